From an optimization exercise on the open Yosys and OpenROAD flow, aimed at small area, a short achievable clock period and few clock cycles per item; shortcuts taken in it are not production practice.
At most, simulation tests tie the RTL to the original design; equivalence was not proved.
The runs stand in the order in which they began. Some may have run side by side, so a run need not build on the results above it, and the first need not be the original design.
The series may have gaps, and a smaller design here may also do less where the tests do not look.
Only the layout flow was run in runs 2 to 5 and 7 to 11; the RTL was not checked for function there.
Power is estimated from default activity; no workload was simulated.

===== flow/config.mk =====
export PLATFORM = sky130hd
export DESIGN_NAME = ex_top
export DESIGN_NICKNAME = ex_top
export VERILOG_FILES = /design/flow/design.v
export SDC_FILE = /design/flow/constraint.sdc
export NUM_CORES = 4
export LEC_CHECK = 0
export CAP_MARGIN = 20
export CORE_MARGIN = 2
export CORE_UTILIZATION = 40
export PLACE_DENSITY = 0.6
export SLEW_MARGIN = 20

===== flow/constraint.sdc =====
create_clock -name core_clock -period 12.0 [get_ports {clk}]
set_input_delay 2.4000 -clock core_clock [delete_from_list [all_inputs] [get_ports {clk}]]
set_output_delay 2.4000 -clock core_clock [all_outputs]
set_load 0.01 [all_outputs]

===== flow/design.v =====
`default_nettype none
package ex_pkg;
    localparam int unsigned DATA_WIDTH = 32;
    typedef enum logic [4:0] {
        OP_ADD    = 5'd0,
        OP_SUB    = 5'd1,
        OP_SLL    = 5'd2,
        OP_SLT    = 5'd3,
        OP_SLTU   = 5'd4,
        OP_XOR    = 5'd5,
        OP_SRL    = 5'd6,
        OP_SRA    = 5'd7,
        OP_OR     = 5'd8,
        OP_AND    = 5'd9,
        OP_LUI    = 5'd10,
        OP_BEQ    = 5'd11,   
        OP_BNE    = 5'd12,
        OP_BLT    = 5'd13,
        OP_BGE    = 5'd14,
        OP_BLTU   = 5'd15,
        OP_BGEU   = 5'd16,
        OP_JAL    = 5'd17,
        OP_JALR   = 5'd18,
        OP_MUL    = 5'd19,   
        OP_MULH   = 5'd20,
        OP_MULHSU = 5'd21,
        OP_MULHU  = 5'd22,
        OP_DIV    = 5'd23,
        OP_DIVU   = 5'd24,
        OP_REM    = 5'd25,
        OP_REMU   = 5'd26
    } alu_op_e;
    function automatic logic is_muldiv(input logic [4:0] op);
        is_muldiv = (op >= 5'd19) && (op <= 5'd26);
    endfunction
endpackage
`default_nettype wire
`timescale 1ns/10ps
`default_nettype none
module ex_alu (
    input  wire ex_pkg::alu_op_e                op,
    input  wire logic [ex_pkg::DATA_WIDTH-1:0]  a,
    input  wire logic [ex_pkg::DATA_WIDTH-1:0]  b,
    input  wire logic [ex_pkg::DATA_WIDTH-1:0]  rs1_data,
    input  wire logic [ex_pkg::DATA_WIDTH-1:0]  rs2_data,
    input  wire logic [ex_pkg::DATA_WIDTH-1:0]  pc,
    input  wire logic [ex_pkg::DATA_WIDTH-1:0]  imm,
    output logic      [ex_pkg::DATA_WIDTH-1:0]  result,
    output logic                                taken,
    output logic      [ex_pkg::DATA_WIDTH-1:0]  target
);
    localparam int W = ex_pkg::DATA_WIDTH;
    logic [W-1:0] br_target;
    logic [W-1:0] jalr_sum;
    logic [W-1:0] link;
    assign br_target = pc + imm;
    assign jalr_sum  = rs1_data + imm;
    assign link      = pc + W'(4);
    always_comb begin
        result = '0;
        taken  = 1'b0;
        target = '0;
        case (op)
            ex_pkg::OP_ADD:  result = a + b;
            ex_pkg::OP_SUB:  result = a - b;
            ex_pkg::OP_SLL:  result = a << b[4:0];
            ex_pkg::OP_SLT:  result = W'($signed(a) < $signed(b));
            ex_pkg::OP_SLTU: result = W'(a < b);
            ex_pkg::OP_XOR:  result = a ^ b;
            ex_pkg::OP_SRL:  result = a >> b[4:0];
            ex_pkg::OP_SRA:  result = $signed(a) >>> b[4:0];
            ex_pkg::OP_OR:   result = a | b;
            ex_pkg::OP_AND:  result = a & b;
            ex_pkg::OP_LUI:  result = b;   
            ex_pkg::OP_BEQ:  taken = (rs1_data == rs2_data);
            ex_pkg::OP_BNE:  taken = (rs1_data != rs2_data);
            ex_pkg::OP_BLT:  taken = ($signed(rs1_data) < $signed(rs2_data));
            ex_pkg::OP_BGE:  taken = ($signed(rs1_data) >= $signed(rs2_data));
            ex_pkg::OP_BLTU: taken = (rs1_data < rs2_data);
            ex_pkg::OP_BGEU: taken = (rs1_data >= rs2_data);
            ex_pkg::OP_JAL: begin
                result = link;
                taken  = 1'b1;
            end
            ex_pkg::OP_JALR: begin
                result = link;
                taken  = 1'b1;
                target = {jalr_sum[W-1:1], 1'b0};
            end
            default: result = '0;   
        endcase
        if ((op == ex_pkg::OP_BEQ) || (op == ex_pkg::OP_BNE) || (op == ex_pkg::OP_BLT) ||
            (op == ex_pkg::OP_BGE) || (op == ex_pkg::OP_BLTU) || (op == ex_pkg::OP_BGEU) ||
            (op == ex_pkg::OP_JAL)) begin
            target = br_target;
        end
    end
endmodule
`default_nettype wire
`timescale 1ns/10ps
`default_nettype none
module ex_muldiv (
    input  wire logic                           clk,
    input  wire logic                           rst_n,
    input  wire logic                           start,
    input  wire ex_pkg::alu_op_e                op,
    input  wire logic [ex_pkg::DATA_WIDTH-1:0]  a,
    input  wire logic [ex_pkg::DATA_WIDTH-1:0]  b,
    output logic                                done,
    output logic      [ex_pkg::DATA_WIDTH-1:0]  result
);
    localparam int W  = ex_pkg::DATA_WIDTH;
    localparam int CW = $clog2(W);
    typedef enum logic [1:0] {
        DIV_IDLE,
        DIV_RUN,
        DIV_DONE
    } div_state_e;
    div_state_e state;
    logic                  a_signed;
    logic                  b_signed;
    logic                  is_div;
    logic [W:0]            a_ext;
    logic [W:0]            b_ext;
    logic signed [2*W+1:0] product;
    logic [W-1:0]          a_mag;
    logic [W-1:0]          b_mag;
    logic [CW-1:0]         cnt;
    logic [W-1:0]          quo;
    logic [W-1:0]          rem;
    logic [W-1:0]          dvs;
    logic                  neg_q;
    logic                  neg_r;
    logic                  want_rem;
    logic                  b_zero;
    logic [W:0]            rem_shift;
    logic [W:0]            rem_diff;
    always_comb begin
        a_signed = (op == ex_pkg::OP_MULH) || (op == ex_pkg::OP_MULHSU) ||
                   (op == ex_pkg::OP_DIV) || (op == ex_pkg::OP_REM);
        b_signed = (op == ex_pkg::OP_MULH) || (op == ex_pkg::OP_DIV) || (op == ex_pkg::OP_REM);
        is_div   = (op == ex_pkg::OP_DIV) || (op == ex_pkg::OP_DIVU) ||
                   (op == ex_pkg::OP_REM) || (op == ex_pkg::OP_REMU);
        a_ext    = {a_signed & a[W-1], a};
        b_ext    = {b_signed & b[W-1], b};
        product  = $signed(a_ext) * $signed(b_ext);   
        a_mag    = (a_signed && a[W-1]) ? -a : a;
        b_mag    = (b_signed && b[W-1]) ? -b : b;
    end
    assign rem_shift = {rem, quo[W-1]};
    assign rem_diff  = rem_shift - {1'b0, dvs};
    always_ff @(posedge clk) begin
        if (!rst_n) begin
            state <= DIV_IDLE;
            done  <= 1'b0;
        end else begin
            done <= 1'b0;
            case (state)
                DIV_IDLE: begin
                    if (start && is_div) begin
                        state <= DIV_RUN;
                    end else if (start) begin
                        done <= 1'b1;   
                    end
                end
                DIV_RUN: begin
                    if (cnt == CW'(W - 1)) state <= DIV_DONE;
                end
                default: begin
                    state <= DIV_IDLE;
                    done  <= 1'b1;
                end
            endcase
        end
    end
    always_ff @(posedge clk) begin
        if (state == DIV_IDLE && start) begin
            cnt      <= '0;
            quo      <= a_mag;
            rem      <= '0;
            dvs      <= b_mag;
            neg_q    <= a_signed & (a[W-1] ^ b[W-1]);
            neg_r    <= a_signed & a[W-1];
            want_rem <= (op == ex_pkg::OP_REM) || (op == ex_pkg::OP_REMU);
            b_zero   <= (b == '0);
            if (!is_div) begin
                result <= (op == ex_pkg::OP_MUL) ? product[W-1:0] : product[2*W-1:W];
            end
        end else if (state == DIV_RUN) begin
            cnt <= cnt + 1'b1;
            if (!rem_diff[W]) begin
                rem <= rem_diff[W-1:0];
                quo <= {quo[W-2:0], 1'b1};
            end else begin
                rem <= rem_shift[W-1:0];
                quo <= {quo[W-2:0], 1'b0};
            end
        end else if (state == DIV_DONE) begin
            if (want_rem) begin
                result <= neg_r ? -rem : rem;
            end else begin
                result <= b_zero ? '1 : (neg_q ? -quo : quo);   
            end
        end
    end
endmodule
`default_nettype wire
`timescale 1ns/10ps
`default_nettype none
module ex_lane (
    input  wire logic                           clk,
    input  wire logic                           rst_n,
    input  wire logic                           in_valid,
    output logic                                in_ready,
    input  wire ex_pkg::alu_op_e                op,
    input  wire logic [ex_pkg::DATA_WIDTH-1:0]  rs1_data,
    input  wire logic [ex_pkg::DATA_WIDTH-1:0]  rs2_data,
    input  wire logic [ex_pkg::DATA_WIDTH-1:0]  pc,
    input  wire logic [ex_pkg::DATA_WIDTH-1:0]  imm,
    input  wire logic                           sel_pc,
    input  wire logic                           sel_imm,
    output logic                                out_valid,
    input  wire logic                           out_ready,
    output logic      [ex_pkg::DATA_WIDTH-1:0]  result,
    output logic      [ex_pkg::DATA_WIDTH-1:0]  target,
    output logic                                taken
);
    localparam int W = ex_pkg::DATA_WIDTH;
    logic [W-1:0] opa;
    logic [W-1:0] opb;
    logic [W-1:0] alu_result;
    logic [W-1:0] alu_target;
    logic         alu_taken;
    logic [W-1:0] md_result;
    logic         md_done;
    logic         accept;
    logic         xfer;
    logic         full;
    logic         m_ready;   
    logic         is_m;
    logic [W-1:0] res_q;
    logic [W-1:0] target_q;
    logic         taken_q;
    assign opa = sel_pc ? pc : rs1_data;
    assign opb = sel_imm ? imm : rs2_data;
    assign in_ready  = !full;
    assign accept    = in_valid && !full;
    assign out_valid = full && (!is_m || m_ready || md_done);
    assign xfer      = out_valid && out_ready;
    assign result    = is_m ? md_result : res_q;
    assign target    = target_q;
    assign taken     = taken_q;
    ex_alu u_alu (
        .op       (op),
        .a        (opa),
        .b        (opb),
        .rs1_data (rs1_data),
        .rs2_data (rs2_data),
        .pc       (pc),
        .imm      (imm),
        .result   (alu_result),
        .taken    (alu_taken),
        .target   (alu_target)
    );
    ex_muldiv u_muldiv (
        .clk    (clk),
        .rst_n  (rst_n),
        .start  (accept && ex_pkg::is_muldiv(op)),
        .op     (op),
        .a      (opa),
        .b      (opb),
        .done   (md_done),
        .result (md_result)
    );
    always_ff @(posedge clk) begin
        if (!rst_n) begin
            full    <= 1'b0;
            m_ready <= 1'b0;
        end else begin
            if (accept) full <= 1'b1;
            else if (xfer) full <= 1'b0;
            if (accept || xfer) m_ready <= 1'b0;
            else if (md_done) m_ready <= 1'b1;
        end
    end
    always_ff @(posedge clk) begin
        if (accept) begin
            is_m     <= ex_pkg::is_muldiv(op);
            res_q    <= alu_result;
            target_q <= alu_target;
            taken_q  <= alu_taken;
        end
    end
endmodule
`default_nettype wire
`timescale 1ns/10ps
`default_nettype none
module ex_issue #(
    parameter int LANES = 2
) (
    input  wire logic              clk,
    input  wire logic              rst_n,
    input  wire logic              in_valid,
    output logic                   in_ready,
    output logic [LANES-1:0]       lane_in_valid,
    input  wire logic [LANES-1:0]  lane_in_ready
);
    localparam int PTR_W = (LANES > 1) ? $clog2(LANES) : 1;
    logic [PTR_W-1:0] ptr;
    logic             xfer;
    assign in_ready = lane_in_ready[ptr];
    assign xfer     = in_valid && in_ready;
    always_comb begin
        lane_in_valid      = '0;
        lane_in_valid[ptr] = in_valid;
    end
    always_ff @(posedge clk) begin
        if (!rst_n) begin
            ptr <= '0;
        end else if (xfer) begin
            if (ptr == PTR_W'(LANES - 1)) begin
                ptr <= '0;
            end else begin
                ptr <= ptr + 1'b1;
            end
        end
    end
endmodule
`default_nettype wire
`timescale 1ns/10ps
`default_nettype none
module ex_retire #(
    parameter int LANES = 2
) (
    input  wire logic                                       clk,
    input  wire logic                                       rst_n,
    input  wire logic [LANES-1:0]                           lane_out_valid,
    input  wire logic [LANES-1:0][ex_pkg::DATA_WIDTH-1:0]   lane_result,
    input  wire logic [LANES-1:0][ex_pkg::DATA_WIDTH-1:0]   lane_target,
    input  wire logic [LANES-1:0]                           lane_taken,
    output logic      [LANES-1:0]                           lane_out_ready,
    output logic                                            out_valid,
    input  wire logic                                       out_ready,
    output logic      [ex_pkg::DATA_WIDTH-1:0]              result,
    output logic      [ex_pkg::DATA_WIDTH-1:0]              target,
    output logic                                            taken
);
    localparam int PTR_W = (LANES > 1) ? $clog2(LANES) : 1;
    logic [PTR_W-1:0] ptr;
    assign out_valid = lane_out_valid[ptr];
    assign result    = lane_result[ptr];
    assign target    = lane_target[ptr];
    assign taken     = lane_taken[ptr];
    always_comb begin
        lane_out_ready      = '0;
        lane_out_ready[ptr] = out_ready;   
    end
    always_ff @(posedge clk) begin
        if (!rst_n) begin
            ptr <= '0;
        end else if (out_valid && out_ready) begin
            if (ptr == PTR_W'(LANES - 1)) begin
                ptr <= '0;
            end else begin
                ptr <= ptr + 1'b1;
            end
        end
    end
endmodule
`default_nettype wire
`timescale 1ns/10ps
`default_nettype none
module ex_top #(
    parameter int LANES = 2
) (
    input  wire logic                           clk,
    input  wire logic                           rst_n,
    input  wire logic                           in_valid,
    output logic                                in_ready,
    input  wire logic [4:0]                     op,   
    input  wire logic [ex_pkg::DATA_WIDTH-1:0]  rs1_data,
    input  wire logic [ex_pkg::DATA_WIDTH-1:0]  rs2_data,
    input  wire logic [ex_pkg::DATA_WIDTH-1:0]  pc,
    input  wire logic [ex_pkg::DATA_WIDTH-1:0]  imm,
    input  wire logic                           sel_pc,
    input  wire logic                           sel_imm,
    output logic                                out_valid,
    input  wire logic                           out_ready,
    output logic      [ex_pkg::DATA_WIDTH-1:0]  result,
    output logic                                branch_taken,
    output logic      [ex_pkg::DATA_WIDTH-1:0]  branch_target
);
    logic [LANES-1:0]                         lane_in_valid;
    logic [LANES-1:0]                         lane_in_ready;
    logic [LANES-1:0]                         lane_out_valid;
    logic [LANES-1:0]                         lane_out_ready;
    logic [LANES-1:0]                         lane_taken;
    logic [LANES-1:0][ex_pkg::DATA_WIDTH-1:0] lane_result;
    logic [LANES-1:0][ex_pkg::DATA_WIDTH-1:0] lane_target;
    ex_issue #(.LANES(LANES)) u_issue (
        .clk           (clk),
        .rst_n         (rst_n),
        .in_valid      (in_valid),
        .in_ready      (in_ready),
        .lane_in_valid (lane_in_valid),
        .lane_in_ready (lane_in_ready)
    );
    for (genvar i = 0; i < LANES; i++) begin : g_lane
        ex_lane u_lane (
            .clk       (clk),
            .rst_n     (rst_n),
            .in_valid  (lane_in_valid[i]),
            .in_ready  (lane_in_ready[i]),
            .op        (ex_pkg::alu_op_e'(op)),
            .rs1_data  (rs1_data),
            .rs2_data  (rs2_data),
            .pc        (pc),
            .imm       (imm),
            .sel_pc    (sel_pc),
            .sel_imm   (sel_imm),
            .out_valid (lane_out_valid[i]),
            .out_ready (lane_out_ready[i]),
            .result    (lane_result[i]),
            .target    (lane_target[i]),
            .taken     (lane_taken[i])
        );
    end
    ex_retire #(.LANES(LANES)) u_retire (
        .clk            (clk),
        .rst_n          (rst_n),
        .lane_out_valid (lane_out_valid),
        .lane_result    (lane_result),
        .lane_target    (lane_target),
        .lane_taken     (lane_taken),
        .lane_out_ready (lane_out_ready),
        .out_valid      (out_valid),
        .out_ready      (out_ready),
        .result         (result),
        .target         (branch_target),
        .taken          (branch_taken)
    );
endmodule
`default_nettype wire

===== flow/run.sh =====
#!/bin/bash
# synth_recipe.tcl (not shown) runs the flow's synth.tcl, then flattens the netlist and writes it again
# the make line also repeats each setting of config.mk as NAME=value (left out here)
make -C /OpenROAD-flow-scripts/flow DESIGN_CONFIG=/design/flow/config.mk WORK_HOME=/design/flow/orfs CLKGATE_MAP_FILE= SYNTH_SCRIPT=/design/flow/synth_recipe.tcl finish

==> impl_metrics.py, run 1 <==
metrics = {
    "run_status": {
        "outcome": "no timing/DRC/antenna violations",
    },
    "worst_setup_path": {
        "cpMostUsedCell": "fa_1",
        "slowest_stage": "fa_1",
        "crit_path_end_kind": "flip-flop",
        "cp-start-kind": "primary input",
        "rrSetupSlack_ps": 7280,
        "r2r-end": "g_lane[1].u_lane.u_muldiv.rem[0]",
        "required_ps": 12410,
        "crit_type": "primary input to flip-flop",
        "crit_fanout": 32,
        "reg2reg_depth": 14,
        "slowest_delay_ps": 640,
        "critPathArrivalTime_ps": 12070,
        "r2r-start": "g_lane[1].u_lane.u_muldiv.quo[31]",
        "path_delay_family": "adder cells",
        "crit_buf_inv": 10,
    },
    "clock_tree": {
        "post_cts_resized": 0,
        "cts_sinks": 418,
        "cts_tree": "done",
        "max-clock-path-buffers": 3,
        "clk_latency_ps": 700,
        "cts_setup_buffers": 0,
        "cts.clk_slew.worst_paths_ps": 60,
        "ctsHoldBuffers": 0,
        "numCtsBuffers": 50,
        "root_buffer": "clkbuf_16",
        "htree_levels": 2,
    },
    "die": {
        "start_util": 0.402,
        "die_h_um": 438,
        "core-area_mm2": 0.187,
        "die-area_mm2": 0.192,
        "io_pins": 206,
        "fp.dieW_um": 438,
        "rows": 159,
    },
    "place": {
        "dp_hpwl_um": 299000,
        "place_congestion": 1.09,
        "port_buffers": 205,
        "dp_cells": 11600,
    },
    "timing": {
        "rsz0062_at_grt": "no",
        "min_period_over_period": 0.971,
        "relSlewSlack": 0.0667,
        "finalHoldViolCount": 0,
        "worst_pin_slew_ps": 1390,
        "clock.fmax_mhz": 85.8,
        "clock-skew-final_ps": 40.7,
        "setup_violations": 0,
        "slew_violations": 0,
        "layout_min_cycle_time_ps": 11660,
    },
    "global_routing": {
        "grt_max_degree": 71,
        "grt_overflow": 0,
        "grt_pass1_wl_um": 511000,
        "grt_usage": 0.372,
        "grt_pass1_vias": 69600,
        "antenna_found_initial": 33,
    },
    "cells_and_area": {
        "n_fill_cell": 18300,
        "final_core_util": 0.459,
        "mostFrequentLayoutCells": "1408 x inv_1, 1394 x nand2_1, 1131 x fa_1",
        "drive_above_1_share": 0.0972,
        "layout.cells.non_filler": 11700,
        "area_delta_synth_final_pct": 14.2,
        "nets": 10900,
        "layout_commonest_cell": "inv_1",
    },
    "drt": {
        "drc": 0,
        "wire_per_inst_um": 30.8,
        "via_count": 68400,
        "drtIter0Drc": 7091,
        "drt_pass1_iterations": 8,
        "drt-total-wl_um": 359000,
        "vias_per_cell": 5.87,
        "ant_nets": 0,
    },
    "synth": {
        "synth_seq_cells": 418,
        "synth_mux_area_frac": 0.0365,
        "synthSimpleGateAreaFrac": 0.145,
        "synth_nets": 10500,
        "synth_ff_type": "edfxtp_1",
        "avgSynthCellArea_um2": 8.61,
        "synthArstFlopShare": 0,
        "netlist_instances": 8736,
        "synth-edff-count": 332,
        "synth.distinct_cells": 97,
        "yosysWarnings": 5,
        "seq_area_frac_synth": 0.155,
        "synth_compound_area_frac": 0.141,
        "synth_comb_area_leader": "adder cells",
        "syn_area_mm2": 0.0752,
        "synthXorXnorAreaFrac": 0.0447,
        "synth_fa_ha_area_frac": 0.380,
    },
    "min_path": {
        "min-delay-start": "g_lane[1].u_lane.u_muldiv.cnt[4]",
        "hold_class": "flip-flop to flip-flop",
        "min_to": "g_lane[1].u_lane.u_muldiv.cnt[4]",
        "min_path_cells": 2,
    },
    "run": {
        "cap_violations": 0,
    },
}
-- flip-flops by register name (all words and copies together) (netlist names) --
name and flops:
g_lane.u_lane.u_muldiv.state 4, g_lane.u_lane.full 2, g_lane.u_lane.target_q 64, g_lane.u_lane.u_muldiv.cnt 10
u_issue.ptr 1, g_lane.u_lane.u_muldiv.rem 64, u_retire.ptr 1, g_lane.u_lane.u_muldiv.dvs 64
g_lane.u_lane.u_muldiv.want_rem 2, g_lane.u_lane.u_muldiv.done 2, g_lane.u_lane.taken_q 2, g_lane.u_lane.u_muldiv.neg_r 2
g_lane.u_lane.u_muldiv.b_zero 2, g_lane.u_lane.m_ready 2, g_lane.u_lane.res_q 64, g_lane.u_lane.u_muldiv.result 64
g_lane.u_lane.is_m 2, g_lane.u_lane.u_muldiv.neg_q 2, g_lane.u_lane.u_muldiv.quo 64
-- cell type report --
type	instances	area, um2	share of cell area
antenna	10	25.0	0.000291
clock buffer	58	1280	0.0149
clock inverter	36	492	0.00572
inverter	1429	5370	0.0625
multi-input combinational	6390	56500	0.657
sequential	418	11700	0.136
tap	2495	3120	0.0363
timing repair buffer	824	7470	0.0869
-- metal layers --
| layer | GRT usage | up-vias | wire length [um] |
|---|---|---|---|
| met3 | 0.0934 | 849 | 34500 |
| met1 | 0.487 | 34800 | 145000 |
| met5 | 0 | - | 183 |
| li1 | - | 29400 | - |
| met4 | 0.217 | 28 | 26200 |
| met2 | 0.557 | 3395 | 152000 |
-- worst register-to-register path: cells and delay by family, from the launching register on --
family / cells / cell delay (ps)
multiplexers: 1 / 470
adder cells (fa/ha/maj): 2 / 710
AND/OR/NAND/NOR: 1 / 200
buffers and inverters: 2 / 660
flip-flops: 1 / 330
AO/OA/AOI/OAI: 8 / 2270
-- cell families (layout without fill, tap and decap cells) --
logic type                 count (synthesis)  in the layout
and+or+nand+nor                         2531           2531
adders and majority gates               1608           1608
AOI/OAI and AO/OA                       1605           1605
DFF                                      418            418
muxes                                    262            262
xor gates and xnor gates                 384            384
buffers and inverters                   1928           2347
other                                      0             10
-- cells in the mapped netlist, drive strengths merged (75+ instances only) --
| library cell | n | area, um2 |
|---|---|---|
| dfxtp | 86 | 1720 |
| a21o | 113 | 848 |
| a211oi | 84 | 631 |
| fa | 1131 | 22600 |
| buf | 136 | 563 |
| xnor2 | 203 | 1780 |
| inv | 1417 | 5320 |
| ha | 477 | 5970 |
| nor2b | 75 | 469 |
| xor2 | 181 | 1590 |
| nor2 | 527 | 1980 |
| nor3 | 93 | 465 |
| mux2i | 199 | 2040 |
| a21oi | 366 | 1830 |
| nand2 | 1395 | 5240 |
| nand3 | 98 | 490 |
| clkbuf | 363 | 1370 |
| o21ai | 387 | 1940 |
| edfxtp | 332 | 9970 |
-- how the worst max path moves through the flow --
stage	from	to	slack, ps	cells past startpoint
final	op[2]	g_lane[0].u_lane.u_muldiv.result[21]	340	31
after global routing	op[1]	g_lane[0].u_lane.u_muldiv.result[21]	80	33
after CTS	rs2_data[4]	g_lane[1].u_lane.u_muldiv.result[11]	560	31
after detailed placement	op[2]	g_lane[0].u_lane.u_muldiv.result[21]	-110	31
after global placement	op[2]	g_lane[0].u_lane.u_muldiv.result[21]	-200	35
after floorplan	sel_imm	g_lane[1].u_lane.u_muldiv.result[19]	10	37
-- metrics by stage --
stage | TNS, ps | setup WS (ps) | instance area (um2) | hold slack, ps
after global placement | -551 | -203 | 84100 | 448
after global routing | 0 | 82.5 | 85900 | 508
after floorplan | 0 | 12.1 | 75200 | 440
after detailed placement | -300 | -114 | 84100 | 464
final | 0 | 343 | 85900 | 473
after CTS | 0 | 559 | 85900 | 472
Testbench counts, summed over its fixed seeds: cycles 197,026, items 80,000.
Power of run 1 is not shown: default switching activity piles up to over one toggle a cycle in this logic, so the estimate is an artifact.
==> run 2: changes to the inputs <==
==> flow/design.v (replaced) <==
`default_nettype none
package ex_pkg;
    localparam int unsigned DATA_WIDTH = 32;
    typedef enum logic [4:0] {
        OP_ADD    = 5'd0,
        OP_SUB    = 5'd1,
        OP_SLL    = 5'd2,
        OP_SLT    = 5'd3,
        OP_SLTU   = 5'd4,
        OP_XOR    = 5'd5,
        OP_SRL    = 5'd6,
        OP_SRA    = 5'd7,
        OP_OR     = 5'd8,
        OP_AND    = 5'd9,
        OP_LUI    = 5'd10,
        OP_BEQ    = 5'd11,   
        OP_BNE    = 5'd12,
        OP_BLT    = 5'd13,
        OP_BGE    = 5'd14,
        OP_BLTU   = 5'd15,
        OP_BGEU   = 5'd16,
        OP_JAL    = 5'd17,
        OP_JALR   = 5'd18,
        OP_MUL    = 5'd19,   
        OP_MULH   = 5'd20,
        OP_MULHSU = 5'd21,
        OP_MULHU  = 5'd22,
        OP_DIV    = 5'd23,
        OP_DIVU   = 5'd24,
        OP_REM    = 5'd25,
        OP_REMU   = 5'd26
    } alu_op_e;
    function automatic logic is_muldiv(input logic [4:0] op);
        is_muldiv = (op >= 5'd19) && (op <= 5'd26);
    endfunction
endpackage
`default_nettype wire
`timescale 1ns/10ps
`default_nettype none
module ex_alu (
    input  wire logic [4:0]   op,
    input  wire logic [31:0]  rs1,
    input  wire logic [31:0]  rs2,
    input  wire logic [31:0]  pc,
    input  wire logic [31:0]  imm,
    input  wire logic         a_pc,    
    input  wire logic         b_imm,   
    input  wire logic         sub,     
    input  wire logic         jalr,
    output logic      [31:0]  a,
    output logic      [31:0]  b,
    output logic      [31:0]  result,
    output logic              taken,
    output logic      [31:0]  target
);
    logic [31:0] bx;
    logic [32:0] sum;
    logic [31:0] diff;
    logic        ltu;
    logic        lt;
    logic        eq;
    logic        left;
    logic [31:0] sin;
    logic [31:0] sout;
    logic [32:0] sr;
    logic [31:0] shres;
    logic [31:0] link;
    logic [31:0] tsum;
    assign a  = a_pc ? pc : rs1;
    assign b  = b_imm ? imm : rs2;
    assign bx = b ^ {32{sub}};
    assign sum  = {1'b0, a} + {1'b0, bx} + {32'd0, sub};
    assign diff = sum[31:0];
    assign ltu  = !sum[32];
    assign lt   = (a[31] ^ b[31]) ? a[31] : diff[31];
    assign eq   = (diff == 32'd0);
    assign left = (op == 5'd2);
    always_comb begin
        for (int i = 0; i < 32; i++) sin[i] = left ? a[31-i] : a[i];
    end
    assign sr = $signed({(op == 5'd7) & a[31], sin}) >>> b[4:0];
    always_comb begin
        for (int i = 0; i < 32; i++) sout[i] = left ? sr[31-i] : sr[i];
    end
    assign shres = sout;
    assign link = {pc[31:2] + 30'd1, pc[1:0]};
    assign tsum = (jalr ? rs1 : pc) + imm;
    always_comb begin
        result = '0;
        taken  = 1'b0;
        target = '0;
        case (op)
            5'd0:  result = diff;
            5'd1:  result = diff;
            5'd2:  result = shres;
            5'd3:  result = {31'd0, lt};
            5'd4:  result = {31'd0, ltu};
            5'd5:  result = a ^ b;
            5'd6:  result = shres;
            5'd7:  result = shres;
            5'd8:  result = a | b;
            5'd9:  result = a & b;
            5'd10: result = b;
            5'd11: taken = eq;
            5'd12: taken = !eq;
            5'd13: taken = lt;
            5'd14: taken = !lt;
            5'd15: taken = ltu;
            5'd16: taken = !ltu;
            5'd17: begin
                result = link;
                taken  = 1'b1;
            end
            5'd18: begin
                result = link;
                taken  = 1'b1;
            end
            default: result = '0;
        endcase
        if ((op >= 5'd11) && (op <= 5'd18)) target = {tsum[31:1], tsum[0] & !jalr};
    end
endmodule
`default_nettype wire
`timescale 1ns/10ps
`default_nettype none
module ex_muldiv (
    input  wire logic         clk,
    input  wire logic         rst_n,
    input  wire logic         act,      
    input  wire logic [4:0]   op,
    input  wire logic [31:0]  a,
    input  wire logic [31:0]  b,
    input  wire logic         adv,      
    output logic              fin,
    output logic      [31:0]  result
);
    localparam logic [2:0] S_IDLE = 3'd0;
    localparam logic [2:0] S_MUL  = 3'd1;
    localparam logic [2:0] S_DN   = 3'd2;
    localparam logic [2:0] S_DIT  = 3'd3;
    localparam logic [2:0] S_FIN  = 3'd4;
    logic [2:0]  state;
    logic [4:0]  cnt;
    logic [39:0] r1;      
    logic [39:0] r2;      
    logic [31:0] r3;      
    logic [31:0] r4;      
    logic        bprev;   
    logic        cy;      
    logic is_div, a_signed, b_signed, want_rem, mul_lo;
    assign is_div   = (op >= 5'd23);
    assign a_signed = (op == 5'd20) || (op == 5'd21) || (op == 5'd23) || (op == 5'd25);
    assign b_signed = (op == 5'd20) || (op == 5'd23) || (op == 5'd25);
    assign want_rem = (op == 5'd25) || (op == 5'd26);
    assign mul_lo   = (op == 5'd19);
    logic sa, sb;
    assign sa = a_signed & a[31];
    assign sb = b_signed & b[31];
    function automatic void csa(input logic [47:0] x, input logic [47:0] y, input logic [47:0] z,
                                output logic [47:0] s, output logic [47:0] c);
        s = x ^ y ^ z;
        c = ((x & y) | (x & z) | (y & z)) << 1;
    endfunction
    logic        first;
    logic        last;
    logic [8:0]  bb;
    logic [32:0] aext;
    logic [47:0] row [7];
    logic [3:0]  negd;
    logic [47:0] sA, cA, sB, cB, sC, cC, sD, cD, s5, c5;
    logic [8:0]  low;
    assign first = (state == S_IDLE);
    assign last  = (state == S_MUL) && (cnt[1:0] == 2'd3);
    assign bb    = first ? {b[7:0], 1'b0} : {r4[7:0], bprev};
    assign aext  = {a_signed & a[31], a};
    always_comb begin
        logic        bn, one, two;
        logic [33:0] sel;
        logic [47:0] px;
        for (int j = 0; j < 4; j++) begin
            bn      = bb[2*j+2] & !(bb[2*j+1] & bb[2*j]);
            one     = bb[2*j+1] ^ bb[2*j];
            two     = (bb[2*j+2] & !bb[2*j+1] & !bb[2*j]) | (!bb[2*j+2] & bb[2*j+1] & bb[2*j]);
            sel     = one ? {aext[32], aext} : (two ? {aext, 1'b0} : 34'd0);
            px      = {{14{sel[33] ^ bn}}, sel ^ {34{bn}}};
            negd[j] = bn;
            row[j+2] = px << (2*j);
        end
        row[0] = first ? 48'd0 : {{8{r1[39]}}, r1};
        row[1] = first ? 48'd0 : {{8{r2[39]}}, r2};
        row[3][0] = negd[0];
        row[4][2] = negd[1];
        row[5][4] = negd[2];
        row[6] = ((last && !b_signed && r4[7]) ? ({{15{aext[32]}}, aext} << 8) : 48'd0)
                 | (48'(negd[3]) << 6);
        csa(row[0], row[1], row[6], sA, cA);
        csa(row[2], row[3], row[4], sB, cB);
        csa(sA, cA, row[5], sC, cC);
        csa(sC, cC, sB, sD, cD);
        csa(sD, cD, cB, s5, c5);
    end
    assign low = {1'b0, s5[7:0]} + {1'b0, c5[7:0]} + {8'd0, cy & !first};
    logic [31:0] ma, mb;
    logic [5:0]  lza, lzb;
    logic        bz;
    logic [32:0] ddiff;
    assign ma = sa ? -a : a;
    assign mb = sb ? -b : b;
    assign bz = (b == 32'd0);
    function automatic logic [5:0] clz32(input logic [31:0] v);
        clz32 = 6'd32;
        for (int i = 0; i < 32; i++) if (v[i]) clz32 = 6'(31 - i);
    endfunction
    assign lza   = clz32(ma);
    assign lzb   = clz32(mb);
    assign ddiff = {1'b0, r1[31:0]} - {1'b0, r2[31:0]};
    logic [31:0] fx, fy, fsum, dres;
    logic        fneg;
    assign dres = want_rem ? r1[31:0] : r3;
    assign fneg = want_rem ? sa : (sa ^ sb);
    assign fx   = is_div ? 32'd0 : r1[31:0];
    assign fy   = is_div ? (dres ^ {32{fneg}}) : r2[31:0];
    assign fsum = fx + fy + {31'd0, is_div ? fneg : cy};
    assign fin    = (state == S_FIN);
    assign result = is_div ? ((bz && !want_rem) ? 32'hffff_ffff : fsum) : (mul_lo ? r3 : fsum);
    always_ff @(posedge clk) begin
        if (!rst_n) begin
            state <= S_IDLE;
        end else begin
            case (state)
                S_IDLE: if (act) state <= is_div ? ((bz || (lza > lzb)) ? S_FIN : S_DN) : S_MUL;
                S_MUL:  if (cnt[1:0] == 2'd3) state <= S_FIN;
                S_DN:   state <= S_DIT;
                S_DIT:  if (cnt == 5'd0) state <= S_FIN;
                default: if (adv) state <= S_IDLE;
            endcase
        end
    end
    always_ff @(posedge clk) begin
        if ((first && act && !is_div) || (state == S_MUL)) begin
            cnt   <= first ? 5'd1 : cnt + 5'd1;
            r1    <= s5[47:8];
            r2    <= c5[47:8];
            r3    <= {low[7:0], r3[31:8]};
            cy    <= low[8];
            r4    <= (first ? b : r4) >> 8;
            bprev <= bb[8];
        end else if (first && act) begin
            cnt <= 5'(lzb - lza);
            r1  <= {8'd0, ma};
            r2  <= {8'd0, mb};
            r3  <= '0;
        end else if (state == S_DN) begin
            r2 <= {8'd0, r2[31:0] << cnt};
        end else if (state == S_DIT) begin
            cnt <= cnt - 5'd1;
            if (!ddiff[32]) r1 <= {8'd0, ddiff[31:0]};
            r3 <= {r3[30:0], !ddiff[32]};
            r2 <= {9'd0, r2[31:1]};
        end
    end
endmodule
`default_nettype wire
`timescale 1ns/10ps
`default_nettype none
module ex_top #(
    parameter int LANES = 1
) (
    input  wire logic                           clk,
    input  wire logic                           rst_n,
    input  wire logic                           in_valid,
    output logic                                in_ready,
    input  wire logic [4:0]                     op,   
    input  wire logic [ex_pkg::DATA_WIDTH-1:0]  rs1_data,
    input  wire logic [ex_pkg::DATA_WIDTH-1:0]  rs2_data,
    input  wire logic [ex_pkg::DATA_WIDTH-1:0]  pc,
    input  wire logic [ex_pkg::DATA_WIDTH-1:0]  imm,
    input  wire logic                           sel_pc,
    input  wire logic                           sel_imm,
    output logic                                out_valid,
    input  wire logic                           out_ready,
    output logic      [ex_pkg::DATA_WIDTH-1:0]  result,
    output logic                                branch_taken,
    output logic      [ex_pkg::DATA_WIDTH-1:0]  branch_target
);
    logic        x_valid;
    logic [4:0]  x_op;
    logic [31:0] x_rs1, x_rs2, x_pc, x_imm;
    logic        x_apc, x_bimm, x_sub, x_jalr;
    logic        x_ism;
    logic        x_done;
    logic        x_adv;
    logic        br_in;
    assign br_in = (op >= 5'd11) && (op <= 5'd16);
    always_ff @(posedge clk) begin
        if (in_ready) begin
            x_op   <= op;
            x_rs1  <= rs1_data;
            x_rs2  <= rs2_data;
            x_pc   <= pc;
            x_imm  <= imm;
            x_apc  <= sel_pc & !br_in;
            x_bimm <= sel_imm & !br_in;
            x_sub  <= (op == 5'd1) || (op == 5'd3) || (op == 5'd4) || br_in;
            x_jalr <= (op == 5'd18);
        end
    end
    always_ff @(posedge clk) begin
        if (!rst_n) x_valid <= 1'b0;
        else if (in_ready) x_valid <= in_valid;
    end
    logic [31:0] a, b;
    logic [31:0] alu_result, alu_target;
    logic        alu_taken;
    logic        m_fin;
    logic [31:0] m_result;
    ex_alu u_alu (
        .op     (x_op),
        .rs1    (x_rs1),
        .rs2    (x_rs2),
        .pc     (x_pc),
        .imm    (x_imm),
        .a_pc   (x_apc),
        .b_imm  (x_bimm),
        .sub    (x_sub),
        .jalr   (x_jalr),
        .a      (a),
        .b      (b),
        .result (alu_result),
        .taken  (alu_taken),
        .target (alu_target)
    );
    assign x_ism = (x_op >= 5'd19);
    ex_muldiv u_md (
        .clk    (clk),
        .rst_n  (rst_n),
        .act    (x_valid && x_ism),
        .op     (x_op),
        .a      (a),
        .b      (b),
        .adv    (x_adv),
        .fin    (m_fin),
        .result (m_result)
    );
    logic        o_valid, s_valid;
    logic [64:0] o_data, s_data, x_data;
    assign x_done   = !x_ism || m_fin;
    assign x_adv    = x_valid && x_done && !s_valid;
    assign in_ready = !x_valid || (x_done && !s_valid);
    assign x_data   = x_ism ? {m_result, 1'b0, 32'd0} : {alu_result, alu_taken, alu_target};
    always_ff @(posedge clk) begin
        if (!rst_n) begin
            o_valid <= 1'b0;
            s_valid <= 1'b0;
        end else begin
            if (!o_valid || out_ready) begin
                o_valid <= s_valid || x_adv;
                s_valid <= 1'b0;
            end else if (x_adv) begin
                s_valid <= 1'b1;
            end
        end
    end
    always_ff @(posedge clk) begin
        if (!o_valid || out_ready) begin
            o_data <= s_valid ? s_data : x_data;
        end
        if (o_valid && !out_ready && x_adv) begin
            s_data <= x_data;
        end
    end
    assign out_valid     = o_valid;
    assign result        = o_data[64:33];
    assign branch_taken  = o_data[32];
    assign branch_target = o_data[31:0];
endmodule
`default_nettype wire
==> impl_metrics.py, run 2 <==
metrics = {
    "die": {
        "rows": 120,
        "start_util": 0.404,
        "core-area_mm2": 0.107,
        "die-area_mm2": 0.111,
        "fp.dieW_um": 333,
        "die_h_um": 333,
        "io_pins": 206,
    },
    "synth": {
        "synth_nets": 5405,
        "seq_area_frac_synth": 0.282,
        "synth-edff-count": 403,
        "synth_ff_type": "edfxtp_1",
        "synthArstFlopShare": 0,
        "synth_most_common_cell": "o21ai_0",
        "yosysWarnings": 4,
        "synth.distinct_cells": 100,
        "synth_area_leaders": "edfxtp_1 28%, fa_1 9.0%, ha_1 6.7%, o21ai_0 5.4%, xnor2_1 4.6%",
        "netlist_instances": 4840,
        "ys_top_cells_by_count": "469 x o21ai_0, 403 x edfxtp_1, 383 x nor2_1",
        "avgSynthCellArea_um2": 8.96,
        "synth_seq_cells": 409,
        "yosysTopAreaCell": "edfxtp_1",
        "synth_top_area_share": 0.279,
        "syn_area_mm2": 0.0434,
    },
    "timing": {
        "worst_pin_slew_ps": 1210,
        "clock-skew-final_ps": 34.1,
        "setup_violations": 0,
        "fin_tns_setup_ps": 0,
        "rsz0062_at_grt": "no",
        "clock.fmax_mhz": 128,
        "finalHoldViolCount": 0,
        "min_period_over_period": 0.650,
        "relSlewSlack": 0.191,
        "slew_violations": 0,
        "layout_min_cycle_time_ps": 7800,
    },
    "clock_tree": {
        "ctsHoldBuffers": 0,
        "cts_sinks": 409,
        "root_buffer": "clkbuf_16",
        "numCtsBuffers": 49,
        "htree_levels": 2,
        "cts_setup_buffers": 0,
        "post_cts_resized": 0,
        "cts_tree": "done",
        "max-clock-path-buffers": 3,
        "cts.clk_slew.worst_paths_ps": 70,
        "clk_latency_ps": 660,
    },
    "cells_and_area": {
        "drive_above_1_share": 0.0933,
        "layout_commonest_cell": "o21ai_0",
        "nets": 5498,
        "largestRegisters": "o_data: 65 flops, s_data: 65 flops, u_md.r2: 37 flops",
        "mostFrequentLayoutCells": "466 x o21ai_0, 403 x edfxtp_1, 375 x nor2_1",
        "area_delta_synth_final_pct": 12.8,
    },
    "global_routing": {
        "top_usage_layer": "met2",
        "grt_usage": 0.359,
        "antenna_found_initial": 14,
        "use_met2": 0.542,
        "grt_util_met3": 0.0938,
        "grt_pass1_wl_um": 288000,
        "grt_util_met1": 0.461,
        "grt_overflow": 0,
        "grt_max_degree": 84,
        "grt_pass1_vias": 38700,
    },
    "worst_setup_path": {
        "critPathArrivalTime_ps": 8390,
        "slowest_delay_ps": 900,
        "required_ps": 12590,
        "crit_buf_inv": 1,
        "crit_path_end_kind": "flip-flop",
        "path_delay_family": "compound AO/OA/AOI/OAI gates",
        "slowest_stage": "mux2i_4",
        "crit_type": "flip-flop to flip-flop",
        "cp-start-kind": "flip-flop",
        "crit_fanout": 48,
    },
    "drt": {
        "drt-total-wl_um": 203000,
        "drc": 0,
        "drtIter0Drc": 5343,
        "via_count": 40300,
        "ant_nets": 0,
        "wire_per_inst_um": 31.9,
        "drt_pass1_iterations": 9,
        "vias_per_cell": 6.32,
    },
    "place": {
        "port_buffers": 205,
        "dp_hpwl_um": 158000,
        "place_congestion": 1.04,
    },
    "run_status": {
        "outcome": "no timing/DRC/antenna violations",
    },
    "min_path": {
        "hold_class": "flip-flop to flip-flop",
    },
    "run": {
        "cap_violations": 0,
    },
}
run 2: path summary, 6_finish.rpt:
kind,cells past startpoint,endpoint,from,slack (ps)
hold / removal,2,u_md.r4[7],u_md.r4[15],530
setup reg to reg,26,u_md.state[1],x_apc,4200
setup / recovery,26,u_md.state[1],x_apc,4200
hold reg to reg,2,u_md.r4[7],u_md.r4[15],530
run 2: final cells by class:
class | instances | area, um2
fillers | 10400 | 58400
multi-input cells | 3778 | 28900
flip-flops and latches | 409 | 12200
repair buffers | 349 | 3130
well taps | 1403 | 1760
inverters | 346 | 1300
clock buffers | 54 | 1270
clock inverters | 37 | 382
diodes | 2 | 5.00
run 2: kinds of logic after synthesis:
family	synth area share
and+or+nand+nor	0.137
xor gates and xnor gates	0.0795
buffers and inverters	0.0579
AOI/OAI and AO/OA	0.202
muxes	0.0855
DFF	0.282
adders and majority gates	0.156
run 2: tightest hold or removal path: cells and delay by family, from the launching register on:
family / cells / cell delay (ps)
simple gates: 1 / 40
compound gates: 1 / 60
flops: 1 / 320
run 2: stage by stage:
stage                     setup slack, ps  area (um2)  std cells  hold WS [ps]  utilization
after detailed placement             4390       47300       6285           508        0.441
after global placement               4480       47300       6284           506        0.440
after CTS                            4330       48900       6376           524        0.456
after floorplan                      2110       43400       4840           496            -
final                                4200       48900       6378           529        0.456
after global routing                 3770       48900       6376           552        0.456
run 2: metal layers:
metal	part of all wire	up-vias
met5	0.00039	-
met4	0.075	12
met3	0.11	581
met2	0.43	2427
met1	0.39	19600
li1	-	17700
Power of run 2 is left out for the same reason.
==> run 3: changes to the inputs <==
--- a/flow/design.v
+++ b/flow/design.v
@@ -132,6 +132,12 @@
     input  wire logic [31:0]  b,
     input  wire logic         adv,      
+    input  wire logic         hold,     
+    input  wire logic         park,     
+    input  wire logic [64:0]  pdata,
+    output logic      [64:0]  pout,
     output logic              fin,
-    output logic      [31:0]  result
+    output logic      [31:0]  result,
+    output logic              b_wr,     
+    output logic      [31:0]  b_nxt
 );
     localparam logic [2:0] S_IDLE = 3'd0;
@@ -144,6 +150,6 @@
     logic [39:0] r1;      
     logic [39:0] r2;      
-    logic [31:0] r3;      
-    logic [31:0] r4;      
+    logic        sbq;     
+    logic        bzq;     
     logic        bprev;   
     logic        cy;      
@@ -172,5 +178,5 @@
     assign first = (state == S_IDLE);
     assign last  = (state == S_MUL) && (cnt[1:0] == 2'd3);
-    assign bb    = first ? {b[7:0], 1'b0} : {r4[7:0], bprev};
+    assign bb    = {b[7:0], bprev & !first};
     assign aext  = {a_signed & a[31], a};
     always_comb begin
@@ -192,5 +198,5 @@
         row[4][2] = negd[1];
         row[5][4] = negd[2];
-        row[6] = ((last && !b_signed && r4[7]) ? ({{15{aext[32]}}, aext} << 8) : 48'd0)
+        row[6] = ((last && !b_signed && b[7]) ? ({{15{aext[32]}}, aext} << 8) : 48'd0)
                  | (48'(negd[3]) << 6);
         csa(row[0], row[1], row[6], sA, cA);
@@ -217,11 +223,16 @@
     logic [31:0] fx, fy, fsum, dres;
     logic        fneg;
-    assign dres = want_rem ? r1[31:0] : r3;
-    assign fneg = want_rem ? sa : (sa ^ sb);
+    assign dres = want_rem ? r1[31:0] : b;
+    assign fneg = want_rem ? sa : (sa ^ sbq);
     assign fx   = is_div ? 32'd0 : r1[31:0];
     assign fy   = is_div ? (dres ^ {32{fneg}}) : r2[31:0];
     assign fsum = fx + fy + {31'd0, is_div ? fneg : cy};
     assign fin    = (state == S_FIN);
-    assign result = is_div ? ((bz && !want_rem) ? 32'hffff_ffff : fsum) : (mul_lo ? r3 : fsum);
+    assign result = is_div ? ((bzq && !want_rem) ? 32'hffff_ffff : fsum) : (mul_lo ? b : fsum);
+    assign pout = {r1[32:0], r2[31:0]};
+    logic mstep;
+    assign mstep = (first && act && !hold && !is_div) || (state == S_MUL);
+    assign b_wr  = mstep || (first && act && !hold) || (state == S_DIT);
+    assign b_nxt = mstep ? {low[7:0], b[31:8]} : ((state == S_DIT) ? {b[30:0], !ddiff[32]} : 32'd0);
     always_ff @(posedge clk) begin
         if (!rst_n) begin
@@ -229,5 +240,5 @@
         end else begin
             case (state)
-                S_IDLE: if (act) state <= is_div ? ((bz || (lza > lzb)) ? S_FIN : S_DN) : S_MUL;
+                S_IDLE: if (act && !hold) state <= is_div ? ((bz || (lza > lzb)) ? S_FIN : S_DN) : S_MUL;
                 S_MUL:  if (cnt[1:0] == 2'd3) state <= S_FIN;
                 S_DN:   state <= S_DIT;
@@ -238,17 +249,19 @@
     end
     always_ff @(posedge clk) begin
-        if ((first && act && !is_div) || (state == S_MUL)) begin
+        if (park) begin
+            r1 <= {7'd0, pdata[64:32]};
+            r2 <= {8'd0, pdata[31:0]};
+        end else if (mstep) begin
             cnt   <= first ? 5'd1 : cnt + 5'd1;
             r1    <= s5[47:8];
             r2    <= c5[47:8];
-            r3    <= {low[7:0], r3[31:8]};
             cy    <= low[8];
-            r4    <= (first ? b : r4) >> 8;
             bprev <= bb[8];
-        end else if (first && act) begin
+        end else if (first && act && !hold) begin
             cnt <= 5'(lzb - lza);
             r1  <= {8'd0, ma};
             r2  <= {8'd0, mb};
-            r3  <= '0;
+            sbq <= sb;
+            bzq <= bz;
         end else if (state == S_DN) begin
             r2 <= {8'd0, r2[31:0] << cnt};
@@ -256,5 +269,4 @@
             cnt <= cnt - 5'd1;
             if (!ddiff[32]) r1 <= {8'd0, ddiff[31:0]};
-            r3 <= {r3[30:0], !ddiff[32]};
             r2 <= {9'd0, r2[31:1]};
         end
@@ -297,7 +309,5 @@
             x_op   <= op;
             x_rs1  <= rs1_data;
-            x_rs2  <= rs2_data;
             x_pc   <= pc;
-            x_imm  <= imm;
             x_apc  <= sel_pc & !br_in;
             x_bimm <= sel_imm & !br_in;
@@ -307,4 +317,13 @@
     end
     always_ff @(posedge clk) begin
+        if (in_ready) begin
+            x_rs2 <= rs2_data;
+            x_imm <= imm;
+        end else if (m_bwr) begin
+            if (x_bimm) x_imm <= m_bnxt;
+            else x_rs2 <= m_bnxt;
+        end
+    end
+    always_ff @(posedge clk) begin
         if (!rst_n) x_valid <= 1'b0;
         else if (in_ready) x_valid <= in_valid;
@@ -315,4 +334,10 @@
     logic        m_fin;
     logic [31:0] m_result;
+    logic        m_bwr;
+    logic [31:0] m_bnxt;
+    logic        o_valid, s_valid;
+    logic [64:0] o_data, x_data;
+    logic        park;
+    logic [64:0] m_pout;
     ex_alu u_alu (
         .op     (x_op),
@@ -340,10 +365,15 @@
         .b      (b),
         .adv    (x_adv),
+        .hold   (s_valid),
+        .park   (park),
+        .pdata  (x_data),
+        .pout   (m_pout),
         .fin    (m_fin),
-        .result (m_result)
+        .result (m_result),
+        .b_wr   (m_bwr),
+        .b_nxt  (m_bnxt)
     );
-    logic        o_valid, s_valid;
-    logic [64:0] o_data, s_data, x_data;
     assign x_done   = !x_ism || m_fin;
+    assign park     = o_valid && !out_ready && x_adv;
     assign x_adv    = x_valid && x_done && !s_valid;
     assign in_ready = !x_valid || (x_done && !s_valid);
@@ -364,8 +394,5 @@
     always_ff @(posedge clk) begin
         if (!o_valid || out_ready) begin
-            o_data <= s_valid ? s_data : x_data;
-        end
-        if (o_valid && !out_ready && x_adv) begin
-            s_data <= x_data;
+            o_data <= s_valid ? m_pout : x_data;
         end
     end
--- a/flow/config.mk
+++ b/flow/config.mk
@@ -10,3 +10,4 @@
 export CORE_UTILIZATION = 40
 export PLACE_DENSITY = 0.6
+export SETUP_SLACK_MARGIN = 5
 export SLEW_MARGIN = 20
==> impl_metrics.py, run 3 <==
metrics = {
    "min_path": {
        "min_to": "u_md.r2[38]",
        "min_path_cells": 2,
        "hold_class": "flip-flop to flip-flop",
        "min-delay-start": "u_md.r2[38]",
    },
    "place": {
        "placed_area_mm2": 0.0451,
        "port_buffers": 205,
        "dp_hpwl_um": 189000,
        "place_congestion": 1.07,
        "dp_cells": 6376,
    },
    "worst_setup_path": {
        "r2r-end": "o_data[64]",
        "crit_fanout": 40,
        "cp-start-kind": "flip-flop",
        "required_ps": 12370,
        "critPathArrivalTime_ps": 7160,
        "rrSetupSlack_ps": 5210,
        "reg2reg_depth": 22,
        "r2r-start": "x_apc",
        "crit_type": "flip-flop to flip-flop",
        "crit_path_end_kind": "flip-flop",
    },
    "drt": {
        "drt-total-wl_um": 244000,
        "wire_per_inst_um": 37.7,
        "drc": 0,
        "vias_per_cell": 6.72,
        "ant_nets": 0,
        "drtIter0Drc": 6910,
        "via_count": 43500,
        "drt_pass1_iterations": 9,
    },
    "global_routing": {
        "grt_overflow": 0,
        "use_met2": 0.616,
        "grt_usage": 0.449,
        "top_usage_layer": "met2",
        "grt_max_degree": 81,
        "grt_pass1_wl_um": 331000,
        "grt_util_met1": 0.593,
        "grt_pass1_vias": 40200,
        "grt_util_met3": 0.147,
        "antenna_found_initial": 24,
    },
    "die": {
        "die_h_um": 324,
        "die-area_mm2": 0.105,
        "fp.dieW_um": 324,
        "core-area_mm2": 0.102,
        "io_pins": 206,
        "rows": 117,
        "start_util": 0.403,
    },
    "synth": {
        "synth_compound_area_frac": 0.260,
        "synth_ff_type": "edfxtp_1",
        "syn_area_mm2": 0.0411,
        "synth_seq_cells": 290,
        "seq_area_frac_synth": 0.209,
        "synth_most_common_cell": "o21ai_0",
        "synth_area_leaders": "edfxtp_1 20%, fa_1 9.5%, ha_1 7.2%, o21ai_0 6.5%, xnor2_1 5.8%",
        "avgSynthCellArea_um2": 8.27,
        "synth.distinct_cells": 99,
        "synthSimpleGateAreaFrac": 0.142,
        "synth_nets": 5534,
        "synth_top_area_share": 0.202,
        "netlist_instances": 4965,
        "yosysWarnings": 4,
        "synth_mux_area_frac": 0.0734,
        "synthArstFlopShare": 0,
        "synth_fa_ha_area_frac": 0.166,
        "synth-edff-count": 276,
        "synth_comb_area_leader": "compound AO/OA/AOI/OAI gates",
        "yosysTopAreaCell": "edfxtp_1",
        "ys_top_cells_by_count": "533 x o21ai_0, 369 x nor2_1, 361 x inv_1",
        "synthXorXnorAreaFrac": 0.0831,
    },
    "cells_and_area": {
        "area_delta_synth_final_pct": 13.9,
        "layout.cells.non_filler": 6475,
        "largest_register_ffs": 65,
        "largest_register": "o_data",
        "largestRegisters": "o_data: 65 flops, u_md.r2: 37 flops, u_md.r1: 36 flops",
        "nets": 5632,
        "mostFrequentLayoutCells": "530 x o21ai_0, 362 x nor2_1, 358 x nand2_1",
        "regArea_mm2": 0.00857,
        "multiInputGateArea_mm2": 0.0301,
        "layout_commonest_cell": "o21ai_0",
        "drive_above_1_share": 0.0930,
        "n_fill_cell": 10200,
        "final_area_mm2": 0.0468,
    },
    "clock_tree": {
        "root_buffer": "clkbuf_16",
        "cts.clk_slew.worst_paths_ps": 60,
        "htree_levels": 2,
        "max-clock-path-buffers": 3,
        "cts_sinks": 290,
        "clk_latency_ps": 660,
        "ctsHoldBuffers": 0,
        "cts_tree": "done",
        "numCtsBuffers": 41,
    },
    "timing": {
        "relSlewSlack": 0.203,
        "clock-skew-final_ps": 64.8,
        "holdWs_ps": 449,
        "layout_min_cycle_time_ps": 6790,
        "min_period_over_period": 0.566,
        "finalHoldViolCount": 0,
        "setup_violations": 0,
        "rsz0062_at_grt": "no",
        "slew_violations": 0,
        "clock.fmax_mhz": 147,
        "fin_tns_setup_ps": 0,
        "worst_pin_slew_ps": 1190,
    },
    "run": {
        "cap_violations": 0,
    },
    "run_status": {
        "outcome": "no timing/DRC/antenna violations",
    },
}
[run 3: worst max-delay path, stage by stage, from the launching register on]
cell	delay [ps]
edfxtp_1	340
clkbuf_8	410
mux2_2	590
o211ai_1	180
buf_6	370
xnor2_2	190
buf_12	290
xnor2_1	150
nor2_1	50
a21oi_1	180
fa_2	370
nand2b_1	170
a21oi_1	100
o41ai_1	290
buf_4	200
o2111a_1	260
o31a_1	280
o21ai_1	140
a31oi_1	660
o311a_1	300
mux2_2	370
or4_1	510
o311a_1	120
[run 3: kinds of logic after synthesis]
logic type	Yosys count
compound gates	1657
simple gates	1239
buf+inv	716
mux	243
xor+xnor	390
fa+ha+maj	430
flops	290
[run 3: worst max path at each step]
stage	to	slack (ps)	start
floorplan	u_md.state[2]	5500	x_bimm
global placement	u_md.r1[15]	4050	x_apc
detailed placement	u_md.r1[15]	4390	x_apc
CTS	o_data[64]	5020	x_op[2]
global route	o_data[32]	5020	x_bimm
finish	o_data[64]	5210	x_apc
[run 3: final cells by class]
| cell class | instances | area share |
|---|---|---|
| well taps | 1368 | 0.0366 |
| clock inverters | 26 | 0.00799 |
| flip-flops and latches | 290 | 0.183 |
| clock buffers | 49 | 0.0230 |
| diodes | 12 | 0.000642 |
| repair buffers | 392 | 0.0750 |
| multi-input cells | 3960 | 0.643 |
| inverters | 378 | 0.0304 |
[run 3: what timing repair did]
item                       CTS  global route
setup endpoints to repair   13            32
pin swaps                    0             2
cloned                       0             1
setup buffers                0             9
gates resized for setup      9            13
[run 3: through the flow]
| step | setup WS (ps) | utilization |
|---|---|---|
| 3_3_place_gp | 4050 | 0.442 |
| 3_5_place_dp | 4390 | 0.443 |
| 6_report | 5210 | 0.459 |
| 5_1_grt | 5020 | 0.459 |
| 2_1_floorplan | 5500 | - |
| 4_1_cts | 5020 | 0.457 |
[run 3: per-layer routing]
layer | share of wire | wire length (um) | up-vias
met3 | 0.13 | 32900 | 696
li1 | - | - | 18200
met5 | 0.00034 | 84 | -
met4 | 0.083 | 20300 | 12
met2 | 0.39 | 95700 | 3298
met1 | 0.39 | 95400 | 21300
Power of run 3 is not shown: the default activity estimate is doubtful for this run.
==> run 4: changes to the inputs <==
--- a/flow/design.v
+++ b/flow/design.v
@@ -40,14 +40,10 @@
 module ex_alu (
     input  wire logic [4:0]   op,
-    input  wire logic [31:0]  rs1,
-    input  wire logic [31:0]  rs2,
+    input  wire logic [31:0]  a,
+    input  wire logic [31:0]  b,
     input  wire logic [31:0]  pc,
     input  wire logic [31:0]  imm,
-    input  wire logic         a_pc,    
-    input  wire logic         b_imm,   
     input  wire logic         sub,     
     input  wire logic         jalr,
-    output logic      [31:0]  a,
-    output logic      [31:0]  b,
     output logic      [31:0]  result,
     output logic              taken,
@@ -64,9 +60,6 @@
     logic [31:0] sout;
     logic [32:0] sr;
-    logic [31:0] shres;
     logic [31:0] link;
     logic [31:0] tsum;
-    assign a  = a_pc ? pc : rs1;
-    assign b  = b_imm ? imm : rs2;
     assign bx = b ^ {32{sub}};
     assign sum  = {1'b0, a} + {1'b0, bx} + {32'd0, sub};
@@ -74,5 +67,5 @@
     assign ltu  = !sum[32];
     assign lt   = (a[31] ^ b[31]) ? a[31] : diff[31];
-    assign eq   = (diff == 32'd0);
+    assign eq   = (a == b);
     assign left = (op == 5'd2);
     always_comb begin
@@ -83,7 +76,6 @@
         for (int i = 0; i < 32; i++) sout[i] = left ? sr[31-i] : sr[i];
     end
-    assign shres = sout;
     assign link = {pc[31:2] + 30'd1, pc[1:0]};
-    assign tsum = (jalr ? rs1 : pc) + imm;
+    assign tsum = (jalr ? a : pc) + imm;
     always_comb begin
         result = '0;
@@ -93,10 +85,10 @@
             5'd0:  result = diff;
             5'd1:  result = diff;
-            5'd2:  result = shres;
+            5'd2:  result = sout;
             5'd3:  result = {31'd0, lt};
             5'd4:  result = {31'd0, ltu};
             5'd5:  result = a ^ b;
-            5'd6:  result = shres;
-            5'd7:  result = shres;
+            5'd6:  result = sout;
+            5'd7:  result = sout;
             5'd8:  result = a | b;
             5'd9:  result = a & b;
@@ -141,4 +133,6 @@
     output logic      [31:0]  b_nxt
 );
+    localparam int W = 45;   
+    localparam int R = 37;   
     localparam logic [2:0] S_IDLE = 3'd0;
     localparam logic [2:0] S_MUL  = 3'd1;
@@ -146,12 +140,12 @@
     localparam logic [2:0] S_DIT  = 3'd3;
     localparam logic [2:0] S_FIN  = 3'd4;
-    logic [2:0]  state;
-    logic [4:0]  cnt;
-    logic [39:0] r1;      
-    logic [39:0] r2;      
-    logic        sbq;     
-    logic        bzq;     
-    logic        bprev;   
-    logic        cy;      
+    logic [2:0]   state;
+    logic [6:0]   cnt;
+    logic [R-1:0] r1;      
+    logic [R-1:0] r2;      
+    logic         bprev;   
+    logic         cy;      
+    logic         sbq;     
+    logic         bzq;     
     logic is_div, a_signed, b_signed, want_rem, mul_lo;
     assign is_div   = (op >= 5'd23);
@@ -163,41 +157,44 @@
     assign sa = a_signed & a[31];
     assign sb = b_signed & b[31];
-    function automatic void csa(input logic [47:0] x, input logic [47:0] y, input logic [47:0] z,
-                                output logic [47:0] s, output logic [47:0] c);
+    logic first, start, mstep;
+    assign first = (state == S_IDLE);
+    assign start = first && act && !hold;
+    assign mstep = (start && !is_div) || (state == S_MUL);
+    function automatic void csa(input logic [W-1:0] x, input logic [W-1:0] y,
+                                input logic [W-1:0] z,
+                                output logic [W-1:0] s, output logic [W-1:0] c);
         s = x ^ y ^ z;
         c = ((x & y) | (x & z) | (y & z)) << 1;
     endfunction
-    logic        first;
-    logic        last;
-    logic [8:0]  bb;
-    logic [32:0] aext;
-    logic [47:0] row [7];
-    logic [3:0]  negd;
-    logic [47:0] sA, cA, sB, cB, sC, cC, sD, cD, s5, c5;
-    logic [8:0]  low;
-    assign first = (state == S_IDLE);
-    assign last  = (state == S_MUL) && (cnt[1:0] == 2'd3);
-    assign bb    = {b[7:0], bprev & !first};
-    assign aext  = {a_signed & a[31], a};
+    logic         last;
+    logic [8:0]   bb;
+    logic [32:0]  aext;
+    logic [W-1:0] row [7];
+    logic [3:0]   negd;
+    logic [W-1:0] sA, cA, sB, cB, sC, cC, sD, cD, s5, c5;
+    logic [8:0]   low;
+    assign last = (state == S_MUL) && (cnt[1:0] == 2'd3);
+    assign bb   = {b[7:0], bprev & !first};
+    assign aext = {a_signed & a[31], a};
     always_comb begin
-        logic        bn, one, two;
-        logic [33:0] sel;
-        logic [47:0] px;
+        logic         bn, one, two;
+        logic [33:0]  sel;
+        logic [W-1:0] px;
         for (int j = 0; j < 4; j++) begin
-            bn      = bb[2*j+2] & !(bb[2*j+1] & bb[2*j]);
-            one     = bb[2*j+1] ^ bb[2*j];
-            two     = (bb[2*j+2] & !bb[2*j+1] & !bb[2*j]) | (!bb[2*j+2] & bb[2*j+1] & bb[2*j]);
-            sel     = one ? {aext[32], aext} : (two ? {aext, 1'b0} : 34'd0);
-            px      = {{14{sel[33] ^ bn}}, sel ^ {34{bn}}};
-            negd[j] = bn;
+            bn       = bb[2*j+2] & !(bb[2*j+1] & bb[2*j]);
+            one      = bb[2*j+1] ^ bb[2*j];
+            two      = (bb[2*j+2] & !bb[2*j+1] & !bb[2*j]) | (!bb[2*j+2] & bb[2*j+1] & bb[2*j]);
+            sel      = one ? {aext[32], aext} : (two ? {aext, 1'b0} : 34'd0);
+            px       = {{(W-34){sel[33] ^ bn}}, sel ^ {34{bn}}};
+            negd[j]  = bn;
             row[j+2] = px << (2*j);
         end
-        row[0] = first ? 48'd0 : {{8{r1[39]}}, r1};
-        row[1] = first ? 48'd0 : {{8{r2[39]}}, r2};
+        row[0] = first ? '0 : {{(W-R){r1[R-1]}}, r1};
+        row[1] = first ? '0 : {{(W-R){r2[R-1]}}, r2};
         row[3][0] = negd[0];
         row[4][2] = negd[1];
         row[5][4] = negd[2];
-        row[6] = ((last && !b_signed && b[7]) ? ({{15{aext[32]}}, aext} << 8) : 48'd0)
-                 | (48'(negd[3]) << 6);
+        row[6] = ((last && !b_signed && b[7]) ? ({{(W-33){aext[32]}}, aext} << 8) : '0)
+                 | (W'(negd[3]) << 6);
         csa(row[0], row[1], row[6], sA, cA);
         csa(row[2], row[3], row[4], sB, cB);
@@ -207,18 +204,21 @@
     end
     assign low = {1'b0, s5[7:0]} + {1'b0, c5[7:0]} + {8'd0, cy & !first};
-    logic [31:0] ma, mb;
-    logic [5:0]  lza, lzb;
+    logic [31:0] ma;
+    logic [5:0]  la, lb;
     logic        bz;
-    logic [32:0] ddiff;
-    assign ma = sa ? -a : a;
-    assign mb = sb ? -b : b;
-    assign bz = (b == 32'd0);
+    logic [33:0] bsh;
+    logic [33:0] ddiff;
+    logic        ge;
     function automatic logic [5:0] clz32(input logic [31:0] v);
         clz32 = 6'd32;
         for (int i = 0; i < 32; i++) if (v[i]) clz32 = 6'(31 - i);
     endfunction
-    assign lza   = clz32(ma);
-    assign lzb   = clz32(mb);
-    assign ddiff = {1'b0, r1[31:0]} - {1'b0, r2[31:0]};
+    assign ma = sa ? -a : a;
+    assign bz = (b == 32'd0);
+    assign la = clz32(a ^ {32{sa}});
+    assign lb = clz32(b ^ {32{sb}});
+    assign bsh   = {{2{sb}}, b} << cnt[5:0];
+    assign ddiff = {2'b00, r1[31:0]} + r2[33:0] + {33'd0, !sbq};
+    assign ge    = !ddiff[33];
     logic [31:0] fx, fy, fsum, dres;
     logic        fneg;
@@ -230,9 +230,7 @@
     assign fin    = (state == S_FIN);
     assign result = is_div ? ((bzq && !want_rem) ? 32'hffff_ffff : fsum) : (mul_lo ? b : fsum);
-    assign pout = {r1[32:0], r2[31:0]};
-    logic mstep;
-    assign mstep = (first && act && !hold && !is_div) || (state == S_MUL);
-    assign b_wr  = mstep || (first && act && !hold) || (state == S_DIT);
-    assign b_nxt = mstep ? {low[7:0], b[31:8]} : ((state == S_DIT) ? {b[30:0], !ddiff[32]} : 32'd0);
+    assign pout   = {r1[32:0], r2[31:0]};
+    assign b_wr  = mstep || (state == S_DN) || (state == S_DIT);
+    assign b_nxt = mstep ? {low[7:0], b[31:8]} : ((state == S_DIT) ? {b[30:0], ge} : 32'd0);
     always_ff @(posedge clk) begin
         if (!rst_n) begin
@@ -240,8 +238,8 @@
         end else begin
             case (state)
-                S_IDLE: if (act && !hold) state <= is_div ? ((bz || (lza > lzb)) ? S_FIN : S_DN) : S_MUL;
+                S_IDLE: if (start) state <= is_div ? S_DN : S_MUL;
                 S_MUL:  if (cnt[1:0] == 2'd3) state <= S_FIN;
-                S_DN:   state <= S_DIT;
-                S_DIT:  if (cnt == 5'd0) state <= S_FIN;
+                S_DN:   state <= (cnt[6] || bzq) ? S_FIN : S_DIT;
+                S_DIT:  if (cnt[5:0] == 6'd0) state <= S_FIN;
                 default: if (adv) state <= S_IDLE;
             endcase
@@ -250,24 +248,23 @@
     always_ff @(posedge clk) begin
         if (park) begin
-            r1 <= {7'd0, pdata[64:32]};
-            r2 <= {8'd0, pdata[31:0]};
+            r1 <= R'(pdata[64:32]);
+            r2 <= R'(pdata[31:0]);
         end else if (mstep) begin
-            cnt   <= first ? 5'd1 : cnt + 5'd1;
-            r1    <= s5[47:8];
-            r2    <= c5[47:8];
+            cnt   <= first ? 7'd1 : cnt + 7'd1;
+            r1    <= s5[W-1:8];
+            r2    <= c5[W-1:8];
             cy    <= low[8];
             bprev <= bb[8];
-        end else if (first && act && !hold) begin
-            cnt <= 5'(lzb - lza);
-            r1  <= {8'd0, ma};
-            r2  <= {8'd0, mb};
+        end else if (start) begin
+            cnt <= 7'({1'b0, lb}) - 7'({1'b0, la}) + 7'(sa);
+            r1  <= R'(ma);
             sbq <= sb;
             bzq <= bz;
         end else if (state == S_DN) begin
-            r2 <= {8'd0, r2[31:0] << cnt};
+            r2 <= R'(sbq ? bsh : ~bsh);
         end else if (state == S_DIT) begin
-            cnt <= cnt - 5'd1;
-            if (!ddiff[32]) r1 <= {8'd0, ddiff[31:0]};
-            r2 <= {9'd0, r2[31:1]};
+            cnt <= cnt - 7'd1;
+            if (ge) r1 <= R'(ddiff[31:0]);
+            r2 <= R'($signed(r2[33:0]) >>> 1);
         end
     end
@@ -298,30 +295,33 @@
     logic        x_valid;
     logic [4:0]  x_op;
-    logic [31:0] x_rs1, x_rs2, x_pc, x_imm;
-    logic        x_apc, x_bimm, x_sub, x_jalr;
+    logic [31:0] x_a, x_b, x_pc, x_imm;
+    logic        x_sub, x_jalr;
     logic        x_ism;
     logic        x_done;
     logic        x_adv;
-    logic        br_in;
-    assign br_in = (op >= 5'd11) && (op <= 5'd16);
+    logic        br_in, jalr_in;
+    assign br_in   = (op >= 5'd11) && (op <= 5'd16);
+    assign jalr_in = (op == 5'd18);
+    logic        m_fin;
+    logic [31:0] m_result;
+    logic        m_bwr;
+    logic [31:0] m_bnxt;
+    logic        o_valid, s_valid;
+    logic [64:0] o_data, x_data;
+    logic        park;
+    logic [64:0] m_pout;
     always_ff @(posedge clk) begin
         if (in_ready) begin
             x_op   <= op;
-            x_rs1  <= rs1_data;
+            x_a    <= (sel_pc && !br_in && !jalr_in) ? pc : rs1_data;
             x_pc   <= pc;
-            x_apc  <= sel_pc & !br_in;
-            x_bimm <= sel_imm & !br_in;
+            x_imm  <= imm;
             x_sub  <= (op == 5'd1) || (op == 5'd3) || (op == 5'd4) || br_in;
-            x_jalr <= (op == 5'd18);
+            x_jalr <= jalr_in;
         end
     end
     always_ff @(posedge clk) begin
-        if (in_ready) begin
-            x_rs2 <= rs2_data;
-            x_imm <= imm;
-        end else if (m_bwr) begin
-            if (x_bimm) x_imm <= m_bnxt;
-            else x_rs2 <= m_bnxt;
-        end
+        if (in_ready) x_b <= (sel_imm && !br_in) ? imm : rs2_data;
+        else if (m_bwr) x_b <= m_bnxt;
     end
     always_ff @(posedge clk) begin
@@ -329,27 +329,14 @@
         else if (in_ready) x_valid <= in_valid;
     end
-    logic [31:0] a, b;
     logic [31:0] alu_result, alu_target;
     logic        alu_taken;
-    logic        m_fin;
-    logic [31:0] m_result;
-    logic        m_bwr;
-    logic [31:0] m_bnxt;
-    logic        o_valid, s_valid;
-    logic [64:0] o_data, x_data;
-    logic        park;
-    logic [64:0] m_pout;
     ex_alu u_alu (
         .op     (x_op),
-        .rs1    (x_rs1),
-        .rs2    (x_rs2),
+        .a      (x_a),
+        .b      (x_b),
         .pc     (x_pc),
         .imm    (x_imm),
-        .a_pc   (x_apc),
-        .b_imm  (x_bimm),
         .sub    (x_sub),
         .jalr   (x_jalr),
-        .a      (a),
-        .b      (b),
         .result (alu_result),
         .taken  (alu_taken),
@@ -362,6 +349,6 @@
         .act    (x_valid && x_ism),
         .op     (x_op),
-        .a      (a),
-        .b      (b),
+        .a      (x_a),
+        .b      (x_b),
         .adv    (x_adv),
         .hold   (s_valid),
==> impl_metrics.py, run 4 <==
metrics = {
    "drt": {
        "drt-total-wl_um": 200000,
        "wire_per_inst_um": 32.5,
        "drtIter0Drc": 6073,
        "via_count": 40000,
        "drt_pass1_iterations": 8,
        "vias_per_cell": 6.50,
        "drc": 0,
        "ant_nets": 0,
    },
    "clock_tree": {
        "htree_levels": 2,
        "clk_latency_ps": 630,
        "numCtsBuffers": 39,
        "root_buffer": "clkbuf_16",
        "max-clock-path-buffers": 3,
        "cts_tree": "done",
        "cts_sinks": 290,
        "cts.clk_slew.worst_paths_ps": 60,
    },
    "cells_and_area": {
        "area_delta_synth_final_pct": 11.9,
        "largestRegisters": "o_data: 65 flops, u_md.r2: 37 flops, u_md.r1: 36 flops",
        "layout.cells.non_filler": 6150,
        "largest_register_ffs": 65,
        "drive_above_1_share": 0.0843,
        "layout_commonest_cell": "nand2_1",
        "nets": 5385,
        "largest_register": "o_data",
        "mostFrequentLayoutCells": "497 x nand2_1, 368 x nor2_1, 343 x o21ai_0",
        "n_fill_cell": 9886,
    },
    "synth": {
        "synth_seq_cells": 290,
        "yosysWarnings": 4,
        "synth_area_leaders": "edfxtp_1 21%, fa_1 9.7%, ha_1 7.2%, mux2i_1 5.8%, xnor2_1 5.2%",
        "synth_most_common_cell": "nand2_1",
        "synthArstFlopShare": 0,
        "netlist_instances": 4808,
        "yosysTopAreaCell": "edfxtp_1",
        "avgSynthCellArea_um2": 8.35,
        "ys_top_cells_by_count": "499 x nand2_1, 374 x nor2_1, 344 x o21ai_0",
        "synth-edff-count": 276,
        "synth_top_area_share": 0.206,
        "synth_ff_type": "edfxtp_1",
        "seq_area_frac_synth": 0.213,
        "synth_nets": 5372,
        "syn_area_mm2": 0.0402,
        "synth.distinct_cells": 96,
    },
    "place": {
        "place_congestion": 1.08,
        "dp_hpwl_um": 150000,
        "port_buffers": 205,
        "dp_cells": 6077,
    },
    "timing": {
        "min_period_over_period": 0.555,
        "finalHoldViolCount": 0,
        "fin_tns_setup_ps": 0,
        "worst_pin_slew_ps": 1370,
        "rsz0062_at_grt": "yes",
        "setup_violations": 0,
        "slew_violations": 0,
        "clock.fmax_mhz": 150,
        "clock-skew-final_ps": 32.9,
        "relSlewSlack": 0.0810,
        "layout_min_cycle_time_ps": 6660,
    },
    "global_routing": {
        "grt_max_degree": 89,
        "antenna_found_initial": 8,
        "grt_usage": 0.378,
        "grt_overflow": 0,
        "grt_pass1_wl_um": 278000,
        "grt_pass1_vias": 37000,
    },
    "die": {
        "start_util": 0.402,
        "io_pins": 206,
        "core-area_mm2": 0.0999,
        "die-area_mm2": 0.103,
        "rows": 116,
        "fp.dieW_um": 321,
        "die_h_um": 321,
    },
    "power_and_ir_drop": {
        "leakage_nw": 18.3,
        "power_density_mw_per_mm2": 234,
        "ir_worst_vdd_uv": 217,
    },
    "worst_setup_path": {
        "cp-start-kind": "flip-flop",
        "rrSetupSlack_ps": 5340,
        "path_delay_family": "compound AO/OA/AOI/OAI gates",
        "required_ps": 12320,
        "crit_path_end_kind": "flip-flop",
        "slowest_stage": "edfxtp_1",
        "crit_buf_inv": 2,
        "crit_chain": "nand2b_2 -> o21ai_2 -> and2_2 -> clkbuf_8 -> xnor2_2 -> buf_8 -> xor2_1 -> nor2_1 -> a21oi_1 -> fa_1 -> nor2b_1 -> o21ai_0 -> a21boi_0 -> o21ai_0 -> a21boi_1 -> o211ai_1 -> o41a_1 -> nor4_1 -> nor3_1 -> xor2_1 -> a221oi_1 -> a2111oi_1 -> a21oi_1",
        "slowest_delay_ps": 610,
        "crit_type": "flip-flop to flip-flop",
        "crit_fanout": 50,
        "critPathArrivalTime_ps": 6990,
    },
    "run": {
        "cap_violations": 0,
    },
    "min_path": {
        "hold_class": "flip-flop to flip-flop",
    },
    "run_status": {
        "outcome": "no timing/DRC/antenna violations",
    },
}
-- run 4: area by class of cell --
cell class              instances  area (um2)  share of cell area
inverters                     337        1270              0.0283
repair buffers                354        3190              0.0709
clock inverters                26         298             0.00663
multi-input cells            3799       29000               0.645
clock buffers                  43        1000              0.0223
well taps                    1298        1620              0.0361
diodes                          3        7.51            0.000167
flip-flops and latches        290        8570               0.191
-- run 4: what timing repair did --
| action | 4_1_cts | 5_1_grt |
|---|---|---|
| resized for setup | 0 | 7 |
| setup buffers | 0 | 1 |
| setup endpoints to repair | 0 | 20 |
| hold buffers | 0 | 0 |
-- run 4: stage by stage --
step	hold slack (ps)	power [mW]	utilization	cell area [um2]	setup slack, ps
final	481	10.5	0.450	44900	5340
after global routing	496	11.0	0.450	44900	4990
after CTS	481	10.3	0.450	44900	5120
after detailed placement	460	8.94	0.437	43600	5190
after global placement	470	8.93	0.436	43600	5320
after floorplan	425	5.92	-	40200	5560
-- run 4: routing by layer --
layer,part of all wire,track usage
met1,0.38,0.500
met2,0.39,0.519
met3,0.13,0.112
met4,0.089,0.275
met5,0.00017,0
-- run 4: final timing paths --
path / cells past startpoint / from / endpoint
worst min-delay path: 1 / u_md.r1[34] / u_md.r1[34]
worst max-delay path: 23 / x_op[3] / o_data[62]
worst max register to register: 23 / x_op[3] / o_data[62]
worst min register to register: 1 / u_md.r1[34] / u_md.r1[34]
-- run 4: where the power goes --
| part | switching (mW) | internal [mW] | total [mW] |
|---|---|---|---|
| registers | 0.248 | 1.42 | 1.67 |
| clock network | 0.526 | 0.731 | 1.26 |
| logic | 4.83 | 2.77 | 7.60 |
| total | 5.60 | 4.92 | 10.5 |
-- run 4: kinds of logic (layout without fill, tap and decap cells) --
| kind of cell | after synthesis | after routing | synth area share |
|---|---|---|---|
| AOI/OAI and AO/OA | 1262 | 1262 | 0.200 |
| xor gates and xnor gates | 418 | 418 | 0.0912 |
| adders and majority gates | 425 | 425 | 0.169 |
| buffers and inverters | 719 | 760 | 0.0693 |
| DFF | 290 | 290 | 0.213 |
| muxes | 359 | 359 | 0.106 |
| other | 0 | 3 | 0 |
| and+or+nand+nor | 1335 | 1335 | 0.151 |
==> run 5: changes to the inputs <==
==> flow/flow/run.sh (new file) <==
#!/bin/bash
set -e
cp config.mk config.orig.mk
sed -i '/SETUP_SLACK_MARGIN/d' config.mk
echo "export SETUP_SLACK_MARGIN = ${MARGIN:-7}" >> config.mk
cp standard.sh standard.copy.sh
bash standard.sh > standard.log 2>&1
==> flow/standard.sh (new file) <==
#!/bin/bash
# synth_recipe.tcl (not shown) runs the flow's synth.tcl, then flattens the netlist and writes it again
# the make line also repeats each setting of config.mk as NAME=value (left out here)
make -C /OpenROAD-flow-scripts/flow DESIGN_CONFIG=/design/flow/config.mk WORK_HOME=/design/flow/orfs CLKGATE_MAP_FILE= SYNTH_SCRIPT=/design/flow/synth_recipe.tcl "${@:-finish}"
--- a/flow/config.mk
+++ b/flow/config.mk
@@ -10,4 +10,4 @@
 export CORE_UTILIZATION = 40
 export PLACE_DENSITY = 0.6
-export SETUP_SLACK_MARGIN = 5
 export SLEW_MARGIN = 20
+export SETUP_SLACK_MARGIN = 7
removed: flow/run.sh
==> impl_metrics.py, run 5 <==
metrics = {
    "run_status": {
        "outcome": "no timing/DRC/antenna violations",
    },
    "worst_setup_path": {
        "required_ps": 12380,
        "crit_start": "x_op[2]",
        "critPathArrivalTime_ps": 5630,
        "crit_fanout": 4,
        "r2r-start": "x_op[2]",
        "rrSetupSlack_ps": 6750,
        "reg2reg_depth": 24,
        "cp-start-kind": "flip-flop",
        "r2r-end": "o_data[61]",
        "crit_type": "flip-flop to flip-flop",
        "crit_path_end_kind": "flip-flop",
        "cp-endpoint": "o_data[61]",
    },
    "synth": {
        "avgSynthCellArea_um2": 8.35,
        "seq_area_frac_synth": 0.213,
        "synthArstFlopShare": 0,
        "synth_top_area_share": 0.206,
        "synth_seq_cells": 290,
        "synth_nets": 5372,
        "synth_area_leaders": "edfxtp_1 21%, fa_1 9.7%, ha_1 7.2%, mux2i_1 5.8%, xnor2_1 5.2%",
        "yosysTopAreaCell": "edfxtp_1",
        "ys_top_cells_by_count": "499 x nand2_1, 374 x nor2_1, 344 x o21ai_0",
        "netlist_instances": 4808,
        "yosysWarnings": 4,
        "synth_ff_type": "edfxtp_1",
        "synth_most_common_cell": "nand2_1",
        "synth.distinct_cells": 96,
        "syn_area_mm2": 0.0402,
        "synth-edff-count": 276,
    },
    "die": {
        "rows": 116,
        "io_pins": 206,
        "fp.dieW_um": 321,
        "start_util": 0.402,
        "die_h_um": 321,
        "core-area_mm2": 0.0999,
        "die-area_mm2": 0.103,
    },
    "global_routing": {
        "grt_pass1_wl_um": 297000,
        "grt_max_degree": 89,
        "antenna_found_initial": 12,
        "grt_usage": 0.407,
        "grt_pass1_vias": 38200,
        "grt_overflow": 0,
    },
    "place": {
        "port_buffers": 205,
        "place_congestion": 1.07,
        "dp_slack_ps": 4710,
        "dp_hpwl_um": 157000,
    },
    "power_and_ir_drop": {
        "clkPwrFrac": 0.104,
        "p_int_mw": 5.29,
        "pwr-share-comb": 0.749,
        "power_density_mw_per_mm2": 233,
        "switching_share": 0.534,
        "ir_worst_vdd_uv": 214,
        "power_switching_mw": 6.07,
        "seq_power_share": 0.147,
        "leakage_nw": 19.9,
    },
    "drt": {
        "vias_per_cell": 6.53,
        "wire_per_inst_um": 34.5,
        "ant_nets": 0,
        "drt_pass1_iterations": 9,
        "via_count": 41400,
        "drt-total-wl_um": 219000,
        "drc": 0,
        "drtIter0Drc": 6348,
    },
    "cells_and_area": {
        "drive_above_1_share": 0.156,
        "largest_register_ffs": 65,
        "area_delta_synth_final_pct": 21.4,
        "nets": 5583,
        "mostFrequentLayoutCells": "491 x nand2_1, 365 x nor2_1, 321 x inv_1",
        "largestRegisters": "o_data: 65 flops, u_md.r2: 37 flops, u_md.r1: 36 flops",
        "largest_register": "o_data",
        "layout_commonest_cell": "nand2_1",
    },
    "timing": {
        "finalHoldViolCount": 0,
        "rsz0062_at_grt": "yes",
        "clock-skew-final_ps": 42.3,
        "holdWs_ps": 476,
        "clock.fmax_mhz": 190,
        "worst_pin_slew_ps": 1190,
        "layout_min_cycle_time_ps": 5250,
        "fin_tns_setup_ps": 0,
        "relSlewSlack": 0.203,
        "min_period_over_period": 0.438,
        "setup_violations": 0,
        "fin_ws_ps": 6750,
        "slew_violations": 0,
    },
    "run": {
        "cap_violations": 0,
    },
    "clock_tree": {
        "cts_tree": "done",
        "cts.clk_slew.worst_paths_ps": 60,
        "htree_levels": 2,
        "cts_sinks": 290,
        "numCtsBuffers": 38,
        "max-clock-path-buffers": 3,
        "ctsHoldBuffers": 0,
        "root_buffer": "clkbuf_16",
        "clk_latency_ps": 640,
    },
    "min_path": {
        "hold_class": "flip-flop to flip-flop",
    },
}
[run 5: critical path, cell delays in order (launching register included)]
cell,delay (ps)
edfxtp_1,460
buf_6,170
nand4bb_4,260
o21ai_4,120
and2_4,190
buf_12,100
xnor2_4,70
buf_12,140
xor2_1,150
nor2_1,130
a21oi_2,60
fa_2,390
fa_2,370
nor2b_2,150
o21ai_2,80
a21boi_2,210
o21a_4,200
o211ai_1,230
a31o_2,330
a211o_1,340
a21oi_2,160
xor2_1,80
o221ai_1,150
o211ai_1,180
mux2_2,310
[run 5: metrics by stage]
step            util  cell area [um2]  instances  total power [mW]
2_1_floorplan      -            40200       4808              5.93
3_3_place_gp   0.437            43700       6083              9.07
3_5_place_dp   0.437            43700       6084              9.06
4_1_cts        0.472            47100       6286              10.6
5_1_grt        0.488            48700       6346              11.8
6_report       0.488            48700       6349              11.4
[run 5: cell families (layout without fill, tap and decap cells)]
| kind of cell | count (synthesis) | count (layout) | share of synthesized area |
|---|---|---|---|
| and+or+nand+nor | 1335 | 1335 | 0.151 |
| AOI/OAI and AO/OA | 1262 | 1262 | 0.200 |
| buffers and inverters | 719 | 957 | 0.0693 |
| adders and majority gates | 425 | 425 | 0.169 |
| xor gates and xnor gates | 418 | 418 | 0.0912 |
| muxes | 359 | 359 | 0.106 |
| DFF | 290 | 290 | 0.213 |
| other | 0 | 5 | 0 |
[run 5: power by group through the flow]
stage / logic (mW) / registers, mW / clock network (mW)
2_1_floorplan: 4.34 / 1.59 / 0
3_3_place_gp: 7.40 / 1.68 / 0
3_5_place_dp: 7.38 / 1.67 / 0
4_1_cts: 7.79 / 1.65 / 1.19
5_1_grt: 8.86 / 1.67 / 1.23
6_report: 8.50 / 1.67 / 1.18
[run 5: worst min path at each step]
stage                            from           to  depth (start not counted)
after detailed placement  u_md.r1[35]  u_md.r1[35]                          1
after global placement    u_md.r1[35]  u_md.r1[35]                          1
after CTS                 u_md.r1[35]  u_md.r1[35]                          1
after floorplan           u_md.r1[34]  u_md.r1[34]                          1
final                     u_md.r1[35]  u_md.r1[35]                          1
after global routing      u_md.r1[35]  u_md.r1[35]                          1
[run 5: area by class of cell]
class                   instances  area [um2]
flip-flops and latches        290        8570
repair buffers                549        5690
repair inverters                4        30.0
fillers                      9651       51100
well taps                    1298        1620
clock inverters                22         215
inverters                     337        1310
diodes                          5        12.5
clock buffers                  45         998
multi-input cells            3799       30300
[run 5: what timing repair did]
item                                    CTS  global route
gates cloned                             17             9
setup buffers                           118            49
gates resized for setup                 224           228
endpoints found under the setup margin  162           139
pin swaps                                61            90
[run 5: metal layers]
layer / vias up / global-route usage / share of wire
li1: 17500 / - / -
met1: 20000 / 0.519 / 0.37
met2: 3172 / 0.575 / 0.40
met3: 713 / 0.156 / 0.15
met4: 16 / 0.259 / 0.083
met5: - / 0 / 0.00044
==> run 6: changes to the inputs <==
--- a/flow/design.v
+++ b/flow/design.v
@@ -46,4 +46,7 @@
     input  wire logic         sub,     
     input  wire logic         jalr,
+    input  wire logic         sh_ovr,   
+    input  wire logic [4:0]   sh_amt,
+    output logic      [31:0]  sh_out,
     output logic      [31:0]  result,
     output logic              taken,
@@ -72,8 +75,9 @@
         for (int i = 0; i < 32; i++) sin[i] = left ? a[31-i] : a[i];
     end
-    assign sr = $signed({(op == 5'd7) & a[31], sin}) >>> b[4:0];
+    assign sr = $signed({(op == 5'd7) & a[31], sin}) >>> (sh_ovr ? sh_amt : b[4:0]);
     always_comb begin
         for (int i = 0; i < 32; i++) sout[i] = left ? sr[31-i] : sr[i];
     end
+    assign sh_out = sout;
     assign link = {pc[31:2] + 30'd1, pc[1:0]};
     assign tsum = (jalr ? a : pc) + imm;
@@ -131,5 +135,10 @@
     output logic      [31:0]  result,
     output logic              b_wr,     
-    output logic      [31:0]  b_nxt
+    output logic      [31:0]  b_nxt,
+    output logic              a_wr,     
+    output logic      [31:0]  a_nxt,
+    output logic              sh_ovr,   
+    output logic      [4:0]   sh_amt,
+    input  wire logic [31:0]  sh_out
 );
     localparam int W = 45;   
@@ -146,6 +155,8 @@
     logic         bprev;   
     logic         cy;      
+    logic         saq;     
     logic         sbq;     
     logic         bzq;     
+    logic         abit;    
     logic is_div, a_signed, b_signed, want_rem, mul_lo;
     assign is_div   = (op >= 5'd23);
@@ -207,7 +218,9 @@
     logic [5:0]  la, lb;
     logic        bz;
-    logic [33:0] bsh;
-    logic [33:0] ddiff;
+    logic        early;
+    logic [32:0] remx;
+    logic [33:0] dsum;
     logic        ge;
+    logic [4:0]  nidx;
     function automatic logic [5:0] clz32(input logic [31:0] v);
         clz32 = 6'd32;
@@ -218,11 +231,15 @@
     assign la = clz32(a ^ {32{sa}});
     assign lb = clz32(b ^ {32{sb}});
-    assign bsh   = {{2{sb}}, b} << cnt[5:0];
-    assign ddiff = {2'b00, r1[31:0]} + r2[33:0] + {33'd0, !sbq};
-    assign ge    = !ddiff[33];
+    assign early  = cnt[6] || bzq;
+    assign sh_ovr = (state == S_DN);
+    assign sh_amt = cnt[4:0] + 5'd1;
+    assign nidx   = (state == S_DN) ? cnt[4:0] : cnt[4:0] - 5'd1;
+    assign remx = {r2[31:0], abit};
+    assign dsum = {1'b0, remx} + (sbq ? {2'b11, b} : ~{2'b00, b}) + {33'd0, !sbq};
+    assign ge   = !dsum[33];
     logic [31:0] fx, fy, fsum, dres;
     logic        fneg;
-    assign dres = want_rem ? r1[31:0] : b;
-    assign fneg = want_rem ? sa : (sa ^ sbq);
+    assign dres = want_rem ? r2[31:0] : r1[31:0];
+    assign fneg = want_rem ? saq : (saq ^ sbq);
     assign fx   = is_div ? 32'd0 : r1[31:0];
     assign fy   = is_div ? (dres ^ {32{fneg}}) : r2[31:0];
@@ -231,6 +248,8 @@
     assign result = is_div ? ((bzq && !want_rem) ? 32'hffff_ffff : fsum) : (mul_lo ? b : fsum);
     assign pout   = {r1[32:0], r2[31:0]};
-    assign b_wr  = mstep || (state == S_DN) || (state == S_DIT);
-    assign b_nxt = mstep ? {low[7:0], b[31:8]} : ((state == S_DIT) ? {b[30:0], ge} : 32'd0);
+    assign b_wr  = mstep;
+    assign b_nxt = {low[7:0], b[31:8]};
+    assign a_wr  = start && is_div;
+    assign a_nxt = ma;
     always_ff @(posedge clk) begin
         if (!rst_n) begin
@@ -240,5 +259,5 @@
                 S_IDLE: if (start) state <= is_div ? S_DN : S_MUL;
                 S_MUL:  if (cnt[1:0] == 2'd3) state <= S_FIN;
-                S_DN:   state <= (cnt[6] || bzq) ? S_FIN : S_DIT;
+                S_DN:   state <= early ? S_FIN : S_DIT;
                 S_DIT:  if (cnt[5:0] == 6'd0) state <= S_FIN;
                 default: if (adv) state <= S_IDLE;
@@ -258,13 +277,16 @@
         end else if (start) begin
             cnt <= 7'({1'b0, lb}) - 7'({1'b0, la}) + 7'(sa);
-            r1  <= R'(ma);
+            saq <= sa;
             sbq <= sb;
             bzq <= bz;
         end else if (state == S_DN) begin
-            r2 <= R'(sbq ? bsh : ~bsh);
+            r1   <= '0;
+            r2   <= early ? R'(a) : ((cnt[5:0] >= 6'd31) ? '0 : R'(sh_out));
+            abit <= !cnt[5] && a[nidx];
         end else if (state == S_DIT) begin
-            cnt <= cnt - 7'd1;
-            if (ge) r1 <= R'(ddiff[31:0]);
-            r2 <= R'($signed(r2[33:0]) >>> 1);
+            cnt  <= cnt - 7'd1;
+            r1   <= R'({r1[30:0], ge});
+            r2   <= R'(ge ? dsum[31:0] : remx[31:0]);
+            abit <= a[nidx];
         end
     end
@@ -311,8 +333,12 @@
     logic        park;
     logic [64:0] m_pout;
+    logic        m_awr;
+    logic [31:0] m_anxt;
+    logic        sh_ovr;
+    logic [4:0]  sh_amt;
+    logic [31:0] sh_out;
     always_ff @(posedge clk) begin
         if (in_ready) begin
             x_op   <= op;
-            x_a    <= (sel_pc && !br_in && !jalr_in) ? pc : rs1_data;
             x_pc   <= pc;
             x_imm  <= imm;
@@ -322,4 +348,8 @@
     end
     always_ff @(posedge clk) begin
+        if (in_ready) x_a <= (sel_pc && !br_in && !jalr_in) ? pc : rs1_data;
+        else if (m_awr) x_a <= m_anxt;
+    end
+    always_ff @(posedge clk) begin
         if (in_ready) x_b <= (sel_imm && !br_in) ? imm : rs2_data;
         else if (m_bwr) x_b <= m_bnxt;
@@ -339,4 +369,7 @@
         .sub    (x_sub),
         .jalr   (x_jalr),
+        .sh_ovr (sh_ovr),
+        .sh_amt (sh_amt),
+        .sh_out (sh_out),
         .result (alu_result),
         .taken  (alu_taken),
@@ -359,5 +392,10 @@
         .result (m_result),
         .b_wr   (m_bwr),
-        .b_nxt  (m_bnxt)
+        .b_nxt  (m_bnxt),
+        .a_wr   (m_awr),
+        .a_nxt  (m_anxt),
+        .sh_ovr (sh_ovr),
+        .sh_amt (sh_amt),
+        .sh_out (sh_out)
     );
     assign x_done   = !x_ism || m_fin;
==> impl_metrics.py, run 6 <==
metrics = {
    "synth": {
        "yosysTopAreaCell": "edfxtp_1",
        "ys_top_cells_by_count": "571 x nand2_1, 382 x o21ai_0, 342 x nor2_1",
        "syn_area_mm2": 0.0397,
        "synth_seq_cells": 292,
        "seq_area_frac_synth": 0.217,
        "synth.distinct_cells": 100,
        "synth_area_leaders": "edfxtp_1 21%, fa_1 9.8%, ha_1 7.2%, mux2i_1 6.6%, nand2_1 5.4%",
        "synth_ff_type": "edfxtp_1",
        "synth_most_common_cell": "nand2_1",
        "synth_top_area_share": 0.210,
        "synthArstFlopShare": 0,
        "yosysWarnings": 4,
        "synth_nets": 5419,
        "synth-edff-count": 278,
        "netlist_instances": 4856,
        "avgSynthCellArea_um2": 8.18,
    },
    "clock_tree": {
        "ctsHoldBuffers": 0,
        "cts.clk_slew.worst_paths_ps": 60,
        "max-clock-path-buffers": 3,
        "root_buffer": "clkbuf_16",
        "cts_sinks": 292,
        "numCtsBuffers": 39,
        "clk_latency_ps": 620,
        "cts_tree": "done",
        "htree_levels": 2,
    },
    "place": {
        "dp_hpwl_um": 146000,
        "place_congestion": 1.03,
        "dp_slack_ps": 5690,
        "port_buffers": 205,
    },
    "worst_setup_path": {
        "cp.depth": 24,
        "path_delay_family": "compound AO/OA/AOI/OAI gates",
        "crit_type": "flip-flop to flip-flop",
        "crit_chain": "buf_6 -> xnor2_4 -> nor2_4 -> and3_4 -> buf_12 -> or3_4 -> buf_12 -> buf_16 -> o22ai_2 -> a31oi_1 -> ha_2 -> a21o_1 -> a21o_1 -> a21o_1 -> a21o_1 -> a21o_1 -> a31o_2 -> a21o_1 -> a31o_1 -> a22o_1 -> or4_4 -> a21oi_2 -> o21ai_2 -> mux2_4",
        "crit_start": "x_op[0]",
        "crit_buf_inv": 4,
        "slowest_stage": "or4_4",
        "crit_fanout": 6,
        "r2r-end": "o_data[64]",
        "rrSetupSlack_ps": 6730,
        "slowest_delay_ps": 490,
        "cp-endpoint": "o_data[64]",
        "reg2reg_depth": 24,
        "critPathArrivalTime_ps": 5630,
        "required_ps": 12360,
        "r2r-start": "x_op[0]",
        "cpMostUsedCell": "a21o_1",
        "crit_path_end_kind": "flip-flop",
        "cp-start-kind": "flip-flop",
    },
    "run_status": {
        "outcome": "no timing/DRC/antenna violations",
    },
    "cells_and_area": {
        "largest_register_ffs": 65,
        "largestRegisters": "o_data: 65 flops, u_md.r2: 37 flops, u_md.r1: 36 flops",
        "nets": 5534,
        "mostFrequentLayoutCells": "567 x nand2_1, 360 x o21ai_0, 331 x nor2_1",
        "layout_commonest_cell": "nand2_1",
        "largest_register": "o_data",
        "area_delta_synth_final_pct": 17.8,
        "drive_above_1_share": 0.122,
    },
    "global_routing": {
        "grt_pass1_vias": 37800,
        "grt_pass1_wl_um": 276000,
        "antenna_found_initial": 11,
        "grt_usage": 0.377,
        "grt_overflow": 0,
        "grt_max_degree": 92,
    },
    "timing": {
        "fin_ws_ps": 6730,
        "finalHoldViolCount": 0,
        "fin_tns_setup_ps": 0,
        "clock.fmax_mhz": 190,
        "relSlewSlack": 0.153,
        "rsz0062_at_grt": "yes",
        "worst_pin_slew_ps": 1260,
        "setup_violations": 0,
        "layout_min_cycle_time_ps": 5270,
        "slew_violations": 0,
        "clock-skew-final_ps": 32.8,
        "min_period_over_period": 0.439,
    },
    "min_path": {
        "hold_class": "flip-flop to flip-flop",
    },
    "die": {
        "die-area_mm2": 0.102,
        "io_pins": 206,
        "start_util": 0.404,
        "fp.dieW_um": 319,
        "rows": 115,
        "die_h_um": 319,
        "core-area_mm2": 0.0984,
    },
    "drt": {
        "drc": 0,
        "drt-total-wl_um": 199000,
        "drtIter0Drc": 5320,
        "wire_per_inst_um": 31.7,
        "ant_nets": 0,
        "drt_pass1_iterations": 8,
        "via_count": 40000,
        "vias_per_cell": 6.35,
    },
    "run": {
        "cap_violations": 0,
    },
}
==> run 6: cell types whose count changed in the layout (fill, tap and decap cells not counted), sizes merged, moves of 30 or more <==
cell,previous run,this run
o21ai,357,401
a221oi,90,34
nand2,499,572
buf,323,229
nor4,64,34
and2,45,114
nor3,50,95
nor2,376,342
a21oi,332,275
a31oi,34,64
mux2i,233,263
mux4,43,12
nor2b,85,30
==> run 6: metal layers <==
| metal | GRT usage | wire length (um) | vias to the layer above |
|---|---|---|---|
| li1 | - | - | 17300 |
| met1 | 0.475 | 75200 | 19300 |
| met2 | 0.570 | 84700 | 2685 |
| met3 | 0.113 | 24900 | 661 |
| met4 | 0.222 | 14300 | 12 |
| met5 | 0 | 84 | - |
==> run 6: layout make-up <==
class	instances	area, um2
Timing Repair Buffer	444	4400
Antenna cell	3	7.51
Fill cell	9699	51600
Multi-Input combinational cell	3857	29600
Clock inverter	23	224
Tap cell	1287	1610
Clock buffer	46	1030
Inverter	337	1280
Sequential cell	292	8640
==> run 6: through the flow <==
step / instance area [um2] / utilization / instances / hold WS, ps
finish: 46800 / 0.476 / 6289 / 450
global route: 46800 / 0.476 / 6286 / 469
CTS: 45700 / 0.464 / 6253 / 455
detailed placement: 43000 / 0.437 / 6101 / 440
global placement: 43000 / 0.437 / 6101 / 431
floorplan: 39800 / - / 4856 / 417
==> run 6: kinds of logic (layout without fill, tap and decap cells) <==
family	Yosys count	after routing	share of synthesized area
simple gates	1451	1451	0.168
other cells	0	3	0
xor+xnor	409	409	0.0901
flops	292	292	0.217
mux	331	331	0.0890
compound gates	1240	1242	0.196
buf+inv	709	850	0.0699
fa+ha+maj	424	424	0.170
==> run 6: what timing repair did <==
item,in CTS,in global routing
resized for setup,132,168
setup buffers,73,31
endpoints found under the setup margin,131,141
gates cloned,10,2
pin swaps,38,92
==> run 6: worst min path at each step <==
stage	startpoint	cells after the start	slack, ps	endpoint
detailed placement	u_md.r2[33]	2	440	u_md.r2[33]
global placement	u_md.r2[35]	2	430	u_md.r2[35]
global route	u_md.r2[33]	2	470	u_md.r2[33]
CTS	u_md.r2[33]	2	450	u_md.r2[33]
floorplan	u_md.r1[33]	2	420	u_md.r1[33]
finish	u_md.r2[33]	2	450	u_md.r2[33]
==> run 6: worst min-delay path, cell delays in order (launching register included) <==
cell and delay (ps):
dfxtp_1 320, nand2_1 50, o21ai_0 50
Testbench counts for the RTL of run 6, summed over its fixed seeds: cycles 141,602, items 80,000.
Power of run 6 is not shown: the default activity estimate is doubtful for this run.
==> run 7: changes to the inputs <==
--- a/flow/design.v
+++ b/flow/design.v
@@ -39,11 +39,23 @@
 `default_nettype none
 module ex_alu (
-    input  wire logic [4:0]   op,
     input  wire logic [31:0]  a,
     input  wire logic [31:0]  b,
     input  wire logic [31:0]  pc,
     input  wire logic [31:0]  imm,
-    input  wire logic         sub,     
+    input  wire logic         sub,      
     input  wire logic         jalr,
+    input  wire logic         f_add,    
+    input  wire logic         f_sh,     
+    input  wire logic         f_left,   
+    input  wire logic         f_sra,    
+    input  wire logic         f_slt,
+    input  wire logic         f_sltu,
+    input  wire logic         f_xor,
+    input  wire logic         f_or,
+    input  wire logic         f_and,
+    input  wire logic         f_lui,
+    input  wire logic         f_link,   
+    input  wire logic         f_tgt,    
+    input  wire logic [5:0]   f_br,     
     input  wire logic         sh_ovr,   
     input  wire logic [4:0]   sh_amt,
@@ -59,5 +71,4 @@
     logic        lt;
     logic        eq;
-    logic        left;
     logic [31:0] sin;
     logic [31:0] sout;
@@ -71,49 +82,22 @@
     assign lt   = (a[31] ^ b[31]) ? a[31] : diff[31];
     assign eq   = (a == b);
-    assign left = (op == 5'd2);
     always_comb begin
-        for (int i = 0; i < 32; i++) sin[i] = left ? a[31-i] : a[i];
+        for (int i = 0; i < 32; i++) sin[i] = f_left ? a[31-i] : a[i];
     end
-    assign sr = $signed({(op == 5'd7) & a[31], sin}) >>> (sh_ovr ? sh_amt : b[4:0]);
+    assign sr = $signed({f_sra & a[31], sin}) >>> (sh_ovr ? sh_amt : b[4:0]);
     always_comb begin
-        for (int i = 0; i < 32; i++) sout[i] = left ? sr[31-i] : sr[i];
+        for (int i = 0; i < 32; i++) sout[i] = f_left ? sr[31-i] : sr[i];
     end
     assign sh_out = sout;
     assign link = {pc[31:2] + 30'd1, pc[1:0]};
     assign tsum = (jalr ? a : pc) + imm;
-    always_comb begin
-        result = '0;
-        taken  = 1'b0;
-        target = '0;
-        case (op)
-            5'd0:  result = diff;
-            5'd1:  result = diff;
-            5'd2:  result = sout;
-            5'd3:  result = {31'd0, lt};
-            5'd4:  result = {31'd0, ltu};
-            5'd5:  result = a ^ b;
-            5'd6:  result = sout;
-            5'd7:  result = sout;
-            5'd8:  result = a | b;
-            5'd9:  result = a & b;
-            5'd10: result = b;
-            5'd11: taken = eq;
-            5'd12: taken = !eq;
-            5'd13: taken = lt;
-            5'd14: taken = !lt;
-            5'd15: taken = ltu;
-            5'd16: taken = !ltu;
-            5'd17: begin
-                result = link;
-                taken  = 1'b1;
-            end
-            5'd18: begin
-                result = link;
-                taken  = 1'b1;
-            end
-            default: result = '0;
-        endcase
-        if ((op >= 5'd11) && (op <= 5'd18)) target = {tsum[31:1], tsum[0] & !jalr};
-    end
+    assign result = ({32{f_add}} & diff) | ({32{f_sh}} & sout) |
+                    {31'd0, (f_slt & lt) | (f_sltu & ltu)} |
+                    ({32{f_xor}} & (a ^ b)) | ({32{f_or}} & (a | b)) |
+                    ({32{f_and}} & (a & b)) | ({32{f_lui}} & b) |
+                    ({32{f_link}} & link);
+    assign taken  = (f_br[0] & eq) | (f_br[1] & !eq) | (f_br[2] & lt) | (f_br[3] & !lt) |
+                    (f_br[4] & ltu) | (f_br[5] & !ltu) | f_link;
+    assign target = {32{f_tgt}} & {tsum[31:1], tsum[0] & !jalr};
 endmodule
 `default_nettype wire
@@ -124,5 +108,9 @@
     input  wire logic         rst_n,
     input  wire logic         act,      
-    input  wire logic [4:0]   op,
+    input  wire logic         is_div,   
+    input  wire logic         a_signed,
+    input  wire logic         b_signed,
+    input  wire logic         want_rem,
+    input  wire logic         mul_lo,   
     input  wire logic [31:0]  a,
     input  wire logic [31:0]  b,
@@ -159,10 +147,4 @@
     logic         bzq;     
     logic         abit;    
-    logic is_div, a_signed, b_signed, want_rem, mul_lo;
-    assign is_div   = (op >= 5'd23);
-    assign a_signed = (op == 5'd20) || (op == 5'd21) || (op == 5'd23) || (op == 5'd25);
-    assign b_signed = (op == 5'd20) || (op == 5'd23) || (op == 5'd25);
-    assign want_rem = (op == 5'd25) || (op == 5'd26);
-    assign mul_lo   = (op == 5'd19);
     logic sa, sb;
     assign sa = a_signed & a[31];
@@ -316,7 +298,10 @@
 );
     logic        x_valid;
-    logic [4:0]  x_op;
     logic [31:0] x_a, x_b, x_pc, x_imm;
     logic        x_sub, x_jalr;
+    logic        f_add, f_sh, f_left, f_sra, f_slt, f_sltu, f_xor, f_or, f_and, f_lui;
+    logic        f_link, f_tgt;
+    logic [5:0]  f_br;
+    logic        m_div, m_asg, m_bsg, m_rem, m_lo;
     logic        x_ism;
     logic        x_done;
@@ -340,5 +325,23 @@
     always_ff @(posedge clk) begin
         if (in_ready) begin
-            x_op   <= op;
+            x_ism  <= (op >= 5'd19);
+            f_add  <= (op == 5'd0) || (op == 5'd1);
+            f_sh   <= (op == 5'd2) || (op == 5'd6) || (op == 5'd7);
+            f_left <= (op == 5'd2);
+            f_sra  <= (op == 5'd7);
+            f_slt  <= (op == 5'd3);
+            f_sltu <= (op == 5'd4);
+            f_xor  <= (op == 5'd5);
+            f_or   <= (op == 5'd8);
+            f_and  <= (op == 5'd9);
+            f_lui  <= (op == 5'd10);
+            f_link <= (op == 5'd17) || (op == 5'd18);
+            f_tgt  <= (op >= 5'd11) && (op <= 5'd18);
+            for (int i = 0; i < 6; i++) f_br[i] <= (op == 5'(11 + i));
+            m_div  <= (op >= 5'd23);
+            m_asg  <= (op == 5'd20) || (op == 5'd21) || (op == 5'd23) || (op == 5'd25);
+            m_bsg  <= (op == 5'd20) || (op == 5'd23) || (op == 5'd25);
+            m_rem  <= (op == 5'd25) || (op == 5'd26);
+            m_lo   <= (op == 5'd19);
             x_pc   <= pc;
             x_imm  <= imm;
@@ -362,5 +365,4 @@
     logic        alu_taken;
     ex_alu u_alu (
-        .op     (x_op),
         .a      (x_a),
         .b      (x_b),
@@ -369,4 +371,17 @@
         .sub    (x_sub),
         .jalr   (x_jalr),
+        .f_add  (f_add),
+        .f_sh   (f_sh),
+        .f_left (f_left),
+        .f_sra  (f_sra),
+        .f_slt  (f_slt),
+        .f_sltu (f_sltu),
+        .f_xor  (f_xor),
+        .f_or   (f_or),
+        .f_and  (f_and),
+        .f_lui  (f_lui),
+        .f_link (f_link),
+        .f_tgt  (f_tgt),
+        .f_br   (f_br),
         .sh_ovr (sh_ovr),
         .sh_amt (sh_amt),
@@ -376,10 +391,13 @@
         .target (alu_target)
     );
-    assign x_ism = (x_op >= 5'd19);
     ex_muldiv u_md (
         .clk    (clk),
         .rst_n  (rst_n),
         .act    (x_valid && x_ism),
-        .op     (x_op),
+        .is_div   (m_div),
+        .a_signed (m_asg),
+        .b_signed (m_bsg),
+        .want_rem (m_rem),
+        .mul_lo   (m_lo),
         .a      (x_a),
         .b      (x_b),
@@ -403,5 +421,5 @@
     assign x_adv    = x_valid && x_done && !s_valid;
     assign in_ready = !x_valid || (x_done && !s_valid);
-    assign x_data   = x_ism ? {m_result, 1'b0, 32'd0} : {alu_result, alu_taken, alu_target};
+    assign x_data   = {alu_result | ({32{x_ism}} & m_result), alu_taken, alu_target};
     always_ff @(posedge clk) begin
         if (!rst_n) begin
==> impl_metrics.py, run 7 <==
metrics = {
    "clock_tree": {
        "ctsHoldBuffers": 0,
        "cts_tree": "done",
        "cts.clk_slew.worst_paths_ps": 70,
        "root_buffer": "clkbuf_16",
        "htree_levels": 2,
        "numCtsBuffers": 42,
        "max-clock-path-buffers": 3,
        "clk_latency_ps": 660,
        "cts_sinks": 311,
    },
    "timing": {
        "rsz0062_at_grt": "yes",
        "fin_tns_setup_ps": 0,
        "clock-skew-final_ps": 32.5,
        "min_period_over_period": 0.434,
        "relSlewSlack": 0.188,
        "finalHoldViolCount": 0,
        "setup_violations": 0,
        "layout_min_cycle_time_ps": 5210,
        "clock.fmax_mhz": 192,
        "slew_violations": 0,
        "worst_pin_slew_ps": 1210,
    },
    "cells_and_area": {
        "layout_commonest_cell": "nand2_1",
        "area_delta_synth_final_pct": 14.8,
        "largestRegisters": "o_data: 65 flops, u_md.r2: 37 flops, u_md.r1: 36 flops",
        "mostFrequentLayoutCells": "528 x nand2_1, 348 x o21ai_0, 321 x inv_1",
        "largest_register": "o_data",
        "nets": 5567,
        "largest_register_ffs": 65,
        "drive_above_1_share": 0.0919,
    },
    "worst_setup_path": {
        "rrSetupSlack_ps": 6790,
        "crit_type": "flip-flop to flip-flop",
        "cp-start-kind": "flip-flop",
        "required_ps": 12360,
        "r2r-start": "u_md.cnt[0]",
        "reg2reg_depth": 12,
        "r2r-end": "u_md.r1[11]",
        "crit_path_end_kind": "flip-flop",
        "crit_fanout": 33,
        "critPathArrivalTime_ps": 5570,
    },
    "global_routing": {
        "grt_pass1_wl_um": 304000,
        "grt_util_met1": 0.492,
        "grt_pass1_vias": 38800,
        "grt_usage": 0.407,
        "use_met2": 0.559,
        "antenna_found_initial": 32,
        "grt_max_degree": 75,
        "grt_overflow": 0,
        "grt_util_met3": 0.192,
        "top_usage_layer": "met2",
    },
    "drt": {
        "vias_per_cell": 6.63,
        "ant_nets": 0,
        "drc": 0,
        "via_count": 42600,
        "wire_per_inst_um": 34.8,
        "drtIter0Drc": 7351,
        "drt_pass1_iterations": 13,
        "drt-total-wl_um": 224000,
    },
    "die": {
        "die-area_mm2": 0.106,
        "io_pins": 206,
        "die_h_um": 325,
        "core-area_mm2": 0.102,
        "rows": 117,
        "start_util": 0.404,
        "fp.dieW_um": 325,
    },
    "synth": {
        "ys_top_cells_by_count": "532 x nand2_1, 356 x o21ai_0, 327 x inv_1",
        "netlist_instances": 4963,
        "syn_area_mm2": 0.0412,
        "synth_top_area_share": 0.216,
        "synth_ff_type": "edfxtp_1",
        "synth_seq_cells": 311,
        "avgSynthCellArea_um2": 8.30,
        "synthArstFlopShare": 0,
        "seq_area_frac_synth": 0.223,
        "synth_nets": 5526,
        "synth.distinct_cells": 92,
        "synth_area_leaders": "edfxtp_1 22%, fa_1 9.4%, ha_1 7.0%, mux2i_1 5.8%, xnor2_1 5.0%",
        "yosysWarnings": 4,
        "synth-edff-count": 297,
        "synth_most_common_cell": "nand2_1",
        "yosysTopAreaCell": "edfxtp_1",
    },
    "place": {
        "place_congestion": 1.12,
        "dp_hpwl_um": 165000,
        "port_buffers": 205,
    },
    "min_path": {
        "min-delay-start": "u_md.r1[34]",
        "hold_class": "flip-flop to flip-flop",
        "min_path_cells": 2,
        "min_to": "u_md.r1[34]",
    },
    "run_status": {
        "outcome": "no timing/DRC/antenna violations",
    },
    "run": {
        "cap_violations": 0,
    },
}
## run 7: how the worst max path moves through the flow
stage                     slack, ps     endpoint        start  cells past startpoint
after floorplan                7020   u_md.r1[0]    out_ready                      6
after global placement         5870   u_md.r2[8]     u_md.sbq                     15
after detailed placement       5850   u_md.r2[8]     u_md.sbq                     15
after CTS                      7000      x_b[31]       x_b[4]                     17
after global routing           6810  u_md.cnt[6]      x_a[31]                     22
final                          6790  u_md.r1[11]  u_md.cnt[0]                     12
## run 7: area by class of cell
class | count | area [um2]
Fill cell | 10100 | 54700
Clock inverter | 26 | 384
Multi-Input combinational cell | 3932 | 29900
Inverter | 339 | 1300
Timing Repair inverter | 1 | 5.00
Timing Repair Buffer | 377 | 3620
Tap cell | 1368 | 1710
Sequential cell | 311 | 9200
Antenna cell | 20 | 50.0
Clock buffer | 50 | 1100
## run 7: kinds of logic (layout without fill, tap and decap cells)
logic type                 Yosys count  after routing  synth area share
adders and majority gates          424            424             0.164
buffers and inverters              723            793            0.0669
xor gates and xnor gates           402            402            0.0855
other                                0             20                 0
and+or+nand+nor                   1477           1478             0.167
muxes                              325            327            0.0900
AOI/OAI and AO/OA                 1301           1301             0.203
DFF                                311            311             0.223
## run 7: worst max-delay path, stage by stage, from the launching register on
cell	delay, ps
edfxtp_1	540
ha_1	470
nand2_1	100
buf_4	290
nor4_1	940
fa_1	560
inv_1	110
fa_1	460
fa_1	510
inv_1	50
fa_1	490
a211oi_1	310
a21oi_1	80
## run 7: metal layers
metal,up-vias,routed length [um],part of all wire
met1,20300,79700,0.36
li1,17800,-,-
met3,912,35200,0.16
met5,-,517,0.0023
met2,3517,87900,0.39
met4,22,20300,0.091
## run 7: stage by stage
step / util / cell area, um2 / setup slack (ps) / instances / hold slack, ps
after floorplan: - / 41200 / 7020 / 4963 / 417
after global placement: 0.438 / 44600 / 5870 / 6288 / 429
after detailed placement: 0.438 / 44700 / 5850 / 6288 / 438
after CTS: 0.457 / 46600 / 7000 / 6381 / 451
after global routing: 0.463 / 47300 / 6810 / 6407 / 468
final: 0.464 / 47300 / 6790 / 6424 / 456
## run 7: timing repair
action | in CTS | in global routing
cloned | 2 | 6
setup buffers | 15 | 14
hold endpoints to repair | 0 | 0
pin swaps | 3 | 7
setup endpoints to repair | 111 | 66
resized for setup | 83 | 81
Power of run 7 is not shown: the default activity estimate is doubtful for this run.
==> run 8: changes to the inputs <==
--- a/flow/design.v
+++ b/flow/design.v
@@ -121,4 +121,5 @@
     output logic      [64:0]  pout,
     output logic              fin,
+    output logic              fin_n,    
     output logic      [31:0]  result,
     output logic              b_wr,     
@@ -234,17 +235,21 @@
     assign a_wr  = start && is_div;
     assign a_nxt = ma;
-    always_ff @(posedge clk) begin
+    logic [2:0] state_n;
+    always_comb begin
+        state_n = state;
         if (!rst_n) begin
-            state <= S_IDLE;
+            state_n = S_IDLE;
         end else begin
             case (state)
-                S_IDLE: if (start) state <= is_div ? S_DN : S_MUL;
-                S_MUL:  if (cnt[1:0] == 2'd3) state <= S_FIN;
-                S_DN:   state <= early ? S_FIN : S_DIT;
-                S_DIT:  if (cnt[5:0] == 6'd0) state <= S_FIN;
-                default: if (adv) state <= S_IDLE;
+                S_IDLE: if (start) state_n = is_div ? S_DN : S_MUL;
+                S_MUL:  if (cnt[1:0] == 2'd3) state_n = S_FIN;
+                S_DN:   state_n = early ? S_FIN : S_DIT;
+                S_DIT:  if (cnt[5:0] == 6'd0) state_n = S_FIN;
+                default: if (adv) state_n = S_IDLE;
             endcase
         end
     end
+    assign fin_n = (state_n == S_FIN);
+    always_ff @(posedge clk) state <= state_n;
     always_ff @(posedge clk) begin
         if (park) begin
@@ -283,5 +288,5 @@
     input  wire logic                           rst_n,
     input  wire logic                           in_valid,
-    output logic                                in_ready,
+    output logic                                in_ready,   
     input  wire logic [4:0]                     op,   
     input  wire logic [ex_pkg::DATA_WIDTH-1:0]  rs1_data,
@@ -298,4 +303,6 @@
 );
     logic        x_valid;
+    logic        x_free;     
+    logic        x_valid_n, s_valid_n, x_ism_n, m_fin_n;
     logic [31:0] x_a, x_b, x_pc, x_imm;
     logic        x_sub, x_jalr;
@@ -324,5 +331,5 @@
     logic [31:0] sh_out;
     always_ff @(posedge clk) begin
-        if (in_ready) begin
+        if (x_free) begin
             x_ism  <= (op >= 5'd19);
             f_add  <= (op == 5'd0) || (op == 5'd1);
@@ -351,14 +358,13 @@
     end
     always_ff @(posedge clk) begin
-        if (in_ready) x_a <= (sel_pc && !br_in && !jalr_in) ? pc : rs1_data;
+        if (x_free) x_a <= (sel_pc && !br_in && !jalr_in) ? pc : rs1_data;
         else if (m_awr) x_a <= m_anxt;
     end
     always_ff @(posedge clk) begin
-        if (in_ready) x_b <= (sel_imm && !br_in) ? imm : rs2_data;
+        if (x_free) x_b <= (sel_imm && !br_in) ? imm : rs2_data;
         else if (m_bwr) x_b <= m_bnxt;
     end
     always_ff @(posedge clk) begin
-        if (!rst_n) x_valid <= 1'b0;
-        else if (in_ready) x_valid <= in_valid;
+        x_valid <= x_valid_n;
     end
     logic [31:0] alu_result, alu_target;
@@ -408,4 +414,5 @@
         .pout   (m_pout),
         .fin    (m_fin),
+        .fin_n  (m_fin_n),
         .result (m_result),
         .b_wr   (m_bwr),
@@ -420,5 +427,11 @@
     assign park     = o_valid && !out_ready && x_adv;
     assign x_adv    = x_valid && x_done && !s_valid;
-    assign in_ready = !x_valid || (x_done && !s_valid);
+    assign x_free   = !x_valid || (x_done && !s_valid);
+    assign x_valid_n = rst_n && (x_free ? in_valid : x_valid);
+    assign x_ism_n   = x_free ? (op >= 5'd19) : x_ism;
+    assign s_valid_n = rst_n && !(!o_valid || out_ready) && (x_adv || s_valid);
+    always_ff @(posedge clk) begin
+        in_ready <= !x_valid_n || ((!x_ism_n || m_fin_n) && !s_valid_n);
+    end
     assign x_data   = {alu_result | ({32{x_ism}} & m_result), alu_taken, alu_target};
     always_ff @(posedge clk) begin
@@ -427,10 +440,6 @@
             s_valid <= 1'b0;
         end else begin
-            if (!o_valid || out_ready) begin
-                o_valid <= s_valid || x_adv;
-                s_valid <= 1'b0;
-            end else if (x_adv) begin
-                s_valid <= 1'b1;
-            end
+            if (!o_valid || out_ready) o_valid <= s_valid || x_adv;
+            s_valid <= s_valid_n;
         end
     end
==> impl_metrics.py, run 8 <==
metrics = {
    "timing": {
        "clock-skew-final_ps": 48.3,
        "slew_violations": 0,
        "layout_min_cycle_time_ps": 5030,
        "clock.fmax_mhz": 199,
        "worst_pin_slew_ps": 1260,
        "min_period_over_period": 0.420,
        "relSlewSlack": 0.150,
        "holdWs_ps": 447,
        "fin_ws_ps": 6970,
        "rsz0062_at_grt": "yes",
        "setup_violations": 0,
        "fin_tns_setup_ps": 0,
        "finalHoldViolCount": 0,
    },
    "drt": {
        "via_count": 40400,
        "drt-total-wl_um": 197000,
        "vias_per_cell": 6.38,
        "drc": 0,
        "ant_nets": 0,
        "wire_per_inst_um": 31.1,
        "drt_pass1_iterations": 9,
        "drtIter0Drc": 6053,
    },
    "worst_setup_path": {
        "slowest_stage": "clkinv_1",
        "crit_fanout": 21,
        "cp-start-kind": "flip-flop",
        "slowest_delay_ps": 480,
        "crit_path_end_kind": "flip-flop",
        "crit_chain": "buf_4 -> clkinv_1 -> mux2_2 -> o22ai_1 -> o21ai_0 -> a22oi_1 -> a21oi_1 -> o22ai_1 -> o21ai_0 -> a311oi_1 -> a21oi_1 -> ha_4 -> fa_2 -> a21o_1 -> a21oi_2 -> o21bai_1 -> a21oi_1 -> xor2_1 -> a221oi_1 -> a21oi_1",
        "critPathArrivalTime_ps": 5410,
        "cpMostUsedCell": "a21oi_1",
        "crit_type": "flip-flop to flip-flop",
        "required_ps": 12370,
    },
    "synth": {
        "netlist_instances": 4863,
        "synth_top_area_share": 0.220,
        "synth_compound_area_frac": 0.199,
        "synth_most_common_cell": "nand2_1",
        "synth_fa_ha_area_frac": 0.167,
        "synth_area_leaders": "edfxtp_1 22%, fa_1 9.6%, ha_1 7.1%, nand2_1 5.8%, xnor2_1 5.3%",
        "synth-edff-count": 296,
        "synth.distinct_cells": 91,
        "synth_seq_cells": 312,
        "yosysTopAreaCell": "edfxtp_1",
        "synthArstFlopShare": 0,
        "synth_mux_area_frac": 0.0880,
        "synthXorXnorAreaFrac": 0.0898,
        "synth_nets": 5426,
        "seq_area_frac_synth": 0.227,
        "ys_top_cells_by_count": "624 x nand2_1, 392 x o21ai_0, 318 x inv_1",
        "syn_area_mm2": 0.0405,
        "synth_ff_type": "edfxtp_1",
        "synth_comb_area_leader": "compound AO/OA/AOI/OAI gates",
        "avgSynthCellArea_um2": 8.33,
        "synthSimpleGateAreaFrac": 0.161,
        "yosysWarnings": 4,
    },
    "global_routing": {
        "antenna_found_initial": 10,
        "grt_pass1_vias": 37300,
        "grt_max_degree": 78,
        "grt_pass1_wl_um": 275000,
        "grt_overflow": 0,
        "grt_usage": 0.369,
    },
    "place": {
        "dp_slack_ps": 6050,
        "placed_area_mm2": 0.0439,
        "place_congestion": 1.05,
        "port_buffers": 205,
        "dp_hpwl_um": 145000,
    },
    "power_and_ir_drop": {
        "leakage_nw": 18.9,
        "power_density_mw_per_mm2": 257,
        "ir_worst_vdd_uv": 165,
    },
    "die": {
        "fp.dieW_um": 322,
        "die-area_mm2": 0.104,
        "io_pins": 206,
        "start_util": 0.404,
        "rows": 116,
        "core-area_mm2": 0.100,
        "die_h_um": 322,
    },
    "cells_and_area": {
        "final_area_mm2": 0.0471,
        "drive_above_1_share": 0.108,
        "largest_register_ffs": 65,
        "area_delta_synth_final_pct": 16.3,
        "largest_register": "o_data",
        "nets": 5510,
        "layout_commonest_cell": "nand2_1",
        "final_core_util": 0.470,
        "largestRegisters": "o_data: 65 flops, u_md.r2: 37 flops, u_md.r1: 36 flops",
        "mostFrequentLayoutCells": "622 x nand2_1, 377 x o21ai_0, 312 x inv_1",
    },
    "clock_tree": {
        "htree_levels": 2,
        "max-clock-path-buffers": 3,
        "cts_tree": "done",
        "clk_latency_ps": 650,
        "numCtsBuffers": 40,
        "cts.clk_slew.worst_paths_ps": 70,
        "cts_sinks": 312,
        "ctsHoldBuffers": 0,
        "root_buffer": "clkbuf_16",
    },
    "run_status": {
        "outcome": "no timing/DRC/antenna violations",
    },
    "run": {
        "cap_violations": 0,
    },
    "min_path": {
        "hold_class": "flip-flop to flip-flop",
    },
}
## run 8: cell types whose count changed in the layout (fill, tap and decap cells not counted), sizes merged, moves of 32 or more
cell,change
nor2,-55
and2,-75
nand2,+91
o211ai,-32
o21ai,+44
buf,+46
nor2b,+73
mux2i,-37
## run 8: per-stage QoR
stage	power (mW)	std cells
floorplan	7.08	4863
global placement	10.0	6181
detailed placement	10.0	6181
CTS	11.5	6284
global route	12.8	6335
finish	12.1	6338
## run 8: layout make-up
class	count	area, um2
Antenna cell	3	7.51
Clock buffer	51	1140
Clock inverter	22	256
Fill cell	9820	53200
Inverter	328	1250
Multi-Input combinational cell	3835	29300
Sequential cell	312	9220
Tap cell	1357	1700
Timing Repair Buffer	430	4240
## run 8: kinds of logic (layout without fill, tap and decap cells)
kind of cell | Yosys count | after routing
and+or+nand+nor | 1430 | 1430
AOI/OAI and AO/OA | 1258 | 1258
buffers and inverters | 716 | 831
adders and majority gates | 424 | 424
xor gates and xnor gates | 415 | 415
DFF | 312 | 312
muxes | 308 | 308
other | 0 | 3
## run 8: worst paths after layout
| path | startpoint | endpoint | slack, ps | depth (start not counted) |
|---|---|---|---|---|
| setup / recovery | x_a[11] | u_md.cnt[6] | 6970 | 20 |
| hold reg to reg | u_md.r2[33] | u_md.r2[33] | 450 | 2 |
| setup reg to reg | x_a[11] | u_md.cnt[6] | 6970 | 20 |
| hold / removal | u_md.r2[33] | u_md.r2[33] | 450 | 2 |
## run 8: routing by layer
metal  wire [um]  track usage  vias to the layer above
met1       76900        0.495                    19500
met4       13100        0.192                       12
met3       25900        0.105                      592
met5         230            0                        -
met2       81200        0.537                     2869
li1            -            -                    17400
## run 8: repair_timing
action,CTS,global route
setup endpoints to repair,117,76
cloned,5,5
setup buffers,25,44
resized for setup,83,117
pin swaps,17,51
## run 8: critical path, delay by kind of cell, from the launching register on
| kind | cells | cell delay, ps |
|---|---|---|
| XOR/XNOR | 1 | 90 |
| adder cells (fa/ha/maj) | 2 | 680 |
| multiplexers | 1 | 430 |
| AO/OA/AOI/OAI | 14 | 2390 |
| buffers and inverters | 2 | 860 |
| flip-flops | 1 | 320 |
## run 8: where the power goes
group | switching, mW | total, mW | leakage (nW) | internal [mW]
Combinational | 5.36 | 8.82 | 15.0 | 3.45
Clock | 0.563 | 1.32 | 0.666 | 0.762
Sequential | 0.370 | 1.97 | 3.21 | 1.60
==> run 9: changes to the inputs <==
--- a/flow/config.mk
+++ b/flow/config.mk
@@ -8,6 +8,6 @@
 export CAP_MARGIN = 20
 export CORE_MARGIN = 2
-export CORE_UTILIZATION = 40
-export PLACE_DENSITY = 0.6
+export CORE_UTILIZATION = 60
+export PLACE_DENSITY = 0.75
 export SLEW_MARGIN = 20
 export SETUP_SLACK_MARGIN = 7
==> impl_metrics.py, run 9 <==
metrics = {
    "cells_and_area": {
        "largestRegisters": "o_data: 65 flops, u_md.r2: 37 flops, u_md.r1: 36 flops",
        "drive_above_1_share": 0.106,
        "layout_commonest_cell": "nand2_1",
        "mostFrequentLayoutCells": "620 x nand2_1, 377 x o21ai_0, 310 x inv_1",
        "largest_register_ffs": 65,
        "final_area_mm2": 0.0464,
        "largest_register": "o_data",
        "nets": 5502,
        "area_delta_synth_final_pct": 14.6,
    },
    "global_routing": {
        "grt_max_degree": 74,
        "grt_pass1_wl_um": 264000,
        "grt_overflow": 0,
        "antenna_found_initial": 11,
        "grt_usage": 0.519,
        "grt_pass1_vias": 38900,
    },
    "run": {
        "cap_violations": 0,
    },
    "synth": {
        "synthXorXnorAreaFrac": 0.0898,
        "netlist_instances": 4863,
        "ys_top_cells_by_count": "624 x nand2_1, 392 x o21ai_0, 318 x inv_1",
        "synth_mux_area_frac": 0.0880,
        "synth_fa_ha_area_frac": 0.167,
        "seq_area_frac_synth": 0.227,
        "synthSimpleGateAreaFrac": 0.161,
        "synth_top_area_share": 0.220,
        "syn_area_mm2": 0.0405,
        "synth_ff_type": "edfxtp_1",
        "synth_comb_area_leader": "compound AO/OA/AOI/OAI gates",
        "synthArstFlopShare": 0,
        "synth_most_common_cell": "nand2_1",
        "synth_compound_area_frac": 0.199,
        "synth_area_leaders": "edfxtp_1 22%, fa_1 9.6%, ha_1 7.1%, nand2_1 5.8%, xnor2_1 5.3%",
        "synth_nets": 5426,
        "synth-edff-count": 296,
        "synth.distinct_cells": 91,
        "yosysTopAreaCell": "edfxtp_1",
        "yosysWarnings": 4,
        "avgSynthCellArea_um2": 8.33,
        "synth_seq_cells": 312,
    },
    "timing": {
        "holdWs_ps": 464,
        "worst_pin_slew_ps": 1260,
        "finalHoldViolCount": 0,
        "clock-skew-final_ps": 42.7,
        "slew_violations": 0,
        "rsz0062_at_grt": "yes",
        "min_period_over_period": 0.424,
        "relSlewSlack": 0.153,
        "fin_tns_setup_ps": 0,
        "layout_min_cycle_time_ps": 5090,
        "clock.fmax_mhz": 196,
        "setup_violations": 0,
    },
    "run_status": {
        "outcome": "no timing/DRC/antenna violations",
    },
    "worst_setup_path": {
        "crit_type": "flip-flop to flip-flop",
        "crit_chain": "buf_12 -> mux2_2 -> ha_1 -> fa_1 -> a21oi_1 -> o21bai_1 -> a21oi_1 -> o21bai_1 -> a21oi_1 -> o21ai_1 -> a2111oi_4 -> buf_4 -> nor4_2 -> o221ai_2 -> xnor2_1 -> nand2_1 -> mux2_2 -> o21ai_0",
        "slowest_delay_ps": 580,
        "critPathArrivalTime_ps": 5530,
        "crit_start": "x_jalr",
        "cpMostUsedCell": "a21oi_1",
        "cp-start-kind": "flip-flop",
        "r2r-start": "x_jalr",
        "reg2reg_depth": 18,
        "crit_fanout": 34,
        "required_ps": 12440,
        "slowest_stage": "xnor2_1",
        "crit_path_end_kind": "flip-flop",
    },
    "min_path": {
        "hold_class": "flip-flop to flip-flop",
        "min_path_cells": 2,
        "min-delay-start": "u_md.r2[33]",
    },
    "place": {
        "place_congestion": 1.10,
        "dp_hpwl_um": 135000,
        "placed_area_mm2": 0.0433,
        "port_buffers": 205,
    },
    "drt": {
        "drtIter0Drc": 7262,
        "via_count": 41900,
        "wire_per_inst_um": 32.0,
        "drt-total-wl_um": 187000,
        "vias_per_cell": 7.17,
        "drc": 0,
        "ant_nets": 0,
        "drt_pass1_iterations": 17,
    },
    "die": {
        "core-area_mm2": 0.0670,
        "start_util": 0.604,
        "rows": 95,
        "io_pins": 206,
        "die-area_mm2": 0.0696,
        "fp.dieW_um": 264,
        "die_h_um": 264,
    },
    "clock_tree": {
        "cts.clk_slew.worst_paths_ps": 60,
        "max-clock-path-buffers": 3,
        "cts_sinks": 312,
        "htree_levels": 2,
        "clk_latency_ps": 620,
        "root_buffer": "clkbuf_16",
        "numCtsBuffers": 39,
        "cts_tree": "done",
    },
    "power_and_ir_drop": {
        "leakage_nw": 18.8,
        "ir_worst_vdd_uv": 207,
        "power_density_mw_per_mm2": 260,
    },
}
==> run 9: where the power goes <==
group / internal, mW / switching (mW)
registers: 1.60 / 0.334
clock network: 0.748 / 0.549
logic: 3.38 / 5.45
total: 5.72 / 6.33
==> run 9: repair_timing <==
| item | 4_1_cts | 5_1_grt |
|---|---|---|
| setup endpoints to repair | 135 | 85 |
| hold buffers | 0 | 0 |
| gates resized for setup | 108 | 106 |
| setup buffers | 38 | 35 |
| cloned | 8 | 3 |
| pin swaps | 20 | 38 |
| hold endpoints to repair | 0 | 0 |
==> run 9: path summary, 6_finish.rpt <==
kind,endpoint,slack (ps)
setup / recovery,u_md.r2[28],6910
hold / removal,u_md.r2[33],460
setup reg to reg,u_md.r2[28],6910
hold reg to reg,u_md.r2[33],460
==> run 9: per-layer routing <==
layer  share of wire  global-route usage
met1            0.34               0.622
met2            0.39               0.728
met3            0.18               0.267
met5          0.0010                   0
met4           0.090               0.338
==> run 9: per-stage QoR <==
| stage | setup WS (ps) | util | total power [mW] | std cells |
|---|---|---|---|---|
| final | 6910 | 0.692 | 12.1 | 5847 |
| after global routing | 6790 | 0.692 | 12.6 | 5844 |
| after CTS | 7000 | 0.680 | 11.4 | 5805 |
| after detailed placement | 5780 | 0.645 | 9.94 | 5687 |
| after global placement | 5910 | 0.645 | 9.81 | 5687 |
| after floorplan | 7000 | - | 7.08 | 4863 |
==> run 9: final cells by class <==
type / instances / area (um2)
multi-input cells: 3835 / 29300
fillers: 5562 / 20600
flip-flops and latches: 312 / 9220
repair buffers: 422 / 4170
inverters: 328 / 1260
well taps: 873 / 1090
clock buffers: 46 / 1020
clock inverters: 26 / 334
diodes: 4 / 10.0
repair inverters: 1 / 5.00
==> run 9: cells by family (layout without fill, tap and decap cells) <==
family | after synthesis | in the layout
muxes | 308 | 308
AOI/OAI and AO/OA | 1258 | 1258
adders and majority gates | 424 | 424
and+or+nand+nor | 1430 | 1430
DFF | 312 | 312
xor gates and xnor gates | 415 | 415
other | 0 | 4
buffers and inverters | 716 | 823
==> run 9: critical path, delay by kind of cell (launching register included) <==
kind | cells | cell delay (ps)
DFF | 1 | 430
and+or+nand+nor | 2 | 600
AOI/OAI and AO/OA | 9 | 1620
muxes | 2 | 560
adders and majority gates | 2 | 700
buffers and inverters | 2 | 400
xor gates and xnor gates | 1 | 580
==> run 10: changes to the inputs <==
--- a/flow/design.v
+++ b/flow/design.v
@@ -41,8 +41,6 @@
     input  wire logic [31:0]  a,
     input  wire logic [31:0]  b,
-    input  wire logic [31:0]  pc,
-    input  wire logic [31:0]  imm,
+    input  wire logic [31:0]  t,
     input  wire logic         sub,      
-    input  wire logic         jalr,
     input  wire logic         f_add,    
     input  wire logic         f_sh,     
@@ -55,6 +53,7 @@
     input  wire logic         f_and,
     input  wire logic         f_lui,
-    input  wire logic         f_link,   
+    input  wire logic         f_jump,   
     input  wire logic         f_tgt,    
+    input  wire logic         f_jalr,
     input  wire logic [5:0]   f_br,     
     input  wire logic         sh_ovr,   
@@ -74,6 +73,4 @@
     logic [31:0] sout;
     logic [32:0] sr;
-    logic [31:0] link;
-    logic [31:0] tsum;
     assign bx = b ^ {32{sub}};
     assign sum  = {1'b0, a} + {1'b0, bx} + {32'd0, sub};
@@ -90,14 +87,12 @@
     end
     assign sh_out = sout;
-    assign link = {pc[31:2] + 30'd1, pc[1:0]};
-    assign tsum = (jalr ? a : pc) + imm;
     assign result = ({32{f_add}} & diff) | ({32{f_sh}} & sout) |
                     {31'd0, (f_slt & lt) | (f_sltu & ltu)} |
                     ({32{f_xor}} & (a ^ b)) | ({32{f_or}} & (a | b)) |
                     ({32{f_and}} & (a & b)) | ({32{f_lui}} & b) |
-                    ({32{f_link}} & link);
+                    ({32{f_jalr}} & t);
     assign taken  = (f_br[0] & eq) | (f_br[1] & !eq) | (f_br[2] & lt) | (f_br[3] & !lt) |
-                    (f_br[4] & ltu) | (f_br[5] & !ltu) | f_link;
-    assign target = {32{f_tgt}} & {tsum[31:1], tsum[0] & !jalr};
+                    (f_br[4] & ltu) | (f_br[5] & !ltu) | f_jump;
+    assign target = ({32{f_tgt}} & t) | ({32{f_jalr}} & {diff[31:1], 1'b0});
 endmodule
 `default_nettype wire
@@ -152,5 +147,6 @@
     assign sb = b_signed & b[31];
     logic first, start, mstep;
-    assign first = (state == S_IDLE);
+    logic idle_q, dn_q, mlast;   
+    assign first = idle_q;
     assign start = first && act && !hold;
     assign mstep = (start && !is_div) || (state == S_MUL);
@@ -168,5 +164,5 @@
     logic [W-1:0] sA, cA, sB, cB, sC, cC, sD, cD, s5, c5;
     logic [8:0]   low;
-    assign last = (state == S_MUL) && (cnt[1:0] == 2'd3);
+    assign last = mlast;
     assign bb   = {b[7:0], bprev & !first};
     assign aext = {a_signed & a[31], a};
@@ -215,7 +211,7 @@
     assign lb = clz32(b ^ {32{sb}});
     assign early  = cnt[6] || bzq;
-    assign sh_ovr = (state == S_DN);
-    assign sh_amt = cnt[4:0] + 5'd1;
-    assign nidx   = (state == S_DN) ? cnt[4:0] : cnt[4:0] - 5'd1;
+    assign sh_ovr = dn_q;
+    assign sh_amt = cnt[4:0];
+    assign nidx   = dn_q ? cnt[4:0] : cnt[4:0] - 5'd1;
     assign remx = {r2[31:0], abit};
     assign dsum = {1'b0, remx} + (sbq ? {2'b11, b} : ~{2'b00, b}) + {33'd0, !sbq};
@@ -251,5 +247,10 @@
     end
     assign fin_n = (state_n == S_FIN);
-    always_ff @(posedge clk) state <= state_n;
+    always_ff @(posedge clk) begin
+        state  <= state_n;
+        idle_q <= (state_n == S_IDLE);
+        dn_q   <= (state_n == S_DN);
+        mlast  <= rst_n && mstep && !first && (cnt[1:0] == 2'd2);
+    end
     always_ff @(posedge clk) begin
         if (park) begin
@@ -269,5 +270,5 @@
         end else if (state == S_DN) begin
             r1   <= '0;
-            r2   <= early ? R'(a) : ((cnt[5:0] >= 6'd31) ? '0 : R'(sh_out));
+            r2   <= early ? R'(a) : (cnt[5] ? '0 : R'(sh_out[31:1]));
             abit <= !cnt[5] && a[nidx];
         end else if (state == S_DIT) begin
@@ -305,8 +306,8 @@
     logic        x_free;     
     logic        x_valid_n, s_valid_n, x_ism_n, m_fin_n;
-    logic [31:0] x_a, x_b, x_pc, x_imm;
-    logic        x_sub, x_jalr;
+    logic [31:0] x_a, x_b, x_t;
+    logic        x_sub;
     logic        f_add, f_sh, f_left, f_sra, f_slt, f_sltu, f_xor, f_or, f_and, f_lui;
-    logic        f_link, f_tgt;
+    logic        f_jump, f_tgt, f_jalr;
     logic [5:0]  f_br;
     logic        m_div, m_asg, m_bsg, m_rem, m_lo;
@@ -314,6 +315,7 @@
     logic        x_done;
     logic        x_adv;
-    logic        br_in, jalr_in;
+    logic        br_in, jal_in, jalr_in;
     assign br_in   = (op >= 5'd11) && (op <= 5'd16);
+    assign jal_in  = (op == 5'd17);
     assign jalr_in = (op == 5'd18);
     logic        m_fin;
@@ -333,5 +335,5 @@
         if (x_free) begin
             x_ism  <= (op >= 5'd19);
-            f_add  <= (op == 5'd0) || (op == 5'd1);
+            f_add  <= (op == 5'd0) || (op == 5'd1) || jal_in;
             f_sh   <= (op == 5'd2) || (op == 5'd6) || (op == 5'd7);
             f_left <= (op == 5'd2);
@@ -343,6 +345,7 @@
             f_and  <= (op == 5'd9);
             f_lui  <= (op == 5'd10);
-            f_link <= (op == 5'd17) || (op == 5'd18);
-            f_tgt  <= (op >= 5'd11) && (op <= 5'd18);
+            f_jump <= jal_in || jalr_in;
+            f_tgt  <= (op >= 5'd11) && (op <= 5'd17);
+            f_jalr <= jalr_in;
             for (int i = 0; i < 6; i++) f_br[i] <= (op == 5'(11 + i));
             m_div  <= (op >= 5'd23);
@@ -351,16 +354,14 @@
             m_rem  <= (op == 5'd25) || (op == 5'd26);
             m_lo   <= (op == 5'd19);
-            x_pc   <= pc;
-            x_imm  <= imm;
+            x_t    <= jalr_in ? {pc[31:2] + 30'd1, pc[1:0]} : pc + imm;
             x_sub  <= (op == 5'd1) || (op == 5'd3) || (op == 5'd4) || br_in;
-            x_jalr <= jalr_in;
         end
     end
     always_ff @(posedge clk) begin
-        if (x_free) x_a <= (sel_pc && !br_in && !jalr_in) ? pc : rs1_data;
+        if (x_free) x_a <= ((sel_pc && !br_in && !jalr_in) || jal_in) ? pc : rs1_data;
         else if (m_awr) x_a <= m_anxt;
     end
     always_ff @(posedge clk) begin
-        if (x_free) x_b <= (sel_imm && !br_in) ? imm : rs2_data;
+        if (x_free) x_b <= jal_in ? 32'd4 : (((sel_imm || jalr_in) && !br_in) ? imm : rs2_data);
         else if (m_bwr) x_b <= m_bnxt;
     end
@@ -373,8 +374,6 @@
         .a      (x_a),
         .b      (x_b),
-        .pc     (x_pc),
-        .imm    (x_imm),
+        .t      (x_t),
         .sub    (x_sub),
-        .jalr   (x_jalr),
         .f_add  (f_add),
         .f_sh   (f_sh),
@@ -387,6 +386,7 @@
         .f_and  (f_and),
         .f_lui  (f_lui),
-        .f_link (f_link),
+        .f_jump (f_jump),
         .f_tgt  (f_tgt),
+        .f_jalr (f_jalr),
         .f_br   (f_br),
         .sh_ovr (sh_ovr),
--- a/flow/config.mk
+++ b/flow/config.mk
@@ -8,6 +8,6 @@
 export CAP_MARGIN = 20
 export CORE_MARGIN = 2
-export CORE_UTILIZATION = 60
-export PLACE_DENSITY = 0.75
+export CORE_UTILIZATION = 40
+export PLACE_DENSITY = 0.6
 export SLEW_MARGIN = 20
 export SETUP_SLACK_MARGIN = 7
==> impl_metrics.py, run 10 <==
metrics = {
    "run_status": {
        "outcome": "no timing/DRC/antenna violations",
    },
    "die": {
        "die_h_um": 320,
        "die-area_mm2": 0.102,
        "fp.dieW_um": 320,
        "io_pins": 206,
        "rows": 115,
        "core-area_mm2": 0.0987,
        "start_util": 0.405,
    },
    "clock_tree": {
        "numCtsBuffers": 39,
        "htree_levels": 2,
        "ctsHoldBuffers": 0,
        "max-clock-path-buffers": 3,
        "clk_latency_ps": 600,
        "cts_tree": "done",
        "root_buffer": "clkbuf_16",
        "cts.clk_slew.worst_paths_ps": 60,
        "cts_sinks": 283,
    },
    "synth": {
        "syn_area_mm2": 0.0399,
        "synth_most_common_cell": "nand2_1",
        "yosysTopAreaCell": "edfxtp_1",
        "avgSynthCellArea_um2": 8.12,
        "ys_top_cells_by_count": "528 x nand2_1, 358 x nor2_1, 357 x o21ai_0",
        "synth_nets": 5482,
        "yosysWarnings": 4,
        "synth.distinct_cells": 97,
        "synth_area_leaders": "edfxtp_1 20%, fa_1 9.7%, ha_1 7.2%, nand2_1 5.0%, xnor2_1 4.9%",
        "synth_seq_cells": 283,
        "synthArstFlopShare": 0,
        "synth_ff_type": "edfxtp_1",
        "synth_top_area_share": 0.199,
        "netlist_instances": 4918,
        "synth-edff-count": 264,
        "seq_area_frac_synth": 0.208,
    },
    "global_routing": {
        "grt_overflow": 0,
        "grt_max_degree": 108,
        "grt_usage": 0.370,
        "antenna_found_initial": 6,
        "grt_pass1_vias": 38000,
        "grt_pass1_wl_um": 276000,
    },
    "drt": {
        "drc": 0,
        "via_count": 41200,
        "ant_nets": 0,
        "drtIter0Drc": 5729,
        "wire_per_inst_um": 31.4,
        "drt_pass1_iterations": 7,
        "drt-total-wl_um": 199000,
        "vias_per_cell": 6.52,
    },
    "place": {
        "port_buffers": 205,
        "dp_hpwl_um": 147000,
        "place_congestion": 1.08,
        "dp_slack_ps": 5540,
    },
    "timing": {
        "worst_pin_slew_ps": 1220,
        "rsz0062_at_grt": "yes",
        "finalHoldViolCount": 0,
        "layout_min_cycle_time_ps": 5020,
        "setup_violations": 0,
        "clock.fmax_mhz": 199,
        "fin_tns_setup_ps": 0,
        "min_period_over_period": 0.418,
        "clock-skew-final_ps": 28.0,
        "slew_violations": 0,
        "holdWs_ps": 455,
        "relSlewSlack": 0.187,
        "fin_ws_ps": 6980,
    },
    "cells_and_area": {
        "mostFrequentLayoutCells": "524 x nand2_1, 348 x nor2_1, 335 x o21ai_0",
        "largest_register": "o_data",
        "n_fill_cell": 9721,
        "area_delta_synth_final_pct": 16.8,
        "nets": 5561,
        "layout_commonest_cell": "nand2_1",
        "largest_register_ffs": 65,
        "largestRegisters": "o_data: 65 flops, u_md.r2: 37 flops, u_md.r1: 36 flops",
        "drive_above_1_share": 0.114,
    },
    "worst_setup_path": {
        "critPathArrivalTime_ps": 5470,
        "required_ps": 12450,
        "crit_path_end_kind": "flip-flop",
        "crit_fanout": 4,
        "cp-start-kind": "primary input",
        "crit_type": "primary input to flip-flop",
        "rrSetupSlack_ps": 7050,
        "reg2reg_depth": 15,
    },
    "power_and_ir_drop": {
        "leakage_nw": 18.7,
        "power_density_mw_per_mm2": 251,
        "ir_worst_vdd_uv": 171,
    },
    "min_path": {
        "hold_class": "flip-flop to flip-flop",
        "min_path_cells": 2,
    },
    "run": {
        "cap_violations": 0,
    },
}
## run 10: path summary, 6_finish.rpt
path | start | to
min reg2reg | u_md.r2[33] | u_md.r2[33]
min | u_md.r2[33] | u_md.r2[33]
max reg2reg | x_b[15] | o_data[28]
max | imm[5] | x_t[31]
## run 10: cell type report
| cell class | count | area [um2] | area share |
|---|---|---|---|
| multi-input combinational | 3882 | 29800 | 0.638 |
| timing repair buffer | 432 | 4230 | 0.0907 |
| inverter | 358 | 1370 | 0.0294 |
| clock inverter | 25 | 259 | 0.00555 |
| tap | 1287 | 1610 | 0.0345 |
| timing repair inverter | 1 | 7.51 | 0.000161 |
| sequential | 283 | 8320 | 0.178 |
| antenna | 1 | 2.50 | 0.0000536 |
| clock buffer | 47 | 1090 | 0.0234 |
## run 10: kinds of logic (layout without fill, tap and decap cells)
| kind of cell | Yosys count | after routing | synth area share |
|---|---|---|---|
| buffers and inverters | 753 | 863 | 0.0720 |
| multiplexers | 242 | 242 | 0.0711 |
| other | 0 | 1 | 0 |
| XOR/XNOR | 395 | 395 | 0.0866 |
| AND/OR/NAND/NOR | 1435 | 1435 | 0.164 |
| AO/OA/AOI/OAI | 1385 | 1385 | 0.229 |
| flip-flops | 283 | 283 | 0.208 |
| adder cells (fa/ha/maj) | 425 | 425 | 0.170 |
## run 10: stage by stage
stage | instance area (um2) | instances | power (mW) | utilization
after global placement | 43300 | 6144 | 9.73 | 0.439
after CTS | 45600 | 6263 | 11.2 | 0.462
after detailed placement | 43300 | 6146 | 9.77 | 0.439
after global routing | 46700 | 6315 | 12.3 | 0.473
final | 46700 | 6316 | 11.7 | 0.473
after floorplan | 40000 | 4918 | 6.68 | -
## run 10: report_power, final
group / leakage, nW / switching (mW) / internal, mW
registers: 2.89 / 0.347 / 1.45
logic: 15.1 / 5.36 / 3.28
clock network: 0.659 / 0.520 / 0.739
## run 10: critical path, stage by stage
cell and delay (ps):
dlygate4sd2_1 290, ha_4 240, o21a_1 110, o21ai_2 140, or2_4 160, o221ai_4 120
o311ai_4 420, o221ai_2 190, o41a_1 440, nand4_1 140, a31oi_2 120, mux2i_1 140
nor2_1 140, mux2_4 310, a21oi_2 90
## run 10: per-layer routing
metal  wire (um)  part of all wire  vias up  track usage
li1            -                 -    17700            -
met1       76000              0.38    19600        0.494
met2       80300              0.40     3138        0.537
met3       28000              0.14      668        0.116
met4       14300             0.072        4        0.189
met5          23           0.00012        -            0
## run 10: timing repair
action,4_1_cts,5_1_grt
resized for setup,163,139
gates cloned,4,8
endpoints found under the setup margin,192,84
setup buffers,41,44
pin swaps,26,55
==> run 11: changes to the inputs <==
--- a/flow/design.v
+++ b/flow/design.v
@@ -110,4 +110,6 @@
     input  wire logic [31:0]  a,
     input  wire logic [31:0]  b,
+    input  wire logic         cap,      
+    input  wire logic [7:0]   b_cap,    
     input  wire logic         adv,      
     input  wire logic         hold,     
@@ -137,9 +139,9 @@
     logic [R-1:0] r1;      
     logic [R-1:0] r2;      
-    logic         bprev;   
+    logic [11:0]  bc;      
     logic         cy;      
-    logic         saq;     
+    logic         fneg;    
+    logic         ones;    
     logic         sbq;     
-    logic         bzq;     
     logic         abit;    
     logic sa, sb;
@@ -158,5 +160,4 @@
     endfunction
     logic         last;
-    logic [8:0]   bb;
     logic [32:0]  aext;
     logic [W-1:0] row [7];
@@ -165,5 +166,15 @@
     logic [8:0]   low;
     assign last = mlast;
-    assign bb   = {b[7:0], bprev & !first};
+    function automatic logic [11:0] booth_enc(input logic [8:0] bb);
+        for (int j = 0; j < 4; j++) begin
+            booth_enc[3*j+2] = bb[2*j+2] & !(bb[2*j+1] & bb[2*j]);
+            booth_enc[3*j+1] = (bb[2*j+2] & !bb[2*j+1] & !bb[2*j]) | (!bb[2*j+2] & bb[2*j+1] & bb[2*j]);
+            booth_enc[3*j]   = bb[2*j+1] ^ bb[2*j];
+        end
+    endfunction
+    always_ff @(posedge clk) begin
+        if (cap) bc <= booth_enc({b_cap, 1'b0});
+        else if (mstep) bc <= booth_enc(b[15:7]);
+    end
     assign aext = {a_signed & a[31], a};
     always_comb begin
@@ -172,7 +183,7 @@
         logic [W-1:0] px;
         for (int j = 0; j < 4; j++) begin
-            bn       = bb[2*j+2] & !(bb[2*j+1] & bb[2*j]);
-            one      = bb[2*j+1] ^ bb[2*j];
-            two      = (bb[2*j+2] & !bb[2*j+1] & !bb[2*j]) | (!bb[2*j+2] & bb[2*j+1] & bb[2*j]);
+            bn       = bc[3*j+2];
+            two      = bc[3*j+1];
+            one      = bc[3*j];
             sel      = one ? {aext[32], aext} : (two ? {aext, 1'b0} : 34'd0);
             px       = {{(W-34){sel[33] ^ bn}}, sel ^ {34{bn}}};
@@ -203,6 +214,26 @@
     logic [4:0]  nidx;
     function automatic logic [5:0] clz32(input logic [31:0] v);
-        clz32 = 6'd32;
-        for (int i = 0; i < 32; i++) if (v[i]) clz32 = 6'(31 - i);
+        logic [15:0] z1;  logic [15:0] c1;        
+        logic [7:0]  z2;  logic [7:0][1:0] c2;    
+        logic [3:0]  z3;  logic [3:0][2:0] c3;    
+        logic [1:0]  z4;  logic [1:0][3:0] c4;    
+        for (int i = 0; i < 16; i++) begin
+            z1[i] = !(v[2*i+1] | v[2*i]);
+            c1[i] = !v[2*i+1];
+        end
+        for (int i = 0; i < 8; i++) begin
+            z2[i] = z1[2*i+1] & z1[2*i];
+            c2[i] = z1[2*i+1] ? {1'b1, c1[2*i]} : {1'b0, c1[2*i+1]};
+        end
+        for (int i = 0; i < 4; i++) begin
+            z3[i] = z2[2*i+1] & z2[2*i];
+            c3[i] = z2[2*i+1] ? {1'b1, c2[2*i]} : {1'b0, c2[2*i+1]};
+        end
+        for (int i = 0; i < 2; i++) begin
+            z4[i] = z3[2*i+1] & z3[2*i];
+            c4[i] = z3[2*i+1] ? {1'b1, c3[2*i]} : {1'b0, c3[2*i+1]};
+        end
+        if (z4[1] & z4[0]) clz32 = 6'd32;
+        else clz32 = z4[1] ? {2'b01, c4[0]} : {2'b00, c4[1]};
     endfunction
     assign ma = sa ? -a : a;
@@ -210,5 +241,7 @@
     assign la = clz32(a ^ {32{sa}});
     assign lb = clz32(b ^ {32{sb}});
-    assign early  = cnt[6] || bzq;
+    logic [6:0]  kk;
+    assign kk     = 7'({1'b0, lb}) - 7'({1'b0, la}) + 7'(sa);
+    assign early  = kk[6] || bz;   
     assign sh_ovr = dn_q;
     assign sh_amt = cnt[4:0];
@@ -218,12 +251,10 @@
     assign ge   = !dsum[33];
     logic [31:0] fx, fy, fsum, dres;
-    logic        fneg;
     assign dres = want_rem ? r2[31:0] : r1[31:0];
-    assign fneg = want_rem ? saq : (saq ^ sbq);
     assign fx   = is_div ? 32'd0 : r1[31:0];
     assign fy   = is_div ? (dres ^ {32{fneg}}) : r2[31:0];
     assign fsum = fx + fy + {31'd0, is_div ? fneg : cy};
     assign fin    = (state == S_FIN);
-    assign result = is_div ? ((bzq && !want_rem) ? 32'hffff_ffff : fsum) : (mul_lo ? b : fsum);
+    assign result = mul_lo ? b : (fsum | {32{is_div && ones}});
     assign pout   = {r1[32:0], r2[31:0]};
     assign b_wr  = mstep;
@@ -238,7 +269,7 @@
         end else begin
             case (state)
-                S_IDLE: if (start) state_n = is_div ? S_DN : S_MUL;
+                S_IDLE: if (start) state_n = is_div ? (early ? S_FIN : S_DN) : S_MUL;
                 S_MUL:  if (cnt[1:0] == 2'd3) state_n = S_FIN;
-                S_DN:   state_n = early ? S_FIN : S_DIT;
+                S_DN:   state_n = S_DIT;
                 S_DIT:  if (cnt[5:0] == 6'd0) state_n = S_FIN;
                 default: if (adv) state_n = S_IDLE;
@@ -262,13 +293,13 @@
             r2    <= c5[W-1:8];
             cy    <= low[8];
-            bprev <= bb[8];
         end else if (start) begin
-            cnt <= 7'({1'b0, lb}) - 7'({1'b0, la}) + 7'(sa);
-            saq <= sa;
-            sbq <= sb;
-            bzq <= bz;
+            cnt <= kk;
+            r1  <= '0;
+            r2  <= R'(ma);
+            fneg <= want_rem ? sa : (sa ^ sb);
+            ones <= bz && !want_rem;
+            sbq  <= sb;
         end else if (state == S_DN) begin
-            r1   <= '0;
-            r2   <= early ? R'(a) : (cnt[5] ? '0 : R'(sh_out[31:1]));
+            r2   <= cnt[5] ? '0 : R'(sh_out[31:1]);
             abit <= !cnt[5] && a[nidx];
         end else if (state == S_DIT) begin
@@ -362,6 +393,8 @@
         else if (m_awr) x_a <= m_anxt;
     end
+    logic [31:0] b_in;
+    assign b_in = jal_in ? 32'd4 : (((sel_imm || jalr_in) && !br_in) ? imm : rs2_data);
     always_ff @(posedge clk) begin
-        if (x_free) x_b <= jal_in ? 32'd4 : (((sel_imm || jalr_in) && !br_in) ? imm : rs2_data);
+        if (x_free) x_b <= b_in;
         else if (m_bwr) x_b <= m_bnxt;
     end
@@ -408,4 +441,6 @@
         .a      (x_a),
         .b      (x_b),
+        .cap    (x_free),
+        .b_cap  (b_in[7:0]),
         .adv    (x_adv),
         .hold   (s_valid),
==> impl_metrics.py, run 11 <==
metrics = {
    "worst_setup_path": {
        "crit_type": "flip-flop to flip-flop",
        "required_ps": 12270,
        "critPathArrivalTime_ps": 5350,
        "cp-start-kind": "flip-flop",
        "crit_path_end_kind": "flip-flop",
        "crit_fanout": 33,
    },
    "synth": {
        "synth-edff-count": 274,
        "synth_most_common_cell": "nand2_1",
        "syn_area_mm2": 0.0404,
        "synth_compound_area_frac": 0.232,
        "synth.distinct_cells": 89,
        "synth_seq_cells": 293,
        "synth_comb_area_leader": "compound AO/OA/AOI/OAI gates",
        "synth_area_leaders": "edfxtp_1 20%, fa_1 9.6%, ha_1 7.3%, xnor2_1 5.2%, mux2i_1 4.5%",
        "synth_top_area_share": 0.204,
        "netlist_instances": 4794,
        "synthSimpleGateAreaFrac": 0.147,
        "yosysWarnings": 4,
        "synth_nets": 5362,
        "avgSynthCellArea_um2": 8.42,
        "ys_top_cells_by_count": "452 x nand2_1, 351 x inv_1, 334 x o21ai_0",
        "seq_area_frac_synth": 0.213,
        "synthArstFlopShare": 0,
        "synth_ff_type": "edfxtp_1",
        "synth_mux_area_frac": 0.0882,
        "synth_fa_ha_area_frac": 0.169,
        "synthXorXnorAreaFrac": 0.0790,
        "yosysTopAreaCell": "edfxtp_1",
    },
    "power_and_ir_drop": {
        "power_switching_mw": 7.16,
        "pwr-share-comb": 0.738,
        "power_density_mw_per_mm2": 272,
        "ir_worst_vdd_uv": 434,
        "clkPwrFrac": 0.100,
        "switching_share": 0.569,
        "p_int_mw": 5.42,
        "leakage_nw": 18.2,
        "power.total_mw": 12.6,
        "seq_power_share": 0.162,
    },
    "place": {
        "port_buffers": 205,
        "place_congestion": 1.14,
        "dp_cells": 6069,
        "dp_slack_ps": 5560,
        "dp_hpwl_um": 191000,
    },
    "global_routing": {
        "grt_usage": 0.464,
        "antenna_found_initial": 16,
        "grt_overflow": 0,
        "grt_pass1_wl_um": 330000,
        "grt_pass1_vias": 38900,
        "grt_max_degree": 70,
    },
    "drt": {
        "ant_nets": 0,
        "via_count": 42000,
        "vias_per_cell": 6.77,
        "drtIter0Drc": 6364,
        "drt-total-wl_um": 246000,
        "wire_per_inst_um": 39.7,
        "drc": 0,
        "drt_pass1_iterations": 8,
    },
    "cells_and_area": {
        "largest_register_ffs": 65,
        "drive_above_1_share": 0.104,
        "layout.cells.non_filler": 6201,
        "layout_commonest_cell": "nand2_1",
        "nets": 5430,
        "area_delta_synth_final_pct": 14.8,
        "mostFrequentLayoutCells": "446 x nand2_1, 346 x inv_1, 318 x o21ai_0",
        "largest_register": "o_data",
        "largestRegisters": "o_data: 65 flops, u_md.r2: 37 flops, u_md.r1: 36 flops",
    },
    "die": {
        "rows": 116,
        "die-area_mm2": 0.103,
        "fp.dieW_um": 322,
        "io_pins": 206,
        "start_util": 0.404,
        "die_h_um": 322,
        "core-area_mm2": 0.100,
    },
    "timing": {
        "clock-skew-final_ps": 33.3,
        "relSlewSlack": 0.144,
        "slew_violations": 0,
        "rsz0062_at_grt": "yes",
        "holdWs_ps": 464,
        "fin_tns_setup_ps": 0,
        "worst_pin_slew_ps": 1280,
        "layout_min_cycle_time_ps": 5080,
        "clock.fmax_mhz": 197,
        "setup_violations": 0,
        "min_period_over_period": 0.423,
        "finalHoldViolCount": 0,
        "fin_ws_ps": 6920,
    },
    "clock_tree": {
        "htree_levels": 2,
        "clk_latency_ps": 630,
        "cts.clk_slew.worst_paths_ps": 60,
        "root_buffer": "clkbuf_16",
        "max-clock-path-buffers": 3,
        "ctsHoldBuffers": 0,
        "numCtsBuffers": 40,
        "cts_tree": "done",
        "cts_sinks": 293,
    },
    "run": {
        "cap_violations": 0,
    },
    "min_path": {
        "hold_class": "flip-flop to flip-flop",
    },
    "run_status": {
        "outcome": "no timing/DRC/antenna violations",
    },
}
-- run 11: changes by cell type in the layout (fill, tap and decap cells not counted), sizes merged, moves of 17 or more --
cell	previous run	this run
a21o	84	67
buf	224	197
mux2	40	59
a21oi	319	296
o21ai	362	344
and2	6	58
nor2	358	269
a211oi	57	40
clkdlybuf4s50	169	195
xor2	172	125
nor3	125	74
nand2	528	452
a22oi	27	152
nand3	108	87
-- run 11: power groups by stage --
stage	combinational [mW]	clock, mW	sequential, mW
finish	9.29	1.26	2.04
global route	9.63	1.29	2.01
CTS	8.78	1.26	2.02
detailed placement	8.61	0	2.07
global placement	8.64	0	2.07
floorplan	4.87	0	1.74
-- run 11: final cells by class --
class | count | area (um2)
Sequential cell | 293 | 8610
Clock buffer | 51 | 1070
Clock inverter | 22 | 229
Multi-Input combinational cell | 3761 | 29600
Tap cell | 1298 | 1620
Timing Repair Buffer | 407 | 3850
Inverter | 358 | 1360
Antenna cell | 10 | 25.0
Fill cell | 9873 | 53700
Timing Repair inverter | 1 | 7.51
-- run 11: metrics by stage --
stage,area [um2],utilization
final,46300,0.463
after global routing,46300,0.463
after CTS,45600,0.456
after detailed placement,43800,0.438
after global placement,43800,0.438
after floorplan,40400,-
-- run 11: worst max-delay path, stage by stage (launching register included) --
cell	delay, ps
edfxtp_1	440
inv_1	300
nor3b_2	90
buf_4	270
and2_1	330
fa_1	690
inv_1	100
fa_1	400
fa_1	520
inv_1	50
fa_1	450
a21oi_1	170
a21oi_1	90
a31oi_1	390
o21ai_0	370
-- run 11: worst paths after layout --
path              slack, ps  cells past startpoint   startpoint           to
setup / recovery       6920                     14       x_b[7]   u_md.r2[3]
hold / removal          460                      2  u_md.r2[33]  u_md.r2[33]
setup reg to reg       6920                     14       x_b[7]   u_md.r2[3]
hold reg to reg         460                      2  u_md.r2[33]  u_md.r2[33]
-- run 11: cells by family (layout without fill, tap and decap cells) --
family | Yosys count | count (layout)
flip-flops | 293 | 293
multiplexers | 289 | 289
AND/OR/NAND/NOR | 1260 | 1260
other | 0 | 10
XOR/XNOR | 364 | 364
AO/OA/AOI/OAI | 1419 | 1419
adder cells (fa/ha/maj) | 429 | 429
buffers and inverters | 740 | 839
-- run 11: timing repair --
action                     4_1_cts  5_1_grt
resized for setup               80       89
setup endpoints to repair      111      109
setup buffers                   21       22
gates cloned                     1        3
pin swaps                        9       15
-- run 11: layer usage --
layer	up-vias	part of all wire	GRT usage
met5	-	0.00021	0.000946
met4	8	0.093	0.333
met3	782	0.12	0.136
met2	3155	0.41	0.672
met1	20500	0.38	0.588
li1	17500	-	-
==> run 12: changes to the inputs <==
--- a/flow/design.v
+++ b/flow/design.v
@@ -110,6 +110,4 @@
     input  wire logic [31:0]  a,
     input  wire logic [31:0]  b,
-    input  wire logic         cap,      
-    input  wire logic [7:0]   b_cap,    
     input  wire logic         adv,      
     input  wire logic         hold,     
@@ -139,9 +137,10 @@
     logic [R-1:0] r1;      
     logic [R-1:0] r2;      
-    logic [11:0]  bc;      
+    logic         bprev;   
     logic         cy;      
     logic         fneg;    
     logic         ones;    
     logic         sbq;     
+    logic         bzq;     
     logic         abit;    
     logic sa, sb;
@@ -160,4 +159,5 @@
     endfunction
     logic         last;
+    logic [8:0]   bb;
     logic [32:0]  aext;
     logic [W-1:0] row [7];
@@ -166,15 +166,5 @@
     logic [8:0]   low;
     assign last = mlast;
-    function automatic logic [11:0] booth_enc(input logic [8:0] bb);
-        for (int j = 0; j < 4; j++) begin
-            booth_enc[3*j+2] = bb[2*j+2] & !(bb[2*j+1] & bb[2*j]);
-            booth_enc[3*j+1] = (bb[2*j+2] & !bb[2*j+1] & !bb[2*j]) | (!bb[2*j+2] & bb[2*j+1] & bb[2*j]);
-            booth_enc[3*j]   = bb[2*j+1] ^ bb[2*j];
-        end
-    endfunction
-    always_ff @(posedge clk) begin
-        if (cap) bc <= booth_enc({b_cap, 1'b0});
-        else if (mstep) bc <= booth_enc(b[15:7]);
-    end
+    assign bb   = {b[7:0], bprev & !first};
     assign aext = {a_signed & a[31], a};
     always_comb begin
@@ -183,7 +173,7 @@
         logic [W-1:0] px;
         for (int j = 0; j < 4; j++) begin
-            bn       = bc[3*j+2];
-            two      = bc[3*j+1];
-            one      = bc[3*j];
+            bn       = bb[2*j+2] & !(bb[2*j+1] & bb[2*j]);
+            one      = bb[2*j+1] ^ bb[2*j];
+            two      = (bb[2*j+2] & !bb[2*j+1] & !bb[2*j]) | (!bb[2*j+2] & bb[2*j+1] & bb[2*j]);
             sel      = one ? {aext[32], aext} : (two ? {aext, 1'b0} : 34'd0);
             px       = {{(W-34){sel[33] ^ bn}}, sel ^ {34{bn}}};
@@ -241,7 +231,5 @@
     assign la = clz32(a ^ {32{sa}});
     assign lb = clz32(b ^ {32{sb}});
-    logic [6:0]  kk;
-    assign kk     = 7'({1'b0, lb}) - 7'({1'b0, la}) + 7'(sa);
-    assign early  = kk[6] || bz;   
+    assign early  = cnt[6] || bzq;
     assign sh_ovr = dn_q;
     assign sh_amt = cnt[4:0];
@@ -269,7 +257,7 @@
         end else begin
             case (state)
-                S_IDLE: if (start) state_n = is_div ? (early ? S_FIN : S_DN) : S_MUL;
+                S_IDLE: if (start) state_n = is_div ? S_DN : S_MUL;
                 S_MUL:  if (cnt[1:0] == 2'd3) state_n = S_FIN;
-                S_DN:   state_n = S_DIT;
+                S_DN:   state_n = early ? S_FIN : S_DIT;
                 S_DIT:  if (cnt[5:0] == 6'd0) state_n = S_FIN;
                 default: if (adv) state_n = S_IDLE;
@@ -293,13 +281,14 @@
             r2    <= c5[W-1:8];
             cy    <= low[8];
+            bprev <= bb[8];
         end else if (start) begin
-            cnt <= kk;
-            r1  <= '0;
-            r2  <= R'(ma);
+            cnt <= 7'({1'b0, lb}) - 7'({1'b0, la}) + 7'(sa);
             fneg <= want_rem ? sa : (sa ^ sb);
             ones <= bz && !want_rem;
             sbq  <= sb;
+            bzq  <= bz;
         end else if (state == S_DN) begin
-            r2   <= cnt[5] ? '0 : R'(sh_out[31:1]);
+            r1   <= '0;
+            r2   <= early ? R'(a) : (cnt[5] ? '0 : R'(sh_out[31:1]));
             abit <= !cnt[5] && a[nidx];
         end else if (state == S_DIT) begin
@@ -393,8 +382,6 @@
         else if (m_awr) x_a <= m_anxt;
     end
-    logic [31:0] b_in;
-    assign b_in = jal_in ? 32'd4 : (((sel_imm || jalr_in) && !br_in) ? imm : rs2_data);
     always_ff @(posedge clk) begin
-        if (x_free) x_b <= b_in;
+        if (x_free) x_b <= jal_in ? 32'd4 : (((sel_imm || jalr_in) && !br_in) ? imm : rs2_data);
         else if (m_bwr) x_b <= m_bnxt;
     end
@@ -441,6 +428,4 @@
         .a      (x_a),
         .b      (x_b),
-        .cap    (x_free),
-        .b_cap  (b_in[7:0]),
         .adv    (x_adv),
         .hold   (s_valid),
==> impl_metrics.py, run 12 <==
metrics = {
    "cells_and_area": {
        "final_core_util": 0.460,
        "mostFrequentLayoutCells": "484 x nand2_1, 339 x inv_1, 315 x o21ai_0",
        "drive_above_1_share": 0.0985,
        "layout_commonest_cell": "nand2_1",
        "area_delta_synth_final_pct": 14.3,
        "largest_register_ffs": 65,
        "largestRegisters": "o_data: 65 flops, u_md.r2: 37 flops, u_md.r1: 36 flops",
        "nets": 5330,
        "largest_register": "o_data",
    },
    "synth": {
        "synth_comb_area_leader": "compound AO/OA/AOI/OAI gates",
        "synth.distinct_cells": 86,
        "synth_mux_area_frac": 0.101,
        "avgSynthCellArea_um2": 8.34,
        "synth_nets": 5301,
        "synth_ff_type": "edfxtp_1",
        "syn_area_mm2": 0.0395,
        "synth-edff-count": 265,
        "synth_area_leaders": "edfxtp_1 20%, fa_1 9.8%, ha_1 7.4%, mux2i_1 6.4%, xnor2_1 4.9%",
        "synth_seq_cells": 284,
        "synthSimpleGateAreaFrac": 0.152,
        "synth_fa_ha_area_frac": 0.172,
        "ys_top_cells_by_count": "487 x nand2_1, 345 x inv_1, 332 x o21ai_0",
        "yosysTopAreaCell": "edfxtp_1",
        "synthXorXnorAreaFrac": 0.0830,
        "synth_most_common_cell": "nand2_1",
        "synth_compound_area_frac": 0.210,
        "synth_top_area_share": 0.202,
        "seq_area_frac_synth": 0.211,
        "yosysWarnings": 4,
        "synthArstFlopShare": 0,
        "netlist_instances": 4736,
    },
    "power_and_ir_drop": {
        "switching_share": 0.537,
        "power.total_mw": 12.5,
        "power_switching_mw": 6.73,
        "clkPwrFrac": 0.095,
        "seq_power_share": 0.157,
        "ir_worst_vdd_uv": 200,
        "p_int_mw": 5.80,
        "pwr-share-comb": 0.748,
        "power_density_mw_per_mm2": 278,
        "leakage_nw": 17.9,
    },
    "global_routing": {
        "grt_pass1_vias": 36300,
        "antenna_found_initial": 6,
        "grt_overflow": 0,
        "grt_max_degree": 67,
        "grt_pass1_wl_um": 264000,
        "grt_usage": 0.357,
    },
    "timing": {
        "setup_violations": 0,
        "rsz0062_at_grt": "yes",
        "slew_violations": 0,
        "clock-skew-final_ps": 35.2,
        "relSlewSlack": 0.129,
        "fin_tns_setup_ps": 0,
        "min_period_over_period": 0.420,
        "clock.fmax_mhz": 198,
        "worst_pin_slew_ps": 1310,
        "finalHoldViolCount": 0,
        "layout_min_cycle_time_ps": 5040,
    },
    "worst_setup_path": {
        "crit_type": "flip-flop to flip-flop",
        "reg2reg_depth": 15,
        "required_ps": 12290,
        "crit_path_end_kind": "flip-flop",
        "r2r-end": "u_md.r1[7]",
        "crit_fanout": 26,
        "cp-start-kind": "flip-flop",
        "rrSetupSlack_ps": 6960,
        "cp-endpoint": "u_md.r1[7]",
        "crit_start": "m_rem",
        "r2r-start": "m_rem",
        "critPathArrivalTime_ps": 5330,
    },
    "clock_tree": {
        "htree_levels": 2,
        "max-clock-path-buffers": 3,
        "numCtsBuffers": 38,
        "cts_tree": "done",
        "cts_sinks": 284,
        "clk_latency_ps": 600,
        "root_buffer": "clkbuf_16",
        "ctsHoldBuffers": 0,
        "cts.clk_slew.worst_paths_ps": 60,
    },
    "die": {
        "io_pins": 206,
        "die_h_um": 318,
        "fp.dieW_um": 318,
        "rows": 115,
        "start_util": 0.402,
        "core-area_mm2": 0.0981,
        "die-area_mm2": 0.101,
    },
    "place": {
        "place_congestion": 1.09,
        "port_buffers": 205,
        "dp_hpwl_um": 144000,
    },
    "drt": {
        "drtIter0Drc": 5754,
        "via_count": 39100,
        "drt-total-wl_um": 187000,
        "drc": 0,
        "vias_per_cell": 6.43,
        "ant_nets": 0,
        "wire_per_inst_um": 30.8,
        "drt_pass1_iterations": 9,
    },
    "min_path": {
        "hold_class": "flip-flop to flip-flop",
    },
    "run_status": {
        "outcome": "no timing/DRC/antenna violations",
    },
    "run": {
        "cap_violations": 0,
    },
}
## run 12: cell types whose count changed in the layout (fill, tap and decap cells not counted), moves of 24 or more
cell,change
a22oi_1,-117
mux2i_1,+71
and2_1,-41
nand2_1,+38
a22o_1,+34
nor3_1,+34
buf_4,-28
xor2_1,+27
nor2_1,+26
a31oi_1,-24
## run 12: power groups by stage
stage	Sequential [mW]	Clock, mW	Combinational [mW]
after floorplan	1.79	0	5.67
after global placement	1.96	0	8.70
after detailed placement	1.97	0	8.73
after CTS	1.94	1.19	8.91
after global routing	1.98	1.23	9.99
final	1.96	1.19	9.37
## run 12: layout make-up
cell class              count  area (um2)
multi-input cells        3718       29100
fillers                  9626       53000
diodes                      3        7.51
repair inverters            2        10.0
clock inverters            28         273
flip-flops and latches    284        8340
inverters                 349        1330
clock buffers              41         983
well taps                1287        1610
repair buffers            372        3460
## run 12: worst min path at each step
stage | from | to | slack [ps] | cells past startpoint
after floorplan | u_md.r1[33] | u_md.r1[33] | 420 | 2
after global placement | u_md.r2[34] | u_md.r2[34] | 430 | 2
after detailed placement | u_md.r2[34] | u_md.r2[34] | 440 | 2
after CTS | u_md.r2[34] | u_md.r2[34] | 450 | 2
after global routing | u_md.r2[33] | u_md.r2[33] | 470 | 2
final | u_md.r1[33] | u_md.r1[33] | 450 | 2
## run 12: repair_timing
item | 4_1_cts | 5_1_grt
pin swaps | 19 | 24
hold endpoints to repair | 0 | 0
resized for setup | 86 | 87
cloned | 2 | 2
setup endpoints to repair | 88 | 107
setup buffers | 12 | 15
## run 12: logic make-up (layout without fill, tap and decap cells)
family,after synthesis,in the layout
buffers and inverters,734,792
DFF,284,284
and+or+nand+nor,1302,1302
xor gates and xnor gates,374,374
muxes,352,352
other,0,3
adders and majority gates,426,426
AOI/OAI and AO/OA,1264,1264
## run 12: critical path, cell delays in order, from the launching register on
cell	delay, ps
edfxtp_1	380
buf_6	220
buf_12	220
or2_4	330
o21ai_0	180
a22oi_1	110
fa_2	410
fa_1	510
a211oi_2	290
o21bai_2	150
a21oi_1	240
xnor2_1	130
o221ai_1	540
nand4_1	220
a21oi_1	590
o21ai_0	200
## run 12: per-layer routing
| layer | track usage | vias to the layer above | wire length [um] |
|---|---|---|---|
| li1 | - | 17000 | - |
| met1 | 0.473 | 18800 | 73900 |
| met2 | 0.509 | 2713 | 75400 |
| met3 | 0.110 | 540 | 24200 |
| met4 | 0.210 | 4 | 13800 |
| met5 | 0 | - | 34 |
## run 12: through the flow
step / worst slack, ps / instances / hold slack (ps) / instance area (um2)
floorplan: 7000 / 4736 / 417 / 39500
global placement: 5740 / 5981 / 430 / 42900
detailed placement: 5700 / 5981 / 437 / 42900
CTS: 6910 / 6064 / 449 / 44600
global route: 6820 / 6081 / 474 / 45100
finish: 6960 / 6084 / 446 / 45100
Testbench counts for the RTL of run 12, summed over its fixed seeds: cycles 141,602, items 80,000.
==> run 13: changes to the inputs <==
--- a/flow/design.v
+++ b/flow/design.v
@@ -108,6 +108,10 @@
     input  wire logic         want_rem,
     input  wire logic         mul_lo,   
+    input  wire logic         use_r1,   
+    input  wire logic         use_r2,   
     input  wire logic [31:0]  a,
     input  wire logic [31:0]  b,
+    input  wire logic         cap,      
+    input  wire logic [7:0]   b_cap,    
     input  wire logic         adv,      
     input  wire logic         hold,     
@@ -137,10 +141,9 @@
     logic [R-1:0] r1;      
     logic [R-1:0] r2;      
-    logic         bprev;   
+    logic [11:0]  bc;      
     logic         cy;      
     logic         fneg;    
     logic         ones;    
     logic         sbq;     
-    logic         bzq;     
     logic         abit;    
     logic sa, sb;
@@ -159,5 +162,4 @@
     endfunction
     logic         last;
-    logic [8:0]   bb;
     logic [32:0]  aext;
     logic [W-1:0] row [7];
@@ -166,5 +168,15 @@
     logic [8:0]   low;
     assign last = mlast;
-    assign bb   = {b[7:0], bprev & !first};
+    function automatic logic [11:0] booth_enc(input logic [8:0] bb);
+        for (int j = 0; j < 4; j++) begin
+            booth_enc[3*j+2] = bb[2*j+2] & !(bb[2*j+1] & bb[2*j]);
+            booth_enc[3*j+1] = (bb[2*j+2] & !bb[2*j+1] & !bb[2*j]) | (!bb[2*j+2] & bb[2*j+1] & bb[2*j]);
+            booth_enc[3*j]   = bb[2*j+1] ^ bb[2*j];
+        end
+    endfunction
+    always_ff @(posedge clk) begin
+        if (cap) bc <= booth_enc({b_cap, 1'b0});
+        else if (mstep) bc <= booth_enc(b[15:7]);
+    end
     assign aext = {a_signed & a[31], a};
     always_comb begin
@@ -173,7 +185,7 @@
         logic [W-1:0] px;
         for (int j = 0; j < 4; j++) begin
-            bn       = bb[2*j+2] & !(bb[2*j+1] & bb[2*j]);
-            one      = bb[2*j+1] ^ bb[2*j];
-            two      = (bb[2*j+2] & !bb[2*j+1] & !bb[2*j]) | (!bb[2*j+2] & bb[2*j+1] & bb[2*j]);
+            bn       = bc[3*j+2];
+            two      = bc[3*j+1];
+            one      = bc[3*j];
             sel      = one ? {aext[32], aext} : (two ? {aext, 1'b0} : 34'd0);
             px       = {{(W-34){sel[33] ^ bn}}, sel ^ {34{bn}}};
@@ -231,5 +243,7 @@
     assign la = clz32(a ^ {32{sa}});
     assign lb = clz32(b ^ {32{sb}});
-    assign early  = cnt[6] || bzq;
+    logic [6:0]  kk;
+    assign kk     = 7'({1'b0, lb}) - 7'({1'b0, la}) + 7'(sa);
+    assign early  = kk[6] || bz;   
     assign sh_ovr = dn_q;
     assign sh_amt = cnt[4:0];
@@ -238,11 +252,10 @@
     assign dsum = {1'b0, remx} + (sbq ? {2'b11, b} : ~{2'b00, b}) + {33'd0, !sbq};
     assign ge   = !dsum[33];
-    logic [31:0] fx, fy, fsum, dres;
-    assign dres = want_rem ? r2[31:0] : r1[31:0];
-    assign fx   = is_div ? 32'd0 : r1[31:0];
-    assign fy   = is_div ? (dres ^ {32{fneg}}) : r2[31:0];
-    assign fsum = fx + fy + {31'd0, is_div ? fneg : cy};
+    logic [31:0] fx, fy, fsum;
+    assign fx   = (r1[31:0] ^ {32{fneg}}) & {32{use_r1}};
+    assign fy   = (r2[31:0] ^ {32{fneg}}) & {32{use_r2}};
+    assign fsum = fx + fy + {31'd0, fneg | (cy & !is_div)};
     assign fin    = (state == S_FIN);
-    assign result = mul_lo ? b : (fsum | {32{is_div && ones}});
+    assign result = mul_lo ? b : (fsum | {32{ones}});
     assign pout   = {r1[32:0], r2[31:0]};
     assign b_wr  = mstep;
@@ -257,7 +270,7 @@
         end else begin
             case (state)
-                S_IDLE: if (start) state_n = is_div ? S_DN : S_MUL;
+                S_IDLE: if (start) state_n = is_div ? (early ? S_FIN : S_DN) : S_MUL;
                 S_MUL:  if (cnt[1:0] == 2'd3) state_n = S_FIN;
-                S_DN:   state_n = early ? S_FIN : S_DIT;
+                S_DN:   state_n = S_DIT;
                 S_DIT:  if (cnt[5:0] == 6'd0) state_n = S_FIN;
                 default: if (adv) state_n = S_IDLE;
@@ -267,4 +280,10 @@
     assign fin_n = (state_n == S_FIN);
     always_ff @(posedge clk) begin
+        if (start) begin
+            fneg <= is_div && (want_rem ? sa : (sa ^ sb));
+            ones <= is_div && bz && !want_rem;
+        end
+    end
+    always_ff @(posedge clk) begin
         state  <= state_n;
         idle_q <= (state_n == S_IDLE);
@@ -281,14 +300,11 @@
             r2    <= c5[W-1:8];
             cy    <= low[8];
-            bprev <= bb[8];
         end else if (start) begin
-            cnt <= 7'({1'b0, lb}) - 7'({1'b0, la}) + 7'(sa);
-            fneg <= want_rem ? sa : (sa ^ sb);
-            ones <= bz && !want_rem;
+            cnt <= kk;
+            r1  <= '0;
+            r2  <= R'(ma);
             sbq  <= sb;
-            bzq  <= bz;
         end else if (state == S_DN) begin
-            r1   <= '0;
-            r2   <= early ? R'(a) : (cnt[5] ? '0 : R'(sh_out[31:1]));
+            r2   <= cnt[5] ? '0 : R'(sh_out[31:1]);
             abit <= !cnt[5] && a[nidx];
         end else if (state == S_DIT) begin
@@ -331,5 +347,5 @@
     logic        f_jump, f_tgt, f_jalr;
     logic [5:0]  f_br;
-    logic        m_div, m_asg, m_bsg, m_rem, m_lo;
+    logic        m_div, m_asg, m_bsg, m_rem, m_lo, m_r1, m_r2;
     logic        x_ism;
     logic        x_done;
@@ -374,4 +390,6 @@
             m_rem  <= (op == 5'd25) || (op == 5'd26);
             m_lo   <= (op == 5'd19);
+            m_r1   <= (op <= 5'd24);
+            m_r2   <= (op <= 5'd22) || (op >= 5'd25);
             x_t    <= jalr_in ? {pc[31:2] + 30'd1, pc[1:0]} : pc + imm;
             x_sub  <= (op == 5'd1) || (op == 5'd3) || (op == 5'd4) || br_in;
@@ -382,6 +400,8 @@
         else if (m_awr) x_a <= m_anxt;
     end
+    logic [31:0] b_in;
+    assign b_in = jal_in ? 32'd4 : (((sel_imm || jalr_in) && !br_in) ? imm : rs2_data);
     always_ff @(posedge clk) begin
-        if (x_free) x_b <= jal_in ? 32'd4 : (((sel_imm || jalr_in) && !br_in) ? imm : rs2_data);
+        if (x_free) x_b <= b_in;
         else if (m_bwr) x_b <= m_bnxt;
     end
@@ -426,6 +446,10 @@
         .want_rem (m_rem),
         .mul_lo   (m_lo),
+        .use_r1   (m_r1),
+        .use_r2   (m_r2),
         .a      (x_a),
         .b      (x_b),
+        .cap    (x_free),
+        .b_cap  (b_in[7:0]),
         .adv    (x_adv),
         .hold   (s_valid),
==> impl_metrics.py, run 13 <==
metrics = {
    "synth": {
        "synth_area_leaders": "edfxtp_1 21%, fa_1 9.8%, ha_1 7.4%, xnor2_1 5.4%, xor2_1 4.3%",
        "synth-edff-count": 276,
        "synthSimpleGateAreaFrac": 0.148,
        "synth_comb_area_leader": "compound AO/OA/AOI/OAI gates",
        "syn_area_mm2": 0.0396,
        "synth_top_area_share": 0.210,
        "synth_fa_ha_area_frac": 0.173,
        "synth_seq_cells": 295,
        "synth_mux_area_frac": 0.0759,
        "synth_compound_area_frac": 0.218,
        "ys_top_cells_by_count": "406 x nand2_1, 357 x inv_1, 298 x clkbuf_1",
        "avgSynthCellArea_um2": 8.50,
        "synth_most_common_cell": "nand2_1",
        "synth.distinct_cells": 89,
        "synth_ff_type": "edfxtp_1",
        "yosysTopAreaCell": "edfxtp_1",
        "synth_nets": 5220,
        "synthArstFlopShare": 0,
        "netlist_instances": 4652,
        "synthXorXnorAreaFrac": 0.0968,
        "yosysWarnings": 4,
        "seq_area_frac_synth": 0.219,
    },
    "drt": {
        "drt-total-wl_um": 210000,
        "wire_per_inst_um": 34.7,
        "vias_per_cell": 6.59,
        "drtIter0Drc": 6251,
        "via_count": 39900,
        "drc": 0,
        "ant_nets": 0,
        "drt_pass1_iterations": 10,
    },
    "clock_tree": {
        "max-clock-path-buffers": 3,
        "numCtsBuffers": 39,
        "htree_levels": 2,
        "clk_latency_ps": 630,
        "cts_tree": "done",
        "cts_sinks": 295,
        "root_buffer": "clkbuf_16",
        "cts.clk_slew.worst_paths_ps": 60,
    },
    "power_and_ir_drop": {
        "seq_power_share": 0.160,
        "pwr-share-comb": 0.732,
        "leakage_nw": 18.2,
        "power_switching_mw": 6.21,
        "ir_worst_vdd_uv": 179,
        "p_int_mw": 5.15,
        "switching_share": 0.546,
        "power_density_mw_per_mm2": 249,
        "clkPwrFrac": 0.107,
    },
    "timing": {
        "min_period_over_period": 0.419,
        "slew_violations": 0,
        "setup_violations": 0,
        "finalHoldViolCount": 0,
        "clock-skew-final_ps": 54.9,
        "rsz0062_at_grt": "yes",
        "fin_tns_setup_ps": 0,
        "fin_ws_ps": 6980,
        "layout_min_cycle_time_ps": 5020,
        "worst_pin_slew_ps": 1320,
        "holdWs_ps": 449,
        "clock.fmax_mhz": 199,
        "relSlewSlack": 0.0947,
    },
    "run_status": {
        "outcome": "no timing/DRC/antenna violations",
    },
    "worst_setup_path": {
        "reg2reg_depth": 11,
        "crit_fanout": 46,
        "r2r-start": "x_b[0]",
        "required_ps": 12370,
        "crit_type": "flip-flop to flip-flop",
        "r2r-end": "o_data[57]",
        "cp-start-kind": "flip-flop",
        "rrSetupSlack_ps": 6980,
        "critPathArrivalTime_ps": 5400,
        "crit_path_end_kind": "flip-flop",
    },
    "min_path": {
        "min-delay-start": "u_md.r1[34]",
        "min_to": "u_md.r1[34]",
        "hold_class": "flip-flop to flip-flop",
        "min_path_cells": 2,
    },
    "place": {
        "dp_slack_ps": 5810,
        "port_buffers": 205,
        "dp_hpwl_um": 162000,
        "place_congestion": 1.08,
    },
    "global_routing": {
        "grt_pass1_vias": 36900,
        "grt_pass1_wl_um": 288000,
        "grt_usage": 0.399,
        "grt_overflow": 0,
        "grt_max_degree": 68,
        "antenna_found_initial": 12,
    },
    "cells_and_area": {
        "largest_register": "o_data",
        "nets": 5297,
        "drive_above_1_share": 0.103,
        "n_fill_cell": 9726,
        "area_delta_synth_final_pct": 15.2,
        "largestRegisters": "o_data: 65 flops, u_md.r2: 37 flops, u_md.r1: 36 flops",
        "layout_commonest_cell": "nand2_1",
        "mostFrequentLayoutCells": "402 x nand2_1, 347 x inv_1, 281 x a21oi_1",
        "largest_register_ffs": 65,
    },
    "die": {
        "core-area_mm2": 0.0981,
        "rows": 115,
        "die_h_um": 318,
        "die-area_mm2": 0.101,
        "fp.dieW_um": 318,
        "io_pins": 206,
        "start_util": 0.403,
    },
    "run": {
        "cap_violations": 0,
    },
}
run 13: worst max-delay path by stage:
| stage | end | startpoint | slack (ps) |
|---|---|---|---|
| 3_5_place_dp | x_t[31] | pc[1] | 5810 |
| 6_report | o_data[57] | x_b[0] | 6980 |
| 3_3_place_gp | x_t[31] | pc[6] | 5800 |
| 4_1_cts | u_md.r2[6] | out_ready | 6990 |
| 5_1_grt | in_ready | x_a[31] | 6900 |
| 2_1_floorplan | x_t[30] | pc[0] | 7040 |
run 13: critical path, stage by stage, from the launching register on:
cell and delay (ps):
edfxtp_1 740, mux2i_4 270, buf_4 570, mux4_2 400, nand2_1 70, o21ai_0 200
mux4_2 570, mux2i_1 210, mux2i_1 440, a221oi_2 760, nand2_1 220, mux2_4 300
run 13: power by group through the flow:
stage / Clock (mW) / Sequential, mW / Combinational (mW)
after floorplan: 0 / 1.68 / 4.49
after global placement: 0 / 1.81 / 7.72
after detailed placement: 0 / 1.81 / 7.74
after CTS: 1.23 / 1.79 / 7.86
after global routing: 1.26 / 1.82 / 8.66
final: 1.22 / 1.82 / 8.32
run 13: cells by family after synthesis:
group	count (synthesis)
compound gates	1294
buf+inv	720
fa+ha+maj	429
flops	295
mux	240
simple gates	1237
xor+xnor	437
run 13: through the flow:
| stage | util | instances | power [mW] | instance area [um2] |
|---|---|---|---|---|
| 2_1_floorplan | - | 4652 | 6.16 | 39600 |
| 3_3_place_gp | 0.438 | 5922 | 9.54 | 43000 |
| 3_5_place_dp | 0.438 | 5923 | 9.55 | 43000 |
| 4_1_cts | 0.458 | 6024 | 10.9 | 45000 |
| 5_1_grt | 0.464 | 6045 | 11.7 | 45600 |
| 6_report | 0.464 | 6053 | 11.4 | 45600 |
run 13: layout make-up:
cell class                 instances  area, um2  share of cell area
inverter                         363       1390              0.0305
tap                             1287       1610              0.0353
timing repair inverter             2       12.5            0.000275
clock inverter                    26        270             0.00593
timing repair buffer             391       3750              0.0823
multi-input combinational       3637      28800               0.633
antenna                            8       20.0            0.000439
clock buffer                      44       1020              0.0223
sequential                       295       8670               0.190
run 13: repair_timing:
action | 4_1_cts | 5_1_grt
setup buffers | 27 | 14
hold buffers | 0 | 0
gates resized for setup | 86 | 95
endpoints found under the setup margin | 52 | 86
gates cloned | 4 | 4
pin swaps | 9 | 20
run 13: routing by layer:
metal | vias to the layer above | GRT usage | share of wire
met3 | 559 | 0.139 | 0.14
met2 | 3030 | 0.553 | 0.39
met4 | 12 | 0.232 | 0.076
met1 | 19400 | 0.534 | 0.39
li1 | 16900 | - | -
met5 | - | 0.00426 | 0.00064
Testbench counts for the RTL of run 13, summed over its fixed seeds: cycles 140,196, items 80,000.
==> run 14: changes to the inputs <==
==> flow/flow/run.sh (replaced) <==
#!/bin/bash
set -e
cp config.mk config.orig.mk
sed -i '/SETUP_SLACK_MARGIN/d' config.mk
echo "export SETUP_SLACK_MARGIN = ${MARGIN:-7.5}" >> config.mk
cp standard.sh standard.copy.sh
bash standard.sh > standard.log 2>&1
--- a/flow/config.mk
+++ b/flow/config.mk
@@ -11,3 +11,3 @@
 export PLACE_DENSITY = 0.6
 export SLEW_MARGIN = 20
-export SETUP_SLACK_MARGIN = 7
+export SETUP_SLACK_MARGIN = 7.5
==> impl_metrics.py, run 14 <==
metrics = {
    "cells_and_area": {
        "area_delta_synth_final_pct": 20.4,
        "largest_register_ffs": 65,
        "drive_above_1_share": 0.146,
        "n_fill_cell": 9511,
        "final_core_util": 0.485,
        "layout_commonest_cell": "nand2_1",
        "largestRegisters": "o_data: 65 flops, u_md.r2: 37 flops, u_md.r1: 36 flops",
        "largest_register": "o_data",
        "nets": 5381,
        "mostFrequentLayoutCells": "398 x nand2_1, 343 x inv_1, 276 x edfxtp_1",
    },
    "die": {
        "rows": 115,
        "io_pins": 206,
        "fp.dieW_um": 318,
        "die-area_mm2": 0.101,
        "die_h_um": 318,
        "core-area_mm2": 0.0981,
        "start_util": 0.403,
    },
    "clock_tree": {
        "cts_sinks": 295,
        "cts_tree": "done",
        "htree_levels": 2,
        "cts.clk_slew.worst_paths_ps": 80,
        "max-clock-path-buffers": 3,
        "clk_latency_ps": 600,
        "root_buffer": "clkbuf_16",
        "numCtsBuffers": 38,
    },
    "timing": {
        "worst_pin_slew_ps": 1110,
        "setup_violations": 0,
        "clock.fmax_mhz": 212,
        "min_period_over_period": 0.394,
        "slew_violations": 0,
        "rsz0062_at_grt": "yes",
        "relSlewSlack": 0.253,
        "clock-skew-final_ps": 25.8,
        "layout_min_cycle_time_ps": 4730,
        "holdWs_ps": 453,
        "fin_tns_setup_ps": 0,
        "fin_ws_ps": 7270,
        "finalHoldViolCount": 0,
    },
    "worst_setup_path": {
        "crit_path_end_kind": "flip-flop",
        "required_ps": 12510,
        "crit_fanout": 6,
        "cp-start-kind": "flip-flop",
        "rrSetupSlack_ps": 7270,
        "crit_type": "flip-flop to flip-flop",
        "critPathArrivalTime_ps": 5240,
    },
    "drt": {
        "ant_nets": 0,
        "via_count": 40600,
        "drt_pass1_iterations": 9,
        "drt-total-wl_um": 221000,
        "wire_per_inst_um": 36.0,
        "drc": 0,
        "vias_per_cell": 6.62,
        "drtIter0Drc": 6222,
    },
    "global_routing": {
        "grt_overflow": 0,
        "grt_usage": 0.416,
        "grt_pass1_wl_um": 296000,
        "grt_max_degree": 91,
        "antenna_found_initial": 15,
        "grt_pass1_vias": 36900,
    },
    "place": {
        "port_buffers": 205,
        "dp_hpwl_um": 166000,
        "dp_slack_ps": 6080,
        "place_congestion": 1.08,
    },
    "synth": {
        "avgSynthCellArea_um2": 8.50,
        "synth.distinct_cells": 89,
        "syn_area_mm2": 0.0396,
        "yosysWarnings": 4,
        "synth_most_common_cell": "nand2_1",
        "synthArstFlopShare": 0,
        "synth_seq_cells": 295,
        "seq_area_frac_synth": 0.219,
        "ys_top_cells_by_count": "406 x nand2_1, 357 x inv_1, 298 x clkbuf_1",
        "yosysTopAreaCell": "edfxtp_1",
        "synth_top_area_share": 0.210,
        "netlist_instances": 4652,
        "synth_nets": 5220,
        "synth_ff_type": "edfxtp_1",
        "synth-edff-count": 276,
        "synth_area_leaders": "edfxtp_1 21%, fa_1 9.8%, ha_1 7.4%, xnor2_1 5.4%, xor2_1 4.3%",
    },
    "power_and_ir_drop": {
        "power_density_mw_per_mm2": 251,
        "power.total_mw": 11.9,
        "ir_worst_vdd_uv": 216,
        "leakage_nw": 19.0,
    },
    "min_path": {
        "hold_class": "flip-flop to flip-flop",
    },
    "run_status": {
        "outcome": "no timing/DRC/antenna violations",
    },
    "run": {
        "cap_violations": 0,
    },
}
run 14: area by class of cell:
type | count | area [um2] | area share
well taps | 1287 | 1610 | 0.0338
repair inverters | 2 | 15.0 | 0.000315
clock inverters | 24 | 408 | 0.00857
flip-flops and latches | 295 | 8670 | 0.182
clock buffers | 45 | 998 | 0.0210
multi-input cells | 3640 | 29800 | 0.625
diodes | 10 | 25.0 | 0.000526
inverters | 363 | 1410 | 0.0296
repair buffers | 473 | 4710 | 0.0989
run 14: what timing repair did:
action / CTS / global route
endpoints found under the hold margin: 0 / 0
pin swaps: 42 / 67
hold buffers: 0 / 0
gates resized for setup: 316 / 162
gates cloned: 15 / 6
setup buffers: 61 / 60
setup endpoints to repair: 252 / 115
run 14: where the power goes:
group | leakage, nW | total (mW) | switching (mW) | internal (mW)
Sequential | 3.02 | 1.77 | 0.280 | 1.49
Combinational | 15.3 | 8.82 | 5.65 | 3.18
Clock | 0.678 | 1.34 | 0.523 | 0.818
Total | 19.0 | 11.9 | 6.45 | 5.49
run 14: path summary, 6_finish.rpt:
kind / start / end / cells past startpoint
min reg2reg: u_md.r1[33] / u_md.r1[33] / 2
min: u_md.r1[33] / u_md.r1[33] / 2
max reg2reg: x_a[19] / in_ready / 22
max: x_a[19] / in_ready / 22
run 14: cell families after synthesis:
group,share of synthesized area
mux,0.0759
flops,0.219
buf+inv,0.0697
fa+ha+maj,0.173
xor+xnor,0.0968
compound gates,0.218
simple gates,0.148
run 14: layer usage:
layer	up-vias	GRT usage	share of wire
li1	17100	-	-
met1	19700	0.549	0.38
met2	3196	0.577	0.39
met3	633	0.132	0.14
met4	4	0.279	0.087
met5	-	0	0.00014
run 14: worst max-delay path: stages (launching register included):
cell      delay, ps
edfxtp_1        580
inv_1           270
nand3_1         300
nor3_1          370
o21bai_4        140
nor2_2          120
nand2_2          80
a221oi_4        290
a311o_1         220
ha_1            140
inv_1            40
ha_2            180
fa_2            340
a21o_1          170
a21oi_2         170
o21bai_1         90
a21oi_2         150
xnor2_1         100
nand2b_2        240
nor2b_4         200
o21ai_2          70
o31a_1          260
o21ai_1         120
run 14: stage by stage:
stage,cells,cell area (um2)
2_1_floorplan,4652,39700
3_3_place_gp,5918,43000
3_5_place_dp,5918,43000
4_1_cts,6063,46400
5_1_grt,6129,47600
6_report,6139,47600
==> run 15: changes to the inputs <==
--- a/flow/design.v
+++ b/flow/design.v
@@ -112,6 +112,4 @@
     input  wire logic [31:0]  a,
     input  wire logic [31:0]  b,
-    input  wire logic         cap,      
-    input  wire logic [7:0]   b_cap,    
     input  wire logic         adv,      
     input  wire logic         hold,     
@@ -141,5 +139,5 @@
     logic [R-1:0] r1;      
     logic [R-1:0] r2;      
-    logic [11:0]  bc;      
+    logic         bprev;   
     logic         cy;      
     logic         fneg;    
@@ -162,4 +160,5 @@
     endfunction
     logic         last;
+    logic [8:0]   bb;
     logic [32:0]  aext;
     logic [W-1:0] row [7];
@@ -168,15 +167,5 @@
     logic [8:0]   low;
     assign last = mlast;
-    function automatic logic [11:0] booth_enc(input logic [8:0] bb);
-        for (int j = 0; j < 4; j++) begin
-            booth_enc[3*j+2] = bb[2*j+2] & !(bb[2*j+1] & bb[2*j]);
-            booth_enc[3*j+1] = (bb[2*j+2] & !bb[2*j+1] & !bb[2*j]) | (!bb[2*j+2] & bb[2*j+1] & bb[2*j]);
-            booth_enc[3*j]   = bb[2*j+1] ^ bb[2*j];
-        end
-    endfunction
-    always_ff @(posedge clk) begin
-        if (cap) bc <= booth_enc({b_cap, 1'b0});
-        else if (mstep) bc <= booth_enc(b[15:7]);
-    end
+    assign bb   = {b[7:0], bprev & !first};
     assign aext = {a_signed & a[31], a};
     always_comb begin
@@ -185,7 +174,7 @@
         logic [W-1:0] px;
         for (int j = 0; j < 4; j++) begin
-            bn       = bc[3*j+2];
-            two      = bc[3*j+1];
-            one      = bc[3*j];
+            bn       = bb[2*j+2] & !(bb[2*j+1] & bb[2*j]);
+            one      = bb[2*j+1] ^ bb[2*j];
+            two      = (bb[2*j+2] & !bb[2*j+1] & !bb[2*j]) | (!bb[2*j+2] & bb[2*j+1] & bb[2*j]);
             sel      = one ? {aext[32], aext} : (two ? {aext, 1'b0} : 34'd0);
             px       = {{(W-34){sel[33] ^ bn}}, sel ^ {34{bn}}};
@@ -300,4 +289,5 @@
             r2    <= c5[W-1:8];
             cy    <= low[8];
+            bprev <= bb[8];
         end else if (start) begin
             cnt <= kk;
@@ -400,8 +390,6 @@
         else if (m_awr) x_a <= m_anxt;
     end
-    logic [31:0] b_in;
-    assign b_in = jal_in ? 32'd4 : (((sel_imm || jalr_in) && !br_in) ? imm : rs2_data);
     always_ff @(posedge clk) begin
-        if (x_free) x_b <= b_in;
+        if (x_free) x_b <= jal_in ? 32'd4 : (((sel_imm || jalr_in) && !br_in) ? imm : rs2_data);
         else if (m_bwr) x_b <= m_bnxt;
     end
@@ -450,6 +438,4 @@
         .a      (x_a),
         .b      (x_b),
-        .cap    (x_free),
-        .b_cap  (b_in[7:0]),
         .adv    (x_adv),
         .hold   (s_valid),
==> impl_metrics.py, run 15 <==
metrics = {
    "synth": {
        "seq_area_frac_synth": 0.207,
        "synth_top_area_share": 0.197,
        "netlist_instances": 4874,
        "synthArstFlopShare": 0,
        "synth_nets": 5439,
        "synth_area_leaders": "edfxtp_1 20%, fa_1 9.6%, ha_1 7.2%, xnor2_1 4.8%, mux2i_1 4.8%",
        "synth-edff-count": 265,
        "syn_area_mm2": 0.0403,
        "synth_most_common_cell": "nand2_1",
        "yosysTopAreaCell": "edfxtp_1",
        "yosysWarnings": 4,
        "ys_top_cells_by_count": "462 x nand2_1, 339 x inv_1, 313 x clkbuf_1",
        "avgSynthCellArea_um2": 8.27,
        "synth_seq_cells": 284,
        "synth.distinct_cells": 88,
        "synth_ff_type": "edfxtp_1",
    },
    "die": {
        "die-area_mm2": 0.103,
        "core-area_mm2": 0.100,
        "rows": 116,
        "fp.dieW_um": 321,
        "die_h_um": 321,
        "io_pins": 206,
        "start_util": 0.403,
    },
    "timing": {
        "holdWs_ps": 464,
        "layout_min_cycle_time_ps": 4700,
        "fin_tns_setup_ps": 0,
        "slew_violations": 0,
        "setup_violations": 0,
        "rsz0062_at_grt": "yes",
        "worst_pin_slew_ps": 1250,
        "min_period_over_period": 0.392,
        "finalHoldViolCount": 0,
        "clock.fmax_mhz": 213,
        "clock-skew-final_ps": 38.7,
        "relSlewSlack": 0.163,
    },
    "worst_setup_path": {
        "crit_path_end_kind": "flip-flop",
        "rrSetupSlack_ps": 7300,
        "crit_fanout": 13,
        "required_ps": 12310,
        "r2r-end": "u_md.r1[3]",
        "critPathArrivalTime_ps": 5010,
        "reg2reg_depth": 11,
        "r2r-start": "x_a[31]",
        "cp-start-kind": "flip-flop",
        "crit_type": "flip-flop to flip-flop",
    },
    "global_routing": {
        "grt_usage": 0.464,
        "antenna_found_initial": 16,
        "grt_pass1_wl_um": 332000,
        "grt_overflow": 0,
        "grt_max_degree": 69,
        "grt_pass1_vias": 39900,
    },
    "clock_tree": {
        "root_buffer": "clkbuf_16",
        "cts_sinks": 284,
        "max-clock-path-buffers": 3,
        "clk_latency_ps": 610,
        "cts_tree": "done",
        "htree_levels": 2,
        "numCtsBuffers": 37,
        "cts.clk_slew.worst_paths_ps": 60,
    },
    "drt": {
        "via_count": 43200,
        "vias_per_cell": 6.75,
        "drt-total-wl_um": 246000,
        "drc": 0,
        "drt_pass1_iterations": 10,
        "drtIter0Drc": 7005,
        "ant_nets": 0,
        "wire_per_inst_um": 38.4,
    },
    "power_and_ir_drop": {
        "power_density_mw_per_mm2": 292,
        "leakage_nw": 19.5,
        "power.total_mw": 14.4,
        "ir_worst_vdd_uv": 270,
    },
    "cells_and_area": {
        "largest_register": "o_data",
        "area_delta_synth_final_pct": 22.4,
        "layout.cells.non_filler": 6405,
        "layout_commonest_cell": "nand2_1",
        "mostFrequentLayoutCells": "450 x nand2_1, 305 x inv_1, 294 x nor2_1",
        "largestRegisters": "o_data: 65 flops, u_md.r2: 37 flops, u_md.r1: 36 flops",
        "drive_above_1_share": 0.165,
        "largest_register_ffs": 65,
        "nets": 5639,
    },
    "place": {
        "dp_cells": 6155,
        "port_buffers": 205,
        "dp_hpwl_um": 186000,
        "place_congestion": 1.09,
    },
    "run_status": {
        "outcome": "no timing/DRC/antenna violations",
    },
    "min_path": {
        "min-delay-start": "u_md.r1[34]",
        "hold_class": "flip-flop to flip-flop",
        "min_to": "u_md.r1[34]",
        "min_path_cells": 2,
    },
    "run": {
        "cap_violations": 0,
    },
}
## run 15: cell count changes in the layout (fill, tap and decap cells not counted), sizes merged, moves of 37 or more
cell | before | now
nor2 | 268 | 306
mux2i | 149 | 194
nand2 | 406 | 462
a22oi | 122 | 36
buf | 265 | 310
inv | 356 | 319
## run 15: cells by family (layout without fill, tap and decap cells)
logic type / count (synthesis) / after routing / share of synthesized area
and+or+nand+nor: 1380 / 1380 / 0.161
AOI/OAI and AO/OA: 1355 / 1355 / 0.223
buffers and inverters: 721 / 949 / 0.0683
adders and majority gates: 426 / 426 / 0.168
xor gates and xnor gates: 426 / 426 / 0.0926
DFF: 284 / 284 / 0.207
muxes: 282 / 282 / 0.0797
other: 0 / 5 / 0
## run 15: worst max path at each step
stage                    from           to  slack [ps]  cells past startpoint
finish                x_a[31]   u_md.r1[3]        7300                     11
global route            m_bsg    u_md.dn_q        7250                     21
CTS                 out_ready  u_md.r2[31]        7270                     10
detailed placement      pc[0]      x_t[30]        6040                     13
global placement        pc[0]      x_t[30]        6100                     13
floorplan           out_ready   u_md.r2[0]        7030                      8
## run 15: metal layers
layer,global-route usage,vias up,routed length [um]
li1,-,18000,-
met1,0.580,20900,90600
met2,0.655,3416,97100
met3,0.158,948,32800
met4,0.356,14,25300
met5,0,-,83
## run 15: cell type report
class | instances | area [um2]
flip-flops and latches | 284 | 8340
repair buffers | 528 | 5400
multi-input cells | 3869 | 31300
repair inverters | 2 | 15.0
inverters | 352 | 1440
clock inverters | 21 | 193
fillers | 9606 | 50700
diodes | 5 | 12.5
clock buffers | 46 | 970
well taps | 1298 | 1620
## run 15: repair_timing
action,in CTS,in global routing
resized for setup,366,235
cloned,15,2
endpoints found under the setup margin,254,138
setup buffers,105,55
hold buffers,0,0
pin swaps,54,72
## run 15: through the flow
stage | instance area (um2) | setup WS [ps] | utilization
2_1_floorplan | 40500 | 7030 | -
3_3_place_gp | 43900 | 6100 | 0.439
3_5_place_dp | 43900 | 6040 | 0.439
4_1_cts | 47900 | 7270 | 0.479
5_1_grt | 49300 | 7250 | 0.493
6_report | 49300 | 7300 | 0.493
## run 15: worst max-delay path, cell delays in order (launching register included)
cell and delay [ps]:
edfxtp_1 440, buf_12 150, buf_4 120, buf_4 170, buf_4 210, nand2_1 440, mux4_2 400, o21ai_0 160
o21ai_1 800, o21ai_0 390, a21oi_1 970, o21ai_0 150
## run 15: power by group
part           switching [mW]  internal, mW
Sequential              0.461          1.50
Combinational            7.18          4.15
Clock                   0.507         0.623
Total                    8.14          6.28
Testbench counts for the RTL of run 15, summed over its fixed seeds: cycles 140,196, items 80,000.
==> run 16: changes to the inputs <==
==> flow/design.v: back to that of run 13 <==
==> flow/flow/run.sh (replaced) <==
#!/bin/bash
set -e
cp config.mk config.orig.mk
sed -i '/SETUP_SLACK_MARGIN/d' config.mk
echo "export SETUP_SLACK_MARGIN = ${MARGIN:-7.75}" >> config.mk
cp standard.sh standard.copy.sh
bash standard.sh > standard.log 2>&1
--- a/flow/config.mk
+++ b/flow/config.mk
@@ -11,3 +11,3 @@
 export PLACE_DENSITY = 0.6
 export SLEW_MARGIN = 20
-export SETUP_SLACK_MARGIN = 7.5
+export SETUP_SLACK_MARGIN = 7.75
==> impl_metrics.py, run 16 <==
metrics = {
    "place": {
        "placed_area_mm2": 0.0430,
        "port_buffers": 205,
        "dp_slack_ps": 5960,
        "place_congestion": 1.13,
        "dp_hpwl_um": 156000,
    },
    "worst_setup_path": {
        "required_ps": 12520,
        "slowest_stage": "o41ai_4",
        "critPathArrivalTime_ps": 5270,
        "crit_path_end_kind": "flip-flop",
        "slowest_delay_ps": 510,
        "cp-start-kind": "flip-flop",
        "crit_buf_inv": 4,
        "crit_chain": "buf_4 -> inv_1 -> o41ai_4 -> nand3_2 -> nand2_2 -> a221oi_4 -> a311o_1 -> ha_1 -> inv_2 -> ha_4 -> fa_2 -> a21o_1 -> a21oi_2 -> o21bai_1 -> a21oi_1 -> xnor2_1 -> nand2b_1 -> buf_12 -> nor2b_4 -> o21ai_2 -> o31a_1 -> o21ai_1",
        "crit_fanout": 20,
        "crit_type": "flip-flop to flip-flop",
        "path_delay_family": "compound AO/OA/AOI/OAI gates",
    },
    "synth": {
        "yosysWarnings": 4,
        "synth_most_common_cell": "nand2_1",
        "ys_top_cells_by_count": "406 x nand2_1, 357 x inv_1, 298 x clkbuf_1",
        "synth_area_leaders": "edfxtp_1 21%, fa_1 9.8%, ha_1 7.4%, xnor2_1 5.4%, xor2_1 4.3%",
        "seq_area_frac_synth": 0.219,
        "synth_nets": 5220,
        "yosysTopAreaCell": "edfxtp_1",
        "synth-edff-count": 276,
        "synth_ff_type": "edfxtp_1",
        "netlist_instances": 4652,
        "synth.distinct_cells": 89,
        "avgSynthCellArea_um2": 8.50,
        "syn_area_mm2": 0.0396,
        "synth_top_area_share": 0.210,
        "synthArstFlopShare": 0,
        "synth_seq_cells": 295,
    },
    "clock_tree": {
        "root_buffer": "clkbuf_16",
        "htree_levels": 2,
        "numCtsBuffers": 38,
        "clk_latency_ps": 590,
        "ctsHoldBuffers": 0,
        "max-clock-path-buffers": 3,
        "cts_sinks": 295,
        "cts.clk_slew.worst_paths_ps": 60,
        "cts_tree": "done",
    },
    "timing": {
        "relSlewSlack": 0.249,
        "clock.fmax_mhz": 210,
        "finalHoldViolCount": 0,
        "setup_violations": 0,
        "rsz0062_at_grt": "yes",
        "fin_ws_ps": 7240,
        "slew_violations": 0,
        "min_period_over_period": 0.396,
        "layout_min_cycle_time_ps": 4760,
        "worst_pin_slew_ps": 1120,
        "fin_tns_setup_ps": 0,
        "clock-skew-final_ps": 26.5,
    },
    "run_status": {
        "outcome": "no timing/DRC/antenna violations",
    },
    "global_routing": {
        "antenna_found_initial": 10,
        "grt_pass1_wl_um": 292000,
        "grt_usage": 0.406,
        "grt_pass1_vias": 37900,
        "grt_max_degree": 74,
        "grt_overflow": 0,
    },
    "power_and_ir_drop": {
        "leakage_nw": 19.7,
        "power_density_mw_per_mm2": 249,
        "ir_worst_vdd_uv": 248,
        "power.total_mw": 12.3,
    },
    "cells_and_area": {
        "nets": 5473,
        "layout_commonest_cell": "nand2_1",
        "n_fill_cell": 9145,
        "multiInputGateArea_mm2": 0.0308,
        "final_area_mm2": 0.0495,
        "area_delta_synth_final_pct": 25.1,
        "drive_above_1_share": 0.190,
        "largestRegisters": "o_data: 65 flops, u_md.r2: 37 flops, u_md.r1: 36 flops",
        "regArea_mm2": 0.00867,
        "largest_register_ffs": 65,
        "final_core_util": 0.504,
        "mostFrequentLayoutCells": "388 x nand2_1, 338 x inv_1, 276 x edfxtp_1",
        "largest_register": "o_data",
    },
    "die": {
        "fp.dieW_um": 318,
        "io_pins": 206,
        "core-area_mm2": 0.0981,
        "rows": 115,
        "start_util": 0.403,
        "die-area_mm2": 0.101,
        "die_h_um": 318,
    },
    "drt": {
        "ant_nets": 0,
        "drtIter0Drc": 7087,
        "drt-total-wl_um": 216000,
        "drc": 0,
        "wire_per_inst_um": 34.6,
        "vias_per_cell": 6.71,
        "via_count": 41800,
        "drt_pass1_iterations": 11,
    },
    "run": {
        "cap_violations": 0,
    },
    "min_path": {
        "hold_class": "flip-flop to flip-flop",
    },
}
-- run 16: changes by cell type in the layout (fill, tap and decap cells not counted), moves of 18 or more --
cell     delta
a22oi_1    +82
nand2_1    -62
mux2i_1    -51
o21ai_0    -43
nor2_1     -41
inv_1      +33
a21oi_1    -31
nor2b_1    -30
buf_4      +26
xnor2_1    +24
nand4_1    -21
xor2_1     -20
nor3_1     +19
buf_2      +18
-- run 16: area by class of cell --
type	instances	share of cell area
multi-input cells	3640	0.622
flip-flops and latches	295	0.175
repair buffers	565	0.116
well taps	1287	0.0325
inverters	363	0.0285
clock buffers	45	0.0204
clock inverters	22	0.00496
repair inverters	2	0.000303
diodes	6	0.000303
-- run 16: tightest hold or removal path: stages (launching register included) --
cell,delay [ps]
dfxtp_1,320
nand2_1,40
o21ai_0,50
-- run 16: cell families (layout without fill, tap and decap cells) --
kind of cell	count (synthesis)	count (layout)	synth area share
buffers and inverters	720	997	0.0697
adders and majority gates	429	429	0.173
AOI/OAI and AO/OA	1294	1294	0.218
other	0	6	0
muxes	240	241	0.0759
and+or+nand+nor	1237	1239	0.148
DFF	295	295	0.219
xor gates and xnor gates	437	437	0.0968
-- run 16: where the power goes --
part / switching, mW / internal (mW) / total (mW)
Clock: 0.501 / 0.693 / 1.19
Sequential: 0.298 / 1.49 / 1.79
Combinational: 5.87 / 3.48 / 9.35
-- run 16: repair_timing --
| item | 4_1_cts | 5_1_grt |
|---|---|---|
| gates resized for setup | 499 | 271 |
| setup buffers | 109 | 108 |
| gates cloned | 18 | 10 |
| pin swaps | 84 | 102 |
| endpoints found under the setup margin | 296 | 171 |
-- run 16: routing by layer --
layer | global-route usage | part of all wire | vias up | wire length [um]
li1 | - | - | 17300 | -
met1 | 0.512 | 0.36 | 19900 | 77100
met5 | 0.0137 | 0.0012 | - | 263
met4 | 0.275 | 0.098 | 8 | 21200
met2 | 0.554 | 0.38 | 3714 | 82000
met3 | 0.177 | 0.16 | 878 | 35200
-- run 16: path summary, 6_finish.rpt --
| check | start | end | slack, ps | cells after the start |
|---|---|---|---|---|
| worst max-delay path | x_a[10] | in_ready | 7240 | 22 |
| worst min-delay path | u_md.r2[33] | u_md.r2[33] | 440 | 2 |
| worst max register to register | x_a[10] | in_ready | 7240 | 22 |
| worst min register to register | u_md.r2[33] | u_md.r2[33] | 440 | 2 |
-- run 16: through the flow --
step / cells / hold WS [ps]
after global routing: 6220 / 472
after global placement: 5906 / 429
after detailed placement: 5906 / 436
after floorplan: 4652 / 417
final: 6225 / 445
after CTS: 6100 / 449
Testbench counts for the RTL of run 16, summed over its fixed seeds: cycles 140,196, items 80,000.

-- re-timing with driven ports --
How much do the figures lean on ideal ports? The routed layouts below were timed once more, with nothing changed but the port constraints.
Step 1: set_driving_cell puts a clkbuf_16 on clk and a buf_2 on each other input, an assumption about the parent block.
Step 2, shift: input delay + t, output delay - t, t = (earliest + latest rising clock arrival at the registers) / 2. This alone moves slack from input paths to output paths.
Three values: no drivers, after step 1, after step 2; two values: the first two.
run | t (ns) | setup slack, ns | worst register clock-pin slew, ns | worst data-port slew with drivers (ns) | pins driven straight from the clock port
run 1 | 0.756 | 0.343 / 0.386 / -0.370 | 0.07 / 0.07 | 0.09 | 1
run 2 | 0.724 | 4.200 / 4.200 / 4.200 | 0.07 / 0.07 | 0.07 | 1
run 3 | 0.701 | 5.208 / 5.208 / 5.208 | 0.10 / 0.10 | 0.06 | 1
run 4 | 0.698 | 5.338 / 5.338 / 5.338 | 0.07 / 0.07 | 0.08 | 1
run 5 | 0.690 | 6.749 / 6.749 / 6.610 | 0.08 / 0.08 | 0.07 | 1
run 6 | 0.674 | 6.727 / 6.727 / 6.434 | 0.07 / 0.07 | 0.05 | 1
run 7 | 0.720 | 6.794 / 6.794 / 6.331 | 0.08 / 0.08 | 0.06 | 1
run 8 | 0.701 | 6.965 / 6.965 / 6.542 | 0.07 / 0.07 | 0.07 | 1
run 9 | 0.670 | 6.910 / 6.910 / 6.475 | 0.07 / 0.07 | 0.06 | 1
run 10 | 0.657 | 6.982 / 7.018 / 6.361 | 0.07 / 0.07 | 0.07 | 1
run 11 | 0.692 | 6.921 / 6.921 / 6.352 | 0.08 / 0.08 | 0.06 | 1
run 12 | 0.661 | 6.956 / 6.956 / 6.418 | 0.08 / 0.08 | 0.07 | 1
run 13 | 0.676 | 6.977 / 6.977 / 6.395 | 0.07 / 0.07 | 0.12 | 1
run 14 | 0.659 | 7.273 / 7.273 / 6.825 | 0.08 / 0.08 | 0.13 | 1
run 15 | 0.673 | 7.297 / 7.297 / 6.854 | 0.08 / 0.08 | 0.05 | 1
run 16 | 0.654 | 7.244 / 7.244 / 6.797 | 0.08 / 0.08 | 0.13 | 1
With both steps, setup timing fails in run 1, where it was met with ideal ports. For run 1, which loses most, drivers alone change the setup slack by +0.043 ns; drivers and shift together by -0.713 ns.
